Background: an optimization exercise with open tools, aiming at a short achievable clock period and few clock cycles. Do not read the settings as production practice.
RTL that was checked went through simulation tests only; none was proved equivalent to the original.
Order is by start time. A run may have started before the one above it ended, and the first run may already hold edits.
Some runs may be left out. An edit can pass the tests and still lose a function that they never use.
For runs 1 to 5, 8, 10, 12 and 13, only the layout was checked, not whether the RTL still works. The clock port is modelled as an ideal driver; clocking choices that lean on that would not hold on a real chip.

[design/flow/design.v]
`timescale 1ns / 1ps
package rs485_pkg;
   localparam int MODE_W  = 3;
   localparam int DATA_W  = 8;
   localparam int LIMIT_W = 16;
   localparam int KIND_W  = 2;
   localparam int COUNT_W = 7;
   localparam int TIMEOUT_W = 16;
   localparam logic [TIMEOUT_W-1:0] TIMEOUT_RESET = 16'd9;
   localparam logic [15:0] IDLE_MAX = 16'hFFFF;
   localparam logic [MODE_W-1:0] MODE_WRITE    = 3'd0;
   localparam logic [MODE_W-1:0] MODE_READ     = 3'd1;
   localparam logic [MODE_W-1:0] MODE_RX       = 3'd2;
   localparam logic [MODE_W-1:0] MODE_TX_READY = 3'd3;
   localparam logic [MODE_W-1:0] MODE_TX_DONE  = 3'd4;
   localparam logic [MODE_W-1:0] MODE_TICK     = 3'd5;
   localparam logic [KIND_W-1:0] KIND_STATUS    = 2'd0;
   localparam logic [KIND_W-1:0] KIND_TX_BYTE   = 2'd1;
   localparam logic [KIND_W-1:0] KIND_HOST_BYTE = 2'd2;
   localparam logic [KIND_W-1:0] KIND_NO_FRAME  = 2'd3;
   typedef enum logic [1:0] {
      PH_RECEIVING = 2'd0,
      PH_SENDING   = 2'd1,
      PH_DRAINING  = 2'd2
   } link_phase_type;
   typedef enum logic [1:0] {
      ST_IDLE     = 2'd0,
      ST_TX_FETCH = 2'd1,
      ST_FRAME    = 2'd2
   } ctrl_state_type;
endpackage
`timescale 1ns / 1ps
module rs485_ram #(
   parameter int WIDTH = 8,
   parameter int DEPTH = 64
) (
   input  logic                     clock,
   input  logic                     wr_en,
   input  logic [$clog2(DEPTH)-1:0] wr_addr,
   input  logic [WIDTH-1:0]         wr_data,
   input  logic                     shift,
   output logic [WIDTH-1:0]         head0,
   output logic [WIDTH-1:0]         head1
);
   logic [DEPTH*WIDTH-1:0] mem;
   always_ff @(posedge clock) begin
      for (int i = 0; i < DEPTH - 1; i++) begin
         if (shift) begin
            mem[i*WIDTH +: WIDTH] <= mem[(i+1)*WIDTH +: WIDTH];
         end else if (wr_en && wr_addr == i) begin
            mem[i*WIDTH +: WIDTH] <= wr_data;
         end
      end
      if (!shift && wr_en && wr_addr == DEPTH - 1) begin
         mem[(DEPTH-1)*WIDTH +: WIDTH] <= wr_data;
      end
   end
   assign head0 = mem[0 +: WIDTH];
   assign head1 = mem[WIDTH +: WIDTH];
endmodule
`timescale 1ns / 1ps
import rs485_pkg::*;
module rs485_half_duplex_frame_buffer_top #(
   parameter int BUFFER_DEPTH = 64
) (
   input  logic                            clock,
   input  logic                            reset,
   input  logic                            req_valid,
   output logic                            req_stall,
   input  logic [rs485_pkg::MODE_W-1:0]    req_mode,
   input  logic [rs485_pkg::DATA_W-1:0]    req_data,
   input  logic                            req_last,
   input  logic [rs485_pkg::LIMIT_W-1:0]   req_read_limit,
   output logic                            rsp_valid,
   input  logic                            rsp_stall,
   output logic [rs485_pkg::KIND_W-1:0]    rsp_kind,
   output logic [rs485_pkg::DATA_W-1:0]    rsp_byte_out,
   output logic                            rsp_final_res,
   output logic                            rsp_driver_enable,
   output logic [rs485_pkg::COUNT_W-1:0]   rsp_byte_count,
   input  logic                            csr_wr_en,
   input  logic [rs485_pkg::TIMEOUT_W-1:0] csr_wr_data
);
   localparam int AW = $clog2(BUFFER_DEPTH);
   localparam int CW = $clog2(BUFFER_DEPTH + 1);
   localparam logic [CW-1:0] DEPTH_C = CW'(BUFFER_DEPTH);
   localparam int RW = KIND_W + DATA_W + 1 + 1 + COUNT_W;
   logic                  r_valid;
   logic [MODE_W-1:0]     r_mode;
   logic [DATA_W-1:0]     r_data;
   logic                  r_last;
   logic [CW-1:0]         r_limit;       
   logic [TIMEOUT_W-1:0]  r_tmo;         
   logic                  ready_ff, ready_in;
   logic [1:0]            phase_ff, phase_in;
   logic                  driving_ff, driving_in;
   logic [CW-1:0]         tx_cnt_ff, tx_cnt_in;
   logic [CW-1:0]         rx_len_ff, rx_len_in;
   logic [15:0]           idle_ff, idle_in;
   logic [TIMEOUT_W-1:0]  timeout_ff;
   logic [CW-1:0]         left_ff, left_in;    
   logic [CW-1:0]         total_ff, total_in;
   logic                  o_valid_ff, s_valid_ff;
   logic [RW-1:0]         o_ff, s_ff;
   logic                  proc, strm, produce, pop;
   logic [RW-1:0]         p;
   logic [KIND_W-1:0]     p_kind;
   logic [DATA_W-1:0]     p_byte;
   logic                  p_final, p_de;
   logic [COUNT_W-1:0]    p_count;
   logic                  tx_we, tx_shift, rx_we, rx_shift;
   logic [DATA_W-1:0]     tx_h0, tx_h1, rx_h0, rx_h1;
   logic [CW-1:0]         frame_n, tx_new;
   logic                  s_valid_in;
   rs485_ram #(.WIDTH(DATA_W), .DEPTH(BUFFER_DEPTH)) u_tx_ram (
      .clock  (clock),
      .wr_en  (tx_we),
      .wr_addr(tx_cnt_ff[AW-1:0]),
      .wr_data(r_data),
      .shift  (tx_shift),
      .head0  (tx_h0),
      .head1  (tx_h1)
   );
   rs485_ram #(.WIDTH(DATA_W), .DEPTH(BUFFER_DEPTH)) u_rx_ram (
      .clock  (clock),
      .wr_en  (rx_we),
      .wr_addr(rx_len_ff[AW-1:0]),
      .wr_data(r_data),
      .shift  (rx_shift),
      .head0  (rx_h0),
      .head1  (rx_h1)
   );
   assign frame_n = (rx_len_ff <= r_limit) ? rx_len_ff : r_limit;
   assign tx_new  = (tx_cnt_ff < DEPTH_C) ? CW'(tx_cnt_ff + 1'b1) : tx_cnt_ff;
   always_comb begin
      proc       = ready_ff && r_valid;
      strm       = (left_ff != '0) && !s_valid_ff;
      phase_in   = phase_ff;
      driving_in = driving_ff;
      tx_cnt_in  = tx_cnt_ff;
      rx_len_in  = rx_len_ff;
      idle_in    = idle_ff;
      left_in    = left_ff;
      total_in   = total_ff;
      tx_we      = 1'b0;
      tx_shift   = 1'b0;
      rx_we      = 1'b0;
      rx_shift   = 1'b0;
      p_kind     = KIND_STATUS;
      p_byte     = '0;
      p_final    = 1'b1;
      p_count    = '0;
      if (strm) begin
         rx_shift = 1'b1;
         left_in  = CW'(left_ff - 1'b1);
         p_kind   = KIND_HOST_BYTE;
         p_byte   = rx_h1;
         p_final  = (left_ff == CW'(1));
         p_count  = COUNT_W'(total_ff);
      end else if (proc) begin
         case (r_mode)
            MODE_WRITE: begin
               if (phase_ff == PH_RECEIVING) begin
                  tx_we     = (tx_cnt_ff < DEPTH_C);
                  tx_cnt_in = tx_new;
                  if (r_last) begin
                     driving_in = 1'b1;
                     phase_in   = PH_SENDING;
                  end
                  p_count = COUNT_W'(tx_new);
               end
            end
            MODE_READ: begin
               if (rx_len_ff == '0) begin
                  idle_in = '0;
                  p_kind  = KIND_NO_FRAME;
               end else if (idle_ff < r_tmo) begin
                  p_kind  = KIND_NO_FRAME;
               end else begin
                  rx_len_in = '0;
                  if (frame_n != '0) begin
                     p_kind   = KIND_HOST_BYTE;
                     p_byte   = rx_h0;
                     p_final  = (frame_n == CW'(1));
                     p_count  = COUNT_W'(frame_n);
                     left_in  = CW'(frame_n - 1'b1);
                     total_in = frame_n;
                  end
               end
            end
            MODE_RX: begin
               if (phase_ff == PH_RECEIVING) begin
                  rx_we     = 1'b1;
                  rx_len_in = rx_len_ff[CW-1] ? CW'(1) : CW'(rx_len_ff + 1'b1);
                  idle_in   = '0;
               end
            end
            MODE_TX_READY: begin
               if (phase_ff == PH_SENDING) begin
                  if (tx_cnt_ff != '0) begin
                     tx_shift  = 1'b1;
                     tx_cnt_in = CW'(tx_cnt_ff - 1'b1);
                     p_kind    = KIND_TX_BYTE;
                     p_byte    = tx_h0;
                  end else begin
                     phase_in = PH_DRAINING;
                  end
               end
            end
            MODE_TX_DONE: begin
               if (phase_ff == PH_DRAINING) begin
                  driving_in = 1'b0;
                  phase_in   = PH_RECEIVING;
                  tx_cnt_in  = '0;
               end
            end
            MODE_TICK: begin
               if (idle_ff != IDLE_MAX) begin
                  idle_in = idle_ff + 16'd1;
               end
            end
            default: begin
            end
         endcase
      end
      p_de    = driving_in;
      p       = {p_kind, p_byte, p_final, p_de, p_count};
      produce = strm || proc;
      pop     = o_valid_ff && !rsp_stall;
      s_valid_in = o_valid_ff && rsp_stall && (s_valid_ff || produce);
      ready_in   = !s_valid_in && (left_in == '0);
   end
   always_ff @(posedge clock) begin
      if (reset) begin
         r_valid    <= 1'b0;
         ready_ff   <= 1'b1;
         phase_ff   <= PH_RECEIVING;
         driving_ff <= 1'b0;
         tx_cnt_ff  <= '0;
         rx_len_ff  <= '0;
         idle_ff    <= '0;
         timeout_ff <= TIMEOUT_RESET;
         left_ff    <= '0;
         o_valid_ff <= 1'b0;
         s_valid_ff <= 1'b0;
      end else begin
         if (ready_ff) begin
            r_valid <= req_valid;
         end
         ready_ff   <= ready_in;
         phase_ff   <= phase_in;
         driving_ff <= driving_in;
         tx_cnt_ff  <= tx_cnt_in;
         rx_len_ff  <= rx_len_in;
         idle_ff    <= idle_in;
         if (csr_wr_en) begin
            timeout_ff <= csr_wr_data;
         end
         left_ff    <= left_in;
         o_valid_ff <= s_valid_ff || produce || (o_valid_ff && rsp_stall);
         s_valid_ff <= s_valid_in;
      end
   end
   always_ff @(posedge clock) begin
      if (ready_ff) begin
         r_mode  <= req_mode;
         r_data  <= req_data;
         r_last  <= req_last;
         r_limit <= (req_read_limit[LIMIT_W-1:CW] != '0) ? {CW{1'b1}} : req_read_limit[CW-1:0];
         r_tmo   <= timeout_ff;
      end
      total_ff <= total_in;
      if (!s_valid_ff) begin
         s_ff <= p;
      end
      if (!o_valid_ff || !rsp_stall) begin
         o_ff <= s_valid_ff ? s_ff : p;
      end
   end
   assign req_stall = !ready_ff;
   assign rsp_valid = o_valid_ff;
   assign {rsp_kind, rsp_byte_out, rsp_final_res, rsp_driver_enable, rsp_byte_count} = o_ff;
endmodule
[design/flow/run.sh]
#!/bin/bash
# synth_recipe.tcl (not shown) runs the flow's synth.tcl, then flattens the netlist and writes it again
# the make line also repeats each setting of config.mk as NAME=value (left out here)
make -C /OpenROAD-flow-scripts/flow DESIGN_CONFIG=/design/flow/config.mk WORK_HOME=/design/flow/orfs CLKGATE_MAP_FILE= SYNTH_SCRIPT=/design/flow/synth_recipe.tcl finish
[design/flow/config.mk]
export PLATFORM = sky130hd
export DESIGN_NAME = rs485_half_duplex_frame_buffer_top
export DESIGN_NICKNAME = rs485_half_duplex_frame_buffer_top
export VERILOG_FILES = /design/flow/design.v
export SDC_FILE = /design/flow/constraint.sdc
export NUM_CORES = 4
export LEC_CHECK = 0
export CAP_MARGIN = 20
export CORE_MARGIN = 2
export CORE_UTILIZATION = 40
export SLEW_MARGIN = 20
[design/flow/constraint.sdc]
create_clock -name core_clock -period 4.6 [get_ports {clock}]
set_input_delay 0.9200 -clock core_clock [delete_from_list [all_inputs] [get_ports {clock}]]
set_output_delay 0.9200 -clock core_clock [all_outputs]
set_load 0.01 [all_outputs]
==> flow_summary.yaml, run 1 <==
synthesis:
  async_flop_share_pct: 0
  synth_area_mm2: 0.04717
  synthCells: 3166
  ys_types: 66
  synth_edf_count: 1085
  avgSynthCellArea_um2: 14.90
  yosysWarnings: 2
  synth_seq_cells: 1164
  synth_nets: 3252
  seq_area_frac_synth_pct: 72.42
  synthFlopType: "edfxtp_1"
floorplanning:
  rows: 125
  die_x_um: 347.4
  die_area_mm2: 0.1207
  io_pins: 70
  die_h_um: 347.4
  initial_utilization_pct: 40.48
  coreArea_mm2: 0.1165
sta:
  tightestPinTransition_ps: 1067
  min_period_ps: 3955
  finalCritPeriodShare_pct: 85.98
  timing.fmax_ghz: 0.2528
  hold_violations: 0
  slew_headroom_pct: 28.90
  setup_viol: 0
  slew_viol_final: 0
  whs_ps: 430.9
  skew_ps: 25.67
  tns_ps: 0
  rsz0062_at_grt: "no"
worst_setup_path:
  criticalPathCategory: "reg2reg"
  end_kind: "register"
  cp-start-kind: "register"
  crit_fanout: 18
  worstReg2RegStart: "rx_len_ff[4]"
  r2r_cells: 16
  ff2ff_setup_slack_ps: 650
  arrival_ps: 4560
  r2r_end: "ready_ff"
  cp.required_ps: 5210
place:
  place_congestion: 0.8369
  dp_hpwl_um: 58780
  postPlaceCellArea_mm2: 0.04997
  port_buffers: 69
drt:
  drtIter0Drc: 2477
  drc: 0
  drt_pass1_iterations: 5
  drt.antenna.violating_nets: 0
  via_per_inst: 5.374
  post_drt_wl_per_cell_um: 20.05
  routed_wl_um: 97300
  vias: 26080
cells_and_area:
  final_nets: 3313
  stdcell_area_mm2: 0.05384
  antenna_cells: 0
  multi_input_area_mm2: 0.01177
  drive_above_1_share_pct: 11.60
  finish.utilization_pct: 46.21
  fill_cells: 10140
  seq_area_mm2: 0.03416
  area_growth_pct: 14.15
clocking:
  cts_hold_buf: 0
  cts_resized: 0
  cts_tree: "done"
  clock_latency_ps: 710
  clock_path_buffers: 3
  cts_setup_buffers: 0
  htreeDepth: 3
  cts-buffers-inserted: 118
  clk_pin_slew_ps: 60
  cts-root-buf: "clkbuf_16"
  clkSinkCount: 1164
job:
  max-cap-violations: 0
min_path:
  min_path_type: "reg2reg"
  holdCritStartpoint: "timeout_ff[8]"
  min_to: "r_tmo[8]"
  min_path_cells: 0
grt:
  grt_overflow_total: 0
  grt_max_degree: 233
  antenna_found_initial: 3
  grt_pass1_wl_um: 152600
  grt_usage_pct: 16.03
  first_global_vias: 25600
outcome:
  outcome: "no timing/DRC/antenna violations"
-- stage by stage --
step	instances	setup WS [ps]
after floorplan	3166	989.0
after global placement	4631	846.7
after detailed placement	4631	724.9
after CTS	4853	672.2
after global routing	4853	425.4
final	4853	645.0
-- worst max path at each step --
stage / from / end / depth (start not counted)
after floorplan: r_limit[4] / ready_ff / 18
after global placement: rx_len_ff[4] / ready_ff / 17
after detailed placement: rx_len_ff[4] / ready_ff / 16
after CTS: rx_len_ff[4] / ready_ff / 16
after global routing: rx_len_ff[4] / ready_ff / 17
final: rx_len_ff[4] / ready_ff / 16
-- cells in the mapped netlist, drive strengths merged, types with 22 or more instances --
cell    instances  area share [%]
nor2           73            0.59
nand2          89            0.72
dfxtp          79             3.4
a21o         1010              16
o21ai         173             1.8
a21oi          34            0.38
mux2i          24            0.51
buf            68            0.72
clkbuf        213             1.7
a22oi          27            0.43
edfxtp       1085              69
nand3          25            0.27
inv            40            0.32
and2           22            0.29
ha             37            0.98
-- per-layer routing --
metal	up-vias	track usage [%]	wire length [µm]
met4	0	4.286	1638
li1	12110	-	-
met5	-	0	0
met1	13240	23.79	47010
met3	125	2.939	5462
met2	604	24.17	43190
-- worst max-delay path, cell delays in order, from the launching register on --
cell and delay [ps]:
dfxtp_1 570, ha_1 340, a21oi_1 200, o21ai_1 150, o22ai_2 190, buf_4 250, mux2i_1 450, ha_1 270
inv_1 90, or3_1 320, xor2_1 140, nand2_1 60, o21ai_0 140, nand4_4 130, o311ai_2 140, nand2_2 90
o41ai_2 330
-- state kept, by name, indices dropped and copies added (netlist names), 3 cells and up --
name / flops
o_ff: 19
s_ff: 19
r_data: 8
r_limit: 7
u_rx_ram.mem: 512
total_ff: 7
tx_cnt_ff: 7
r_tmo: 16
r_mode: 3
u_tx_ram.mem: 512
idle_ff: 16
timeout_ff: 16
rx_len_ff: 7
left_ff: 7
-- cell families after synthesis --
| logic type | Yosys count | share of synthesized area, % |
|---|---|---|
| xor gates and xnor gates | 30 | 0.5570 |
| buffers and inverters | 321 | 2.732 |
| and+or+nand+nor | 306 | 3.276 |
| muxes | 26 | 0.5570 |
| DFF | 1164 | 72.42 |
| AOI/OAI and AO/OA | 1282 | 19.47 |
| adders and majority gates | 37 | 0.9814 |
-- cells in the final DEF (no fill, tap or decap), types with 18 or more instances in the layout --
master,n
clkinv_2,22
clkdlybuf4s50_1,68
ha_1,37
a21oi_1,32
edfxtp_1,1085
clkbuf_1,27
nor2_1,72
buf_4,141
xor2_1,18
dfxtp_1,78
a21o_1,1010
o21ai_1,27
clkinv_1,18
nand2_1,86
clkbuf_16,121
nand3_1,25
a22oi_1,27
o21ai_0,145
inv_1,40
mux2i_1,24
-- cell type report --
type / count / area share [%]
inverter: 40 / 0.2788
tap: 1524 / 3.541
sequential: 1164 / 63.45
clock buffer: 164 / 6.221
clock inverter: 58 / 0.9690
multi-input combinational: 1681 / 21.85
timing repair buffer: 222 / 3.685
Power of run 1 is not shown: the default activity estimate is doubtful for this run.
==> run 2, diff against run 1 <==
==> design/flow/design.v (replaced) <==
`timescale 1ns / 1ps
package rs485_pkg;
   localparam int MODE_W  = 3;
   localparam int DATA_W  = 8;
   localparam int LIMIT_W = 16;
   localparam int KIND_W  = 2;
   localparam int COUNT_W = 7;
   localparam int TIMEOUT_W = 16;
   localparam logic [TIMEOUT_W-1:0] TIMEOUT_RESET = 16'd9;
   localparam logic [15:0] IDLE_MAX = 16'hFFFF;
   localparam logic [MODE_W-1:0] MODE_WRITE    = 3'd0;
   localparam logic [MODE_W-1:0] MODE_READ     = 3'd1;
   localparam logic [MODE_W-1:0] MODE_RX       = 3'd2;
   localparam logic [MODE_W-1:0] MODE_TX_READY = 3'd3;
   localparam logic [MODE_W-1:0] MODE_TX_DONE  = 3'd4;
   localparam logic [MODE_W-1:0] MODE_TICK     = 3'd5;
   localparam logic [KIND_W-1:0] KIND_STATUS    = 2'd0;
   localparam logic [KIND_W-1:0] KIND_TX_BYTE   = 2'd1;
   localparam logic [KIND_W-1:0] KIND_HOST_BYTE = 2'd2;
   localparam logic [KIND_W-1:0] KIND_NO_FRAME  = 2'd3;
   typedef enum logic [1:0] {
      PH_RECEIVING = 2'd0,
      PH_SENDING   = 2'd1,
      PH_DRAINING  = 2'd2
   } link_phase_type;
   typedef enum logic [1:0] {
      ST_IDLE     = 2'd0,
      ST_TX_FETCH = 2'd1,
      ST_FRAME    = 2'd2
   } ctrl_state_type;
endpackage
`timescale 1ns / 1ps
module rs485_ram #(
   parameter int WIDTH = 8,
   parameter int DEPTH = 64
) (
   input  logic                     clock,
   input  logic                     wr_en,
   input  logic [DEPTH-1:0]         wr_sel,
   input  logic [WIDTH-1:0]         wr_data,
   input  logic                     shift,
   output logic [WIDTH-1:0]         head0,
   output logic [WIDTH-1:0]         head1
);
   logic [DEPTH*WIDTH-1:0] mem;
   always_ff @(posedge clock) begin
      for (int i = 0; i < DEPTH - 1; i++) begin
         if (shift) begin
            mem[i*WIDTH +: WIDTH] <= mem[(i+1)*WIDTH +: WIDTH];
         end else if (wr_en && wr_sel[i]) begin
            mem[i*WIDTH +: WIDTH] <= wr_data;
         end
      end
      if (!shift && wr_en && wr_sel[DEPTH-1]) begin
         mem[(DEPTH-1)*WIDTH +: WIDTH] <= wr_data;
      end
   end
   assign head0 = mem[0 +: WIDTH];
   assign head1 = mem[WIDTH +: WIDTH];
endmodule
`timescale 1ns / 1ps
import rs485_pkg::*;
module rs485_half_duplex_frame_buffer_top #(
   parameter int BUFFER_DEPTH = 64
) (
   input  logic                            clock,
   input  logic                            reset,
   input  logic                            req_valid,
   output logic                            req_stall,
   input  logic [rs485_pkg::MODE_W-1:0]    req_mode,
   input  logic [rs485_pkg::DATA_W-1:0]    req_data,
   input  logic                            req_last,
   input  logic [rs485_pkg::LIMIT_W-1:0]   req_read_limit,
   output logic                            rsp_valid,
   input  logic                            rsp_stall,
   output logic [rs485_pkg::KIND_W-1:0]    rsp_kind,
   output logic [rs485_pkg::DATA_W-1:0]    rsp_byte_out,
   output logic                            rsp_final_res,
   output logic                            rsp_driver_enable,
   output logic [rs485_pkg::COUNT_W-1:0]   rsp_byte_count,
   input  logic                            csr_wr_en,
   input  logic [rs485_pkg::TIMEOUT_W-1:0] csr_wr_data
);
   localparam int D  = BUFFER_DEPTH;
   localparam int CW = $clog2(BUFFER_DEPTH + 1);
   localparam int RW = KIND_W + DATA_W + 1 + 1 + COUNT_W;
   logic                  r_valid, r_wr, r_rd, r_rx, r_txr, r_txd, r_tick;
   logic [DATA_W-1:0]     r_data;
   logic                  r_last;
   logic [CW-1:0]         r_lim;         
   logic                  r_lim_z, r_lim_1, r_lim_ge2;
   logic [TIMEOUT_W-1:0]  r_tmo;         
   logic                  ready_ff, ready_in;
   logic [CW-1:0]         lim_c;
   logic                  ph_rx_ff, ph_tx_ff, ph_dr_ff;
   logic                  ph_rx_in, ph_tx_in, ph_dr_in;
   logic                  driving_ff, driving_in;
   logic [CW-1:0]         tx_cnt_ff, tx_cnt_in;
   logic [D-1:0]          tx_oh_ff, tx_oh_in;
   logic [CW-1:0]         rx_len_ff, rx_len_in;
   logic [D-1:0]          rx_oh_ff, rx_oh_in;
   logic [15:0]           idle_ff, idle_in;
   logic [TIMEOUT_W-1:0]  timeout_ff;
   logic [CW-1:0]         rem_ff, rem_in;      
   logic [CW-1:0]         total_ff, total_in;
   logic                  o_valid_ff, s_valid_ff, s_valid_in;
   logic [RW-1:0]         o_ff, s_ff;
   logic                  proc, strm, produce;
   logic                  go_wr, go_rdfr, go_rx, go_txb, go_txe, go_txd, go_tick, go_rdz;
   logic                  tx_nz, tx_full, rx_nz, rx_ge2, rx_1, ige, rem_ge2, rem_ge3, rem_2;
   logic [RW-1:0]         p;
   logic [KIND_W-1:0]     p_kind;
   logic [DATA_W-1:0]     p_byte;
   logic                  p_final;
   logic [COUNT_W-1:0]    p_count;
   logic [CW-1:0]         frame_n, tx_new;
   logic [DATA_W-1:0]     tx_h0, tx_h1, rx_h0, rx_h1;
   rs485_ram #(.WIDTH(DATA_W), .DEPTH(D)) u_tx_ram (
      .clock  (clock),
      .wr_en  (go_wr && !tx_full),
      .wr_sel (tx_oh_ff),
      .wr_data(r_data),
      .shift  (go_txb),
      .head0  (tx_h0),
      .head1  (tx_h1)
   );
   rs485_ram #(.WIDTH(DATA_W), .DEPTH(D)) u_rx_ram (
      .clock  (clock),
      .wr_en  (go_rx),
      .wr_sel (rx_oh_ff),
      .wr_data(r_data),
      .shift  (strm),
      .head0  (rx_h0),
      .head1  (rx_h1)
   );
   assign tx_nz   = (tx_cnt_ff != '0);
   assign tx_full = tx_cnt_ff[CW-1];
   assign rx_nz   = (rx_len_ff != '0);
   assign rx_ge2  = (rx_len_ff[CW-1:1] != '0);
   assign rx_1    = (rx_len_ff == CW'(1));
   assign ige     = (idle_ff >= r_tmo);
   assign rem_ge2 = (rem_ff[CW-1:1] != '0);
   assign rem_ge3 = (rem_ff[CW-1:2] != '0) || (rem_ff[1] && rem_ff[0]);
   assign rem_2   = (rem_ff == CW'(2));
   assign frame_n = (rx_len_ff <= r_lim) ? rx_len_ff : r_lim;
   assign tx_new  = tx_full ? tx_cnt_ff : CW'(tx_cnt_ff + 1'b1);
   assign strm    = rem_ge2 && !s_valid_ff;
   assign proc    = ready_ff && r_valid;
   assign go_wr   = ready_ff && r_wr && ph_rx_ff;
   assign go_rdz  = ready_ff && r_rd && !rx_nz;
   assign go_rdfr = ready_ff && r_rd && rx_nz && ige;
   assign go_rx   = ready_ff && r_rx && ph_rx_ff;
   assign go_txb  = ready_ff && r_txr && ph_tx_ff && tx_nz;
   assign go_txe  = ready_ff && r_txr && ph_tx_ff && !tx_nz;
   assign go_txd  = ready_ff && r_txd && ph_dr_ff;
   assign go_tick = ready_ff && r_tick;
   assign produce = strm || proc;
   always_comb begin
      ph_rx_in   = ph_rx_ff;
      ph_tx_in   = ph_tx_ff;
      ph_dr_in   = ph_dr_ff;
      driving_in = driving_ff;
      tx_cnt_in  = tx_cnt_ff;
      tx_oh_in   = tx_oh_ff;
      if (go_wr) begin
         tx_cnt_in = tx_new;
         if (!tx_full) begin
            tx_oh_in = {tx_oh_ff[D-2:0], tx_oh_ff[D-1]};
         end
         if (r_last) begin
            driving_in = 1'b1;
            ph_rx_in   = 1'b0;
            ph_tx_in   = 1'b1;
         end
      end
      if (go_txb) begin
         tx_cnt_in = CW'(tx_cnt_ff - 1'b1);
      end
      if (go_txe) begin
         ph_tx_in = 1'b0;
         ph_dr_in = 1'b1;
      end
      if (go_txd) begin
         driving_in = 1'b0;
         ph_dr_in   = 1'b0;
         ph_rx_in   = 1'b1;
         tx_cnt_in  = '0;
         tx_oh_in   = D'(1);
      end
      rx_len_in = rx_len_ff;
      rx_oh_in  = rx_oh_ff;
      idle_in   = idle_ff;
      if (go_rx) begin
         rx_len_in = rx_len_ff[CW-1] ? CW'(1) : CW'(rx_len_ff + 1'b1);
         rx_oh_in  = {rx_oh_ff[D-2:0], rx_oh_ff[D-1]};
         idle_in   = '0;
      end
      if (go_rdz) begin
         idle_in = '0;
      end
      if (go_rdfr) begin
         rx_len_in = '0;
         rx_oh_in  = D'(1);
      end
      if (go_tick && idle_ff != IDLE_MAX) begin
         idle_in = idle_ff + 16'd1;
      end
      rem_in   = rem_ff;
      total_in = total_ff;
      if (strm) begin
         rem_in = CW'(rem_ff - 1'b1);
      end
      if (go_rdfr) begin
         rem_in   = frame_n;
         total_in = frame_n;
      end
      p_kind  = KIND_STATUS;
      p_byte  = '0;
      p_final = 1'b1;
      p_count = '0;
      if (strm) begin
         p_kind  = KIND_HOST_BYTE;
         p_byte  = rx_h1;
         p_final = rem_2;
         p_count = COUNT_W'(total_ff);
      end
      if (go_wr) begin
         p_count = COUNT_W'(tx_new);
      end
      if (ready_ff && r_rd) begin
         if (!rx_nz || !ige) begin
            p_kind = KIND_NO_FRAME;
         end else if (!r_lim_z) begin
            p_kind  = KIND_HOST_BYTE;
            p_byte  = rx_h0;
            p_final = rx_1 || r_lim_1;
            p_count = COUNT_W'(frame_n);
         end
      end
      if (go_txb) begin
         p_kind = KIND_TX_BYTE;
         p_byte = tx_h0;
      end
      p = {p_kind, p_byte, p_final, driving_in, p_count};
      s_valid_in = o_valid_ff && rsp_stall && (s_valid_ff || produce);
      if (strm) begin
         ready_in = !s_valid_in && !rem_ge3;
      end else begin
         ready_in = !s_valid_in && !rem_ge2 && !(go_rdfr && rx_ge2 && r_lim_ge2);
      end
   end
   assign lim_c = (req_read_limit[LIMIT_W-1:CW] != '0) ? {CW{1'b1}} : req_read_limit[CW-1:0];
   always_ff @(posedge clock) begin
      if (reset) begin
         r_valid    <= 1'b0;
         r_wr       <= 1'b0;
         r_rd       <= 1'b0;
         r_rx       <= 1'b0;
         r_txr      <= 1'b0;
         r_txd      <= 1'b0;
         r_tick     <= 1'b0;
         ready_ff   <= 1'b1;
         ph_rx_ff   <= 1'b1;
         ph_tx_ff   <= 1'b0;
         ph_dr_ff   <= 1'b0;
         driving_ff <= 1'b0;
         tx_cnt_ff  <= '0;
         tx_oh_ff   <= D'(1);
         rx_len_ff  <= '0;
         rx_oh_ff   <= D'(1);
         idle_ff    <= '0;
         timeout_ff <= TIMEOUT_RESET;
         rem_ff     <= '0;
         o_valid_ff <= 1'b0;
         s_valid_ff <= 1'b0;
      end else begin
         if (ready_ff) begin
            r_valid <= req_valid;
            r_wr    <= req_valid && (req_mode == MODE_WRITE);
            r_rd    <= req_valid && (req_mode == MODE_READ);
            r_rx    <= req_valid && (req_mode == MODE_RX);
            r_txr   <= req_valid && (req_mode == MODE_TX_READY);
            r_txd   <= req_valid && (req_mode == MODE_TX_DONE);
            r_tick  <= req_valid && (req_mode == MODE_TICK);
         end
         ready_ff   <= ready_in;
         ph_rx_ff   <= ph_rx_in;
         ph_tx_ff   <= ph_tx_in;
         ph_dr_ff   <= ph_dr_in;
         driving_ff <= driving_in;
         tx_cnt_ff  <= tx_cnt_in;
         tx_oh_ff   <= tx_oh_in;
         rx_len_ff  <= rx_len_in;
         rx_oh_ff   <= rx_oh_in;
         idle_ff    <= idle_in;
         if (csr_wr_en) begin
            timeout_ff <= csr_wr_data;
         end
         rem_ff     <= rem_in;
         o_valid_ff <= s_valid_ff || produce || (o_valid_ff && rsp_stall);
         s_valid_ff <= s_valid_in;
      end
   end
   always_ff @(posedge clock) begin
      if (ready_ff) begin
         r_data    <= req_data;
         r_last    <= req_last;
         r_lim     <= lim_c;
         r_lim_z   <= (req_read_limit == '0);
         r_lim_1   <= (req_read_limit == 16'd1);
         r_lim_ge2 <= (req_read_limit[LIMIT_W-1:1] != '0);
         r_tmo     <= timeout_ff;
      end
      total_ff <= total_in;
      if (!s_valid_ff) begin
         s_ff <= p;
      end
      if (!o_valid_ff || !rsp_stall) begin
         o_ff <= s_valid_ff ? s_ff : p;
      end
   end
   assign req_stall = !ready_ff;
   assign rsp_valid = o_valid_ff;
   assign {rsp_kind, rsp_byte_out, rsp_final_res, rsp_driver_enable, rsp_byte_count} = o_ff;
endmodule
--- a/design/flow/config.mk
+++ b/design/flow/config.mk
@@ -5,7 +5,10 @@
 export SDC_FILE = /design/flow/constraint.sdc
 export NUM_CORES = 4
 export LEC_CHECK = 0
+export ABC_CLOCK_PERIOD_IN_PS = 2000
 export CAP_MARGIN = 20
 export CORE_MARGIN = 2
 export CORE_UTILIZATION = 40
+export SETUP_SLACK_MARGIN = 2.4
 export SLEW_MARGIN = 20
+export TNS_END_PERCENT = 10
==> run 2 against run 1 <==
  * Maximum frequency rose by 46%
  * Die area rose by 8.3%
  * Clock skew rose by 13 ps
  * Still clean on timing, DRC and antenna
  * Critical path depth fell by 3
  * Non-clock buffer count fell by 15
  * Routed wire length rose by 11%
==> flow_summary.yaml, run 2 <==
synthesis:
  ys_types: 62
  yosysWarnings: 2
  synth_seq_cells: 1299
  synthFlopType: "edfxtp_1"
  async_flop_share_pct: 0
  synth_top_area_share_pct: 63.72
  synth_area_mm2: 0.05113
  avgSynthCellArea_um2: 14.03
  yosys-top-cells-area: "edfxtp_1 64%, a21o_1 15%, dfxtp_1 8.4%"
  seq_area_frac_synth_pct: 72.10
  synth_adder_area_share_pct: 0.8075
  synth_simple_gate_area_share_pct: 5.383
  synth_area_leader_cell: "edfxtp_1"
  synth_edf_count: 1085
  synthMuxAreaShare_pct: 0.6949
  synth_nets: 3726
  synth_xor_area_share_pct: 0.3083
  yosysMostFrequentCell: "edfxtp_1"
  synth_compound_area_share_pct: 17.77
  synthTopCellsByCount: "1085 x edfxtp_1, 1004 x a21o_1, 436 x nand2_1, 214 x dfxtp_1, 180 x clkbuf_1"
  synthCells: 3644
  synth_comb_area_leader: "compound AO/OA/AOI/OAI gates"
worst_setup_path:
  cp.required_ps: 5070
  arrival_ps: 3180
  cp-start-kind: "register"
  end_kind: "register"
  crit_fanout: 5
  criticalPathCategory: "reg2reg"
sta:
  finalCritPeriodShare_pct: 58.78
  slew_headroom_pct: 34.88
  skew_ps: 38.45
  setup_viol: 0
  tns_ps: 0
  slew_viol_final: 0
  timing.fmax_ghz: 0.3698
  tightestPinTransition_ps: 973.8
  min_period_ps: 2704
  hold_violations: 0
  rsz0062_at_grt: "yes"
cells_and_area:
  multi_input_area_mm2: 0.01343
  drive_above_1_share_pct: 13.05
  area_growth_pct: 16.13
  mostFrequentLayoutCell: "edfxtp_1"
  reg_top3: "u_rx_ram.mem x512, u_tx_ram.mem x512"
  seq_area_mm2: 0.03688
  antenna_cells: 0
  final_nets: 3776
  fill_cells: 11100
  final_cell_mix: "1085 x edfxtp_1, 1003 x a21o_1, 425 x nand2_1"
grt:
  antenna_found_initial: 7
  first_global_vias: 29260
  grt_max_degree: 136
  grt_pass1_wl_um: 169500
  grt_usage_pct: 16.33
  grt_overflow_total: 0
floorplanning:
  die_x_um: 361.5
  die_area_mm2: 0.1307
  rows: 131
  coreArea_mm2: 0.1272
  die_h_um: 361.5
  initial_utilization_pct: 40.20
  io_pins: 70
drt:
  drtIter0Drc: 2293
  via_per_inst: 5.314
  vias: 29070
  routed_wl_um: 107900
  drt_pass1_iterations: 7
  drt.antenna.violating_nets: 0
  drc: 0
  post_drt_wl_per_cell_um: 19.73
clocking:
  cts-buffers-inserted: 137
  cts_tree: "done"
  cts_hold_buf: 0
  clkSinkCount: 1299
  clk_pin_slew_ps: 60
  cts-root-buf: "clkbuf_16"
  htreeDepth: 4
  clock_path_buffers: 3
  clock_latency_ps: 770
min_path:
  min_path_type: "reg2reg"
outcome:
  outcome: "no timing/DRC/antenna violations"
job:
  max-cap-violations: 0
place:
  place_congestion: 0.7983
  port_buffers: 69
  dp_hpwl_um: 59480
[run 2: cell types whose count changed after synthesis, sizes merged, moves of 7 or more]
| cell | before | now |
|---|---|---|
| a22oi | 27 | 6 |
| nand2 | 89 | 436 |
| dfxtp | 79 | 214 |
| mux2i | 24 | 31 |
| buf | 68 | 130 |
| nand2b | 11 | 1 |
| a21oi | 34 | 161 |
| o21ai | 173 | 34 |
| clkbuf | 213 | 181 |
| a211oi | 1 | 9 |
[run 2: per-stage QoR]
stage	hold WS (ps)	std cells	utilization (%)	area, µm²	setup WS, ps
global placement	416.3	5115	41.92	53320	1432
CTS	427.0	5439	46.33	58930	1933
finish	428.2	5470	46.69	59380	1896
floorplan	400.5	3644	-	51160	2282
detailed placement	413.7	5115	41.92	53320	1350
global route	437.0	5470	46.69	59380	1798
[run 2: path summary, 6_finish.rpt]
path                               startpoint       end  slack (ps)  cells after the start
worst max-delay path                 r_tmo[8]  o_ff[16]        1900                     13
worst min register to register  timeout_ff[3]  r_tmo[3]         430                      0
worst min-delay path            timeout_ff[3]  r_tmo[3]         430                      0
worst max register to register       r_tmo[8]  o_ff[16]        1900                     13
[run 2: critical path, cell delays in order (launching register included)]
cell and delay (ps):
edfxtp_1 340, inv_1 60, ha_1 280, nand4_1 180, buf_4 190, nor2_2 80
a22oi_2 80, buf_6 140, a2111oi_4 300, buf_6 190, buf_8 140, buf_6 100
mux2i_2 200, o221ai_2 140
[run 2: cells by family after synthesis]
group                      count (synthesis)
AOI/OAI and AO/OA                       1264
xor gates and xnor gates                  18
and+or+nand+nor                          639
buffers and inverters                    356
muxes                                     35
adders and majority gates                 33
DFF                                     1299
[run 2: cell type report]
cell class	instances	share of cell area [%]
repair buffers	207	3.871
clock inverters	69	1.357
well taps	1662	3.502
flip-flops and latches	1299	62.11
clock buffers	184	6.258
multi-input cells	2004	22.61
inverters	45	0.2929
[run 2: what timing repair did]
item                       4_1_cts  5_1_grt
cloned                          19        4
gates resized for setup        152       33
setup buffers                   52       27
setup endpoints to repair     2262     1818
pin swaps                       16       11
[run 2: routing by layer]
layer	track usage [%]	part of all wire, %	wire [µm]
met5	0	0	0
met4	5.147	2.0	2177
met3	2.993	5.0	5375
met2	26.18	47	50980
met1	22.55	46	49390
Power of run 2 is not shown: the default activity estimate is doubtful for this run.
==> run 3, diff against run 2 <==
--- a/design/flow/config.mk
+++ b/design/flow/config.mk
@@ -5,10 +5,10 @@
 export SDC_FILE = /design/flow/constraint.sdc
 export NUM_CORES = 4
 export LEC_CHECK = 0
-export ABC_CLOCK_PERIOD_IN_PS = 2000
+export ABC_CLOCK_PERIOD_IN_PS = 1500
 export CAP_MARGIN = 20
 export CORE_MARGIN = 2
-export CORE_UTILIZATION = 40
-export SETUP_SLACK_MARGIN = 2.4
+export CORE_UTILIZATION = 55
+export SETUP_SLACK_MARGIN = 2.8
 export SLEW_MARGIN = 20
 export TNS_END_PERCENT = 10
==> run 3 against run 2 <==
  * Highest routed layer is now met5
  * Synthesized cell count is the same
  * Sequential share of layout area decreased by 5.2 points
  * First-iteration DRC count increased by 26%
  * Critical endpoint is now rx_oh_ff[0]
  * Critical path type unchanged
  * Synthesized area unchanged
  * Still clean on timing, DRC and antenna
==> flow_summary.yaml, run 3 <==
grt:
  first_global_vias: 31360
  grt_max_degree: 150
  antenna_found_initial: 6
  grt_usage_pct: 25.67
  grt_overflow_total: 0
  grt_pass1_wl_um: 186700
cells_and_area:
  drive_above_1_share_pct: 20.56
  reg_top3: "u_rx_ram.mem x512, u_tx_ram.mem x512"
  stdcell_area_mm2: 0.06494
  final_cell_mix: "1085 x edfxtp_1, 1003 x a21o_1, 383 x nand2_1"
  mostFrequentLayoutCell: "edfxtp_1"
  final_nets: 4025
  area_growth_pct: 27.01
floorplanning:
  die_h_um: 308.9
  die_x_um: 308.9
  rows: 111
  initial_utilization_pct: 55.62
  die_area_mm2: 0.09543
  coreArea_mm2: 0.09194
  io_pins: 70
worst_setup_path:
  critPathMaxStageDelay_ps: 390
  cp.required_ps: 5220
  cp_cell_sequence: "inv_1 > ha_1 > o211ai_1 > nor4_4 > a22oi_2 > buf_4 > a211oi_2 > buf_6 > or2_4 > buf_12 > buf_16 > nand3b_1"
  criticalPathCategory: "reg2reg"
  end_kind: "register"
  worstReg2RegStart: "r_tmo[3]"
  r2r_end: "rx_oh_ff[0]"
  r2r_cells: 12
  slowest_stage: "edfxtp_1"
  crit_fanout: 8
  crit_buf_inv: 5
  crit_family: "buffers and inverters"
  arrival_ps: 3190
  cp-start-kind: "register"
  ff2ff_setup_slack_ps: 2030
clocking:
  cts-buffers-inserted: 136
  clock_latency_ps: 730
  cts-root-buf: "clkbuf_16"
  clkSinkCount: 1299
  htreeDepth: 4
  cts_hold_buf: 0
  clock_path_buffers: 3
  clk_pin_slew_ps: 60
  cts_tree: "done"
synthesis:
  synthCells: 3644
  yosysWarnings: 2
  ys_types: 62
  synth_area_leader_cell: "edfxtp_1"
  synthTopCellsByCount: "1085 x edfxtp_1, 1004 x a21o_1, 436 x nand2_1, 214 x dfxtp_1, 180 x clkbuf_1"
  synthFlopType: "edfxtp_1"
  async_flop_share_pct: 0
  synth_seq_cells: 1299
  seq_area_frac_synth_pct: 72.10
  yosysMostFrequentCell: "edfxtp_1"
  synth_top_area_share_pct: 63.72
  yosys-top-cells-area: "edfxtp_1 64%, a21o_1 15%, dfxtp_1 8.4%"
  synth_edf_count: 1085
  synth_area_mm2: 0.05113
  avgSynthCellArea_um2: 14.03
  synth_nets: 3726
job:
  max-cap-violations: 0
sta:
  hold_violations: 0
  slew_viol_final: 0
  min_period_ps: 2571
  rsz0062_at_grt: "yes"
  finalCritPeriodShare_pct: 55.90
  slew_headroom_pct: 33.79
  timing.fmax_ghz: 0.3889
  skew_ps: 17.44
  tightestPinTransition_ps: 990.7
  tns_ps: 0
  setup_viol: 0
  whs_ps: 441.7
place:
  place_congestion: 0.7838
  port_buffers: 69
  dp_hpwl_um: 61570
  postPlaceCellArea_mm2: 0.05304
min_path:
  min_path_cells: 0
  min_to: "r_tmo[8]"
  min_path_type: "reg2reg"
  holdCritStartpoint: "timeout_ff[8]"
drt:
  drt_pass1_iterations: 7
  vias: 31920
  post_drt_wl_per_cell_um: 25.21
  drc: 0
  drt.antenna.violating_nets: 0
  drtIter0Drc: 2898
  routed_wl_um: 133500
  via_per_inst: 6.027
outcome:
  outcome: "no timing/DRC/antenna violations"
## run 3: per-stage QoR
stage               setup WS, ps  utilization, %  instances
global route                1908           70.63       5294
finish                      2029           70.64       5295
CTS                         2005           67.07       5118
global placement            1483           57.69       4703
floorplan                   2282               -       3644
detailed placement          1433           57.69       4703
## run 3: layer usage
metal | vias up | track usage [%] | wire length [µm]
li1 | 14100 | - | -
met5 | - | 0 | 13
met2 | 1143 | 43.18 | 66270
met3 | 274 | 4.344 | 7784
met1 | 16390 | 33.98 | 55000
met4 | 2 | 8.896 | 4441
## run 3: how the worst max path moves through the flow
stage	slack, ps	cells past startpoint	start	endpoint
2_1_floorplan	2280	9	r_tmo[15]	o_ff[13]
3_3_place_gp	1480	9	r_tmo[15]	o_ff[15]
3_5_place_dp	1430	8	idle_ff[13]	o_ff[14]
4_1_cts	2000	1	o_valid_ff	rsp_valid
5_1_grt	1910	12	idle_ff[0]	rx_oh_ff[0]
6_report	2030	12	r_tmo[3]	rx_oh_ff[0]
## run 3: repair_timing
action,CTS,global route
pin swaps,119,101
setup endpoints to repair,2289,2307
resized for setup,306,194
setup buffers,81,80
cloned,88,96
## run 3: worst register-to-register path: stages, from the launching register on
cell,delay (ps)
edfxtp_1,390
inv_1,70
ha_1,220
o211ai_1,300
nor4_4,60
a22oi_2,300
buf_4,190
a211oi_2,60
buf_6,140
or2_4,290
buf_12,160
buf_16,150
nand3b_1,160
## run 3: area by class of cell
cell class	count	area (µm²)
diodes	1	2.502
clock buffers	183	3819
clock inverters	63	641.9
fillers	6060	27000
inverters	45	173.9
multi-input cells	2000	14080
flip-flops and latches	1299	36930
well taps	1243	1555
repair buffers	461	7740
## run 3: cells by family after synthesis
family                   after synthesis  synth area share [%]
AND/OR/NAND/NOR                      639                 5.383
flip-flops                          1299                 72.10
multiplexers                          35                0.6949
AO/OA/AOI/OAI                       1264                 17.77
buffers and inverters                356                 2.941
XOR/XNOR                              18                0.3083
adder cells (fa/ha/maj)               33                0.8075
Power of run 3 is not shown: the default activity estimate is doubtful for this run.
==> run 4, diff against run 3 <==
--- a/design/flow/design.v
+++ b/design/flow/design.v
@@ -87,9 +87,7 @@
    logic                  r_valid, r_wr, r_rd, r_rx, r_txr, r_txd, r_tick;
    logic [DATA_W-1:0]     r_data;
    logic                  r_last;
-   logic [CW-1:0]         r_lim;         
-   logic                  r_lim_z, r_lim_1, r_lim_ge2;
-   logic [TIMEOUT_W-1:0]  r_tmo;         
+   logic [CW-1:0]         r_n, r_n_in;   
    logic                  ready_ff, ready_in;
    logic [CW-1:0]         lim_c;
    logic                  ph_rx_ff, ph_tx_ff, ph_dr_ff;
@@ -100,20 +98,25 @@
    logic [CW-1:0]         rx_len_ff, rx_len_in;
    logic [D-1:0]          rx_oh_ff, rx_oh_in;
    logic [15:0]           idle_ff, idle_in;
+   logic [16:0]           idle_p1_ff, idle_p1_in;   
+   logic                  ige_ff, ige_in;           
    logic [TIMEOUT_W-1:0]  timeout_ff;
+   logic                  tmo_z_ff;                 
    logic [CW-1:0]         rem_ff, rem_in;      
    logic [CW-1:0]         total_ff, total_in;
    logic                  o_valid_ff, s_valid_ff, s_valid_in;
    logic [RW-1:0]         o_ff, s_ff;
    logic                  proc, strm, produce;
    logic                  go_wr, go_rdfr, go_rx, go_txb, go_txe, go_txd, go_tick, go_rdz;
-   logic                  tx_nz, tx_full, rx_nz, rx_ge2, rx_1, ige, rem_ge2, rem_ge3, rem_2;
+   logic                  tx_nz, tx_full, rx_nz, rem_ge2, rem_ge3, rem_2;
+   logic                  n_nz, n_1, n_ge2, idle_clr, idle_inc;
+   logic [CW-1:0]         rx_len_p1;
    logic [RW-1:0]         p;
    logic [KIND_W-1:0]     p_kind;
    logic [DATA_W-1:0]     p_byte;
    logic                  p_final;
    logic [COUNT_W-1:0]    p_count;
-   logic [CW-1:0]         frame_n, tx_new;
+   logic [CW-1:0]         tx_new;
    logic [DATA_W-1:0]     tx_h0, tx_h1, rx_h0, rx_h1;
    rs485_ram #(.WIDTH(DATA_W), .DEPTH(D)) u_tx_ram (
       .clock  (clock),
@@ -136,19 +139,19 @@
    assign tx_nz   = (tx_cnt_ff != '0);
    assign tx_full = tx_cnt_ff[CW-1];
    assign rx_nz   = (rx_len_ff != '0);
-   assign rx_ge2  = (rx_len_ff[CW-1:1] != '0);
-   assign rx_1    = (rx_len_ff == CW'(1));
-   assign ige     = (idle_ff >= r_tmo);
+   assign n_nz    = (r_n != '0);
+   assign n_1     = (r_n == CW'(1));
+   assign n_ge2   = (r_n[CW-1:1] != '0);
    assign rem_ge2 = (rem_ff[CW-1:1] != '0);
    assign rem_ge3 = (rem_ff[CW-1:2] != '0) || (rem_ff[1] && rem_ff[0]);
    assign rem_2   = (rem_ff == CW'(2));
-   assign frame_n = (rx_len_ff <= r_lim) ? rx_len_ff : r_lim;
+   assign rx_len_p1 = CW'(rx_len_ff + 1'b1);
    assign tx_new  = tx_full ? tx_cnt_ff : CW'(tx_cnt_ff + 1'b1);
    assign strm    = rem_ge2 && !s_valid_ff;
    assign proc    = ready_ff && r_valid;
    assign go_wr   = ready_ff && r_wr && ph_rx_ff;
    assign go_rdz  = ready_ff && r_rd && !rx_nz;
-   assign go_rdfr = ready_ff && r_rd && rx_nz && ige;
+   assign go_rdfr = ready_ff && r_rd && rx_nz && ige_ff;
    assign go_rx   = ready_ff && r_rx && ph_rx_ff;
    assign go_txb  = ready_ff && r_txr && ph_tx_ff && tx_nz;
    assign go_txe  = ready_ff && r_txr && ph_tx_ff && !tx_nz;
@@ -191,7 +194,7 @@
       rx_oh_in  = rx_oh_ff;
       idle_in   = idle_ff;
       if (go_rx) begin
-         rx_len_in = rx_len_ff[CW-1] ? CW'(1) : CW'(rx_len_ff + 1'b1);
+         rx_len_in = rx_len_ff[CW-1] ? CW'(1) : rx_len_p1;
          rx_oh_in  = {rx_oh_ff[D-2:0], rx_oh_ff[D-1]};
          idle_in   = '0;
       end
@@ -203,7 +206,30 @@
          rx_oh_in  = D'(1);
       end
       if (go_tick && idle_ff != IDLE_MAX) begin
-         idle_in = idle_ff + 16'd1;
+         idle_in = idle_p1_ff[15:0];
+      end
+      idle_clr   = go_rx || go_rdz;
+      idle_inc   = go_tick && idle_ff != IDLE_MAX;
+      idle_p1_in = idle_clr ? 17'd1 : idle_inc ? 17'(idle_p1_ff + 1'b1) : idle_p1_ff;
+      if (!ready_ff) begin
+         ige_in = ige_ff;
+      end else if (idle_clr) begin
+         ige_in = tmo_z_ff;
+      end else if (idle_inc) begin
+         ige_in = ({1'b0, timeout_ff} <= idle_p1_ff);
+      end else begin
+         ige_in = (timeout_ff <= idle_ff);
+      end
+      if (!ready_ff) begin
+         r_n_in = r_n;
+      end else if (go_rx && rx_len_ff[CW-1]) begin
+         r_n_in = (lim_c == '0) ? '0 : CW'(1);
+      end else if (go_rx) begin
+         r_n_in = (rx_len_ff < lim_c) ? rx_len_p1 : lim_c;
+      end else if (go_rdfr) begin
+         r_n_in = '0;
+      end else begin
+         r_n_in = (rx_len_ff <= lim_c) ? rx_len_ff : lim_c;
       end
       rem_in   = rem_ff;
       total_in = total_ff;
@@ -211,8 +237,8 @@
          rem_in = CW'(rem_ff - 1'b1);
       end
       if (go_rdfr) begin
-         rem_in   = frame_n;
-         total_in = frame_n;
+         rem_in   = r_n;
+         total_in = r_n;
       end
       p_kind  = KIND_STATUS;
       p_byte  = '0;
@@ -228,13 +254,13 @@
          p_count = COUNT_W'(tx_new);
       end
       if (ready_ff && r_rd) begin
-         if (!rx_nz || !ige) begin
+         if (!rx_nz || !ige_ff) begin
             p_kind = KIND_NO_FRAME;
-         end else if (!r_lim_z) begin
+         end else if (n_nz) begin
             p_kind  = KIND_HOST_BYTE;
             p_byte  = rx_h0;
-            p_final = rx_1 || r_lim_1;
-            p_count = COUNT_W'(frame_n);
+            p_final = n_1;
+            p_count = COUNT_W'(r_n);
          end
       end
       if (go_txb) begin
@@ -246,7 +272,7 @@
       if (strm) begin
          ready_in = !s_valid_in && !rem_ge3;
       end else begin
-         ready_in = !s_valid_in && !rem_ge2 && !(go_rdfr && rx_ge2 && r_lim_ge2);
+         ready_in = !s_valid_in && !rem_ge2 && !(go_rdfr && n_ge2);
       end
    end
    assign lim_c = (req_read_limit[LIMIT_W-1:CW] != '0) ? {CW{1'b1}} : req_read_limit[CW-1:0];
@@ -269,7 +295,11 @@
          rx_len_ff  <= '0;
          rx_oh_ff   <= D'(1);
          idle_ff    <= '0;
+         idle_p1_ff <= 17'd1;
+         ige_ff     <= 1'b0;
+         r_n        <= '0;
          timeout_ff <= TIMEOUT_RESET;
+         tmo_z_ff   <= 1'b0;
          rem_ff     <= '0;
          o_valid_ff <= 1'b0;
          s_valid_ff <= 1'b0;
@@ -293,8 +323,12 @@
          rx_len_ff  <= rx_len_in;
          rx_oh_ff   <= rx_oh_in;
          idle_ff    <= idle_in;
+         idle_p1_ff <= idle_p1_in;
+         ige_ff     <= ige_in;
+         r_n        <= r_n_in;
          if (csr_wr_en) begin
             timeout_ff <= csr_wr_data;
+            tmo_z_ff   <= (csr_wr_data == '0);
          end
          rem_ff     <= rem_in;
          o_valid_ff <= s_valid_ff || produce || (o_valid_ff && rsp_stall);
@@ -305,11 +339,6 @@
       if (ready_ff) begin
          r_data    <= req_data;
          r_last    <= req_last;
-         r_lim     <= lim_c;
-         r_lim_z   <= (req_read_limit == '0);
-         r_lim_1   <= (req_read_limit == 16'd1);
-         r_lim_ge2 <= (req_read_limit[LIMIT_W-1:1] != '0);
-         r_tmo     <= timeout_ff;
       end
       total_ff <= total_in;
       if (!s_valid_ff) begin
==> design/flow/flow/run.sh (new file) <==
#!/bin/bash
# The standard ORFS layout, with two changes to how it is built:
#  - the port buffers are sky130_fd_sc_hd__buf_4 cells instead of the
#    delay-cell buffers buffer_ports picks by default;
#  - the resizer may change a cell to any cell of the same function
#    (MATCH_CELL_FOOTPRINT=0), not only one with the same footprint.
# The whole make output goes to standard_flow.log; ORFS keeps each step's log
# under orfs/logs/.
set -euo pipefail
bash standard.sh "BUFFER_PORTS_ARGS=-buffer_cell sky130_fd_sc_hd__buf_4" \
   MATCH_CELL_FOOTPRINT=0 finish > standard_flow.log 2>&1
==> design/flow/standard.sh (new file) <==
#!/bin/bash
# synth_recipe.tcl (not shown) runs the flow's synth.tcl, then flattens the netlist and writes it again
# the make line also repeats each setting of config.mk as NAME=value (left out here)
make -C /OpenROAD-flow-scripts/flow DESIGN_CONFIG=/design/flow/config.mk WORK_HOME=/design/flow/orfs CLKGATE_MAP_FILE= SYNTH_SCRIPT=/design/flow/synth_recipe.tcl "${@:-finish}"
--- a/design/flow/config.mk
+++ b/design/flow/config.mk
@@ -5,10 +5,10 @@
 export SDC_FILE = /design/flow/constraint.sdc
 export NUM_CORES = 4
 export LEC_CHECK = 0
-export ABC_CLOCK_PERIOD_IN_PS = 1500
+export ABC_CLOCK_PERIOD_IN_PS = 1800
 export CAP_MARGIN = 20
 export CORE_MARGIN = 2
 export CORE_UTILIZATION = 55
-export SETUP_SLACK_MARGIN = 2.8
+export SETUP_SLACK_MARGIN = 2.6
 export SLEW_MARGIN = 20
-export TNS_END_PERCENT = 10
+export TNS_END_PERCENT = 20
removed: design/flow/run.sh
==> run 4 against run 3 <==
  * Register-to-register slack worse by 360 ps
  * Via count is 5.1% higher
  * Critical path depth is 1 lower
  * Maximum frequency is 17% lower
  * Worst setup slack lost 510 ps
  * First-iteration DRC count increased by 15%
  * Synthesized area up 1.0%
  * Final area down 0.26%
  * Sequential share of layout area is 0.29 points lower
  * Global-route usage grew 0.062 points
  * Routed wire length up 8.5%
  * Hold slack worse by 100 ps
==> flow_summary.yaml, run 4 <==
outcome:
  outcome: "no timing/DRC/antenna violations"
drt:
  post_drt_wl_per_cell_um: 26.65
  routed.top_layer: "met4"
  vias: 33550
  via_per_inst: 6.173
  routed_wl_um: 144800
  drt_pass1_iterations: 5
  wl_met2_um: 71920
  drt.antenna.violating_nets: 0
  drtIter0Drc: 3343
  drc: 0
  wl_met1_um: 59840
  routed-wl-met3_um: 9141
synthesis:
  avgSynthCellArea_um2: 13.56
  synth_edf_count: 1059
  yosys-top-cells-area: "edfxtp_1 62%, a21o_1 15%, dfxtp_1 9.3%"
  synth_top_area_share_pct: 61.55
  yosysMostFrequentCell: "edfxtp_1"
  seq_area_frac_synth_pct: 70.85
  synthFlopType: "edfxtp_1"
  async_flop_share_pct: 0
  synthTopCellsByCount: "1059 x edfxtp_1, 1019 x a21o_1, 444 x nand2_1, 307 x clkbuf_1, 240 x dfxtp_1"
  synth_seq_cells: 1299
  synth_area_mm2: 0.05167
  yosysWarnings: 2
  synth_nets: 3902
  synth_area_leader_cell: "edfxtp_1"
  synthCells: 3809
  ys_types: 69
worst_setup_path:
  cp.required_ps: 5230
  criticalPathCategory: "in2reg"
  crit_fanout: 5
  arrival_ps: 3710
  end_kind: "register"
  cp-start-kind: "primary input"
  slowest_stage: "or4_2"
  cp_cell_sequence: "buf_6 > or4_4 > buf_4 > or4_2 > a21oi_2 > o211a_1 > a221oi_4 > buf_6 > buf_4 > o221a_4 > a221o_1"
  critPathMaxStageDelay_ps: 670
floorplanning:
  die_h_um: 310.5
  coreArea_mm2: 0.09319
  die_x_um: 310.5
  rows: 112
  io_pins: 70
  initial_utilization_pct: 55.44
  die_area_mm2: 0.09641
grt:
  first_global_vias: 31750
  antenna_found_initial: 2
  grt_max_degree: 245
  grt_usage_pct: 25.73
  grt_pass1_wl_um: 188500
  grt_overflow_total: 0
cells_and_area:
  final_cell_mix: "1059 x edfxtp_1, 1019 x a21o_1, 337 x nand2_1"
  stdcell_count: 5435
  mostFrequentLayoutCell: "edfxtp_1"
  seq_area_mm2: 0.03665
  stdcell_area_mm2: 0.06478
  area_growth_pct: 25.37
  final_nets: 4157
  drive_above_1_share_pct: 22.82
  fill_cells: 6343
  reg_top3: "u_rx_ram.mem x512, u_tx_ram.mem x512"
  multi_input_area_mm2: 0.01543
sta:
  hold_violations: 0
  skew_ps: 21.99
  rsz0062_at_grt: "yes"
  tns_ps: 0
  slew_viol_final: 0
  min_period_ps: 3080
  timing.fmax_ghz: 0.3247
  setup_viol: 0
  slew_headroom_pct: 29.48
  whs_ps: 341.3
  finalCritPeriodShare_pct: 66.96
  tightestPinTransition_ps: 1051
min_path:
  min_path_type: "in2reg"
place:
  postPlaceCellArea_mm2: 0.05341
  port_buffers: 69
  dp_hpwl_um: 65120
  dp_cells: 4841
  place_congestion: 0.8056
job:
  max-cap-violations: 0
clocking:
  cts_tree: "done"
  clkSinkCount: 1299
  clock_latency_ps: 760
  cts-root-buf: "clkbuf_16"
  htreeDepth: 4
  cts-buffers-inserted: 136
  clk_pin_slew_ps: 60
  clock_path_buffers: 3
  cts_hold_buf: 0
-- run 4: cells by family (layout without fill, tap and decap cells) --
logic type / Yosys count / in the layout / share of synthesized area (%)
mux: 28 / 28 / 0.5449
simple gates: 704 / 722 / 5.764
compound gates: 1322 / 1323 / 18.44
other cells: 0 / 1 / 0
xor+xnor: 33 / 33 / 0.5594
flops: 1299 / 1299 / 70.85
buf+inv: 379 / 731 / 2.775
fa+ha+maj: 44 / 44 / 1.066
-- run 4: final timing paths --
| kind | startpoint | end | slack (ps) | cells past startpoint |
|---|---|---|---|---|
| worst max-delay path | req_read_limit[11] | r_n[6] | 1520 | 11 |
| worst max register to register | rx_len_ff[2] | r_n[6] | 1670 | 9 |
| worst min-delay path | req_data[7] | r_data[7] | 340 | 1 |
| worst min register to register | s_ff[14] | s_ff[14] | 450 | 1 |
-- run 4: timing repair --
item	CTS	global route
gates resized for setup	249	308
endpoints found under the setup margin	2291	2288
setup buffers	72	110
pin swaps	18	276
gates cloned	45	112
-- run 4: cell type report --
cell class                      instances  share of cell area [%]
Antenna cell                            1                0.003863
Clock buffer                          175                   5.574
Clock inverter                         79                   1.553
Inverter                               48                  0.3110
Multi-Input combinational cell       2150                   23.83
Sequential cell                      1299                   56.57
Tap cell                             1254                   2.422
Timing Repair Buffer                  428                   9.720
Timing Repair inverter                  1                 0.01352
-- run 4: metrics by stage --
| stage | worst slack, ps | util [%] |
|---|---|---|
| finish | 1520 | 69.51 |
| global route | 1432 | 69.51 |
| CTS | 1564 | 64.92 |
| detailed placement | 367.4 | 57.31 |
| global placement | 454.7 | 57.31 |
| floorplan | 849.2 | - |
-- run 4: metal layers --
layer / global-route usage (%) / up-vias
met2: 43.42 / 1294
li1: - / 14640
met1: 34.49 / 17390
met4: 8.213 / 0
met3: 3.862 / 230
met5: 0 / -
-- run 4: critical path, delay by kind of cell --
kind / cells / cell delay [ps]
compound gates: 5 / 1030
simple gates: 2 / 1250
buf+inv: 4 / 520
Power of run 4 is not shown: the default activity estimate is doubtful for this run.
==> run 5, diff against run 4 <==
==> design/flow/run.sh (new file) <==
#!/bin/bash
# synth_recipe.tcl (not shown) runs the flow's synth.tcl, then flattens the netlist and writes it again
# the make line also repeats each setting of config.mk as NAME=value (left out here)
make -C /OpenROAD-flow-scripts/flow DESIGN_CONFIG=/design/flow/config.mk WORK_HOME=/design/flow/orfs CLKGATE_MAP_FILE= SYNTH_SCRIPT=/design/flow/synth_recipe.tcl finish
removed: design/flow/flow/run.sh
removed: design/flow/standard.sh
==> run 5 against run 4 <==
  * Critical path depth rose by 2
  * Die area stayed put
  * Largest cell class unchanged
  * Hold slack gained 110 ps
  * Register-to-register slack improved by 20 ps
  * Maximum frequency fell by 1.6%
  * First-iteration DRC count fell by 12%
  * Still clean
  * Routed wire length is 2.2% lower
  * Non-clock buffer count down 13
  * Via count fell by 1.8%
==> flow_summary.yaml, run 5 <==
worst_setup_path:
  cp.required_ps: 5220
  worstReg2RegStart: "rx_len_ff[2]"
  crit_buf_inv: 2
  criticalPathCategory: "in2reg"
  cp_cell_sequence: "buf_6 > or4_4 > nor3_4 > nand2b_4 > ha_4 > nor2b_4 > o21a_1 > o32ai_4 > nand2_2 > a221oi_4 > buf_4 > mux2i_1 > a221o_1"
  crit_family: "simple AND/OR/NAND/NOR gates"
  crit_fanout: 6
  crit_path_start: "req_read_limit[13]"
  cp-start-kind: "primary input"
  slowest_stage: "or4_4"
  arrival_ps: 3750
  critPathMaxStageDelay_ps: 580
  end_kind: "register"
min_path:
  holdCritStartpoint: "s_ff[12]"
  min_path_type: "reg2reg"
sta:
  slew_viol_final: 0
  timing.fmax_ghz: 0.3196
  skew_ps: 24.96
  finalCritPeriodShare_pct: 68.02
  tightestPinTransition_ps: 1015
  min_period_ps: 3129
  slew_headroom_pct: 32.33
  setup_viol: 0
  tns_ps: 0
  hold_violations: 0
  whs_ps: 450.4
  rsz0062_at_grt: "yes"
  setup_ws_ps: 1471
cells_and_area:
  reg_top3: "u_rx_ram.mem x512, u_tx_ram.mem x512"
  seq_area_mm2: 0.03664
  mostFrequentLayoutCell: "edfxtp_1"
  final_nets: 4140
  multi_input_area_mm2: 0.01563
  final_cell_mix: "1059 x edfxtp_1, 1019 x a21o_1, 318 x nand2_1"
  antenna_cells: 0
  drive_above_1_share_pct: 19.94
  finish.utilization_pct: 69.20
  area_growth_pct: 24.81
  fill_cells: 6325
synthesis:
  synthFlopType: "edfxtp_1"
  seq_area_frac_synth_pct: 70.85
  synth_seq_cells: 1299
  avgSynthCellArea_um2: 13.56
  synth_edf_count: 1059
  ys_types: 69
  synth_area_leader_cell: "edfxtp_1"
  yosys-top-cells-area: "edfxtp_1 62%, a21o_1 15%, dfxtp_1 9.3%"
  synth_area_mm2: 0.05167
  synthCells: 3809
  synth_top_area_share_pct: 61.55
  synth_nets: 3902
  yosysMostFrequentCell: "edfxtp_1"
  async_flop_share_pct: 0
  synthTopCellsByCount: "1059 x edfxtp_1, 1019 x a21o_1, 444 x nand2_1, 307 x clkbuf_1, 240 x dfxtp_1"
  yosysWarnings: 2
clocking:
  clkSinkCount: 1299
  cts_hold_buf: 0
  cts-buffers-inserted: 135
  clk_pin_slew_ps: 60
  clock_latency_ps: 740
  htreeDepth: 4
  cts-root-buf: "clkbuf_16"
  cts_tree: "done"
  clock_path_buffers: 3
floorplanning:
  rows: 112
  die_x_um: 310.5
  coreArea_mm2: 0.09319
  initial_utilization_pct: 55.44
  die_area_mm2: 0.09641
  die_h_um: 310.5
  io_pins: 70
place:
  port_buffers: 69
  dp_hpwl_um: 65440
  pre_cts_slack_ps: 228.1
  place_congestion: 0.8034
grt:
  grt_usage_pct: 23.93
  first_global_vias: 31130
  grt_pass1_wl_um: 178800
  grt_overflow_total: 0
  grt_max_degree: 254
  antenna_found_initial: 1
drt:
  post_drt_wl_per_cell_um: 26.15
  drtIter0Drc: 2928
  drc: 0
  vias: 32950
  drt_pass1_iterations: 6
  drt.antenna.violating_nets: 0
  routed_wl_um: 141600
  via_per_inst: 6.083
job:
  max-cap-violations: 0
outcome:
  outcome: "no timing/DRC/antenna violations"
[run 5: cell types whose count changed in the layout (fill, tap and decap cells not counted), moves of 10 or more]
cell             change
clkinv_1            -10
nand2_4             +40
nand2_2             -35
a21oi_1             +59
clkbuf_8            +10
bufinv_16           -14
nand2_8             +11
a21oi_2             -57
nand2_1             -19
buf_4               -59
clkbuf_1            +14
clkdlybuf4s50_1     +58
[run 5: area by class of cell]
cell class	count	area share (%)
well taps	1254	2.433
clock buffers	204	6.088
flip-flops and latches	1299	56.82
repair buffers	415	9.414
repair inverters	1	0.01358
multi-input cells	2147	24.23
inverters	48	0.3104
clock inverters	48	0.6888
[run 5: final timing paths]
kind                                  to  slack [ps]  depth (start not counted)
worst min-delay path            s_ff[12]         450                          1
worst max-delay path              r_n[3]        1470                         13
worst min register to register  s_ff[12]         450                          1
worst max register to register    r_n[6]        1690                          9
[run 5: kinds of logic after synthesis]
logic type               Yosys count  share of synthesized area, %
buffers and inverters            379                         2.775
AND/OR/NAND/NOR                  704                         5.764
adder cells (fa/ha/maj)           44                         1.066
XOR/XNOR                          33                        0.5594
multiplexers                      28                        0.5449
AO/OA/AOI/OAI                   1322                         18.44
flip-flops                      1299                         70.85
[run 5: through the flow]
step	area, µm²	std cells
2_1_floorplan	52330	3809
3_3_place_gp	53650	4843
3_5_place_dp	53650	4843
4_1_cts	59840	5162
5_1_grt	64490	5416
6_report	64490	5416
[run 5: layer usage]
metal,vias up,track usage (%),part of all wire [%]
met3,236,3.651,5.7
met1,16910,32.24,41
met5,-,0,0.0092
li1,14590,-,-
met2,1210,40.23,50
met4,2,7.437,2.7
[run 5: timing repair]
action                     in CTS  in global routing
cloned                          7                127
setup endpoints to repair    2291               2253
pin swaps                      21                272
setup buffers                  60                127
resized for setup             244                325
Power of run 5 is not shown: the default activity estimate is doubtful for this run.
==> run 6, diff against run 5 <==
--- a/design/flow/design.v
+++ b/design/flow/design.v
@@ -87,9 +87,11 @@
    logic                  r_valid, r_wr, r_rd, r_rx, r_txr, r_txd, r_tick;
    logic [DATA_W-1:0]     r_data;
    logic                  r_last;
-   logic [CW-1:0]         r_n, r_n_in;   
-   logic                  ready_ff, ready_in;
-   logic [CW-1:0]         lim_c;
+   logic [CW-1:0]         r_lim;         
+   logic                  r_lim_hi;      
+   logic                  r_lim_z, r_lim_1, r_lim_ge2;
+   logic                  stall_ff, stall_in;
+   logic                  rst_q;
    logic                  ph_rx_ff, ph_tx_ff, ph_dr_ff;
    logic                  ph_rx_in, ph_tx_in, ph_dr_in;
    logic                  driving_ff, driving_in;
@@ -99,24 +101,23 @@
    logic [D-1:0]          rx_oh_ff, rx_oh_in;
    logic [15:0]           idle_ff, idle_in;
    logic [16:0]           idle_p1_ff, idle_p1_in;   
-   logic                  ige_ff, ige_in;           
+   logic                  ige_ff, ige_in;
    logic [TIMEOUT_W-1:0]  timeout_ff;
    logic                  tmo_z_ff;                 
-   logic [CW-1:0]         rem_ff, rem_in;      
+   logic [CW-1:0]         rem_ff, rem_in;           
    logic [CW-1:0]         total_ff, total_in;
    logic                  o_valid_ff, s_valid_ff, s_valid_in;
    logic [RW-1:0]         o_ff, s_ff;
-   logic                  proc, strm, produce;
+   logic                  ready, proc, strm, produce;
    logic                  go_wr, go_rdfr, go_rx, go_txb, go_txe, go_txd, go_tick, go_rdz;
-   logic                  tx_nz, tx_full, rx_nz, rem_ge2, rem_ge3, rem_2;
+   logic                  tx_nz, tx_full, rx_nz, rx_1, rx_ge2, rem_ge2, rem_ge3, rem_2;
    logic                  n_nz, n_1, n_ge2, idle_clr, idle_inc;
-   logic [CW-1:0]         rx_len_p1;
+   logic [CW-1:0]         n, tx_new, rx_len_p1;
    logic [RW-1:0]         p;
    logic [KIND_W-1:0]     p_kind;
    logic [DATA_W-1:0]     p_byte;
    logic                  p_final;
    logic [COUNT_W-1:0]    p_count;
-   logic [CW-1:0]         tx_new;
    logic [DATA_W-1:0]     tx_h0, tx_h1, rx_h0, rx_h1;
    rs485_ram #(.WIDTH(DATA_W), .DEPTH(D)) u_tx_ram (
       .clock  (clock),
@@ -136,27 +137,31 @@
       .head0  (rx_h0),
       .head1  (rx_h1)
    );
-   assign tx_nz   = (tx_cnt_ff != '0);
-   assign tx_full = tx_cnt_ff[CW-1];
-   assign rx_nz   = (rx_len_ff != '0);
-   assign n_nz    = (r_n != '0);
-   assign n_1     = (r_n == CW'(1));
-   assign n_ge2   = (r_n[CW-1:1] != '0);
-   assign rem_ge2 = (rem_ff[CW-1:1] != '0);
-   assign rem_ge3 = (rem_ff[CW-1:2] != '0) || (rem_ff[1] && rem_ff[0]);
-   assign rem_2   = (rem_ff == CW'(2));
+   assign tx_nz     = (tx_cnt_ff != '0);
+   assign tx_full   = tx_cnt_ff[CW-1];
+   assign tx_new    = tx_full ? tx_cnt_ff : CW'(tx_cnt_ff + 1'b1);
+   assign rx_nz     = (rx_len_ff != '0);
+   assign rx_1      = (rx_len_ff == CW'(1));
+   assign rx_ge2    = (rx_len_ff[CW-1:1] != '0);
    assign rx_len_p1 = CW'(rx_len_ff + 1'b1);
-   assign tx_new  = tx_full ? tx_cnt_ff : CW'(tx_cnt_ff + 1'b1);
+   assign rem_ge2   = (rem_ff[CW-1:1] != '0);
+   assign rem_ge3   = (rem_ff[CW-1:2] != '0) || (rem_ff[1] && rem_ff[0]);
+   assign rem_2     = (rem_ff == CW'(2));
+   assign n     = (r_lim_hi || rx_len_ff <= r_lim) ? rx_len_ff : r_lim;
+   assign n_nz  = !r_lim_z;                  
+   assign n_1   = rx_1 || r_lim_1;           
+   assign n_ge2 = rx_ge2 && r_lim_ge2;
+   assign ready   = !stall_ff;
    assign strm    = rem_ge2 && !s_valid_ff;
-   assign proc    = ready_ff && r_valid;
-   assign go_wr   = ready_ff && r_wr && ph_rx_ff;
-   assign go_rdz  = ready_ff && r_rd && !rx_nz;
-   assign go_rdfr = ready_ff && r_rd && rx_nz && ige_ff;
-   assign go_rx   = ready_ff && r_rx && ph_rx_ff;
-   assign go_txb  = ready_ff && r_txr && ph_tx_ff && tx_nz;
-   assign go_txe  = ready_ff && r_txr && ph_tx_ff && !tx_nz;
-   assign go_txd  = ready_ff && r_txd && ph_dr_ff;
-   assign go_tick = ready_ff && r_tick;
+   assign proc    = ready && r_valid;
+   assign go_wr   = ready && r_wr && ph_rx_ff;
+   assign go_rdz  = ready && r_rd && !rx_nz;
+   assign go_rdfr = ready && r_rd && rx_nz && ige_ff;
+   assign go_rx   = ready && r_rx && ph_rx_ff;
+   assign go_txb  = ready && r_txr && ph_tx_ff && tx_nz;
+   assign go_txe  = ready && r_txr && ph_tx_ff && !tx_nz;
+   assign go_txd  = ready && r_txd && ph_dr_ff;
+   assign go_tick = ready && r_tick;
    assign produce = strm || proc;
    always_comb begin
       ph_rx_in   = ph_rx_ff;
@@ -192,26 +197,19 @@
       end
       rx_len_in = rx_len_ff;
       rx_oh_in  = rx_oh_ff;
-      idle_in   = idle_ff;
       if (go_rx) begin
          rx_len_in = rx_len_ff[CW-1] ? CW'(1) : rx_len_p1;
          rx_oh_in  = {rx_oh_ff[D-2:0], rx_oh_ff[D-1]};
-         idle_in   = '0;
-      end
-      if (go_rdz) begin
-         idle_in = '0;
       end
       if (go_rdfr) begin
          rx_len_in = '0;
          rx_oh_in  = D'(1);
       end
-      if (go_tick && idle_ff != IDLE_MAX) begin
-         idle_in = idle_p1_ff[15:0];
-      end
       idle_clr   = go_rx || go_rdz;
-      idle_inc   = go_tick && idle_ff != IDLE_MAX;
+      idle_inc   = go_tick && !idle_p1_ff[16];
+      idle_in    = idle_clr ? 16'd0 : idle_inc ? idle_p1_ff[15:0] : idle_ff;
       idle_p1_in = idle_clr ? 17'd1 : idle_inc ? 17'(idle_p1_ff + 1'b1) : idle_p1_ff;
-      if (!ready_ff) begin
+      if (!ready) begin
          ige_in = ige_ff;
       end else if (idle_clr) begin
          ige_in = tmo_z_ff;
@@ -220,25 +218,14 @@
       end else begin
          ige_in = (timeout_ff <= idle_ff);
       end
-      if (!ready_ff) begin
-         r_n_in = r_n;
-      end else if (go_rx && rx_len_ff[CW-1]) begin
-         r_n_in = (lim_c == '0) ? '0 : CW'(1);
-      end else if (go_rx) begin
-         r_n_in = (rx_len_ff < lim_c) ? rx_len_p1 : lim_c;
-      end else if (go_rdfr) begin
-         r_n_in = '0;
-      end else begin
-         r_n_in = (rx_len_ff <= lim_c) ? rx_len_ff : lim_c;
-      end
       rem_in   = rem_ff;
       total_in = total_ff;
       if (strm) begin
          rem_in = CW'(rem_ff - 1'b1);
       end
       if (go_rdfr) begin
-         rem_in   = r_n;
-         total_in = r_n;
+         rem_in   = n;
+         total_in = n;
       end
       p_kind  = KIND_STATUS;
       p_byte  = '0;
@@ -253,14 +240,14 @@
       if (go_wr) begin
          p_count = COUNT_W'(tx_new);
       end
-      if (ready_ff && r_rd) begin
+      if (ready && r_rd) begin
          if (!rx_nz || !ige_ff) begin
             p_kind = KIND_NO_FRAME;
          end else if (n_nz) begin
             p_kind  = KIND_HOST_BYTE;
             p_byte  = rx_h0;
             p_final = n_1;
-            p_count = COUNT_W'(r_n);
+            p_count = COUNT_W'(n);
          end
       end
       if (go_txb) begin
@@ -270,13 +257,13 @@
       p = {p_kind, p_byte, p_final, driving_in, p_count};
       s_valid_in = o_valid_ff && rsp_stall && (s_valid_ff || produce);
       if (strm) begin
-         ready_in = !s_valid_in && !rem_ge3;
+         stall_in = s_valid_in || rem_ge3;
       end else begin
-         ready_in = !s_valid_in && !rem_ge2 && !(go_rdfr && n_ge2);
+         stall_in = s_valid_in || rem_ge2 || (go_rdfr && n_ge2);
       end
    end
-   assign lim_c = (req_read_limit[LIMIT_W-1:CW] != '0) ? {CW{1'b1}} : req_read_limit[CW-1:0];
    always_ff @(posedge clock) begin
+      rst_q <= reset;
       if (reset) begin
          r_valid    <= 1'b0;
          r_wr       <= 1'b0;
@@ -285,26 +272,14 @@
          r_txr      <= 1'b0;
          r_txd      <= 1'b0;
          r_tick     <= 1'b0;
-         ready_ff   <= 1'b1;
-         ph_rx_ff   <= 1'b1;
-         ph_tx_ff   <= 1'b0;
-         ph_dr_ff   <= 1'b0;
-         driving_ff <= 1'b0;
-         tx_cnt_ff  <= '0;
-         tx_oh_ff   <= D'(1);
-         rx_len_ff  <= '0;
-         rx_oh_ff   <= D'(1);
-         idle_ff    <= '0;
-         idle_p1_ff <= 17'd1;
-         ige_ff     <= 1'b0;
-         r_n        <= '0;
+         stall_ff   <= 1'b0;
          timeout_ff <= TIMEOUT_RESET;
          tmo_z_ff   <= 1'b0;
          rem_ff     <= '0;
          o_valid_ff <= 1'b0;
          s_valid_ff <= 1'b0;
       end else begin
-         if (ready_ff) begin
+         if (ready) begin
             r_valid <= req_valid;
             r_wr    <= req_valid && (req_mode == MODE_WRITE);
             r_rd    <= req_valid && (req_mode == MODE_READ);
@@ -313,7 +288,30 @@
             r_txd   <= req_valid && (req_mode == MODE_TX_DONE);
             r_tick  <= req_valid && (req_mode == MODE_TICK);
          end
-         ready_ff   <= ready_in;
+         stall_ff   <= stall_in;
+         if (csr_wr_en) begin
+            timeout_ff <= csr_wr_data;
+            tmo_z_ff   <= (csr_wr_data == '0);
+         end
+         rem_ff     <= rem_in;
+         o_valid_ff <= s_valid_ff || produce || (o_valid_ff && rsp_stall);
+         s_valid_ff <= s_valid_in;
+      end
+   end
+   always_ff @(posedge clock) begin
+      if (rst_q) begin
+         ph_rx_ff   <= 1'b1;
+         ph_tx_ff   <= 1'b0;
+         ph_dr_ff   <= 1'b0;
+         driving_ff <= 1'b0;
+         tx_cnt_ff  <= '0;
+         tx_oh_ff   <= D'(1);
+         rx_len_ff  <= '0;
+         rx_oh_ff   <= D'(1);
+         idle_ff    <= '0;
+         idle_p1_ff <= 17'd1;
+         ige_ff     <= 1'b0;
+      end else begin
          ph_rx_ff   <= ph_rx_in;
          ph_tx_ff   <= ph_tx_in;
          ph_dr_ff   <= ph_dr_in;
@@ -325,20 +323,17 @@
          idle_ff    <= idle_in;
          idle_p1_ff <= idle_p1_in;
          ige_ff     <= ige_in;
-         r_n        <= r_n_in;
-         if (csr_wr_en) begin
-            timeout_ff <= csr_wr_data;
-            tmo_z_ff   <= (csr_wr_data == '0);
-         end
-         rem_ff     <= rem_in;
-         o_valid_ff <= s_valid_ff || produce || (o_valid_ff && rsp_stall);
-         s_valid_ff <= s_valid_in;
       end
    end
    always_ff @(posedge clock) begin
-      if (ready_ff) begin
+      if (ready) begin
          r_data    <= req_data;
          r_last    <= req_last;
+         r_lim     <= req_read_limit[CW-1:0];
+         r_lim_hi  <= (req_read_limit[LIMIT_W-1:CW] != '0);
+         r_lim_z   <= (req_read_limit == '0);
+         r_lim_1   <= (req_read_limit == 16'd1);
+         r_lim_ge2 <= (req_read_limit[LIMIT_W-1:1] != '0);
       end
       total_ff <= total_in;
       if (!s_valid_ff) begin
@@ -348,7 +343,7 @@
          o_ff <= s_valid_ff ? s_ff : p;
       end
    end
-   assign req_stall = !ready_ff;
+   assign req_stall = stall_ff;
    assign rsp_valid = o_valid_ff;
    assign {rsp_kind, rsp_byte_out, rsp_final_res, rsp_driver_enable, rsp_byte_count} = o_ff;
 endmodule
==> design/flow/flow/run.sh (new file) <==
#!/bin/bash
# The standard ORFS layout, with two changes to how it is built:
#  - the port buffers are sky130_fd_sc_hd__buf_4 cells instead of the
#    delay-cell buffers buffer_ports picks by default;
#  - the resizer may change a cell to any cell of the same function
#    (MATCH_CELL_FOOTPRINT=0), not only one with the same footprint.
# The whole make output goes to standard_flow.log; ORFS keeps each step's log
# under orfs/logs/.
set -euo pipefail
bash standard.sh "BUFFER_PORTS_ARGS=-buffer_cell sky130_fd_sc_hd__buf_4" \
   MATCH_CELL_FOOTPRINT=0 finish > standard_flow.log 2>&1
==> design/flow/standard.sh (new file) <==
#!/bin/bash
# synth_recipe.tcl (not shown) runs the flow's synth.tcl, then flattens the netlist and writes it again
# the make line also repeats each setting of config.mk as NAME=value (left out here)
make -C /OpenROAD-flow-scripts/flow DESIGN_CONFIG=/design/flow/config.mk WORK_HOME=/design/flow/orfs CLKGATE_MAP_FILE= SYNTH_SCRIPT=/design/flow/synth_recipe.tcl "${@:-finish}"
removed: design/flow/run.sh
==> run 6 against run 5 <==
  * Sequential cell count rose by 5
  * Utilization fell by 3.3 points
  * Still clean
  * Final area fell by 4.9%
  * Global-route usage rose by 1.2 points
  * Clock-buffer cell count did not move
  * Worst setup slack improved by 740 ps
  * First-iteration DRC count rose by 3.7%
  * Non-clock buffer count fell by 142
  * Hold slack got worse by 85 ps
==> flow_summary.yaml, run 6 <==
floorplanning:
  die_area_mm2: 0.09618
  die_h_um: 310.1
  io_pins: 70
  initial_utilization_pct: 55.39
  die_x_um: 310.1
  coreArea_mm2: 0.09305
  rows: 112
worst_setup_path:
  criticalPathCategory: "reg2reg"
  cp.required_ps: 5060
  worstReg2RegStart: "rx_len_ff[4]"
  crit_fanout: 6
  cp-start-kind: "register"
  ff2ff_setup_slack_ps: 2210
  r2r_end: "o_ff[12]"
  arrival_ps: 2850
  end_kind: "register"
  r2r_cells: 7
grt:
  grt_usage_pct: 25.17
  grt_max_degree: 174
  first_global_vias: 31020
  grt_overflow_total: 0
  grt_pass1_wl_um: 185200
  antenna_found_initial: 3
sta:
  tns_ps: 0
  finalCritPeriodShare_pct: 51.85
  min_period_ps: 2385
  rsz0062_at_grt: "yes"
  slew_viol_final: 0
  slew_headroom_pct: 44.28
  hold_violations: 0
  setup_viol: 0
  tightestPinTransition_ps: 835.9
  timing.fmax_ghz: 0.4193
  skew_ps: 25.74
  whs_ps: 365.0
drt:
  routed.top_layer: "met5"
  post_drt_wl_per_cell_um: 24.40
  vias: 31500
  drt_pass1_iterations: 5
  wl_met1_um: 53590
  via_per_inst: 6.009
  routed_wl_um: 127900
  drc: 0
  drtIter0Drc: 3035
  wl_met2_um: 63320
  routed-wl-met3_um: 7272
  drt.antenna.violating_nets: 0
synthesis:
  synthCells: 3758
  yosysMostFrequentCell: "edfxtp_1"
  synthTopCellsByCount: "1070 x edfxtp_1, 1013 x a21o_1, 454 x nand2_1, 236 x clkbuf_1, 234 x dfxtp_1"
  synth_seq_cells: 1304
  synthFlopType: "edfxtp_1"
  synth_top_area_share_pct: 62.34
  yosys-top-cells-area: "edfxtp_1 62%, a21o_1 15%, dfxtp_1 9.1%"
  avgSynthCellArea_um2: 13.72
  yosysWarnings: 2
  async_flop_share_pct: 0
  synth_nets: 3856
  synth_area_mm2: 0.05154
  seq_area_frac_synth_pct: 71.43
  synth_edf_count: 1070
  synth_area_leader_cell: "edfxtp_1"
  ys_types: 60
cells_and_area:
  drive_above_1_share_pct: 18.77
  final_nets: 3972
  seq_area_mm2: 0.03686
  mostFrequentLayoutCell: "edfxtp_1"
  finish.utilization_pct: 65.90
  final_cell_mix: "1070 x edfxtp_1, 1012 x a21o_1, 350 x nand2_1"
  reg_top3: "u_rx_ram.mem x512, u_tx_ram.mem x512"
  area_growth_pct: 18.97
  stdcell_area_mm2: 0.06132
  multi_input_area_mm2: 0.01494
  fill_cells: 6745
min_path:
  min_path_cells: 1
  holdCritStartpoint: "req_data[5]"
  min_path_type: "in2reg"
  min_to: "r_data[5]"
job:
  max-cap-violations: 0
place:
  place_congestion: 0.8144
  postPlaceCellArea_mm2: 0.05296
  port_buffers: 69
  dp_hpwl_um: 60830
clocking:
  cts_hold_buf: 0
  cts-buffers-inserted: 136
  clk_pin_slew_ps: 60
  htreeDepth: 4
  clock_latency_ps: 750
  clock_path_buffers: 3
  cts-root-buf: "clkbuf_16"
  clkSinkCount: 1304
  cts_tree: "done"
outcome:
  outcome: "no timing/DRC/antenna violations"
==> run 6: cell count changes after synthesis, moves of 11 or more <==
cell      delta
a22oi_1     -16
buf_2       +60
clkbuf_1    -71
edfxtp_1    +11
inv_1       +25
nand3_1     -11
nor2_1      -22
o22ai_1     +14
==> run 6: area by class of cell <==
cell class	instances	share of cell area [%]
flip-flops and latches	1304	60.11
well taps	1254	2.559
inverters	71	0.4407
multi-input cells	2088	24.36
clock buffers	204	6.434
clock inverters	46	0.6407
diodes	2	0.008162
repair buffers	273	5.442
==> run 6: cell families after synthesis <==
family | count (synthesis) | synth area share (%)
adders and majority gates | 49 | 1.189
and+or+nand+nor | 673 | 5.503
muxes | 25 | 0.4855
xor gates and xnor gates | 26 | 0.4418
buffers and inverters | 391 | 3.029
AOI/OAI and AO/OA | 1290 | 17.92
DFF | 1304 | 71.43
==> run 6: how the worst max path moves through the flow <==
stage,startpoint,end,slack [ps],cells past startpoint
after CTS,o_ff[8],rsp_final_res,2190,1
after global placement,stall_ff,u_tx_ram.mem[398],1450,5
final,rx_len_ff[4],o_ff[12],2210,7
after floorplan,req_read_limit[1],r_lim_ge2,2480,2
after global routing,rx_len_ff[4],o_ff[12],2190,7
after detailed placement,stall_ff,u_tx_ram.mem[200],1340,5
==> run 6: what timing repair did <==
| action | 4_1_cts | 5_1_grt |
|---|---|---|
| pin swaps | 35 | 44 |
| setup buffers | 68 | 54 |
| setup endpoints to repair | 2284 | 2175 |
| cloned | 37 | 26 |
| resized for setup | 247 | 208 |
==> run 6: metal layers <==
layer / GRT usage (%) / vias to the layer above
met5: 0 / -
met4: 8.628 / 2
met3: 3.944 / 229
met2: 41.84 / 1027
met1: 33.97 / 16140
li1: - / 14100
==> run 6: critical path, stage by stage, from the launching register on <==
cell	delay, ps
dfxtp_4	370
or4_4	590
o311ai_4	280
buf_6	190
clkbuf_16	180
nor2_4	40
a311oi_4	320
o31ai_4	130
==> run 6: metrics by stage <==
stage / worst slack, ps / cells
2_1_floorplan: 2481 / 3758
3_3_place_gp: 1454 / 4805
3_5_place_dp: 1342 / 4805
4_1_cts: 2188 / 5160
5_1_grt: 2190 / 5241
6_report: 2215 / 5242
Testbench counts for the RTL of run 6, summed over its fixed seeds: cycles 9,281.
Power of run 6 is not shown: the default activity estimate is doubtful for this run.
==> run 7, diff against run 6 <==
--- a/design/flow/config.mk
+++ b/design/flow/config.mk
@@ -8,7 +8,9 @@
 export ABC_CLOCK_PERIOD_IN_PS = 1800
 export CAP_MARGIN = 20
 export CORE_MARGIN = 2
-export CORE_UTILIZATION = 55
+export CORE_UTILIZATION = 65
+export CTS_CLUSTER_SIZE = 40
+export PLACE_DENSITY = 0.75
 export SETUP_SLACK_MARGIN = 2.6
 export SLEW_MARGIN = 20
 export TNS_END_PERCENT = 20
==> run 7 against run 6 <==
  * Still clean
  * Routed wire length up 7.2%
  * Global-route usage grew 3.8 points
  * Synthesized cell count unchanged
  * Hold slack better by 0.80 ps
  * Cell count down 2.5%
  * Sequential share of layout area shrank 0.85 points
  * Critical path depth rose by 1
  * Register-to-register slack worse by 20 ps
  * Sequential cell count unchanged
  * First-iteration DRC count rose by 42%
  * Largest cell class unchanged
==> flow_summary.yaml, run 7 <==
clocking:
  clkSinkCount: 1304
  clk_pin_slew_ps: 70
  cts-root-buf: "clkbuf_16"
  cts-buffers-inserted: 131
  clock_path_buffers: 3
  clock_latency_ps: 750
  cts_hold_buf: 0
  htreeDepth: 4
  cts_tree: "done"
grt:
  grt_overflow_total: 0
  grt_max_degree: 84
  first_global_vias: 31410
  grt_usage_pct: 29.01
  antenna_found_initial: 1
  grt_pass1_wl_um: 182800
worst_setup_path:
  cp_cell_sequence: "buf_6 > nand3b_1 > nor2_4 > buf_6 > clkbuf_16 > buf_12 > nand2_1 > nand2_1"
  criticalPathCategory: "reg2reg"
  end_kind: "register"
  critPathMaxStageDelay_ps: 400
  slowest_stage: "nand3b_1"
  r2r_end: "u_tx_ram.mem[279]"
  crit_buf_inv: 4
  worstReg2RegStart: "stall_ff"
  arrival_ps: 2810
  ff2ff_setup_slack_ps: 2190
  cp-start-kind: "register"
  r2r_cells: 8
  cp.required_ps: 5000
  crit_fanout: 8
  crit_family: "simple AND/OR/NAND/NOR gates"
place:
  dp_hpwl_um: 59160
  place_congestion: 0.8510
  port_buffers: 69
sta:
  min_period_ps: 2408
  skew_ps: 28.32
  rsz0062_at_grt: "yes"
  tightestPinTransition_ps: 1107
  slew_viol_final: 0
  hold_violations: 0
  timing.fmax_ghz: 0.4153
  tns_ps: 0
  setup_viol: 0
  finalCritPeriodShare_pct: 52.34
  slew_headroom_pct: 26.05
synthesis:
  synth_seq_cells: 1304
  synth_nets: 3856
  synth_edf_count: 1070
  synthTopCellsByCount: "1070 x edfxtp_1, 1013 x a21o_1, 454 x nand2_1, 236 x clkbuf_1, 234 x dfxtp_1"
  synthFlopType: "edfxtp_1"
  yosysMostFrequentCell: "edfxtp_1"
  yosysWarnings: 2
  ys_types: 60
  seq_area_frac_synth_pct: 71.43
  synth_area_mm2: 0.05154
  synth_top_area_share_pct: 62.34
  async_flop_share_pct: 0
  synthCells: 3758
  avgSynthCellArea_um2: 13.72
  yosys-top-cells-area: "edfxtp_1 62%, a21o_1 15%, dfxtp_1 9.1%"
  synth_area_leader_cell: "edfxtp_1"
min_path:
  min_path_type: "in2reg"
  min_to: "r_data[6]"
  holdCritStartpoint: "req_data[6]"
  min_path_cells: 1
drt:
  drc: 0
  drt_pass1_iterations: 8
  vias: 33910
  via_per_inst: 6.637
  post_drt_wl_per_cell_um: 26.84
  routed_wl_um: 137200
  drt.antenna.violating_nets: 0
  drtIter0Drc: 4313
job:
  max-cap-violations: 0
floorplanning:
  io_pins: 70
  die_area_mm2: 0.08156
  die_x_um: 285.6
  rows: 103
  die_h_um: 285.6
  coreArea_mm2: 0.07874
  initial_utilization_pct: 65.46
cells_and_area:
  final_cell_mix: "1070 x edfxtp_1, 1012 x a21o_1, 400 x nand2_1"
  final_nets: 4046
  area_growth_pct: 20.68
  drive_above_1_share_pct: 20.23
  mostFrequentLayoutCell: "edfxtp_1"
  reg_top3: "u_rx_ram.mem x512, u_tx_ram.mem x512"
outcome:
  outcome: "no timing/DRC/antenna violations"
-- run 7: logic make-up (layout without fill, tap and decap cells) --
family | Yosys count | in the layout | synth area share (%)
simple gates | 673 | 693 | 5.503
fa+ha+maj | 49 | 49 | 1.189
compound gates | 1290 | 1296 | 17.92
xor+xnor | 26 | 26 | 0.4418
mux | 25 | 25 | 0.4855
other cells | 0 | 2 | 0
flops | 1304 | 1304 | 71.43
buf+inv | 391 | 665 | 3.029
-- run 7: worst reg2reg max path: stages (launching register included) --
cell       delay (ps)
dfxtp_4           370
buf_6             130
nand3b_1          410
nor2_4            290
buf_6             150
clkbuf_16         150
buf_12            150
nand2_1           120
nand2_1           290
-- run 7: how the worst max path moves through the flow --
stage / start / to / slack (ps) / cells past startpoint
floorplan: req_read_limit[1] / r_lim_ge2 / 2480 / 2
global placement: tx_cnt_ff[2] / u_tx_ram.mem[173] / 1400 / 6
detailed placement: tx_cnt_ff[2] / u_tx_ram.mem[53] / 1270 / 6
CTS: o_ff[4] / rsp_byte_count[4] / 2240 / 1
global route: stall_ff / u_tx_ram.mem[252] / 2170 / 8
finish: stall_ff / u_tx_ram.mem[279] / 2190 / 8
-- run 7: per-layer routing --
metal / GRT usage [%] / share of wire (%) / vias up
li1: - / - / 14230
met5: 0 / 0 / -
met1: 41.78 / 38 / 17130
met3: 5.486 / 11 / 420
met2: 45.53 / 47 / 2142
met4: 8.979 / 4.1 / 0
-- run 7: metrics by stage --
stage / utilization [%] / instances / cell area (µm²) / setup WS (ps) / hold slack (ps)
after CTS: 74.84 / 4961 / 58930 / 2242 / 343.0
final: 78.99 / 5110 / 62200 / 2192 / 365.8
after global routing: 78.99 / 5109 / 62200 / 2168 / 341.8
after detailed placement: 66.87 / 4606 / 52660 / 1274 / 446.4
after global placement: 66.87 / 4606 / 52660 / 1399 / 437.8
after floorplan: - / 3758 / 51580 / 2481 / 422.5
-- run 7: final cells by class --
| type | instances | area [µm²] |
|---|---|---|
| Clock inverter | 66 | 664.4 |
| Multi-Input combinational cell | 2089 | 14630 |
| Sequential cell | 1304 | 36860 |
| Timing Repair Buffer | 351 | 4730 |
| Inverter | 71 | 270.3 |
| Tap cell | 1050 | 1314 |
| Antenna cell | 2 | 5.005 |
| Fill cell | 4016 | 16540 |
| Clock buffer | 177 | 3729 |
-- run 7: repair_timing --
| action | in CTS | in global routing |
|---|---|---|
| setup buffers | 60 | 76 |
| pin swaps | 12 | 147 |
| gates resized for setup | 164 | 327 |
| hold endpoints to repair | 0 | 0 |
| endpoints found under the setup margin | 2282 | 2035 |
| gates cloned | 52 | 71 |
Power of run 7 is not shown: the default activity estimate is doubtful for this run.
==> run 8, diff against run 7 <==
--- a/design/flow/design.v
+++ b/design/flow/design.v
@@ -40,7 +40,8 @@
    input  logic [WIDTH-1:0]         wr_data,
    input  logic                     shift,
    output logic [WIDTH-1:0]         head0,
-   output logic [WIDTH-1:0]         head1
+   output logic [WIDTH-1:0]         head1,
+   output logic [WIDTH-1:0]         head2
 );
    logic [DEPTH*WIDTH-1:0] mem;
    always_ff @(posedge clock) begin
@@ -57,6 +58,7 @@
    end
    assign head0 = mem[0 +: WIDTH];
    assign head1 = mem[WIDTH +: WIDTH];
+   assign head2 = mem[2*WIDTH +: WIDTH];
 endmodule
 `timescale 1ns / 1ps
 import rs485_pkg::*;
@@ -107,7 +109,8 @@
    logic [CW-1:0]         rem_ff, rem_in;           
    logic [CW-1:0]         total_ff, total_in;
    logic                  o_valid_ff, s_valid_ff, s_valid_in;
-   logic [RW-1:0]         o_ff, s_ff;
+   logic [RW-1:0]         o_ff, s_ff, b_ff, o_new;
+   logic                  o_hold, o_valid_in;
    logic                  ready, proc, strm, produce;
    logic                  go_wr, go_rdfr, go_rx, go_txb, go_txe, go_txd, go_tick, go_rdz;
    logic                  tx_nz, tx_full, rx_nz, rx_1, rx_ge2, rem_ge2, rem_ge3, rem_2;
@@ -118,25 +121,33 @@
    logic [DATA_W-1:0]     p_byte;
    logic                  p_final;
    logic [COUNT_W-1:0]    p_count;
-   logic [DATA_W-1:0]     tx_h0, tx_h1, rx_h0, rx_h1;
+   logic [DATA_W-1:0]     tx_h0, tx_h1, tx_h2, rx_h0, rx_h1, rx_h2;
+   logic [DATA_W-1:0]     wdata_q;                  
+   logic                  tx_wpend_ff, tx_spend_ff, rx_wpend_ff, rx_spend_ff;
+   logic [DATA_W-1:0]     tx_byte, rx_byte0, rx_byte1;
    rs485_ram #(.WIDTH(DATA_W), .DEPTH(D)) u_tx_ram (
       .clock  (clock),
-      .wr_en  (go_wr && !tx_full),
-      .wr_sel (tx_oh_ff),
-      .wr_data(r_data),
-      .shift  (go_txb),
+      .wr_en  (tx_wpend_ff),
+      .wr_sel ({tx_oh_ff[0], tx_oh_ff[D-1:1]}),
+      .wr_data(wdata_q),
+      .shift  (tx_spend_ff),
       .head0  (tx_h0),
-      .head1  (tx_h1)
+      .head1  (tx_h1),
+      .head2  (tx_h2)
    );
    rs485_ram #(.WIDTH(DATA_W), .DEPTH(D)) u_rx_ram (
       .clock  (clock),
-      .wr_en  (go_rx),
-      .wr_sel (rx_oh_ff),
-      .wr_data(r_data),
-      .shift  (strm),
+      .wr_en  (rx_wpend_ff),
+      .wr_sel ({rx_oh_ff[0], rx_oh_ff[D-1:1]}),
+      .wr_data(wdata_q),
+      .shift  (rx_spend_ff),
       .head0  (rx_h0),
-      .head1  (rx_h1)
+      .head1  (rx_h1),
+      .head2  (rx_h2)
    );
+   assign tx_byte  = tx_spend_ff ? tx_h1 : (tx_wpend_ff && tx_oh_ff[1]) ? wdata_q : tx_h0;
+   assign rx_byte0 = (rx_wpend_ff && rx_oh_ff[1]) ? wdata_q : rx_h0;
+   assign rx_byte1 = rx_spend_ff ? rx_h2 : rx_h1;
    assign tx_nz     = (tx_cnt_ff != '0);
    assign tx_full   = tx_cnt_ff[CW-1];
    assign tx_new    = tx_full ? tx_cnt_ff : CW'(tx_cnt_ff + 1'b1);
@@ -233,7 +244,7 @@
       p_count = '0;
       if (strm) begin
          p_kind  = KIND_HOST_BYTE;
-         p_byte  = rx_h1;
+         p_byte  = rx_byte1;
          p_final = rem_2;
          p_count = COUNT_W'(total_ff);
       end
@@ -245,14 +256,14 @@
             p_kind = KIND_NO_FRAME;
          end else if (n_nz) begin
             p_kind  = KIND_HOST_BYTE;
-            p_byte  = rx_h0;
+            p_byte  = rx_byte0;
             p_final = n_1;
             p_count = COUNT_W'(n);
          end
       end
       if (go_txb) begin
          p_kind = KIND_TX_BYTE;
-         p_byte = tx_h0;
+         p_byte = tx_byte;
       end
       p = {p_kind, p_byte, p_final, driving_in, p_count};
       s_valid_in = o_valid_ff && rsp_stall && (s_valid_ff || produce);
@@ -294,7 +305,7 @@
             tmo_z_ff   <= (csr_wr_data == '0);
          end
          rem_ff     <= rem_in;
-         o_valid_ff <= s_valid_ff || produce || (o_valid_ff && rsp_stall);
+         o_valid_ff <= o_valid_in;
          s_valid_ff <= s_valid_in;
       end
    end
@@ -336,14 +347,23 @@
          r_lim_ge2 <= (req_read_limit[LIMIT_W-1:1] != '0);
       end
       total_ff <= total_in;
+      wdata_q     <= r_data;
+      tx_wpend_ff <= go_wr && !tx_full;
+      tx_spend_ff <= go_txb;
+      rx_wpend_ff <= go_rx;
+      rx_spend_ff <= strm;
       if (!s_valid_ff) begin
          s_ff <= p;
       end
-      if (!o_valid_ff || !rsp_stall) begin
-         o_ff <= s_valid_ff ? s_ff : p;
+      o_ff <= o_hold ? b_ff : o_new;
+      if (!o_hold && o_valid_in) begin
+         b_ff <= o_new;
       end
    end
-   assign req_stall = stall_ff;
+   assign o_hold     = o_valid_ff && rsp_stall;
+   assign o_valid_in = s_valid_ff || produce || o_hold;
+   assign o_new      = s_valid_ff ? s_ff : p;
+   assign req_stall  = stall_ff;
    assign rsp_valid = o_valid_ff;
    assign {rsp_kind, rsp_byte_out, rsp_final_res, rsp_driver_enable, rsp_byte_count} = o_ff;
 endmodule
--- a/design/flow/config.mk
+++ b/design/flow/config.mk
@@ -8,9 +8,7 @@
 export ABC_CLOCK_PERIOD_IN_PS = 1800
 export CAP_MARGIN = 20
 export CORE_MARGIN = 2
-export CORE_UTILIZATION = 65
-export CTS_CLUSTER_SIZE = 40
-export PLACE_DENSITY = 0.75
+export CORE_UTILIZATION = 55
 export SETUP_SLACK_MARGIN = 2.6
 export SLEW_MARGIN = 20
 export TNS_END_PERCENT = 20
==> run 8 against run 7 <==
  * Highest routed layer is now met5
  * Routed wire length shrank 9.7%
  * Synthesized area grew 2.9%
  * Sequential share of layout area grew 1.9 points
  * Critical path depth unchanged
  * Hold slack lost 35 ps
  * Register-to-register slack gained 110 ps
  * Non-clock buffer count down 158
  * Still clean
==> flow_summary.yaml, run 8 <==
grt:
  antenna_found_initial: 2
  grt_pass1_wl_um: 192200
  grt_max_degree: 145
  grt_usage_pct: 24.65
  first_global_vias: 34060
  grt_overflow_total: 0
floorplanning:
  die_area_mm2: 0.09891
  initial_utilization_pct: 55.65
  coreArea_mm2: 0.09529
  rows: 113
  die_h_um: 314.5
  io_pins: 70
  die_x_um: 314.5
synthesis:
  synth_edf_count: 1054
  synthCells: 4881
  synthTopCellsByCount: "2335 x nand2_1, 1054 x edfxtp_1, 307 x clkbuf_1, 281 x dfxtp_1, 185 x a21oi_1"
  synth_seq_cells: 1335
  synth_nets: 4979
  synth_area_leader_cell: "edfxtp_1"
  yosys-top-cells-area: "edfxtp_1 60%, nand2_1 17%, dfxtp_1 11%"
  avgSynthCellArea_um2: 10.86
  synthFlopType: "edfxtp_1"
  synth_area_mm2: 0.05303
  synth_top_area_share_pct: 59.69
  yosysMostFrequentCell: "nand2_1"
  ys_types: 56
  async_flop_share_pct: 0
  yosysWarnings: 2
  seq_area_frac_synth_pct: 70.30
min_path:
  holdCritStartpoint: "r_data[2]"
  min_to: "wdata_q[2]"
  min_path_type: "reg2reg"
  min_path_cells: 0
worst_setup_path:
  cp.required_ps: 5280
  worstReg2RegStart: "rx_len_ff[2]"
  crit_buf_inv: 2
  ff2ff_setup_slack_ps: 2300
  crit_family: "simple AND/OR/NAND/NOR gates"
  arrival_ps: 2980
  cp-start-kind: "register"
  crit_fanout: 6
  criticalPathCategory: "reg2reg"
  r2r_cells: 8
  cp_cell_sequence: "or4_4 > o31ai_4 > buf_12 > buf_6 > nor2_1 > mux2_4 > o31ai_4 > mux2_4"
  end_kind: "register"
  slowest_stage: "or4_4"
  r2r_end: "o_ff[6]"
  critPathMaxStageDelay_ps: 590
clocking:
  cts-root-buf: "clkbuf_16"
  clk_pin_slew_ps: 60
  clock_latency_ps: 730
  htreeDepth: 4
  cts-buffers-inserted: 140
  cts_tree: "done"
  clkSinkCount: 1335
  clock_path_buffers: 3
outcome:
  outcome: "no timing/DRC/antenna violations"
cells_and_area:
  final_cell_mix: "2330 x nand2_1, 1054 x edfxtp_1, 257 x dfxtp_1"
  drive_above_1_share_pct: 12.32
  fill_cells: 7724
  area_growth_pct: 15.13
  finish.utilization_pct: 64.07
  antenna_cells: 0
  reg_top3: "u_rx_ram.mem x512, u_tx_ram.mem x512"
  mostFrequentLayoutCell: "nand2_1"
  final_nets: 5000
place:
  place_congestion: 0.7915
  dp_hpwl_um: 59340
  port_buffers: 69
sta:
  finalCritPeriodShare_pct: 50.00
  slew_viol_final: 0
  skew_ps: 21.26
  hold_violations: 0
  slew_headroom_pct: 21.34
  timing.fmax_ghz: 0.4348
  tns_ps: 0
  min_period_ps: 2300
  setup_viol: 0
  rsz0062_at_grt: "yes"
  tightestPinTransition_ps: 1180
drt:
  via_per_inst: 5.521
  vias: 34680
  post_drt_wl_per_cell_um: 19.71
  drc: 0
  drt_pass1_iterations: 5
  routed_wl_um: 123800
  drt.antenna.violating_nets: 0
  drtIter0Drc: 2963
job:
  max-cap-violations: 0
==> run 8: cell types whose count changed after synthesis, sizes merged, moves of 44 or more <==
| cell | before | now |
|---|---|---|
| nand2 | 455 | 2335 |
| clkbuf | 236 | 307 |
| o21ai | 17 | 61 |
| dfxtp | 234 | 281 |
| a21o | 1013 | 133 |
| buf | 84 | 30 |
==> run 8: repair_timing <==
item,CTS,global route
endpoints found under the setup margin,2157,1280
gates cloned,29,4
resized for setup,153,84
pin swaps,45,21
hold buffers,0,0
setup buffers,73,18
hold endpoints to repair,0,0
==> run 8: layout make-up <==
cell class / instances / area, µm² / area share, %
clock buffer: 193 / 3950 / 6.470
clock inverter: 64 / 578.1 / 0.9468
inverter: 66 / 266.5 / 0.4365
multi-input combinational: 3165 / 15280 / 25.03
sequential: 1335 / 37330 / 61.14
tap: 1265 / 1583 / 2.593
timing repair buffer: 193 / 2058 / 3.371
timing repair inverter: 1 / 7.507 / 0.01230
==> run 8: routing by layer <==
layer	track usage (%)	up-vias	routed length [µm]	part of all wire, %
met5	0	-	15	0.012
met4	7.673	4	3231	2.6
met3	3.498	224	5807	4.7
met2	40.75	826	60170	49
met1	33.98	17250	54600	44
li1	-	16380	-	-
==> run 8: how the worst max path moves through the flow <==
stage | cells after the start | slack [ps] | to | startpoint
2_1_floorplan | 8 | 2370 | b_ff[12] | rx_len_ff[2]
3_3_place_gp | 7 | 1680 | tx_cnt_ff[5] | stall_ff
3_5_place_dp | 8 | 1680 | tx_cnt_ff[5] | tx_cnt_ff[2]
4_1_cts | 9 | 2320 | b_ff[0] | r_lim[6]
5_1_grt | 11 | 2220 | rem_ff[1] | r_lim[5]
6_report | 8 | 2300 | o_ff[6] | rx_len_ff[2]
==> run 8: through the flow <==
| stage | cell area (µm²) | setup slack, ps | hold WS [ps] | std cells |
|---|---|---|---|---|
| 3_3_place_gp | 54240 | 1677 | 326.3 | 5900 |
| 2_1_floorplan | 53070 | 2367 | 323.3 | 4881 |
| 6_report | 61050 | 2300 | 330.9 | 6282 |
| 5_1_grt | 61050 | 2216 | 335.3 | 6282 |
| 3_5_place_dp | 54260 | 1681 | 326.9 | 5901 |
| 4_1_cts | 60530 | 2320 | 318.9 | 6260 |
==> run 8: kinds of logic (layout without fill, tap and decap cells) <==
group	after synthesis	after routing	synth area share, %
and+or+nand+nor	2569	2589	18.84
xor gates and xnor gates	30	30	0.4955
muxes	51	51	1.010
buffers and inverters	403	517	2.940
DFF	1335	1335	70.30
AOI/OAI and AO/OA	444	446	5.267
adders and majority gates	49	49	1.156
Power of run 8 is not shown: the default activity estimate is doubtful for this run.
==> run 9, diff against run 8 <==
--- a/design/flow/design.v
+++ b/design/flow/design.v
@@ -90,9 +90,11 @@
    logic [DATA_W-1:0]     r_data;
    logic                  r_last;
    logic [CW-1:0]         r_lim;         
-   logic                  r_lim_hi;      
    logic                  r_lim_z, r_lim_1, r_lim_ge2;
-   logic                  stall_ff, stall_in;
+   logic                  le_ff, le_in;   
+   logic                  lim_hi_in;
+   logic                  stall_ff, stall_in;     
+   logic                  ready_ff;               
    logic                  rst_q;
    logic                  ph_rx_ff, ph_tx_ff, ph_dr_ff;
    logic                  ph_rx_in, ph_tx_in, ph_dr_in;
@@ -108,12 +110,14 @@
    logic                  tmo_z_ff;                 
    logic [CW-1:0]         rem_ff, rem_in;           
    logic [CW-1:0]         total_ff, total_in;
-   logic                  o_valid_ff, s_valid_ff, s_valid_in;
+   logic                  o_valid_ff, s_valid_ff, s_valid_in;   
+   logic                  o_empty_ff;                           
    logic [RW-1:0]         o_ff, s_ff, b_ff, o_new;
    logic                  o_hold, o_valid_in;
    logic                  ready, proc, strm, produce;
    logic                  go_wr, go_rdfr, go_rx, go_txb, go_txe, go_txd, go_tick, go_rdz;
-   logic                  tx_nz, tx_full, rx_nz, rx_1, rx_ge2, rem_ge2, rem_ge3, rem_2;
+   logic                  tx_full, rem_ge2, rem_ge3, rem_2;
+   logic                  tx_nz, rx_nz, rx_1, rx_ge2;   
    logic                  n_nz, n_1, n_ge2, idle_clr, idle_inc;
    logic [CW-1:0]         n, tx_new, rx_len_p1;
    logic [RW-1:0]         p;
@@ -148,21 +152,17 @@
    assign tx_byte  = tx_spend_ff ? tx_h1 : (tx_wpend_ff && tx_oh_ff[1]) ? wdata_q : tx_h0;
    assign rx_byte0 = (rx_wpend_ff && rx_oh_ff[1]) ? wdata_q : rx_h0;
    assign rx_byte1 = rx_spend_ff ? rx_h2 : rx_h1;
-   assign tx_nz     = (tx_cnt_ff != '0);
    assign tx_full   = tx_cnt_ff[CW-1];
    assign tx_new    = tx_full ? tx_cnt_ff : CW'(tx_cnt_ff + 1'b1);
-   assign rx_nz     = (rx_len_ff != '0);
-   assign rx_1      = (rx_len_ff == CW'(1));
-   assign rx_ge2    = (rx_len_ff[CW-1:1] != '0);
    assign rx_len_p1 = CW'(rx_len_ff + 1'b1);
    assign rem_ge2   = (rem_ff[CW-1:1] != '0);
    assign rem_ge3   = (rem_ff[CW-1:2] != '0) || (rem_ff[1] && rem_ff[0]);
    assign rem_2     = (rem_ff == CW'(2));
-   assign n     = (r_lim_hi || rx_len_ff <= r_lim) ? rx_len_ff : r_lim;
+   assign n     = le_ff ? rx_len_ff : r_lim;
    assign n_nz  = !r_lim_z;                  
    assign n_1   = rx_1 || r_lim_1;           
    assign n_ge2 = rx_ge2 && r_lim_ge2;
-   assign ready   = !stall_ff;
+   assign ready   = ready_ff;
    assign strm    = rem_ge2 && !s_valid_ff;
    assign proc    = ready && r_valid;
    assign go_wr   = ready && r_wr && ph_rx_ff;
@@ -229,6 +229,18 @@
       end else begin
          ige_in = (timeout_ff <= idle_ff);
       end
+      lim_hi_in = (req_read_limit[LIMIT_W-1:CW] != '0);
+      if (!ready) begin
+         le_in = le_ff;
+      end else if (go_rx && rx_len_ff[CW-1]) begin
+         le_in = lim_hi_in || (req_read_limit[CW-1:0] != '0);
+      end else if (go_rx) begin
+         le_in = lim_hi_in || (rx_len_ff < req_read_limit[CW-1:0]);
+      end else if (go_rdfr) begin
+         le_in = 1'b1;
+      end else begin
+         le_in = lim_hi_in || (rx_len_ff <= req_read_limit[CW-1:0]);
+      end
       rem_in   = rem_ff;
       total_in = total_ff;
       if (strm) begin
@@ -266,7 +278,7 @@
          p_byte = tx_byte;
       end
       p = {p_kind, p_byte, p_final, driving_in, p_count};
-      s_valid_in = o_valid_ff && rsp_stall && (s_valid_ff || produce);
+      s_valid_in = !o_empty_ff && rsp_stall && (s_valid_ff || produce);
       if (strm) begin
          stall_in = s_valid_in || rem_ge3;
       end else begin
@@ -284,10 +296,12 @@
          r_txd      <= 1'b0;
          r_tick     <= 1'b0;
          stall_ff   <= 1'b0;
+         ready_ff   <= 1'b1;
          timeout_ff <= TIMEOUT_RESET;
          tmo_z_ff   <= 1'b0;
          rem_ff     <= '0;
          o_valid_ff <= 1'b0;
+         o_empty_ff <= 1'b1;
          s_valid_ff <= 1'b0;
       end else begin
          if (ready) begin
@@ -300,12 +314,14 @@
             r_tick  <= req_valid && (req_mode == MODE_TICK);
          end
          stall_ff   <= stall_in;
+         ready_ff   <= !stall_in;
          if (csr_wr_en) begin
             timeout_ff <= csr_wr_data;
             tmo_z_ff   <= (csr_wr_data == '0);
          end
          rem_ff     <= rem_in;
          o_valid_ff <= o_valid_in;
+         o_empty_ff <= !o_valid_in;
          s_valid_ff <= s_valid_in;
       end
    end
@@ -322,6 +338,11 @@
          idle_ff    <= '0;
          idle_p1_ff <= 17'd1;
          ige_ff     <= 1'b0;
+         le_ff      <= 1'b1;
+         tx_nz      <= 1'b0;
+         rx_nz      <= 1'b0;
+         rx_1       <= 1'b0;
+         rx_ge2     <= 1'b0;
       end else begin
          ph_rx_ff   <= ph_rx_in;
          ph_tx_ff   <= ph_tx_in;
@@ -334,6 +355,11 @@
          idle_ff    <= idle_in;
          idle_p1_ff <= idle_p1_in;
          ige_ff     <= ige_in;
+         le_ff      <= le_in;
+         tx_nz      <= (tx_cnt_in != '0);
+         rx_nz      <= (rx_len_in != '0);
+         rx_1       <= (rx_len_in == CW'(1));
+         rx_ge2     <= (rx_len_in[CW-1:1] != '0);
       end
    end
    always_ff @(posedge clock) begin
@@ -341,7 +367,6 @@
          r_data    <= req_data;
          r_last    <= req_last;
          r_lim     <= req_read_limit[CW-1:0];
-         r_lim_hi  <= (req_read_limit[LIMIT_W-1:CW] != '0);
          r_lim_z   <= (req_read_limit == '0);
          r_lim_1   <= (req_read_limit == 16'd1);
          r_lim_ge2 <= (req_read_limit[LIMIT_W-1:1] != '0);
@@ -360,7 +385,7 @@
          b_ff <= o_new;
       end
    end
-   assign o_hold     = o_valid_ff && rsp_stall;
+   assign o_hold     = !o_empty_ff && rsp_stall;
    assign o_valid_in = s_valid_ff || produce || o_hold;
    assign o_new      = s_valid_ff ? s_ff : p;
    assign req_stall  = stall_ff;
==> design/flow/flow/run.sh (replaced) <==
#!/bin/bash
# The standard ORFS layout, with three changes to how it is built:
#  - the port buffers are sky130_fd_sc_hd__buf_4 cells instead of the
#    delay-cell buffers buffer_ports picks by default;
#  - the resizer may change a cell to any cell of the same function
#    (MATCH_CELL_FOOTPRINT=0), not only one with the same footprint;
#  - clock tree synthesis clusters up to 30 sinks within 100 um per leaf
#    buffer and adds no dummy loads, which gives a tree with fewer levels and
#    a shorter insertion delay for every register alike.
# The whole make output goes to standard_flow.log; ORFS keeps each step's log
# under orfs/logs/.
set -euo pipefail
bash standard.sh "BUFFER_PORTS_ARGS=-buffer_cell sky130_fd_sc_hd__buf_4" \
   MATCH_CELL_FOOTPRINT=0 \
   "CTS_ARGS=-sink_clustering_enable -repair_clock_nets -sink_clustering_size 30 -sink_clustering_max_diameter 100 -dont_use_dummy_load" \
   finish > standard_flow.log 2>&1
==> run 9 against run 8 <==
  * Hold slack better by 9.5 ps
  * Via count is 6.0% lower
  * Sequential share of layout area is 5.1 points higher
  * Critical path depth is 1 lower
  * Maximum frequency is 8.8% higher
  * Synthesized cell count hardly changed
  * Sequential cell count is 6 higher
  * Non-clock buffer count is 57 lower
==> flow_summary.yaml, run 9 <==
job:
  max-cap-violations: 0
floorplanning:
  rows: 114
  initial_utilization_pct: 55.24
  die_area_mm2: 0.09921
  coreArea_mm2: 0.09628
  io_pins: 70
  die_x_um: 315.0
  die_h_um: 315.0
synthesis:
  synth_nets: 4980
  ys_types: 63
  synth_area_mm2: 0.05319
  yosysMostFrequentCell: "nand2_1"
  avgSynthCellArea_um2: 10.89
  yosysWarnings: 2
  synthTopCellsByCount: "2339 x nand2_1, 1053 x edfxtp_1, 321 x clkbuf_1, 288 x dfxtp_1, 184 x a21oi_1"
  async_flop_share_pct: 0
  synthFlopType: "edfxtp_1"
  synth_edf_count: 1053
  synth_area_leader_cell: "edfxtp_1"
  synth_seq_cells: 1341
  seq_area_frac_synth_pct: 70.29
  synthCells: 4885
  yosys-top-cells-area: "edfxtp_1 59%, nand2_1 17%, dfxtp_1 11%"
  synth_top_area_share_pct: 59.45
grt:
  first_global_vias: 31690
  grt_overflow_total: 0
  grt_usage_pct: 21.51
  grt_max_degree: 196
  antenna_found_initial: 1
  grt_pass1_wl_um: 173000
sta:
  skew_ps: 48.28
  rsz0062_at_grt: "yes"
  finalCritPeriodShare_pct: 45.97
  tightestPinTransition_ps: 1022
  slew_headroom_pct: 31.87
  hold_violations: 0
  timing.fmax_ghz: 0.4729
  min_period_ps: 2115
  setup_viol: 0
  slew_viol_final: 0
  tns_ps: 0
drt:
  drt.antenna.violating_nets: 0
  post_drt_wl_per_cell_um: 17.84
  routed_wl_um: 107200
  drc: 0
  via_per_inst: 5.425
  drtIter0Drc: 2845
  drt_pass1_iterations: 5
  vias: 32610
cells_and_area:
  final_cell_mix: "2338 x nand2_1, 1053 x edfxtp_1, 267 x dfxtp_1"
  area_growth_pct: 6.272
  mostFrequentLayoutCell: "nand2_1"
  seq_area_mm2: 0.03743
  fill_cells: 8234
  antenna_cells: 0
  final_nets: 4831
  multi_input_area_mm2: 0.01461
  reg_top3: "u_rx_ram.mem x512, u_tx_ram.mem x512"
  drive_above_1_share_pct: 6.443
worst_setup_path:
  crit_fanout: 17
  cp_cell_sequence: "nand4_1 > buf_4 > nor4_2 > a31oi_1 > xor2_1 > nor2_1 > or4_1"
  slowest_stage: "or4_1"
  critPathMaxStageDelay_ps: 540
  cp-start-kind: "register"
  cp.required_ps: 5160
  criticalPathCategory: "reg2reg"
  arrival_ps: 2670
  end_kind: "register"
clocking:
  cts_hold_buf: 0
  cts_tree: "done"
  clkSinkCount: 1341
  htreeDepth: 2
  cts-buffers-inserted: 51
  clock_path_buffers: 3
  clk_pin_slew_ps: 110
  cts-root-buf: "clkbuf_16"
  clock_latency_ps: 680
min_path:
  min_path_type: "reg2reg"
outcome:
  outcome: "no timing/DRC/antenna violations"
place:
  dp_hpwl_um: 60270
  place_congestion: 0.8224
  port_buffers: 69
-- run 9: cell count changes after synthesis, sizes merged, moves of 6 or more --
| cell | change |
|---|---|
| a211o | -10 |
| dfxtp | +7 |
| a21o | +6 |
| nand3 | +8 |
| o21ai | -19 |
| buf | -9 |
| nor2 | -17 |
| o2bb2ai | +8 |
| nand3b | -10 |
| and3 | -6 |
| mux2 | +19 |
| clkbuf | +14 |
-- run 9: critical path, delay by kind of cell (launching register included) --
family / cells / cell delay (ps)
XOR/XNOR: 1 / 150
buffers and inverters: 1 / 240
AO/OA/AOI/OAI: 1 / 110
AND/OR/NAND/NOR: 4 / 1060
flip-flops: 1 / 450
-- run 9: logic make-up after synthesis --
kind of cell	Yosys count	synth area share (%)
compound gates	440	5.194
buf+inv	406	2.917
xor+xnor	32	0.5269
flops	1341	70.29
simple gates	2554	18.65
mux	66	1.334
fa+ha+maj	46	1.082
-- run 9: per-stage QoR --
step	setup slack, ps	area [µm²]	util (%)	hold WS (ps)	cells
2_1_floorplan	2600	53210	-	323.3	4885
3_3_place_gp	1344	54380	56.48	324.5	5920
3_5_place_dp	1323	54380	56.48	326.9	5920
4_1_cts	2433	56170	58.34	341.5	5994
5_1_grt	2431	56520	58.71	347.3	6010
6_report	2485	56520	58.71	340.3	6010
-- run 9: layout make-up --
type,count,share of cell area [%]
Multi-Input combinational cell,3142,25.85
Tap cell,1276,2.825
Inverter,64,0.4383
Clock buffer,51,2.258
Sequential cell,1341,66.22
Timing Repair Buffer,136,2.413
-- run 9: metal layers --
metal	share of wire (%)	vias up	GRT usage [%]
met5	0	-	0
met1	48	16130	31.74
met3	3.7	100	2.480
li1	-	15870	-
met2	47	510	34.96
met4	1.6	0	3.864
-- run 9: path summary, 6_finish.rpt --
path                                 from  slack (ps)          to  depth (start not counted)
worst max-delay path                r_txr        2490       tx_nz                          7
worst min-delay path            r_data[7]         340  wdata_q[7]                          0
worst max register to register      r_txr        2490       tx_nz                          7
worst min register to register  r_data[7]         340  wdata_q[7]                          0
-- run 9: repair_timing --
action | 4_1_cts | 5_1_grt
resized for setup | 59 | 51
pin swaps | 4 | 9
setup buffers | 16 | 14
gates cloned | 7 | 2
setup endpoints to repair | 2045 | 393
Testbench counts for the RTL of run 9, summed over its fixed seeds: cycles 9,281.
Power of run 9 is not shown: the default activity estimate is doubtful for this run.
==> run 10, diff against run 9 <==
--- a/design/flow/design.v
+++ b/design/flow/design.v
@@ -118,6 +118,7 @@
    logic                  go_wr, go_rdfr, go_rx, go_txb, go_txe, go_txd, go_tick, go_rdz;
    logic                  tx_full, rem_ge2, rem_ge3, rem_2;
    logic                  tx_nz, rx_nz, rx_1, rx_ge2;   
+   logic                  tx_nz_in, rx_nz_in, rx_1_in, rx_ge2_in;
    logic                  n_nz, n_1, n_ge2, idle_clr, idle_inc;
    logic [CW-1:0]         n, tx_new, rx_len_p1;
    logic [RW-1:0]         p;
@@ -229,6 +230,10 @@
       end else begin
          ige_in = (timeout_ff <= idle_ff);
       end
+      tx_nz_in  = go_wr || (tx_nz && !go_txd && !(go_txb && tx_cnt_ff == CW'(1)));
+      rx_nz_in  = go_rx || (rx_nz && !go_rdfr);
+      rx_1_in   = go_rx ? (rx_len_ff[CW-1] || !rx_nz) : (rx_1 && !go_rdfr);
+      rx_ge2_in = go_rx ? (rx_nz && !rx_len_ff[CW-1]) : (rx_ge2 && !go_rdfr);
       lim_hi_in = (req_read_limit[LIMIT_W-1:CW] != '0);
       if (!ready) begin
          le_in = le_ff;
@@ -356,10 +361,10 @@
          idle_p1_ff <= idle_p1_in;
          ige_ff     <= ige_in;
          le_ff      <= le_in;
-         tx_nz      <= (tx_cnt_in != '0);
-         rx_nz      <= (rx_len_in != '0);
-         rx_1       <= (rx_len_in == CW'(1));
-         rx_ge2     <= (rx_len_in[CW-1:1] != '0);
+         tx_nz      <= tx_nz_in;
+         rx_nz      <= rx_nz_in;
+         rx_1       <= rx_1_in;
+         rx_ge2     <= rx_ge2_in;
       end
    end
    always_ff @(posedge clock) begin
--- a/design/flow/config.mk
+++ b/design/flow/config.mk
@@ -5,10 +5,11 @@
 export SDC_FILE = /design/flow/constraint.sdc
 export NUM_CORES = 4
 export LEC_CHECK = 0
-export ABC_CLOCK_PERIOD_IN_PS = 1800
+export ABC_CLOCK_PERIOD_IN_PS = 1600
 export CAP_MARGIN = 20
 export CORE_MARGIN = 2
-export CORE_UTILIZATION = 55
-export SETUP_SLACK_MARGIN = 2.6
+export CORE_UTILIZATION = 65
+export PLACE_DENSITY = 0.7
+export SETUP_SLACK_MARGIN = 2.8
 export SLEW_MARGIN = 20
 export TNS_END_PERCENT = 20
==> run 10 against run 9 <==
  * Sequential share of layout area decreased by 0.69 points
  * Final area increased by 1.2%
  * Utilization increased by 12 points
  * Routed wire length increased by 5.3%
  * Clock skew decreased by 14 ps
  * Maximum frequency increased by 2.9%
  * Still clean
  * Critical path depth increased by 1
  * First-iteration DRC count increased by 12%
==> flow_summary.yaml, run 10 <==
job:
  max-cap-violations: 0
grt:
  grt_usage_pct: 25.77
  grt_overflow_total: 0
  first_global_vias: 32010
  grt_pass1_wl_um: 175300
  grt_max_degree: 177
  antenna_found_initial: 2
synthesis:
  yosysWarnings: 2
  ys_types: 65
  synth_area_mm2: 0.05322
  seq_area_frac_synth_pct: 70.25
  synthTopCellsByCount: "2340 x nand2_1, 1053 x edfxtp_1, 288 x dfxtp_1, 193 x clkbuf_1, 173 x a21oi_1"
  synth_area_leader_cell: "edfxtp_1"
  synthCells: 4854
  yosysMostFrequentCell: "nand2_1"
  synth_nets: 4950
  avgSynthCellArea_um2: 10.96
  yosys-top-cells-area: "edfxtp_1 59%, nand2_1 17%, dfxtp_1 11%"
  synth_seq_cells: 1341
  synthFlopType: "edfxtp_1"
  async_flop_share_pct: 0
  synth_edf_count: 1053
  synth_top_area_share_pct: 59.42
clocking:
  clock_path_buffers: 3
  htreeDepth: 2
  clk_pin_slew_ps: 120
  cts_tree: "done"
  cts-root-buf: "clkbuf_16"
  clkSinkCount: 1341
  cts_hold_buf: 0
  cts-buffers-inserted: 50
  clock_latency_ps: 660
floorplanning:
  initial_utilization_pct: 65.86
  die_x_um: 290.1
  die_area_mm2: 0.08418
  coreArea_mm2: 0.08081
  io_pins: 70
  rows: 104
  die_h_um: 290.1
sta:
  skew_ps: 34.27
  slew_viol_final: 0
  hold_violations: 0
  rsz0062_at_grt: "yes"
  finalCritPeriodShare_pct: 44.68
  timing.fmax_ghz: 0.4866
  setup_ws_ps: 2545
  tns_ps: 0
  setup_viol: 0
  tightestPinTransition_ps: 757.3
  slew_headroom_pct: 49.52
  min_period_ps: 2055
drt:
  vias: 33680
  drtIter0Drc: 3184
  routed_wl_um: 113000
  via_per_inst: 5.771
  drt_pass1_iterations: 5
  post_drt_wl_per_cell_um: 19.36
  drc: 0
  drt.antenna.violating_nets: 0
worst_setup_path:
  cp_cell_sequence: "inv_2 > ha_4 > nand4_1 > or4_4 > a21o_1 > a21oi_2 > nor3_2 > a32o_1"
  end_kind: "register"
  cp-start-kind: "register"
  slowest_stage: "or4_4"
  crit_fanout: 2
  r2r_end: "ige_ff"
  criticalPathCategory: "reg2reg"
  critPathMaxStageDelay_ps: 560
  worstReg2RegStart: "idle_ff[13]"
  r2r_cells: 8
  cp.required_ps: 5170
  arrival_ps: 2620
  ff2ff_setup_slack_ps: 2540
cells_and_area:
  reg_top3: "u_rx_ram.mem x512, u_tx_ram.mem x512"
  area_growth_pct: 7.460
  antenna_cells: 0
  final_nets: 4874
  drive_above_1_share_pct: 9.380
  finish.utilization_pct: 70.77
  final_cell_mix: "2335 x nand2_1, 1053 x edfxtp_1, 239 x dfxtp_1"
  mostFrequentLayoutCell: "nand2_1"
place:
  dp_hpwl_um: 60840
  place_congestion: 0.8415
  pre_cts_slack_ps: 1759
  port_buffers: 69
min_path:
  holdCritStartpoint: "r_data[6]"
  min_path_type: "reg2reg"
  min_path_cells: 0
  min_to: "wdata_q[6]"
outcome:
  outcome: "no timing/DRC/antenna violations"
[run 10: what timing repair did]
item                        CTS  global route
cloned                       19            13
setup endpoints to repair  2272          1286
setup buffers                25            43
gates resized for setup      93           162
pin swaps                     7            37
[run 10: worst max-delay path by stage]
stage / start / endpoint / slack (ps) / depth (start not counted)
2_1_floorplan: req_read_limit[12] / le_ff / 2600 / 6
6_report: idle_ff[13] / ige_ff / 2540 / 8
4_1_cts: o_ff[9] / rsp_byte_out[0] / 2540 / 1
3_3_place_gp: rx_spend_ff / u_rx_ram.mem[162] / 1790 / 4
5_1_grt: idle_ff[13] / ige_ff / 2490 / 8
3_5_place_dp: rx_spend_ff / u_rx_ram.mem[226] / 1760 / 4
[run 10: metrics by stage]
step | instance area, µm² | cells | hold WS [ps]
after floorplan | 53260 | 4854 | 323.3
after global placement | 54030 | 5686 | 325.8
after detailed placement | 54030 | 5686 | 329.4
after CTS | 56090 | 5780 | 355.5
after global routing | 57190 | 5836 | 360.3
final | 57190 | 5836 | 354.0
[run 10: critical path, delay by kind of cell, from the launching register on]
| family | cells | cell delay, ps |
|---|---|---|
| simple gates | 3 | 760 |
| compound gates | 3 | 550 |
| flops | 1 | 350 |
| fa+ha+maj | 1 | 260 |
| buf+inv | 1 | 50 |
[run 10: cell families (layout without fill, tap and decap cells)]
kind of cell | after synthesis | count (layout) | synth area share [%]
xor+xnor | 31 | 31 | 0.5102
simple gates | 2553 | 2574 | 18.61
buf+inv | 395 | 295 | 3.129
fa+ha+maj | 47 | 47 | 1.105
flops | 1341 | 1341 | 70.25
compound gates | 420 | 421 | 5.074
mux | 67 | 67 | 1.321
[run 10: area by class of cell]
type / count / area (µm²)
Multi-Input combinational cell: 3140 / 14940
Timing Repair Buffer: 181 / 1926
Fill cell: 5927 / 23620
Tap cell: 1060 / 1326
Sequential cell: 1341 / 37470
Timing Repair inverter: 1 / 8.758
Inverter: 63 / 267.8
Clock buffer: 50 / 1251
[run 10: per-layer routing]
layer | global-route usage, % | up-vias | share of wire [%]
li1 | - | 15940 | -
met1 | 38.17 | 16640 | 45
met2 | 42.31 | 968 | 48
met3 | 2.482 | 139 | 5.4
met4 | 5.056 | 0 | 2.0
met5 | 0 | - | 0
Power of run 10 is not shown: the default activity estimate is doubtful for this run.
==> run 11, diff against run 10 <==
--- a/design/flow/design.v
+++ b/design/flow/design.v
@@ -118,7 +118,6 @@
    logic                  go_wr, go_rdfr, go_rx, go_txb, go_txe, go_txd, go_tick, go_rdz;
    logic                  tx_full, rem_ge2, rem_ge3, rem_2;
    logic                  tx_nz, rx_nz, rx_1, rx_ge2;   
-   logic                  tx_nz_in, rx_nz_in, rx_1_in, rx_ge2_in;
    logic                  n_nz, n_1, n_ge2, idle_clr, idle_inc;
    logic [CW-1:0]         n, tx_new, rx_len_p1;
    logic [RW-1:0]         p;
@@ -230,10 +229,6 @@
       end else begin
          ige_in = (timeout_ff <= idle_ff);
       end
-      tx_nz_in  = go_wr || (tx_nz && !go_txd && !(go_txb && tx_cnt_ff == CW'(1)));
-      rx_nz_in  = go_rx || (rx_nz && !go_rdfr);
-      rx_1_in   = go_rx ? (rx_len_ff[CW-1] || !rx_nz) : (rx_1 && !go_rdfr);
-      rx_ge2_in = go_rx ? (rx_nz && !rx_len_ff[CW-1]) : (rx_ge2 && !go_rdfr);
       lim_hi_in = (req_read_limit[LIMIT_W-1:CW] != '0);
       if (!ready) begin
          le_in = le_ff;
@@ -361,10 +356,10 @@
          idle_p1_ff <= idle_p1_in;
          ige_ff     <= ige_in;
          le_ff      <= le_in;
-         tx_nz      <= tx_nz_in;
-         rx_nz      <= rx_nz_in;
-         rx_1       <= rx_1_in;
-         rx_ge2     <= rx_ge2_in;
+         tx_nz      <= (tx_cnt_in != '0);
+         rx_nz      <= (rx_len_in != '0);
+         rx_1       <= (rx_len_in == CW'(1));
+         rx_ge2     <= (rx_len_in[CW-1:1] != '0);
       end
    end
    always_ff @(posedge clock) begin
==> run 11 against run 10 <==
  * Routed wire length decreased by 0.82%
  * Critical endpoint is now tx_nz
  * First-iteration DRC count decreased by 0.82%
  * Clock-buffer cell count unchanged
  * Maximum frequency decreased by 0.90%
  * Sequential cell count unchanged
  * Via count about the same
  * Utilization about the same
  * Clock skew decreased by 10 ps
  * Cell count increased by 0.19%
  * Critical path depth decreased by 1
  * Final area about the same
  * Sequential share of layout area about the same
==> flow_summary.yaml, run 11 <==
grt:
  grt_overflow_total: 0
  grt_max_degree: 180
  antenna_found_initial: 0
  grt_pass1_wl_um: 175800
  first_global_vias: 31930
  grt_usage_pct: 25.95
synthesis:
  avgSynthCellArea_um2: 10.89
  synth_area_leader_cell: "edfxtp_1"
  synth_top_area_share_pct: 59.45
  synth_seq_cells: 1341
  synthCells: 4885
  synthTopCellsByCount: "2339 x nand2_1, 1053 x edfxtp_1, 321 x clkbuf_1, 288 x dfxtp_1, 184 x a21oi_1"
  yosysMostFrequentCell: "nand2_1"
  synth_edf_count: 1053
  ys_types: 63
  synth_area_mm2: 0.05319
  synth_nets: 4980
  async_flop_share_pct: 0
  seq_area_frac_synth_pct: 70.29
  synthFlopType: "edfxtp_1"
  yosysWarnings: 2
  yosys-top-cells-area: "edfxtp_1 59%, nand2_1 17%, dfxtp_1 11%"
sta:
  skew_ps: 24.16
  slew_headroom_pct: 41.72
  setup_viol: 0
  slew_viol_final: 0
  tightestPinTransition_ps: 874.2
  timing.fmax_ghz: 0.4822
  finalCritPeriodShare_pct: 45.09
  hold_violations: 0
  rsz0062_at_grt: "yes"
  min_period_ps: 2074
  tns_ps: 0
clocking:
  cts-root-buf: "clkbuf_16"
  clk_pin_slew_ps: 110
  clkSinkCount: 1341
  cts_hold_buf: 0
  clock_path_buffers: 3
  clock_latency_ps: 660
  cts-buffers-inserted: 50
  htreeDepth: 2
  cts_tree: "done"
drt:
  drtIter0Drc: 3158
  routed_wl_um: 112000
  post_drt_wl_per_cell_um: 19.16
  drt.antenna.violating_nets: 0
  drt_pass1_iterations: 5
  via_per_inst: 5.758
  drc: 0
  vias: 33670
worst_setup_path:
  crit_family: "simple AND/OR/NAND/NOR gates"
  arrival_ps: 2610
  worstReg2RegStart: "r_txr"
  end_kind: "register"
  r2r_cells: 7
  critPathMaxStageDelay_ps: 500
  ff2ff_setup_slack_ps: 2530
  r2r_end: "tx_nz"
  crit_fanout: 18
  slowest_stage: "or4_1"
  crit_buf_inv: 2
  cp.required_ps: 5140
  cp-start-kind: "register"
  criticalPathCategory: "reg2reg"
  cp_cell_sequence: "nand4_1 > buf_4 > inv_6 > a31oi_1 > o22a_1 > o21a_1 > or4_1"
min_path:
  min_path_cells: 0
  min_to: "wdata_q[5]"
  min_path_type: "reg2reg"
  holdCritStartpoint: "r_data[5]"
cells_and_area:
  area_growth_pct: 7.575
  antenna_cells: 0
  stdcell_area_mm2: 0.05722
  drive_above_1_share_pct: 9.171
  final_nets: 4884
  reg_top3: "u_rx_ram.mem x512, u_tx_ram.mem x512"
  mostFrequentLayoutCell: "nand2_1"
  final_cell_mix: "2335 x nand2_1, 1053 x edfxtp_1, 236 x dfxtp_1"
  fill_cells: 5857
floorplanning:
  die_x_um: 290.1
  die_h_um: 290.1
  die_area_mm2: 0.08413
  io_pins: 70
  coreArea_mm2: 0.08081
  initial_utilization_pct: 65.82
  rows: 104
job:
  max-cap-violations: 0
place:
  place_congestion: 0.8451
  postPlaceCellArea_mm2: 0.05416
  port_buffers: 69
  dp_hpwl_um: 59470
outcome:
  outcome: "no timing/DRC/antenna violations"
[run 11: logic make-up after synthesis]
| family | count (synthesis) | synth area share [%] |
|---|---|---|
| AO/OA/AOI/OAI | 440 | 5.194 |
| XOR/XNOR | 32 | 0.5269 |
| adder cells (fa/ha/maj) | 46 | 1.082 |
| buffers and inverters | 406 | 2.917 |
| flip-flops | 1341 | 70.29 |
| multiplexers | 66 | 1.334 |
| AND/OR/NAND/NOR | 2554 | 18.65 |
[run 11: worst max path at each step]
| stage | startpoint | to | slack, ps | cells past startpoint |
|---|---|---|---|---|
| after floorplan | ready_ff | tx_nz | 2640 | 6 |
| final | r_txr | tx_nz | 2530 | 7 |
| after detailed placement | ready_ff | tx_nz | 1380 | 8 |
| after global routing | tx_cnt_ff[0] | tx_nz | 2440 | 8 |
| after CTS | o_ff[9] | rsp_byte_out[0] | 2550 | 1 |
| after global placement | ready_ff | tx_nz | 1390 | 8 |
[run 11: layer usage]
| metal | global-route usage, % | vias to the layer above | share of wire, % |
|---|---|---|---|
| met2 | 42.82 | 938 | 48 |
| met1 | 37.78 | 16570 | 44 |
| li1 | - | 16010 | - |
| met5 | 0 | - | 0 |
| met3 | 2.558 | 149 | 5.3 |
| met4 | 6.174 | 0 | 2.3 |
[run 11: area by class of cell]
| type | count | area (µm²) | share of cell area [%] |
|---|---|---|---|
| Sequential cell | 1341 | 37480 | 65.50 |
| Multi-Input combinational cell | 3157 | 15050 | 26.31 |
| Timing Repair Buffer | 172 | 1787 | 3.123 |
| Tap cell | 1060 | 1326 | 2.318 |
| Clock buffer | 50 | 1251 | 2.187 |
| Inverter | 64 | 290.3 | 0.5073 |
| Timing Repair inverter | 3 | 31.28 | 0.05467 |
[run 11: metrics by stage]
step	util (%)	setup slack, ps	std cells	hold slack (ps)
final	70.81	2526	5847	357.4
after global routing	70.81	2445	5847	358.7
after CTS	69.77	2550	5814	354.1
after detailed placement	67.02	1376	5706	326.9
after global placement	67.02	1394	5706	325.3
after floorplan	-	2644	4885	323.3
[run 11: repair_timing]
| item | 4_1_cts | 5_1_grt |
|---|---|---|
| setup buffers | 37 | 27 |
| cloned | 21 | 6 |
| gates resized for setup | 113 | 140 |
| pin swaps | 12 | 32 |
| setup endpoints to repair | 2204 | 1340 |
Testbench counts for the RTL of run 11, summed over its fixed seeds: cycles 9,281.
Power of run 11 is not shown: the default activity estimate is doubtful for this run.
==> run 12, diff against run 11 <==
--- a/design/flow/design.v
+++ b/design/flow/design.v
@@ -118,6 +118,7 @@
    logic                  go_wr, go_rdfr, go_rx, go_txb, go_txe, go_txd, go_tick, go_rdz;
    logic                  tx_full, rem_ge2, rem_ge3, rem_2;
    logic                  tx_nz, rx_nz, rx_1, rx_ge2;   
+   logic                  tx_nz_in, rx_nz_in, rx_1_in, rx_ge2_in;
    logic                  n_nz, n_1, n_ge2, idle_clr, idle_inc;
    logic [CW-1:0]         n, tx_new, rx_len_p1;
    logic [RW-1:0]         p;
@@ -229,6 +230,10 @@
       end else begin
          ige_in = (timeout_ff <= idle_ff);
       end
+      tx_nz_in  = go_wr || (tx_nz && !go_txd && !(go_txb && tx_cnt_ff == CW'(1)));
+      rx_nz_in  = go_rx || (rx_nz && !go_rdfr);
+      rx_1_in   = go_rx ? (rx_len_ff[CW-1] || !rx_nz) : (rx_1 && !go_rdfr);
+      rx_ge2_in = go_rx ? (rx_nz && !rx_len_ff[CW-1]) : (rx_ge2 && !go_rdfr);
       lim_hi_in = (req_read_limit[LIMIT_W-1:CW] != '0);
       if (!ready) begin
          le_in = le_ff;
@@ -356,10 +361,10 @@
          idle_p1_ff <= idle_p1_in;
          ige_ff     <= ige_in;
          le_ff      <= le_in;
-         tx_nz      <= (tx_cnt_in != '0);
-         rx_nz      <= (rx_len_in != '0);
-         rx_1       <= (rx_len_in == CW'(1));
-         rx_ge2     <= (rx_len_in[CW-1:1] != '0);
+         tx_nz      <= tx_nz_in;
+         rx_nz      <= rx_nz_in;
+         rx_1       <= rx_1_in;
+         rx_ge2     <= rx_ge2_in;
       end
    end
    always_ff @(posedge clock) begin
--- a/design/flow/config.mk
+++ b/design/flow/config.mk
@@ -8,8 +8,8 @@
 export ABC_CLOCK_PERIOD_IN_PS = 1600
 export CAP_MARGIN = 20
 export CORE_MARGIN = 2
-export CORE_UTILIZATION = 65
-export PLACE_DENSITY = 0.7
+export CORE_UTILIZATION = 75
+export PLACE_DENSITY = 0.8
 export SETUP_SLACK_MARGIN = 2.8
 export SLEW_MARGIN = 20
 export TNS_END_PERCENT = 20
==> run 12 against run 11 <==
  * Global-route usage grew 4.4 points
  * First-iteration DRC count grew 23%
  * Maximum frequency shrank 0.47%
  * Non-clock buffer count shrank 28
  * Via count grew 0.77%
  * Critical path type unchanged
==> flow_summary.yaml, run 12 <==
worst_setup_path:
  cp.required_ps: 5210
  end_kind: "register"
  arrival_ps: 2700
  criticalPathCategory: "reg2reg"
  cp-start-kind: "register"
  crit_fanout: 2
synthesis:
  synth_edf_count: 1053
  synth_area_mm2: 0.05322
  ys_types: 65
  async_flop_share_pct: 0
  yosysMostFrequentCell: "nand2_1"
  yosysWarnings: 2
  synth_compound_area_share_pct: 5.074
  synth_top_area_share_pct: 59.42
  synthFlopType: "edfxtp_1"
  synth_xor_area_share_pct: 0.5102
  synth_simple_gate_area_share_pct: 18.61
  synth_area_leader_cell: "edfxtp_1"
  synthMuxAreaShare_pct: 1.321
  synth_adder_area_share_pct: 1.105
  synth_seq_cells: 1341
  synth_comb_area_leader: "simple AND/OR/NAND/NOR gates"
  synthCells: 4854
  synthTopCellsByCount: "2340 x nand2_1, 1053 x edfxtp_1, 288 x dfxtp_1, 193 x clkbuf_1, 173 x a21oi_1"
  avgSynthCellArea_um2: 10.96
  yosys-top-cells-area: "edfxtp_1 59%, nand2_1 17%, dfxtp_1 11%"
  seq_area_frac_synth_pct: 70.25
  synth_nets: 4950
floorplanning:
  die_area_mm2: 0.07311
  die_x_um: 270.4
  coreArea_mm2: 0.07015
  rows: 97
  io_pins: 70
  die_h_um: 270.4
  initial_utilization_pct: 75.86
min_path:
  min_path_type: "reg2reg"
sta:
  min_period_ps: 2084
  setup_viol: 0
  rsz0062_at_grt: "yes"
  finalCritPeriodShare_pct: 45.30
  tns_ps: 0
  tightestPinTransition_ps: 830.0
  slew_headroom_pct: 44.50
  skew_ps: 26.95
  hold_violations: 0
  timing.fmax_ghz: 0.4799
  slew_viol_final: 0
clocking:
  clkSinkCount: 1341
  cts-root-buf: "clkbuf_16"
  clock_path_buffers: 3
  clk_pin_slew_ps: 110
  htreeDepth: 2
  cts_tree: "done"
  clock_latency_ps: 660
  cts-buffers-inserted: 50
drt:
  drt.antenna.violating_nets: 0
  via_per_inst: 5.984
  routed_wl_um: 112500
  post_drt_wl_per_cell_um: 19.84
  drt_pass1_iterations: 6
  drtIter0Drc: 3896
  vias: 33920
  drc: 0
cells_and_area:
  fill_cells: 4274
  mostFrequentLayoutCell: "nand2_1"
  final_nets: 4826
  stdcell_count: 5669
  reg_top3: "u_rx_ram.mem x512, u_tx_ram.mem x512"
  drive_above_1_share_pct: 7.889
  area_growth_pct: 5.828
  final_cell_mix: "2335 x nand2_1, 1053 x edfxtp_1, 249 x dfxtp_1"
grt:
  grt_max_degree: 203
  first_global_vias: 32700
  grt_usage_pct: 30.36
  grt_overflow_total: 0
  grt_pass1_wl_um: 176100
  antenna_found_initial: 0
place:
  dp_cells: 5574
  port_buffers: 69
  dp_hpwl_um: 64450
  place_congestion: 0.8920
outcome:
  outcome: "no timing/DRC/antenna violations"
job:
  max-cap-violations: 0
run 12: area by class of cell:
cell class	instances	area (µm²)	share of cell area [%]
antenna	1	2.502	0.004443
clock buffer	50	1251	2.222
inverter	63	264.0	0.4688
multi-input combinational	3130	14670	26.04
sequential	1341	37450	66.49
tap	940	1176	2.088
timing repair buffer	144	1511	2.684
run 12: metal layers:
metal | up-vias | global-route usage, % | part of all wire (%)
met5 | - | 0 | 0
met4 | 0 | 8.331 | 2.5
met3 | 189 | 3.530 | 7.0
met2 | 1355 | 50.81 | 50
met1 | 16550 | 42.98 | 41
li1 | 15830 | - | -
run 12: final timing paths:
path | startpoint | slack [ps] | cells after the start | endpoint
min reg2reg | r_data[1] | 390 | 0 | wdata_q[1]
max reg2reg | idle_ff[12] | 2520 | 8 | ige_ff
min | r_data[1] | 390 | 0 | wdata_q[1]
max | idle_ff[12] | 2520 | 8 | ige_ff
run 12: per-stage QoR:
step	hold slack, ps	instance area, µm²	setup slack (ps)	util (%)
after floorplan	323.3	53260	2602	-
after detailed placement	365.5	53950	1899	76.91
final	391.3	56320	2516	80.29
after global routing	399.2	56320	2427	80.28
after CTS	392.4	56030	2541	79.86
after global placement	367.4	53950	2000	76.91
run 12: cells by family (layout without fill, tap and decap cells):
kind of cell	count (synthesis)	in the layout
AO/OA/AOI/OAI	420	420
XOR/XNOR	31	31
adder cells (fa/ha/maj)	47	47
buffers and inverters	395	257
flip-flops	1341	1341
multiplexers	67	67
other	0	1
AND/OR/NAND/NOR	2553	2565
run 12: critical path: stages, from the launching register on:
cell and delay [ps]:
dfxtp_2 330, inv_1 40, ha_1 280, nand4_1 140, or4_4 570, o211ai_4 230
nor3_2 80, nor3_2 240, a32o_1 150
run 12: what timing repair did:
item,CTS,global route
setup buffers,23,5
gates cloned,13,3
setup endpoints to repair,2178,1665
resized for setup,138,52
hold buffers,0,0
pin swaps,10,9
Power of run 12 is not shown: the default activity estimate is doubtful for this run.
==> run 13, diff against run 12 <==
--- a/design/flow/design.v
+++ b/design/flow/design.v
@@ -106,6 +106,7 @@
    logic [15:0]           idle_ff, idle_in;
    logic [16:0]           idle_p1_ff, idle_p1_in;   
    logic                  ige_ff, ige_in;
+   logic                  g_ff, g_in, g_new;        
    logic [TIMEOUT_W-1:0]  timeout_ff;
    logic                  tmo_z_ff;                 
    logic [CW-1:0]         rem_ff, rem_in;           
@@ -221,14 +222,22 @@
       idle_inc   = go_tick && !idle_p1_ff[16];
       idle_in    = idle_clr ? 16'd0 : idle_inc ? idle_p1_ff[15:0] : idle_ff;
       idle_p1_in = idle_clr ? 17'd1 : idle_inc ? 17'(idle_p1_ff + 1'b1) : idle_p1_ff;
-      if (!ready) begin
-         ige_in = ige_ff;
+      if (idle_clr) begin
+         g_new = tmo_z_ff;
+      end else if (idle_inc) begin
+         g_new = g_ff || (idle_p1_ff == {1'b0, timeout_ff});
+      end else begin
+         g_new = g_ff;
+      end
+      ige_in = ready ? g_new : ige_ff;
+      if (!csr_wr_en) begin
+         g_in = g_new;
       end else if (idle_clr) begin
-         ige_in = tmo_z_ff;
+         g_in = (csr_wr_data == '0);
       end else if (idle_inc) begin
-         ige_in = ({1'b0, timeout_ff} <= idle_p1_ff);
+         g_in = ({1'b0, csr_wr_data} <= idle_p1_ff);
       end else begin
-         ige_in = (timeout_ff <= idle_ff);
+         g_in = (csr_wr_data <= idle_ff);
       end
       tx_nz_in  = go_wr || (tx_nz && !go_txd && !(go_txb && tx_cnt_ff == CW'(1)));
       rx_nz_in  = go_rx || (rx_nz && !go_rdfr);
@@ -343,6 +352,7 @@
          idle_ff    <= '0;
          idle_p1_ff <= 17'd1;
          ige_ff     <= 1'b0;
+         g_ff       <= csr_wr_en && (csr_wr_data == '0);
          le_ff      <= 1'b1;
          tx_nz      <= 1'b0;
          rx_nz      <= 1'b0;
@@ -360,6 +370,7 @@
          idle_ff    <= idle_in;
          idle_p1_ff <= idle_p1_in;
          ige_ff     <= ige_in;
+         g_ff       <= g_in;
          le_ff      <= le_in;
          tx_nz      <= tx_nz_in;
          rx_nz      <= rx_nz_in;
--- a/design/flow/config.mk
+++ b/design/flow/config.mk
@@ -8,8 +8,8 @@
 export ABC_CLOCK_PERIOD_IN_PS = 1600
 export CAP_MARGIN = 20
 export CORE_MARGIN = 2
-export CORE_UTILIZATION = 75
-export PLACE_DENSITY = 0.8
+export CORE_UTILIZATION = 65
+export PLACE_DENSITY = 0.7
 export SETUP_SLACK_MARGIN = 2.8
 export SLEW_MARGIN = 20
 export TNS_END_PERCENT = 20
==> run 13 against run 12 <==
  * Maximum frequency about the same
  * Die area increased by 15%
  * Utilization decreased by 9.9 points
  * Critical path depth decreased by 2
  * First-iteration DRC count decreased by 29%
  * Hold slack got worse by 35 ps
  * Synthesized cell count increased by 0.49%
  * Largest cell class unchanged
  * Still clean on timing, DRC and antenna
  * Highest routed layer unchanged
==> flow_summary.yaml, run 13 <==
cells_and_area:
  mostFrequentLayoutCell: "nand2_1"
  area_growth_pct: 6.818
  antenna_cells: 0
  fill_cells: 5886
  multi_input_area_mm2: 0.01500
  final_nets: 4844
  final_cell_mix: "2329 x nand2_1, 1053 x edfxtp_1, 253 x dfxtp_1"
  reg_top3: "u_rx_ram.mem x512, u_tx_ram.mem x512"
  drive_above_1_share_pct: 7.986
  seq_area_mm2: 0.03748
synthesis:
  synth_nets: 4974
  synth_top_area_share_pct: 59.41
  synthCells: 4878
  yosysMostFrequentCell: "nand2_1"
  avgSynthCellArea_um2: 10.91
  synth_edf_count: 1053
  synthTopCellsByCount: "2334 x nand2_1, 1053 x edfxtp_1, 312 x clkbuf_1, 289 x dfxtp_1, 183 x a21oi_1"
  ys_types: 59
  async_flop_share_pct: 0
  yosysWarnings: 2
  synth_seq_cells: 1342
  seq_area_frac_synth_pct: 70.29
  yosys-top-cells-area: "edfxtp_1 59%, nand2_1 16%, dfxtp_1 11%"
  synth_area_leader_cell: "edfxtp_1"
  synth_area_mm2: 0.05322
  synthFlopType: "edfxtp_1"
sta:
  tns_ps: 0
  skew_ps: 30.27
  slew_headroom_pct: 43.31
  tightestPinTransition_ps: 850.3
  timing.fmax_ghz: 0.4801
  finalCritPeriodShare_pct: 45.28
  min_period_ps: 2083
  rsz0062_at_grt: "yes"
  setup_viol: 0
  hold_violations: 0
  slew_viol_final: 0
drt:
  via_per_inst: 5.720
  drt.antenna.violating_nets: 0
  vias: 33210
  drc: 0
  drtIter0Drc: 2772
  drt_pass1_iterations: 5
  routed_wl_um: 107400
  post_drt_wl_per_cell_um: 18.49
floorplanning:
  die_h_um: 290.1
  die_area_mm2: 0.08418
  io_pins: 70
  coreArea_mm2: 0.08081
  die_x_um: 290.1
  initial_utilization_pct: 65.86
  rows: 104
worst_setup_path:
  cp_cell_sequence: "or4_4 > o31a_4 > a311o_1 > o21ai_2 > o21ai_2 > mux2_4"
  cp_common_cell: "o21ai_2"
  slowest_stage: "or4_4"
  cp.required_ps: 5150
  r2r_cells: 6
  critPathMaxStageDelay_ps: 600
  crit_fanout: 6
  arrival_ps: 2630
  end_kind: "register"
  cp-start-kind: "register"
  criticalPathCategory: "reg2reg"
grt:
  antenna_found_initial: 0
  grt_pass1_wl_um: 172200
  first_global_vias: 31760
  grt_usage_pct: 25.16
  grt_max_degree: 207
  grt_overflow_total: 0
place:
  place_congestion: 0.8473
  dp_hpwl_um: 60900
  port_buffers: 69
job:
  max-cap-violations: 0
clocking:
  cts_tree: "done"
  cts-root-buf: "clkbuf_16"
  clk_pin_slew_ps: 110
  cts-buffers-inserted: 50
  clock_path_buffers: 3
  htreeDepth: 2
  clkSinkCount: 1342
  clock_latency_ps: 650
min_path:
  min_path_type: "reg2reg"
  min_path_cells: 0
outcome:
  outcome: "no timing/DRC/antenna violations"
[run 13: changes by cell type after synthesis, sizes merged, moves of 9 or more]
cell    before  now
buf        139   25
mux2i       41   26
a211o        0    9
a21oi      174  183
a211oi      19    9
xor2         9   25
mux2        26   39
clkbuf     193  312
[run 13: kinds of logic after synthesis]
group	after synthesis	synth area share, %
AO/OA/AOI/OAI	428	5.066
XOR/XNOR	46	0.7570
adder cells (fa/ha/maj)	47	1.105
buffers and inverters	394	2.802
flip-flops	1342	70.29
multiplexers	65	1.321
AND/OR/NAND/NOR	2556	18.66
[run 13: final cells by class]
| class | count | area share (%) |
|---|---|---|
| repair buffers | 146 | 2.753 |
| inverters | 57 | 0.3874 |
| flip-flops and latches | 1342 | 65.94 |
| well taps | 1060 | 2.333 |
| multi-input cells | 3151 | 26.39 |
| clock buffers | 50 | 2.201 |
[run 13: worst max-delay path: cells and delay by family (launching register included)]
| kind | cells | cell delay, ps |
|---|---|---|
| compound gates | 4 | 800 |
| simple gates | 1 | 600 |
| flops | 1 | 340 |
| mux | 1 | 270 |
[run 13: metrics by stage]
stage / setup WS [ps] / instance area [µm²] / utilization, % / std cells / hold WS (ps)
after floorplan: 2253 / 53500 / - / 4878 / 323.3
after global placement: 1761 / 54390 / 67.31 / 5706 / 327.2
after detailed placement: 1674 / 54390 / 67.31 / 5706 / 333.4
after CTS: 2496 / 56540 / 69.97 / 5800 / 359.0
after global routing: 2496 / 56850 / 70.35 / 5806 / 373.1
final: 2517 / 56850 / 70.35 / 5806 / 356.3
[run 13: worst paths after layout]
kind                end       from  slack (ps)
min          wdata_q[7]  r_data[7]         360
min reg2reg  wdata_q[7]  r_data[7]         360
max reg2reg     o_ff[0]  rem_ff[3]        2520
max             o_ff[0]  rem_ff[3]        2520
[run 13: what timing repair did]
action	in CTS	in global routing
pin swaps	20	14
resized for setup	122	64
hold buffers	0	0
endpoints found under the setup margin	2023	1215
gates cloned	14	2
setup buffers	30	4
[run 13: routing by layer]
layer / vias up / part of all wire [%] / GRT usage, %
met2: 693 / 48 / 41.10
met4: 0 / 2.2 / 6.098
met3: 137 / 4.4 / 2.589
met5: - / 0 / 0
li1: 15900 / - / -
met1: 16480 / 45 / 36.84
Power of run 13 is not shown: the default activity estimate is doubtful for this run.
==> run 14, diff against run 13 <==
--- a/design/flow/design.v
+++ b/design/flow/design.v
@@ -90,7 +90,7 @@
    logic [DATA_W-1:0]     r_data;
    logic                  r_last;
    logic [CW-1:0]         r_lim;         
-   logic                  r_lim_z, r_lim_1, r_lim_ge2;
+   logic                  r_lim_z, r_lim_1, r_lim_ge2, r_lim_ge3;
    logic                  le_ff, le_in;   
    logic                  lim_hi_in;
    logic                  stall_ff, stall_in;     
@@ -117,7 +117,10 @@
    logic                  o_hold, o_valid_in;
    logic                  ready, proc, strm, produce;
    logic                  go_wr, go_rdfr, go_rx, go_txb, go_txe, go_txd, go_tick, go_rdz;
-   logic                  tx_full, rem_ge2, rem_ge3, rem_2;
+   logic                  tx_full;
+   logic                  rem_ge2, rem_ge3, rem_2;            
+   logic                  rem_ge2_in, rem_ge3_in, rem_2_in;
+   logic                  rx_ge3, rx_ge3_in, n_ge3;
    logic                  tx_nz, rx_nz, rx_1, rx_ge2;   
    logic                  tx_nz_in, rx_nz_in, rx_1_in, rx_ge2_in;
    logic                  n_nz, n_1, n_ge2, idle_clr, idle_inc;
@@ -157,13 +160,11 @@
    assign tx_full   = tx_cnt_ff[CW-1];
    assign tx_new    = tx_full ? tx_cnt_ff : CW'(tx_cnt_ff + 1'b1);
    assign rx_len_p1 = CW'(rx_len_ff + 1'b1);
-   assign rem_ge2   = (rem_ff[CW-1:1] != '0);
-   assign rem_ge3   = (rem_ff[CW-1:2] != '0) || (rem_ff[1] && rem_ff[0]);
-   assign rem_2     = (rem_ff == CW'(2));
    assign n     = le_ff ? rx_len_ff : r_lim;
    assign n_nz  = !r_lim_z;                  
    assign n_1   = rx_1 || r_lim_1;           
    assign n_ge2 = rx_ge2 && r_lim_ge2;
+   assign n_ge3 = rx_ge3 && r_lim_ge3;
    assign ready   = ready_ff;
    assign strm    = rem_ge2 && !s_valid_ff;
    assign proc    = ready && r_valid;
@@ -243,6 +244,7 @@
       rx_nz_in  = go_rx || (rx_nz && !go_rdfr);
       rx_1_in   = go_rx ? (rx_len_ff[CW-1] || !rx_nz) : (rx_1 && !go_rdfr);
       rx_ge2_in = go_rx ? (rx_nz && !rx_len_ff[CW-1]) : (rx_ge2 && !go_rdfr);
+      rx_ge3_in = go_rx ? (rx_ge2 && !rx_len_ff[CW-1]) : (rx_ge3 && !go_rdfr);
       lim_hi_in = (req_read_limit[LIMIT_W-1:CW] != '0);
       if (!ready) begin
          le_in = le_ff;
@@ -255,13 +257,22 @@
       end else begin
          le_in = lim_hi_in || (rx_len_ff <= req_read_limit[CW-1:0]);
       end
-      rem_in   = rem_ff;
+      rem_in     = rem_ff;
+      rem_ge2_in = rem_ge2;
+      rem_ge3_in = rem_ge3;
+      rem_2_in   = rem_2;
       total_in = total_ff;
       if (strm) begin
-         rem_in = CW'(rem_ff - 1'b1);
+         rem_in     = CW'(rem_ff - 1'b1);
+         rem_ge2_in = rem_ge3;
+         rem_ge3_in = (rem_ff[CW-1:2] != '0);
+         rem_2_in   = (rem_ff == CW'(3));
       end
       if (go_rdfr) begin
-         rem_in   = n;
+         rem_in     = n;
+         rem_ge2_in = n_ge2;
+         rem_ge3_in = n_ge3;
+         rem_2_in   = n_ge2 && !n_ge3;
          total_in = n;
       end
       p_kind  = KIND_STATUS;
@@ -314,6 +325,9 @@
          timeout_ff <= TIMEOUT_RESET;
          tmo_z_ff   <= 1'b0;
          rem_ff     <= '0;
+         rem_ge2    <= 1'b0;
+         rem_ge3    <= 1'b0;
+         rem_2      <= 1'b0;
          o_valid_ff <= 1'b0;
          o_empty_ff <= 1'b1;
          s_valid_ff <= 1'b0;
@@ -334,6 +348,9 @@
             tmo_z_ff   <= (csr_wr_data == '0);
          end
          rem_ff     <= rem_in;
+         rem_ge2    <= rem_ge2_in;
+         rem_ge3    <= rem_ge3_in;
+         rem_2      <= rem_2_in;
          o_valid_ff <= o_valid_in;
          o_empty_ff <= !o_valid_in;
          s_valid_ff <= s_valid_in;
@@ -358,6 +375,7 @@
          rx_nz      <= 1'b0;
          rx_1       <= 1'b0;
          rx_ge2     <= 1'b0;
+         rx_ge3     <= 1'b0;
       end else begin
          ph_rx_ff   <= ph_rx_in;
          ph_tx_ff   <= ph_tx_in;
@@ -376,6 +394,7 @@
          rx_nz      <= rx_nz_in;
          rx_1       <= rx_1_in;
          rx_ge2     <= rx_ge2_in;
+         rx_ge3     <= rx_ge3_in;
       end
    end
    always_ff @(posedge clock) begin
@@ -386,6 +405,7 @@
          r_lim_z   <= (req_read_limit == '0);
          r_lim_1   <= (req_read_limit == 16'd1);
          r_lim_ge2 <= (req_read_limit[LIMIT_W-1:1] != '0);
+         r_lim_ge3 <= (req_read_limit[LIMIT_W-1:2] != '0) || (req_read_limit[1:0] == 2'd3);
       end
       total_ff <= total_in;
       wdata_q     <= r_data;
--- a/design/flow/config.mk
+++ b/design/flow/config.mk
@@ -5,11 +5,11 @@
 export SDC_FILE = /design/flow/constraint.sdc
 export NUM_CORES = 4
 export LEC_CHECK = 0
-export ABC_CLOCK_PERIOD_IN_PS = 1600
+export ABC_CLOCK_PERIOD_IN_PS = 1400
 export CAP_MARGIN = 20
 export CORE_MARGIN = 2
 export CORE_UTILIZATION = 65
 export PLACE_DENSITY = 0.7
-export SETUP_SLACK_MARGIN = 2.8
+export SETUP_SLACK_MARGIN = 3.0
 export SLEW_MARGIN = 20
-export TNS_END_PERCENT = 20
+export TNS_END_PERCENT = 30
==> run 14 against run 13 <==
  * Still clean
  * Worst setup slack improved by 20 ps
  * Synthesized area is 0.42% higher
  * Sequential cell count rose by 5
  * Clock-buffer cell count unchanged
  * Global-route usage is 1.6 points higher
  * Critical path depth fell by 5
  * Maximum frequency up 0.98%
  * Register-to-register slack better by 120 ps
  * Sequential share of layout area decreased by 2.7 points
  * Via count is 4.3% higher
  * Hold slack worse by 4.4 ps
  * Largest cell class unchanged
  * Highest routed layer is now met5
==> flow_summary.yaml, run 14 <==
synthesis:
  synth_top_area_share_pct: 59.22
  yosysMostFrequentCell: "nand2_1"
  yosysWarnings: 2
  yosys-top-cells-area: "edfxtp_1 59%, nand2_1 16%, dfxtp_1 11%"
  synth_area_mm2: 0.05345
  ys_types: 58
  synthFlopType: "edfxtp_1"
  synthTopCellsByCount: "2337 x nand2_1, 1054 x edfxtp_1, 302 x clkbuf_1, 293 x dfxtp_1, 179 x a21oi_1"
  synth_edf_count: 1054
  seq_area_frac_synth_pct: 70.20
  async_flop_share_pct: 0
  synth_seq_cells: 1347
  synth_area_leader_cell: "edfxtp_1"
  synthCells: 4920
  avgSynthCellArea_um2: 10.86
  synth_nets: 5015
worst_setup_path:
  crit_end: "rsp_byte_out[1]"
  end_kind: "output port"
  cp-start-kind: "register"
  arrival_ps: 1140
  cp.required_ps: 3680
  r2r_cells: 9
  crit_cells: 1
  ff2ff_setup_slack_ps: 2640
  crit_family: "flip-flops"
  crit_buf_inv: 1
  crit_fanout: 1
  criticalPathCategory: "reg2out"
  worstReg2RegStart: "ready_ff"
  r2r_end: "o_ff[16]"
  crit_path_start: "o_ff[10]"
  cp_cell_sequence: "buf_6"
  critPathMaxStageDelay_ps: 380
  slowest_stage: "dfxtp_4"
clocking:
  clkSinkCount: 1347
  clock_latency_ps: 640
  cts-root-buf: "clkbuf_16"
  cts-buffers-inserted: 50
  htreeDepth: 2
  clock_path_buffers: 3
  clk_pin_slew_ps: 120
  cts_tree: "done"
  cts_hold_buf: 0
drt:
  drt_pass1_iterations: 6
  drc: 0
  post_drt_wl_per_cell_um: 19.66
  vias: 34630
  drtIter0Drc: 3473
  drt.antenna.violating_nets: 0
  routed_wl_um: 117400
  via_per_inst: 5.800
cells_and_area:
  area_growth_pct: 11.33
  mostFrequentLayoutCell: "nand2_1"
  drive_above_1_share_pct: 13.55
  reg_top3: "u_rx_ram.mem x512, u_tx_ram.mem x512"
  final_cell_mix: "2315 x nand2_1, 1054 x edfxtp_1, 234 x dfxtp_1"
  final_nets: 4997
floorplanning:
  die_area_mm2: 0.08453
  coreArea_mm2: 0.08172
  io_pins: 70
  rows: 105
  die_x_um: 290.7
  initial_utilization_pct: 65.40
  die_h_um: 290.7
sta:
  min_period_ps: 2063
  slew_headroom_pct: 56.81
  tightestPinTransition_ps: 647.8
  finalCritPeriodShare_pct: 44.84
  tns_ps: 0
  slew_viol_final: 0
  timing.fmax_ghz: 0.4848
  hold_violations: 0
  rsz0062_at_grt: "yes"
  skew_ps: 31.88
  setup_viol: 0
place:
  dp_hpwl_um: 61930
  place_congestion: 0.8416
  port_buffers: 69
grt:
  grt_max_degree: 109
  first_global_vias: 33640
  antenna_found_initial: 1
  grt_usage_pct: 26.76
  grt_pass1_wl_um: 182300
  grt_overflow_total: 0
min_path:
  holdCritStartpoint: "r_data[6]"
  min_path_type: "reg2reg"
job:
  max-cap-violations: 0
outcome:
  outcome: "no timing/DRC/antenna violations"
## run 14: repair_timing
| action | 4_1_cts | 5_1_grt |
|---|---|---|
| resized for setup | 326 | 182 |
| pin swaps | 39 | 23 |
| setup buffers | 78 | 41 |
| setup endpoints to repair | 2259 | 1591 |
| gates cloned | 30 | 11 |
## run 14: kinds of logic (layout without fill, tap and decap cells)
group	count (synthesis)	after routing	share of synthesized area, %
AOI/OAI and AO/OA	417	418	4.872
xor gates and xnor gates	49	49	0.8030
adders and majority gates	46	46	1.077
buffers and inverters	403	364	2.847
DFF	1347	1347	70.20
muxes	65	65	1.276
other	0	1	0
and+or+nand+nor	2593	2611	18.93
## run 14: layer usage
| layer | track usage [%] | vias up | part of all wire [%] |
|---|---|---|---|
| met5 | 0 | - | 0.013 |
| met4 | 7.267 | 2 | 2.7 |
| met3 | 3.120 | 182 | 5.5 |
| met2 | 44.72 | 1001 | 49 |
| met1 | 37.70 | 17180 | 43 |
| li1 | - | 16260 | - |
## run 14: worst min path at each step
stage	slack (ps)	endpoint	cells after the start
finish	350	wdata_q[6]	0
CTS	350	wdata_q[6]	0
detailed placement	330	wdata_q[6]	0
global route	360	wdata_q[5]	0
global placement	330	wdata_q[6]	0
floorplan	320	wdata_q[0]	0
## run 14: layout make-up
cell class	count	area, µm²
antenna	1	2.502
tap	1070	1339
timing repair buffer	246	2879
inverter	64	289.0
fill	5727	22210
timing repair inverter	4	51.30
sequential	1347	37640
clock buffer	50	1251
multi-input combinational	3189	16050
## run 14: stage by stage
step	setup WS [ps]	hold slack, ps	std cells	utilization [%]	area [µm²]
5_1_grt	2505	364.8	5970	72.81	59500
4_1_cts	2509	353.4	5918	71.42	58360
2_1_floorplan	2067	323.3	4920	-	54060
3_5_place_dp	1691	327.9	5760	67.17	54890
3_3_place_gp	1736	328.1	5760	67.17	54890
6_report	2537	351.9	5971	72.82	59500
Testbench counts for the RTL of run 14, summed over its fixed seeds: cycles 9,281.
Power of run 14 is not shown: the default activity estimate is doubtful for this run.
==> run 15, diff against run 14 <==
--- a/design/flow/config.mk
+++ b/design/flow/config.mk
@@ -5,11 +5,11 @@
 export SDC_FILE = /design/flow/constraint.sdc
 export NUM_CORES = 4
 export LEC_CHECK = 0
-export ABC_CLOCK_PERIOD_IN_PS = 1400
+export ABC_CLOCK_PERIOD_IN_PS = 1600
 export CAP_MARGIN = 20
 export CORE_MARGIN = 2
 export CORE_UTILIZATION = 65
 export PLACE_DENSITY = 0.7
-export SETUP_SLACK_MARGIN = 3.0
+export SETUP_SLACK_MARGIN = 2.8
 export SLEW_MARGIN = 20
-export TNS_END_PERCENT = 30
+export TNS_END_PERCENT = 20
==> run 15 against run 14 <==
  * Cell count is 1.2% lower
  * Via count fell by 3.0%
  * Sequential cell count stayed put
  * Critical endpoint is now rsp_byte_out[7]
==> flow_summary.yaml, run 15 <==
outcome:
  outcome: "no timing/DRC/antenna violations"
cells_and_area:
  seq_area_mm2: 0.03763
  drive_above_1_share_pct: 9.049
  area_growth_pct: 7.646
  fill_cells: 5991
  reg_top3: "u_rx_ram.mem x512, u_tx_ram.mem x512"
  antenna_cells: 0
  final_cell_mix: "2335 x nand2_1, 1054 x edfxtp_1, 236 x dfxtp_1"
  multi_input_area_mm2: 0.01506
  mostFrequentLayoutCell: "nand2_1"
  final_nets: 4926
synthesis:
  synthTopCellsByCount: "2337 x nand2_1, 1054 x edfxtp_1, 302 x clkbuf_1, 293 x dfxtp_1, 179 x a21oi_1"
  synth_nets: 5015
  synthCells: 4920
  yosys-top-cells-area: "edfxtp_1 59%, nand2_1 16%, dfxtp_1 11%"
  synth_area_mm2: 0.05345
  async_flop_share_pct: 0
  ys_types: 58
  synth_area_leader_cell: "edfxtp_1"
  synth_seq_cells: 1347
  synthFlopType: "edfxtp_1"
  synth_top_area_share_pct: 59.22
  seq_area_frac_synth_pct: 70.20
  yosysWarnings: 2
  yosysMostFrequentCell: "nand2_1"
  synth_edf_count: 1054
  avgSynthCellArea_um2: 10.86
grt:
  grt_usage_pct: 25.61
  grt_pass1_wl_um: 176200
  antenna_found_initial: 0
  grt_max_degree: 136
  first_global_vias: 32970
  grt_overflow_total: 0
sta:
  rsz0062_at_grt: "yes"
  hold_violations: 0
  timing.fmax_ghz: 0.4847
  finalCritPeriodShare_pct: 44.85
  skew_ps: 26.07
  tns_ps: 0
  slew_viol_final: 0
  slew_headroom_pct: 52.80
  setup_viol: 0
  tightestPinTransition_ps: 708.0
  setup_ws_ps: 2537
  min_period_ps: 2063
drt:
  drc: 0
  drtIter0Drc: 2823
  drt_pass1_iterations: 6
  drt.antenna.violating_nets: 0
  post_drt_wl_per_cell_um: 18.49
  routed_wl_um: 109100
  via_per_inst: 5.693
  vias: 33580
clocking:
  cts-root-buf: "clkbuf_16"
  cts_hold_buf: 0
  clock_path_buffers: 3
  clock_latency_ps: 640
  cts-buffers-inserted: 50
  clkSinkCount: 1347
  cts_tree: "done"
  htreeDepth: 2
  clk_pin_slew_ps: 110
min_path:
  min_path_type: "reg2reg"
worst_setup_path:
  criticalPathCategory: "reg2out"
  cp.required_ps: 3680
  cp-start-kind: "register"
  cp_cell_sequence: "buf_6"
  crit_buf_inv: 1
  critPathMaxStageDelay_ps: 390
  arrival_ps: 1140
  crit_family: "flip-flops"
  slowest_stage: "dfxtp_2"
  crit_fanout: 1
  end_kind: "output port"
place:
  dp_hpwl_um: 60080
  pre_cts_slack_ps: 1683
  place_congestion: 0.8502
  port_buffers: 69
floorplanning:
  coreArea_mm2: 0.08172
  rows: 105
  io_pins: 70
  initial_utilization_pct: 65.40
  die_x_um: 290.7
  die_h_um: 290.7
  die_area_mm2: 0.08453
job:
  max-cap-violations: 0
==> run 15: changes by cell type in the layout (fill, tap and decap cells not counted), moves of 11 or more <==
| cell | previous run | this run |
|---|---|---|
| a21oi_2 | 11 | 0 |
| nand2_1 | 2315 | 2335 |
| nor2_4 | 16 | 3 |
| nand2_2 | 16 | 3 |
| o21ai_2 | 12 | 0 |
| nor2_1 | 79 | 96 |
| a21o_1 | 47 | 114 |
| a21o_2 | 38 | 13 |
| o21ai_0 | 15 | 32 |
| buf_12 | 29 | 7 |
| a21o_4 | 42 | 0 |
| buf_6 | 52 | 34 |
| a21oi_1 | 167 | 178 |
==> run 15: per-stage QoR <==
| stage | std cells | hold slack [ps] | area (µm²) | utilization (%) |
|---|---|---|---|---|
| final | 5899 | 351.7 | 57530 | 70.40 |
| after global routing | 5899 | 363.0 | 57530 | 70.40 |
| after CTS | 5876 | 352.2 | 57060 | 69.83 |
| after detailed placement | 5759 | 326.9 | 54570 | 66.78 |
| after global placement | 5759 | 326.4 | 54570 | 66.78 |
| after floorplan | 4920 | 323.3 | 53630 | - |
==> run 15: logic make-up (layout without fill, tap and decap cells) <==
group	after synthesis	in the layout	share of synthesized area (%)
and+or+nand+nor	2593	2603	18.93
adders and majority gates	46	46	1.077
buffers and inverters	403	302	2.847
muxes	65	65	1.276
DFF	1347	1347	70.20
xor gates and xnor gates	49	49	0.8030
AOI/OAI and AO/OA	417	417	4.872
==> run 15: final timing paths <==
check            start              end  slack, ps  cells past startpoint
max reg2reg   ready_ff     tx_oh_ff[37]       2670                      8
min          r_data[1]       wdata_q[1]        350                      0
max           o_ff[16]  rsp_byte_out[7]       2540                      1
min reg2reg  r_data[1]       wdata_q[1]        350                      0
==> run 15: layer usage <==
layer	part of all wire, %	track usage (%)	vias up
met3	5.1	3.212	165
met2	48	42.26	792
met1	45	36.61	16530
li1	-	-	16100
met5	0	0	-
met4	2.6	6.508	0
==> run 15: final cells by class <==
type | count | area share [%]
repair buffers | 187 | 3.388
multi-input cells | 3180 | 26.18
inverters | 64 | 0.4959
flip-flops and latches | 1347 | 65.42
clock buffers | 50 | 2.175
repair inverters | 1 | 0.01305
well taps | 1070 | 2.327
==> run 15: repair_timing <==
action / in CTS / in global routing
gates resized for setup: 176 / 78
pin swaps: 25 / 12
setup buffers: 48 / 21
setup endpoints to repair: 1871 / 1076
cloned: 19 / 2
Power of run 15 is not shown: the default activity estimate is doubtful for this run.
==> run 16, diff against run 15 <==
--- a/design/flow/design.v
+++ b/design/flow/design.v
@@ -90,9 +90,10 @@
    logic [DATA_W-1:0]     r_data;
    logic                  r_last;
    logic [CW-1:0]         r_lim;         
-   logic                  r_lim_z, r_lim_1, r_lim_ge2, r_lim_ge3;
+   logic                  r_lim_hi;      
+   logic                  r_lim_nz, r_lim_1, r_lim_ge2, r_lim_ge3;   
    logic                  le_ff, le_in;   
-   logic                  lim_hi_in;
+   logic                  le;
    logic                  stall_ff, stall_in;     
    logic                  ready_ff;               
    logic                  rst_q;
@@ -160,11 +161,12 @@
    assign tx_full   = tx_cnt_ff[CW-1];
    assign tx_new    = tx_full ? tx_cnt_ff : CW'(tx_cnt_ff + 1'b1);
    assign rx_len_p1 = CW'(rx_len_ff + 1'b1);
-   assign n     = le_ff ? rx_len_ff : r_lim;
-   assign n_nz  = !r_lim_z;                  
-   assign n_1   = rx_1 || r_lim_1;           
-   assign n_ge2 = rx_ge2 && r_lim_ge2;
-   assign n_ge3 = rx_ge3 && r_lim_ge3;
+   assign le    = r_lim_hi || le_ff;
+   assign n     = le ? rx_len_ff : r_lim;
+   assign n_nz  = r_lim_hi || r_lim_nz;                     
+   assign n_1   = rx_1 || (!r_lim_hi && r_lim_1);            
+   assign n_ge2 = rx_ge2 && (r_lim_hi || r_lim_ge2);
+   assign n_ge3 = rx_ge3 && (r_lim_hi || r_lim_ge3);
    assign ready   = ready_ff;
    assign strm    = rem_ge2 && !s_valid_ff;
    assign proc    = ready && r_valid;
@@ -245,17 +247,16 @@
       rx_1_in   = go_rx ? (rx_len_ff[CW-1] || !rx_nz) : (rx_1 && !go_rdfr);
       rx_ge2_in = go_rx ? (rx_nz && !rx_len_ff[CW-1]) : (rx_ge2 && !go_rdfr);
       rx_ge3_in = go_rx ? (rx_ge2 && !rx_len_ff[CW-1]) : (rx_ge3 && !go_rdfr);
-      lim_hi_in = (req_read_limit[LIMIT_W-1:CW] != '0);
       if (!ready) begin
          le_in = le_ff;
       end else if (go_rx && rx_len_ff[CW-1]) begin
-         le_in = lim_hi_in || (req_read_limit[CW-1:0] != '0);
+         le_in = (req_read_limit[CW-1:0] != '0);
       end else if (go_rx) begin
-         le_in = lim_hi_in || (rx_len_ff < req_read_limit[CW-1:0]);
+         le_in = (rx_len_ff < req_read_limit[CW-1:0]);
       end else if (go_rdfr) begin
          le_in = 1'b1;
       end else begin
-         le_in = lim_hi_in || (rx_len_ff <= req_read_limit[CW-1:0]);
+         le_in = (rx_len_ff <= req_read_limit[CW-1:0]);
       end
       rem_in     = rem_ff;
       rem_ge2_in = rem_ge2;
@@ -402,10 +403,11 @@
          r_data    <= req_data;
          r_last    <= req_last;
          r_lim     <= req_read_limit[CW-1:0];
-         r_lim_z   <= (req_read_limit == '0);
-         r_lim_1   <= (req_read_limit == 16'd1);
-         r_lim_ge2 <= (req_read_limit[LIMIT_W-1:1] != '0);
-         r_lim_ge3 <= (req_read_limit[LIMIT_W-1:2] != '0) || (req_read_limit[1:0] == 2'd3);
+         r_lim_hi  <= (req_read_limit[LIMIT_W-1:CW] != '0);
+         r_lim_nz  <= (req_read_limit[CW-1:0] != '0);
+         r_lim_1   <= (req_read_limit[CW-1:0] == CW'(1));
+         r_lim_ge2 <= (req_read_limit[CW-1:1] != '0);
+         r_lim_ge3 <= (req_read_limit[CW-1:2] != '0) || (req_read_limit[1:0] == 2'd3);
       end
       total_ff <= total_in;
       wdata_q     <= r_data;
==> run 16 against run 15 <==
  * Final area up 0.36%
  * Largest cell class unchanged
  * Critical path depth unchanged
  * Sequential share of layout area down 0.23 points
  * Clock skew up 35 ps
  * Clock-buffer cell count up 1
  * Hold slack better by 5.0 ps
==> flow_summary.yaml, run 16 <==
min_path:
  min_path_cells: 0
  holdCritStartpoint: "r_data[7]"
  min_path_type: "reg2reg"
  min_to: "wdata_q[7]"
synthesis:
  yosysWarnings: 2
  synth_edf_count: 1055
  synth_seq_cells: 1348
  yosysMostFrequentCell: "nand2_1"
  async_flop_share_pct: 0
  synthCells: 4917
  synth_nets: 5012
  synthFlopType: "edfxtp_1"
  seq_area_frac_synth_pct: 69.97
  ys_types: 68
  synthTopCellsByCount: "2332 x nand2_1, 1055 x edfxtp_1, 293 x dfxtp_1, 236 x clkbuf_1, 177 x a21oi_1"
  yosys-top-cells-area: "edfxtp_1 59%, nand2_1 16%, dfxtp_1 11%"
  synth_area_leader_cell: "edfxtp_1"
  synth_top_area_share_pct: 59.04
  avgSynthCellArea_um2: 10.91
  synth_area_mm2: 0.05366
cells_and_area:
  finish.utilization_pct: 70.55
  area_growth_pct: 7.599
  mostFrequentLayoutCell: "nand2_1"
  seq_area_mm2: 0.03764
  fill_cells: 6027
  stdcell_area_mm2: 0.05774
  drive_above_1_share_pct: 8.925
  multi_input_area_mm2: 0.01520
  reg_top3: "u_rx_ram.mem x512, u_tx_ram.mem x512"
  final_nets: 4926
  final_cell_mix: "2331 x nand2_1, 1055 x edfxtp_1, 238 x dfxtp_1"
sta:
  setup_viol: 0
  min_period_ps: 2033
  slew_viol_final: 0
  hold_violations: 0
  finalCritPeriodShare_pct: 44.20
  tns_ps: 0
  skew_ps: 61.33
  rsz0062_at_grt: "yes"
  timing.fmax_ghz: 0.4919
  whs_ps: 356.7
  slew_headroom_pct: 28.51
  tightestPinTransition_ps: 1070
grt:
  first_global_vias: 32490
  antenna_found_initial: 0
  grt_max_degree: 147
  grt_overflow_total: 0
  grt_usage_pct: 26.20
  grt_pass1_wl_um: 178400
worst_setup_path:
  r2r_cells: 7
  arrival_ps: 1110
  slowest_stage: "dfxtp_2"
  cp_cell_sequence: "buf_6"
  cp.required_ps: 3680
  end_kind: "output port"
  crit_buf_inv: 1
  worstReg2RegStart: "r_lim_hi"
  criticalPathCategory: "reg2out"
  crit_family: "flip-flops"
  critPathMaxStageDelay_ps: 340
  ff2ff_setup_slack_ps: 2590
  cp-start-kind: "register"
  r2r_end: "o_ff[9]"
  crit_fanout: 1
floorplanning:
  die_h_um: 291.3
  coreArea_mm2: 0.08185
  rows: 105
  io_pins: 70
  die_x_um: 291.3
  initial_utilization_pct: 65.56
  die_area_mm2: 0.08487
place:
  place_congestion: 0.8587
  dp_hpwl_um: 63080
  postPlaceCellArea_mm2: 0.05458
  port_buffers: 69
clocking:
  clk_pin_slew_ps: 110
  clock_latency_ps: 670
  clock_path_buffers: 3
  cts-root-buf: "clkbuf_16"
  clkSinkCount: 1348
  htreeDepth: 2
  cts_tree: "done"
  cts-buffers-inserted: 51
  cts_hold_buf: 0
drt:
  routed_wl_um: 114000
  drtIter0Drc: 2987
  vias: 33710
  drc: 0
  drt.antenna.violating_nets: 0
  via_per_inst: 5.713
  drt_pass1_iterations: 5
  post_drt_wl_per_cell_um: 19.32
job:
  max-cap-violations: 0
outcome:
  outcome: "no timing/DRC/antenna violations"
## run 16: cell count changes in the layout (fill, tap and decap cells not counted), moves of 7 or more
cell | previous run | this run
a21o_2 | 13 | 1
buf_8 | 13 | 6
a21o_1 | 114 | 133
o21ai_0 | 32 | 23
buf_6 | 34 | 43
dfxtp_2 | 38 | 46
buf_4 | 119 | 108
dfxtp_4 | 19 | 9
buf_12 | 7 | 16
## run 16: layout make-up
| type | instances | area share (%) |
|---|---|---|
| Sequential cell | 1348 | 65.18 |
| Clock buffer | 51 | 2.210 |
| Antenna cell | 1 | 0.004334 |
| Timing Repair inverter | 1 | 0.01300 |
| Timing Repair Buffer | 184 | 3.448 |
| Inverter | 65 | 0.4962 |
| Multi-Input combinational cell | 3180 | 26.33 |
| Tap cell | 1070 | 2.319 |
## run 16: how the worst max path moves through the flow
stage / from / end / slack, ps / cells past startpoint
2_1_floorplan: csr_wr_data[13] / g_ff / 2390 / 6
3_3_place_gp: rx_spend_ff / u_rx_ram.mem[176] / 1800 / 3
3_5_place_dp: ready_ff / o_ff[12] / 1780 / 5
4_1_cts: o_ff[16] / rsp_byte_out[7] / 2530 / 1
5_1_grt: r_lim_hi / o_ff[9] / 2520 / 7
6_report: o_ff[10] / rsp_byte_out[1] / 2570 / 1
## run 16: cells by family (layout without fill, tap and decap cells)
kind of cell               after synthesis  after routing  synth area share (%)
AOI/OAI and AO/OA                      421            422                 4.927
xor gates and xnor gates                48             48                0.7834
adders and majority gates               46             46                 1.073
buffers and inverters                  401            301                 3.057
DFF                                   1348           1348                 69.97
muxes                                   65             65                 1.266
other                                    0              1                     0
and+or+nand+nor                       2588           2599                 18.93
## run 16: timing repair
item | 4_1_cts | 5_1_grt
cloned | 14 | 6
setup buffers | 34 | 37
endpoints found under the setup margin | 2193 | 1491
resized for setup | 110 | 146
pin swaps | 19 | 24
hold endpoints to repair | 0 | 0
## run 16: routing by layer
metal | up-vias | GRT usage [%] | share of wire [%]
met1 | 16490 | 38.45 | 44
met5 | - | 0 | 0
met4 | 0 | 6.487 | 2.3
met2 | 980 | 42.46 | 48
met3 | 142 | 2.940 | 5.6
li1 | 16090 | - | -
## run 16: stage by stage
| stage | instances | worst slack (ps) |
|---|---|---|
| global route | 5899 | 2519 |
| CTS | 5856 | 2530 |
| global placement | 5756 | 1799 |
| floorplan | 4917 | 2395 |
| detailed placement | 5757 | 1776 |
| finish | 5900 | 2567 |
Testbench counts for the RTL of run 16, summed over its fixed seeds: cycles 9,281.
Power of run 16 is not shown: the default activity estimate is doubtful for this run.
==> run 17, diff against run 16 <==
--- a/design/flow/config.mk
+++ b/design/flow/config.mk
@@ -8,8 +8,8 @@
 export ABC_CLOCK_PERIOD_IN_PS = 1600
 export CAP_MARGIN = 20
 export CORE_MARGIN = 2
-export CORE_UTILIZATION = 65
-export PLACE_DENSITY = 0.7
+export CORE_UTILIZATION = 75
+export PLACE_DENSITY = 0.8
 export SETUP_SLACK_MARGIN = 2.8
 export SLEW_MARGIN = 20
 export TNS_END_PERCENT = 20
==> run 17 against run 16 <==
  * Via count increased by 2.2%
  * First-iteration DRC count grew 27%
  * Clock skew decreased by 25 ps
  * Sequential cell count is the same
  * Non-clock buffer count down 6
==> flow_summary.yaml, run 17 <==
outcome:
  outcome: "no timing/DRC/antenna violations"
synthesis:
  synth_top_area_share_pct: 59.04
  yosysWarnings: 2
  seq_area_frac_synth_pct: 69.97
  synth_area_mm2: 0.05366
  synth_edf_count: 1055
  synthTopCellsByCount: "2332 x nand2_1, 1055 x edfxtp_1, 293 x dfxtp_1, 236 x clkbuf_1, 177 x a21oi_1"
  synthFlopType: "edfxtp_1"
  ys_types: 68
  yosys-top-cells-area: "edfxtp_1 59%, nand2_1 16%, dfxtp_1 11%"
  synth_nets: 5012
  synthCells: 4917
  avgSynthCellArea_um2: 10.91
  async_flop_share_pct: 0
  yosysMostFrequentCell: "nand2_1"
  synth_area_leader_cell: "edfxtp_1"
  synth_seq_cells: 1348
worst_setup_path:
  cp.required_ps: 3680
  crit_buf_inv: 1
  crit_fanout: 1
  end_kind: "output port"
  criticalPathCategory: "reg2out"
  crit_family: "flip-flops"
  cp_cell_sequence: "buf_6"
  cp-start-kind: "register"
  critPathMaxStageDelay_ps: 350
  slowest_stage: "dfxtp_2"
  arrival_ps: 1120
  crit_cells: 1
  r2r_cells: 2
drt:
  post_drt_wl_per_cell_um: 19.06
  drt_pass1_iterations: 6
  drt.antenna.violating_nets: 0
  vias: 34440
  drc: 0
  drtIter0Drc: 3788
  routed_wl_um: 110000
  via_per_inst: 5.968
grt:
  grt_max_degree: 221
  grt_usage_pct: 29.70
  use_met2_pct: 49.54
  grt_use_met1_pct: 42.61
  grt_util_met3_pct: 3.193
  grt_overflow_total: 0
  antenna_found_initial: 0
  grt_pass1_wl_um: 176200
  first_global_vias: 33300
  globalRoute.busiestLayer: "met2"
clocking:
  cts-buffers-inserted: 50
  cts_tree: "done"
  clock_latency_ps: 660
  cts_hold_buf: 0
  cts-root-buf: "clkbuf_16"
  htreeDepth: 2
  clkSinkCount: 1348
  clock_path_buffers: 3
  clk_pin_slew_ps: 120
floorplanning:
  die_area_mm2: 0.07371
  die_h_um: 271.5
  coreArea_mm2: 0.07112
  rows: 98
  initial_utilization_pct: 75.46
  io_pins: 70
  die_x_um: 271.5
sta:
  skew_ps: 36.36
  timing.fmax_ghz: 0.4897
  hold_violations: 0
  tightestPinTransition_ps: 965.8
  slew_headroom_pct: 35.46
  min_period_ps: 2042
  rsz0062_at_grt: "yes"
  finalCritPeriodShare_pct: 44.40
  setup_viol: 0
  slew_viol_final: 0
  tns_ps: 0
place:
  dp_hpwl_um: 62140
  port_buffers: 69
  place_congestion: 0.8826
cells_and_area:
  fill_cells: 4226
  reg_top3: "u_rx_ram.mem x512, u_tx_ram.mem x512"
  final_nets: 4917
  final_cell_mix: "2330 x nand2_1, 1055 x edfxtp_1, 253 x dfxtp_1"
  area_growth_pct: 6.489
  drive_above_1_share_pct: 8.174
  mostFrequentLayoutCell: "nand2_1"
min_path:
  min_path_type: "reg2reg"
  min_path_cells: 0
job:
  max-cap-violations: 0
run 17: per-stage QoR:
| step | hold WS [ps] | worst slack, ps | utilization, % | cells | cell area, µm² |
|---|---|---|---|---|---|
| after floorplan | 323.3 | 2395 | - | 4917 | 53700 |
| after global placement | 326.2 | 2112 | 76.47 | 5637 | 54390 |
| after detailed placement | 329.8 | 2025 | 76.47 | 5637 | 54390 |
| after CTS | 357.1 | 2541 | 80.03 | 5758 | 56910 |
| after global routing | 367.1 | 2516 | 80.35 | 5770 | 57140 |
| final | 355.3 | 2558 | 80.35 | 5771 | 57140 |
run 17: cell type report:
type	count	area [µm²]	area share [%]
multi-input cells	3178	15070	26.37
repair buffers	178	1740	3.046
well taps	950	1189	2.080
diodes	1	2.502	0.004379
clock buffers	50	1251	2.190
repair inverters	1	7.507	0.01314
flip-flops and latches	1348	37620	65.83
inverters	65	265.3	0.4642
run 17: cells by family after synthesis:
family                   after synthesis  share of synthesized area, %
AO/OA/AOI/OAI                        421                         4.927
adder cells (fa/ha/maj)               46                         1.073
multiplexers                          65                         1.266
buffers and inverters                401                         3.057
flip-flops                          1348                         69.97
AND/OR/NAND/NOR                     2588                         18.93
XOR/XNOR                              48                        0.7834
run 17: final timing paths:
| path | from | end | slack [ps] |
|---|---|---|---|
| max | o_ff[11] | rsp_byte_out[2] | 2560 |
| min | r_data[6] | wdata_q[6] | 360 |
| max reg2reg | rx_spend_ff | u_rx_ram.mem[203] | 2570 |
| min reg2reg | r_data[6] | wdata_q[6] | 360 |
run 17: timing repair:
action	CTS	global route
gates cloned	14	1
setup endpoints to repair	2167	1387
resized for setup	155	44
pin swaps	19	8
setup buffers	57	11
run 17: per-layer routing:
metal	vias up	wire length, µm
met1	16870	46100
met2	1316	53720
met3	178	7404
met4	0	2741
met5	-	0
li1	16080	-
Power of run 17 is not shown: the default activity estimate is doubtful for this run.

==> what the ideal ports hide <==
The flow's constraints put no driver on any port. The routed layouts listed below were extracted and timed again, unchanged, in two steps.
Step 1 (the two cells are an assumption about what drives the block):
set clk [get_ports {clock}]
set_driving_cell -lib_cell sky130_fd_sc_hd__clkbuf_16 $clk
set_driving_cell -lib_cell sky130_fd_sc_hd__buf_2 [delete_from_list [all_inputs] $clk]
Step 2 moves the port delays by t, midway between the first and last clock arrival at a register: inputs arrive t later, outputs are due t later. That takes back most of the time a late clock gives input paths.
Three values: ideal, step 1, step 2; two values: the first two.
run	shift t [ns]	slack for setup (ns)	worst setup path at the end	worst slew at a driven data input, ns
run 1	0.774	0.645 / 0.645 / 0.645	register to register	0.09
run 2	0.827	1.896 / 1.896 / 1.610	input to register	0.09
run 3	0.790	2.029 / 1.967 / 1.623	input to register	0.08
run 4	0.812	1.520 / 1.555 / 0.743	input to register	0.11
run 5	0.800	1.471 / 1.508 / 0.708	input to register	0.09
run 6	0.802	2.215 / 2.156 / 2.215	register to register	0.08
run 7	0.803	2.192 / 2.185 / 2.099	input to register	0.14
run 8	0.786	2.300 / 2.300 / 2.259	input to register	0.14
run 9	0.724	2.485 / 2.462 / 2.266	input to register	0.04
run 10	0.714	2.545 / 2.501 / 2.288	input to register	0.05
run 11	0.718	2.526 / 2.498 / 2.303	input to register	0.05
run 12	0.714	2.516 / 2.494 / 2.240	input to register	0.04
run 13	0.701	2.517 / 2.475 / 1.919	input to register	0.05
run 14	0.692	2.537 / 2.474 / 1.888	input to register	0.04
run 15	0.697	2.537 / 2.473 / 1.888	input to register	0.05
run 16	0.704	2.567 / 2.504 / 2.088	input to register	0.04
run 17	0.703	2.558 / 2.494 / 2.101	input to register	0.04
After both steps setup and hold are still met in every run listed. The setup slack of run 4, which loses most, moves by +0.035 ns with the drivers and by -0.777 ns with both steps.
